Source: an optimization exercise on an open RTL-to-GDS flow (aim: small area). Production flows keep margins and buffers that such runs may drop.
Function was checked by simulation only, so behaviour that the tests miss may differ from the original.
Runs are listed by start time; runs that overlapped did not see each other's results, and the first one shown may already differ from the original design.
Some runs may be left out. An edit can pass the tests and still lose a function that they never use.

### flow/design.v
module matrix_alu_responder #(
  parameter int DATA_W     = 16,
  parameter int NREG       = 8,
  parameter int MUL_CYCLES = 4
) (
  input  logic                  clk,
  input  logic                  reset,
  input  logic                  n_alu_enable,
  input  logic [2:0]            op_select,
  input  logic [2:0]            alu_address,
  input  logic [4*DATA_W-1:0]   data_in,
  output logic [4*DATA_W-1:0]   data_out,
  output logic                  data_valid,
  output logic                  busy,
  output logic                  done,
  output logic                  cmd_err
);
  localparam int W  = DATA_W;
  localparam int MW = 4 * DATA_W;
  localparam logic [2:0] OP_NOP   = 3'b000;
  localparam logic [2:0] OP_LOAD  = 3'b001;
  localparam logic [2:0] OP_ADD   = 3'b010;
  localparam logic [2:0] OP_SUB   = 3'b011;
  localparam logic [2:0] OP_SCAL  = 3'b100;
  localparam logic [2:0] OP_MATR  = 3'b101;
  localparam logic [2:0] OP_TRANS = 3'b110;
  localparam logic [2:0] OP_STORE = 3'b111;
  typedef enum logic {IDLE, MUL} state_t;
  state_t        state, state_nx;
  logic          prev_en;
  logic          accept;
  logic [1:0]    k;
  logic          k_last;
  logic [MW-1:0] regs [NREG];
  logic [MW-1:0] sh_a, sh_b;
  logic [MW-1:0] sres;
  logic [W-1:0]  mres;
  logic [1:0]    ai0, ai1, b0j, b1j;
  function automatic logic [W-1:0] el(
    input logic [MW-1:0] m,
    input logic [1:0]    idx
  );
    el = m[idx*W +: W];
  endfunction
  assign accept = prev_en & ~n_alu_enable;
  assign busy   = (state == MUL);
  assign k_last = (k == 2'(MUL_CYCLES - 1));
  assign data_valid = ~n_alu_enable & (op_select == OP_STORE);
  assign data_out   = data_valid ? regs[alu_address] : '0;
  always_comb begin
    sres = '0;
    for (int e = 0; e < 4; e++) begin
      unique case (op_select)
        OP_ADD:  sres[e*W +: W] = el(regs[0], 2'(e)) + el(regs[1], 2'(e));
        OP_SUB:  sres[e*W +: W] = el(regs[0], 2'(e)) - el(regs[1], 2'(e));
        OP_SCAL: sres[e*W +: W] = el(regs[0], 2'(e)) * el(regs[1], 2'd0);
        default: sres[e*W +: W] = '0;
      endcase
    end
    if (op_select == OP_TRANS)
      sres = {el(regs[0], 2'd3), el(regs[0], 2'd1),
              el(regs[0], 2'd2), el(regs[0], 2'd0)};
  end
  assign ai0  = {k[1], 1'b0};
  assign ai1  = {k[1], 1'b1};
  assign b0j  = {1'b0, k[0]};
  assign b1j  = {1'b1, k[0]};
  assign mres = el(sh_a, ai0) * el(sh_b, b0j)
              + el(sh_a, ai1) * el(sh_b, b1j);
  always_comb begin
    state_nx = state;
    unique case (state)
      IDLE: if (accept && op_select == OP_MATR) state_nx = MUL;
      MUL:  if (k_last) state_nx = IDLE;
      default: state_nx = IDLE;
    endcase
  end
  always_ff @(posedge clk or posedge reset) begin
    if (reset) state <= IDLE;
    else       state <= state_nx;
  end
  always_ff @(posedge clk or posedge reset) begin
    if (reset) begin
      prev_en <= 1'b1;
      k       <= '0;
      done    <= 1'b0;
      cmd_err <= 1'b0;
      sh_a    <= '0;
      sh_b    <= '0;
      for (int r = 0; r < NREG; r++) regs[r] <= '0;
    end else begin
      prev_en <= n_alu_enable;
      done    <= 1'b0;
      if (busy) begin
        regs[2][k*W +: W] <= mres;
        k <= k + 2'd1;
        if (k_last) done <= 1'b1;
      end
      if (accept) begin
        if (busy) begin
          if (op_select != OP_NOP && op_select != OP_STORE)
            cmd_err <= 1'b1;
        end else begin
          unique case (op_select)
            OP_LOAD: regs[alu_address] <= data_in;
            OP_ADD, OP_SUB, OP_SCAL, OP_TRANS: begin
              regs[2] <= sres;
              done    <= 1'b1;
            end
            OP_MATR: begin
              sh_a <= regs[0];
              sh_b <= regs[1];
              k    <= '0;
            end
            default: ;
          endcase
        end
      end
    end
  end
endmodule
### flow/run.sh
#!/bin/bash
# synth_recipe.tcl (not shown) runs the flow's synth.tcl, then flattens the netlist and writes it again
# the make line also repeats each setting of config.mk as NAME=value (left out here)
make -C /OpenROAD-flow-scripts/flow DESIGN_CONFIG=/design/flow/config.mk WORK_HOME=/design/flow/orfs CLKGATE_MAP_FILE= SYNTH_SCRIPT=/design/flow/synth_recipe.tcl finish
### flow/config.mk
export PLATFORM = sky130hd
export DESIGN_NAME = matrix_alu_responder
export DESIGN_NICKNAME = matrix_alu_responder
export VERILOG_FILES = /design/flow/design.v
export SDC_FILE = /design/flow/constraint.sdc
export NUM_CORES = 4
export LEC_CHECK = 0
export CAP_MARGIN = 20
export CORE_MARGIN = 2
export CORE_UTILIZATION = 40
export SLEW_MARGIN = 20
### flow/constraint.sdc
create_clock -name core_clock -period 12.0 [get_ports {clk}]
set_input_delay 2.4000 -clock core_clock [delete_from_list [all_inputs] [get_ports {clk}]]
set_output_delay 2.4000 -clock core_clock [all_outputs]
set_load 0.01 [all_outputs]
==> impl_metrics.py, run 1 <==
metrics = {
    "run_status": {
        "outcome": "complete, no violations",
    },
    "setup_path": {
        "arrival_ns": 9.29,
        "crit_fanout": 25,
        "slowest_stage": "dfrtp_2",
        "cp_data_required_time_ns": 12.54,
        "ff2ff_setup_slack_ns": 3.25,
        "r2r_end": "regs[2][15]",
        "path_cells": "buf_4, mux2i_2, nor2_1, fa_1, fa_1, fa_1, inv_1, fa_1, fa_1, fa_1, fa_1, fa_1, xor2_1, xnor2_1, xnor2_1, xnor2_1, xnor3_1, xnor2_1, xnor2_1, a221o_1",
        "cp-end-kind": "flop",
        "path_class": "reg2reg",
        "cpPeakStageDelay_ns": 0.88,
        "crit_family": "adder cells",
        "rr_worst_depth": 20,
        "crit_buf_inv": 2,
        "rr_startpoint": "k[0]",
        "crit_top_cell": "fa_1",
        "critPathLaunchType": "flop",
    },
    "global_routing": {
        "track_usage": 0.285,
        "antenna_found_initial": 16,
        "grt_pass1_vias": 45798,
        "grt_max_degree": 166,
        "gr-total-overflow": 0,
        "grt_pass1_wl_um": 311000,
    },
    "timing": {
        "tns_ns": 0,
        "maxSlewHeadroom": 0.273,
        "fin_skew_ns": 0.0543,
        "fin_crit_sh": 0.729,
        "slew_violations": 0,
        "fmax_ghz": 0.114,
        "setup_viol": 0,
        "worst_slew_pin_slew_ns": 1.09,
        "hold_viol_final": 0,
        "period_needed_ns": 8.75,
        "rsz0062_at_grt": "no",
    },
    "cts": {
        "cts_buffers": 74,
        "post_cts_resized": 0,
        "insertion_delay_ns": 0.69,
        "max-clock-path-buffers": 3,
        "cts_tree": "done",
        "postCtsHoldBufs": 0,
        "postCtsSetupRepairBufs": 0,
        "cts-root-buf": "clkbuf_16",
        "clk_pin_slew_worst_paths_ns": 0.07,
        "clkSinkCount": 646,
        "htree_levels": 3,
    },
    "synthesis": {
        "yosys_most_used_dff": "dfrtp_1",
        "synthArstFlopShare": 1.00,
        "syn-num-nets": 6794,
        "synth_top_area_share": 0.280,
        "synth.cell_area_um2": 57700,
        "yosysTopAreaCell": "dfrtp_1",
        "ys_types": 71,
        "ys_ff_latch": 646,
        "synth_edf_count": 0,
        "syn_inst": 5857,
        "yosys-top-cells-count": "inv_1, dfrtp_1, mux2_2, nand2_1, fa_1",
        "post-synth-top-count-cell": "inv_1",
        "ys_seq_area_frac": 0.280,
        "ys_warn_count": 2,
        "syn_area_per_cell_um2": 9.86,
        "yosys-top-cells-area": "dfrtp_1, fa_1, mux2_2",
    },
    "worst_hold_path": {
        "hp-start": "regs[6][59]",
        "hold_path_depth": 1,
        "min-delay-path-class": "reg2reg",
        "hold-path-endpoint": "regs[6][59]",
    },
    "layout": {
        "nNetsFinal": 6808,
        "n_fill_cell": 13765,
        "drive_above_1_share": 0.167,
        "stdcell_count": 7836,
        "syn_to_final_growth_pct": 10.8,
    },
    "placed_design": {
        "place.gp.congestion": 0.987,
        "dpl.hpwl_um": 153000,
        "dpl.cell_count": 7697,
        "io_buffers": 140,
    },
    "routing": {
        "drtPass1Iterations": 9,
        "ant_nets": 0,
        "post_drt_wl_per_cell_um": 26.8,
        "wl_um": 210000,
        "drc": 0,
        "viasPerCell": 5.79,
        "vias": 45338,
        "drtIter0Drc": 4414,
    },
    "die": {
        "design.portCount": 141,
        "die-area_um2": 147000,
        "die_h_um": 384,
        "die_w_um": 384,
        "start_util": 0.402,
        "coreArea_um2": 143000,
        "row_count": 139,
    },
    "job": {
        "drv_cap": 0,
    },
}
==> stage by stage <==
step           utilization  hold slack [ns]  setup slack [ns]  area [µm²]
6_report             0.446            0.501              3.25       64000
5_1_grt              0.446            0.508              2.88       64000
4_1_cts              0.445            0.505              2.99       63900
3_5_place_dp         0.428            0.489              3.03       61400
3_3_place_gp         0.428            0.481              3.16       61400
2_1_floorplan            -            0.474             0.774       57700
==> state kept, by name (all words and copies together) (netlist names) <==
name	flops
cmd_err	1
done	1
k	2
prev_en	1
regs	512
sh_a	64
sh_b	64
state	1
==> routing by layer <==
metal / GRT usage / routed length [µm]
met5: 0 / 59
met4: 0.102 / 8260
met3: 0.0528 / 18100
met2: 0.440 / 93700
met1: 0.400 / 90200
==> worst max-delay path by stage <==
stage                from     endpoint  slack (ns)  depth (start not counted)
floorplan           reset      cmd_err        0.77                          1
global placement     k[0]  regs[2][47]        3.16                         23
detailed placement   k[0]  regs[2][15]        3.03                         20
CTS                  k[0]  regs[2][15]        2.99                         20
global route         k[0]  regs[2][47]        2.88                         21
finish               k[0]  regs[2][15]        3.25                         20
==> placed cells by master (no fill, tap or decap), types with 12 or more instances in the layout <==
| cell | Yosys | layout |
|---|---|---|
| and2_1 | 196 | 196 |
| nor3_1 | 49 | 46 |
| nor2b_1 | 21 | 19 |
| fa_1 | 508 | 508 |
| o21a_1 | 23 | 23 |
| o31ai_1 | 15 | 15 |
| a211oi_1 | 24 | 24 |
| o211ai_1 | 45 | 45 |
| xor2_1 | 96 | 95 |
| a21o_1 | 24 | 24 |
| a222oi_1 | 29 | 29 |
| a221oi_1 | 23 | 23 |
| nand3_1 | 15 | 14 |
| o21ai_0 | 220 | 220 |
| ha_1 | 356 | 356 |
| nor2_1 | 334 | 330 |
| inv_1 | 745 | 744 |
| dfrtp_1 | 645 | 636 |
| mux2i_1 | 121 | 115 |
| clkbuf_16 | 0 | 74 |
| clkbuf_8 | 0 | 15 |
| a31oi_1 | 45 | 45 |
| o22ai_1 | 53 | 53 |
| a22oi_1 | 140 | 140 |
| xnor2_1 | 239 | 238 |
| clkdlybuf4s50_1 | 0 | 136 |
| mux2_2 | 596 | 596 |
| mux2i_2 | 10 | 16 |
| nand2b_1 | 38 | 36 |
| buf_4 | 2 | 152 |
| nand2_1 | 540 | 535 |
| a21oi_1 | 179 | 179 |
| or2_2 | 47 | 47 |
| nor4_1 | 12 | 12 |
==> layout make-up <==
class	instances	area, µm²	share of cell area
inverters	746	2800	0.0438
clock inverters	29	385	0.00602
well taps	1903	2380	0.0372
repair buffers	293	2590	0.0404
multi-input cells	4110	37500	0.586
diodes	9	22.5	0.000352
clock buffers	100	2100	0.0328
flip-flops and latches	646	16200	0.253
==> kinds of logic after synthesis <==
family / synth area share
xor+xnor: 0.0515
simple gates: 0.101
fa+ha+maj: 0.253
buf+inv: 0.0729
compound gates: 0.0981
flops: 0.280
mux: 0.143
Power of run 1 is not shown: the default activity estimate is doubtful for this run.
==> run 2: changes to the inputs <==
==> flow/design.v (replaced) <==
module matrix_alu_responder #(
  parameter int DATA_W     = 16,
  parameter int NREG       = 8,
  parameter int MUL_CYCLES = 4
) (
  input  logic                  clk,
  input  logic                  reset,
  input  logic                  n_alu_enable,
  input  logic [2:0]            op_select,
  input  logic [2:0]            alu_address,
  input  logic [4*DATA_W-1:0]   data_in,
  output logic [4*DATA_W-1:0]   data_out,
  output logic                  data_valid,
  output logic                  busy,
  output logic                  done,
  output logic                  cmd_err
);
  localparam int W  = DATA_W;
  localparam int MW = 4 * DATA_W;
  localparam logic [2:0] OP_NOP   = 3'b000;
  localparam logic [2:0] OP_LOAD  = 3'b001;
  localparam logic [2:0] OP_ADD   = 3'b010;
  localparam logic [2:0] OP_SUB   = 3'b011;
  localparam logic [2:0] OP_SCAL  = 3'b100;
  localparam logic [2:0] OP_MATR  = 3'b101;
  localparam logic [2:0] OP_TRANS = 3'b110;
  localparam logic [2:0] OP_STORE = 3'b111;
  logic          prev_en;
  logic          accept, go;
  logic [1:0]    k;
  logic          k_last;
  logic [MW-1:0] r0, r1, r2;
  logic [MW-1:0] rh [3:7];
  logic [3:0]    v2;
  logic [7:3]    vh;
  logic [2*W-1:0] sprod;
  logic [W-1:0]  a0, a1, b0, b1;
  logic [W-1:0]  p0, p1, mres;
  logic          hi;
  logic [MW-1:0] asres;
  logic          sub;
  function automatic logic [W-1:0] el(
    input logic [MW-1:0] m,
    input logic [1:0]    idx
  );
    el = m[idx*W +: W];
  endfunction
  assign accept = prev_en & ~n_alu_enable;
  assign go     = accept & ~busy;
  assign k_last = (k == 2'(MUL_CYCLES - 1));
  assign data_valid = ~n_alu_enable & (op_select == OP_STORE);
  always_comb begin
    data_out = '0;
    if (data_valid) begin
      unique case (alu_address)
        3'd0: data_out = r0;
        3'd1: data_out = r1;
        3'd2: for (int e = 0; e < 4; e++)
                data_out[e*W +: W] = v2[e] ? r2[e*W +: W] : '0;
        default: data_out = vh[alu_address] ? rh[alu_address] : '0;
      endcase
    end
  end
  assign hi = busy ? k[1] : prev_en;
  assign a0 = el(r0, {hi, 1'b0});
  assign a1 = el(r0, {hi, 1'b1});
  assign b0 = (busy & k[0]) ? el(r1, 2'd1) : el(r1, 2'd0);
  assign b1 = busy ? el(r1, {1'b1, k[0]}) : el(r1, 2'd0);
  assign p0 = a0 * b0;
  assign p1 = a1 * b1;
  assign mres = p0 + p1;
  assign sub = op_select[0];
  always_comb begin
    for (int e = 0; e < 4; e++) begin
      logic [W:0] s;
      s = {el(r0, 2'(e)), 1'b1} + {el(r1, 2'(e)) ^ {W{sub}}, sub};
      asres[e*W +: W] = s[W:1];
    end
  end
  always_ff @(posedge clk or posedge reset) begin
    if (reset) begin
      prev_en <= 1'b1;
      busy    <= 1'b0;
      k       <= '0;
      done    <= 1'b0;
      cmd_err <= 1'b0;
    end else begin
      prev_en <= n_alu_enable;
      done    <= 1'b0;
      if (busy) begin
        k <= k + 2'd1;
        if (k_last) begin
          busy <= 1'b0;
          done <= 1'b1;
        end
      end
      if (accept) begin
        if (busy) begin
          if (op_select != OP_NOP && op_select != OP_STORE)
            cmd_err <= 1'b1;
        end else begin
          unique case (op_select)
            OP_ADD, OP_SUB, OP_SCAL, OP_TRANS: done <= 1'b1;
            OP_MATR: busy <= 1'b1;
            default: ;
          endcase
        end
      end
    end
  end
  always_ff @(posedge clk or posedge reset) begin
    if (reset) begin
      r0    <= '0;
      r1    <= '0;
      sprod <= '0;
    end else begin
      if (go && op_select == OP_LOAD && alu_address == 3'd0) r0 <= data_in;
      if (go && op_select == OP_LOAD && alu_address == 3'd1) r1 <= data_in;
      if (!prev_en && !busy) sprod <= {p1, p0};
    end
  end
  always_ff @(posedge clk or posedge reset) begin
    if (reset) v2 <= '0;
    else if (go && (op_select == OP_LOAD ? alu_address == 3'd2
                                         : op_select[2] | op_select[1]) &&
             op_select != OP_MATR && op_select != OP_STORE)
      v2 <= 4'hf;
    else if (busy)
      v2[k] <= 1'b1;
  end
  always_ff @(posedge clk) begin
    if (busy)
      r2[k*W +: W] <= mres;
    else if (go) begin
      unique case (op_select)
        OP_LOAD:  if (alu_address == 3'd2) r2 <= data_in;
        OP_ADD,
        OP_SUB:   r2 <= asres;
        OP_SCAL:  r2 <= {p1, p0, sprod};
        OP_TRANS: r2 <= {el(r0, 2'd3), el(r0, 2'd1),
                         el(r0, 2'd2), el(r0, 2'd0)};
        default: ;
      endcase
    end
  end
  always_ff @(posedge clk or posedge reset) begin
    if (reset) vh <= '0;
    else if (go && op_select == OP_LOAD && alu_address >= 3'd3)
      vh[alu_address] <= 1'b1;
  end
  always_ff @(posedge clk) begin
    if (go && op_select == OP_LOAD && alu_address >= 3'd3)
      rh[alu_address] <= data_in;
  end
endmodule
==> run 2 against run 1 <==
Against the previous run: critical path type unchanged; design area is 35% lower; still clean; clock skew shrank 0.039 ns; sequential cell count is 87 lower.
==> impl_metrics.py, run 2 <==
metrics = {
    "run_status": {
        "outcome": "complete, no violations",
    },
    "setup_path": {
        "path_class": "reg2reg",
        "crit_family": "adder cells",
        "critPathLaunchType": "flop",
        "startpoint": "busy",
        "cpPeakStageDelay_ns": 0.93,
        "slowest_stage": "mux2i_4",
        "cp_data_required_time_ns": 12.42,
        "crit_buf_inv": 7,
        "cp-end-kind": "flop",
        "rr_startpoint": "busy",
        "arrival_ns": 9.95,
        "crit_fanout": 33,
    },
    "synthesis": {
        "syn_area_per_cell_um2": 11.2,
        "syn-num-nets": 3740,
        "yosysTopAreaCell": "edfxtp_1",
        "synth_edf_count": 384,
        "synthArstFlopShare": 0.313,
        "synth.cell_area_um2": 37100,
        "ys_types": 77,
        "ys_warn_count": 1,
        "synth_top_area_share": 0.311,
        "yosys-top-cells-count": "edfxtp_1, nor2_1, inv_1, nand2_1, mux2_2",
        "ys_ff_latch": 559,
        "post-synth-top-count-cell": "edfxtp_1",
        "syn_inst": 3320,
        "yosys_most_used_dff": "edfxtp_1",
        "ys_seq_area_frac": 0.429,
        "yosys-top-cells-area": "edfxtp_1, dfrtp_1, fa_1",
    },
    "die": {
        "coreArea_um2": 91800,
        "die-area_um2": 95100,
        "row_count": 111,
        "design.portCount": 141,
        "die_w_um": 308,
        "die_h_um": 308,
        "start_util": 0.404,
    },
    "cts": {
        "htree_levels": 2,
        "postCtsSetupRepairBufs": 0,
        "clk_pin_slew_worst_paths_ns": 0.07,
        "insertion_delay_ns": 0.63,
        "cts-root-buf": "clkbuf_16",
        "clkSinkCount": 559,
        "max-clock-path-buffers": 3,
        "post_cts_resized": 0,
        "cts_tree": "done",
        "postCtsHoldBufs": 0,
        "cts_buffers": 55,
    },
    "timing": {
        "worst_slew_pin_slew_ns": 1.15,
        "setup_viol": 0,
        "tns_ns": 0,
        "rsz0062_at_grt": "no",
        "period_needed_ns": 9.52,
        "fin_skew_ns": 0.0152,
        "fin_crit_sh": 0.794,
        "slew_violations": 0,
        "fmax_ghz": 0.105,
        "hold_viol_final": 0,
        "fin_ws_ns": 2.48,
        "maxSlewHeadroom": 0.228,
    },
    "global_routing": {
        "grt_pass1_vias": 27117,
        "grt_pass1_wl_um": 188000,
        "gr-total-overflow": 0,
        "grt_max_degree": 115,
        "antenna_found_initial": 4,
        "track_usage": 0.270,
    },
    "routing": {
        "drtIter0Drc": 3573,
        "drc": 0,
        "post_drt_wl_per_cell_um": 27.3,
        "viasPerCell": 5.91,
        "wl_um": 129000,
        "ant_nets": 0,
        "drtPass1Iterations": 8,
        "vias": 27828,
    },
    "layout": {
        "largest_register_ffs": 320,
        "stdcell_count": 4707,
        "postLayoutCoreUtil": 0.456,
        "top_register": "rh",
        "n_fill_cell": 8442,
        "syn_to_final_growth_pct": 13.0,
        "drive_above_1_share": 0.149,
        "nNetsFinal": 3835,
        "final_cell_mix": "edfxtp_1, inv_1, nor2_1",
        "layout_commonest_cell": "edfxtp_1",
    },
    "worst_hold_path": {
        "min-delay-path-class": "reg2reg",
        "hp-start": "v2[1]",
    },
    "placed_design": {
        "place.gp.congestion": 1.04,
        "pre_cts_ws_ns": 2.59,
        "dpl.cell_count": 4600,
        "dpl.hpwl_um": 92100,
        "io_buffers": 140,
    },
    "job": {
        "drv_cap": 0,
    },
}
[run 2: cell types whose count changed after synthesis, sizes merged, moves of 191 or more]
cell	delta
and2	-191
dfrtp	-471
edfxtp	+384
mux2	-378
fa	-347
nand2	-278
inv	-455
[run 2: through the flow]
| stage | hold WS [ns] | instance area, µm² |
|---|---|---|
| finish | 0.465 | 41900 |
| detailed placement | 0.449 | 40000 |
| floorplan | 0.429 | 37100 |
| CTS | 0.466 | 41800 |
| global route | 0.489 | 41900 |
| global placement | 0.444 | 40000 |
[run 2: area by class of cell]
class	instances	area, µm²	area share
Antenna cell	3	7.51	0.000179
Clock buffer	67	1430	0.0342
Clock inverter	36	420	0.0100
Inverter	293	1110	0.0264
Multi-Input combinational cell	2292	19500	0.465
Sequential cell	559	15900	0.380
Tap cell	1243	1560	0.0371
Timing Repair Buffer	214	1970	0.0471
[run 2: kinds of logic (layout without fill, tap and decap cells)]
family | Yosys count | in the layout | share of synthesized area
simple gates | 711 | 711 | 0.0819
compound gates | 676 | 676 | 0.122
flops | 559 | 559 | 0.429
buf+inv | 469 | 610 | 0.0486
fa+ha+maj | 347 | 347 | 0.150
mux | 339 | 339 | 0.116
xor+xnor | 219 | 219 | 0.0529
other cells | 0 | 3 | 0
[run 2: metal layers]
| layer | track usage | vias to the layer above | part of all wire |
|---|---|---|---|
| li1 | - | 12098 | - |
| met1 | 0.373 | 14087 | 0.41 |
| met2 | 0.407 | 1395 | 0.44 |
| met3 | 0.0514 | 244 | 0.096 |
| met4 | 0.133 | 4 | 0.056 |
| met5 | 0 | - | 0.00019 |
[run 2: worst paths after layout]
path / end / slack (ns) / cells after the start
worst max-delay path: r2[47] / 2.48 / 27
worst max register to register: r2[47] / 2.48 / 27
worst min-delay path: v2[1] / 0.47 / 1
worst min register to register: v2[1] / 0.47 / 1
max in group asynchronous: busy / 8.03 / 3
min in group asynchronous: r0[4] / 2.37 / 2
Power of run 2 is not shown: the default activity estimate is doubtful for this run.
==> run 3: changes to the inputs <==
--- a/flow/design.v
+++ b/flow/design.v
@@ -66,16 +66,13 @@
   assign a1 = el(r0, {hi, 1'b1});
   assign b0 = (busy & k[0]) ? el(r1, 2'd1) : el(r1, 2'd0);
   assign b1 = busy ? el(r1, {1'b1, k[0]}) : el(r1, 2'd0);
-  assign p0 = a0 * b0;
-  assign p1 = a1 * b1;
-  assign mres = p0 + p1;
+  mar_mul16lo u_mul0 (.a(a0), .b(b0), .p(p0));
+  mar_mul16lo u_mul1 (.a(a1), .b(b1), .p(p1));
+  mar_add16   u_madd (.a(p0), .b(p1), .ci(1'b0), .s(mres));
   assign sub = op_select[0];
-  always_comb begin
-    for (int e = 0; e < 4; e++) begin
-      logic [W:0] s;
-      s = {el(r0, 2'(e)), 1'b1} + {el(r1, 2'(e)) ^ {W{sub}}, sub};
-      asres[e*W +: W] = s[W:1];
-    end
+  for (genvar e = 0; e < 4; e++) begin : g_as
+    mar_add16 u_as (.a(el(r0, 2'(e))), .b(el(r1, 2'(e)) ^ {W{sub}}), .ci(sub),
+                    .s(asres[e*W +: W]));
   end
   always_ff @(posedge clk or posedge reset) begin
     if (reset) begin
@@ -153,3 +150,929 @@
       rh[alu_address] <= data_in;
   end
 endmodule
+module mar_add16 (
+  input  logic [15:0] a,
+  input  logic [15:0] b,
+  input  logic        ci,
+  output logic [15:0] s
+);
+  logic [16:0] c;
+  logic [15:0] x;
+  assign c[0] = ci;
+  for (genvar i = 0; i < 16; i++) begin : g_fa
+    assign x[i]   = a[i] ^ b[i];
+    assign s[i]   = x[i] ^ c[i];
+    assign c[i+1] = (a[i] & b[i]) | (c[i] & x[i]);
+  end
+endmodule
+module mar_mul16lo (
+  input  logic [15:0] a,
+  input  logic [15:0] b,
+  output logic [15:0] p
+);
+  logic t1;
+  logic t2;
+  logic t3;
+  logic t4;
+  logic t5;
+  logic t6;
+  logic t7;
+  logic t8;
+  logic t9;
+  logic t10;
+  logic t11;
+  logic t12;
+  logic t13;
+  logic t14;
+  logic t15;
+  logic t16;
+  logic t17;
+  logic t18;
+  logic t19;
+  logic t20;
+  logic t21;
+  logic t22;
+  logic t23;
+  logic t24;
+  logic t25;
+  logic t26;
+  logic t27;
+  logic t28;
+  logic t29;
+  logic t30;
+  logic t31;
+  logic t32;
+  logic t33;
+  logic t34;
+  logic t35;
+  logic t36;
+  logic t37;
+  logic t38;
+  logic t39;
+  logic t40;
+  logic t41;
+  logic t42;
+  logic t43;
+  logic t44;
+  logic t45;
+  logic t46;
+  logic t47;
+  logic t48;
+  logic t49;
+  logic t50;
+  logic t51;
+  logic t52;
+  logic t53;
+  logic t54;
+  logic t55;
+  logic t56;
+  logic t57;
+  logic t58;
+  logic t59;
+  logic t60;
+  logic t61;
+  logic t62;
+  logic t63;
+  logic t64;
+  logic t65;
+  logic t66;
+  logic t67;
+  logic t68;
+  logic t69;
+  logic t70;
+  logic t71;
+  logic t72;
+  logic t73;
+  logic t74;
+  logic t75;
+  logic t76;
+  logic t77;
+  logic t78;
+  logic t79;
+  logic t80;
+  logic t81;
+  logic t82;
+  logic t83;
+  logic t84;
+  logic t85;
+  logic t86;
+  logic t87;
+  logic t88;
+  logic t89;
+  logic t90;
+  logic t91;
+  logic t92;
+  logic t93;
+  logic t94;
+  logic t95;
+  logic t96;
+  logic t97;
+  logic t98;
+  logic t99;
+  logic t100;
+  logic t101;
+  logic t102;
+  logic t103;
+  logic t104;
+  logic t105;
+  logic t106;
+  logic t107;
+  logic t108;
+  logic t109;
+  logic t110;
+  logic t111;
+  logic t112;
+  logic t113;
+  logic t114;
+  logic t115;
+  logic t116;
+  logic t117;
+  logic t118;
+  logic t119;
+  logic t120;
+  logic t121;
+  logic t122;
+  logic t123;
+  logic t124;
+  logic t125;
+  logic t126;
+  logic t127;
+  logic t128;
+  logic t129;
+  logic t130;
+  logic t131;
+  logic t132;
+  logic t133;
+  logic t134;
+  logic t135;
+  logic t136;
+  logic t137;
+  logic t138;
+  logic t139;
+  logic t140;
+  logic t141;
+  logic t142;
+  logic t143;
+  logic t144;
+  logic t145;
+  logic t146;
+  logic t147;
+  logic t148;
+  logic t149;
+  logic t150;
+  logic t151;
+  logic t152;
+  logic t153;
+  logic t154;
+  logic t155;
+  logic t156;
+  logic t157;
+  logic t158;
+  logic t159;
+  logic t160;
+  logic t161;
+  logic t162;
+  logic t163;
+  logic t164;
+  logic t165;
+  logic t166;
+  logic t167;
+  logic t168;
+  logic t169;
+  logic t170;
+  logic t171;
+  logic t172;
+  logic t173;
+  logic t174;
+  logic t175;
+  logic t176;
+  logic t177;
+  logic t178;
+  logic t179;
+  logic t180;
+  logic t181;
+  logic t182;
+  logic t183;
+  logic t184;
+  logic t185;
+  logic t186;
+  logic t187;
+  logic t188;
+  logic t189;
+  logic t190;
+  logic t191;
+  logic t192;
+  logic t193;
+  logic t194;
+  logic t195;
+  logic t196;
+  logic t197;
+  logic t198;
+  logic t199;
+  logic t200;
+  logic t201;
+  logic t202;
+  logic t203;
+  logic t204;
+  logic t205;
+  logic t206;
+  logic t207;
+  logic t208;
+  logic t209;
+  logic t210;
+  logic t211;
+  logic t212;
+  logic t213;
+  logic t214;
+  logic t215;
+  logic t216;
+  logic t217;
+  logic t218;
+  logic t219;
+  logic t220;
+  logic t221;
+  logic t222;
+  logic t223;
+  logic t224;
+  logic t225;
+  logic t226;
+  logic t227;
+  logic t228;
+  logic t229;
+  logic t230;
+  logic t231;
+  logic t232;
+  logic t233;
+  logic t234;
+  logic t235;
+  logic t236;
+  logic t237;
+  logic t238;
+  logic t239;
+  logic t240;
+  logic t241;
+  logic t242;
+  logic t243;
+  logic t244;
+  logic t245;
+  logic t246;
+  logic t247;
+  logic t248;
+  logic t249;
+  logic t250;
+  logic t251;
+  logic t252;
+  logic t253;
+  logic t254;
+  logic t255;
+  logic t256;
+  logic t257;
+  logic t258;
+  logic t259;
+  logic t260;
+  logic t261;
+  logic t262;
+  logic t263;
+  logic t264;
+  logic t265;
+  logic t266;
+  logic t267;
+  logic t268;
+  logic t269;
+  logic t270;
+  logic t271;
+  logic t272;
+  logic t273;
+  logic t274;
+  logic t275;
+  logic t276;
+  logic t277;
+  logic t278;
+  logic t279;
+  logic t280;
+  logic t281;
+  logic t282;
+  logic t283;
+  logic t284;
+  logic t285;
+  logic t286;
+  logic t287;
+  logic t288;
+  logic t289;
+  logic t290;
+  logic t291;
+  logic t292;
+  logic t293;
+  logic t294;
+  logic t295;
+  logic t296;
+  logic t297;
+  logic t298;
+  logic t299;
+  logic t300;
+  logic t301;
+  logic t302;
+  logic t303;
+  logic t304;
+  logic t305;
+  logic t306;
+  logic t307;
+  logic t308;
+  logic t309;
+  logic t310;
+  logic t311;
+  logic t312;
+  logic t313;
+  logic t314;
+  logic t315;
+  logic t316;
+  logic t317;
+  logic t318;
+  logic t319;
+  logic t320;
+  logic t321;
+  logic t322;
+  logic t323;
+  logic t324;
+  logic t325;
+  logic t326;
+  logic t327;
+  logic t328;
+  logic t329;
+  logic t330;
+  logic t331;
+  logic t332;
+  logic t333;
+  logic t334;
+  logic t335;
+  logic t336;
+  logic t337;
+  logic t338;
+  logic t339;
+  logic t340;
+  logic t341;
+  logic t342;
+  logic t343;
+  logic t344;
+  logic t345;
+  logic t346;
+  logic t347;
+  logic t348;
+  logic t349;
+  logic t350;
+  logic t351;
+  logic t352;
+  logic t353;
+  logic t354;
+  logic t355;
+  logic t356;
+  logic t357;
+  logic t358;
+  logic t359;
+  logic t360;
+  logic t361;
+  logic t362;
+  logic t363;
+  logic t364;
+  logic t365;
+  logic t366;
+  logic t367;
+  logic t368;
+  logic t369;
+  logic t370;
+  logic t371;
+  logic t372;
+  logic t373;
+  logic t374;
+  logic t375;
+  logic t376;
+  logic t377;
+  logic t378;
+  logic t379;
+  logic t380;
+  logic t381;
+  logic t382;
+  logic t383;
+  logic t384;
+  logic t385;
+  logic t386;
+  logic t387;
+  logic t388;
+  logic t389;
+  logic t390;
+  logic t391;
+  logic t392;
+  logic t393;
+  logic t394;
+  logic t395;
+  logic t396;
+  logic t397;
+  logic t398;
+  logic t399;
+  logic t400;
+  logic t401;
+  logic t402;
+  logic t403;
+  logic t404;
+  logic t405;
+  logic t406;
+  logic t407;
+  logic t408;
+  logic t409;
+  logic t410;
+  logic t411;
+  logic t412;
+  logic t413;
+  logic t414;
+  logic t415;
+  logic t416;
+  logic t417;
+  logic t418;
+  logic t419;
+  logic t420;
+  logic t421;
+  logic t422;
+  logic t423;
+  logic t424;
+  logic t425;
+  logic t426;
+  logic t427;
+  logic t428;
+  logic t429;
+  logic t430;
+  logic t431;
+  logic t432;
+  logic t433;
+  logic t434;
+  logic t435;
+  logic t436;
+  logic t437;
+  logic t438;
+  logic t439;
+  logic t440;
+  logic t441;
+  logic t442;
+  logic t443;
+  logic t444;
+  logic t445;
+  logic t446;
+  logic t447;
+  logic t448;
+  logic t449;
+  logic t450;
+  logic t451;
+  logic t452;
+  assign t1 = a[0] & b[0];
+  assign t2 = a[1] & b[0];
+  assign t3 = a[2] & b[0];
+  assign t4 = a[3] & b[0];
+  assign t5 = a[4] & b[0];
+  assign t6 = a[5] & b[0];
+  assign t7 = a[6] & b[0];
+  assign t8 = a[7] & b[0];
+  assign t9 = a[8] & b[0];
+  assign t10 = a[9] & b[0];
+  assign t11 = a[10] & b[0];
+  assign t12 = a[11] & b[0];
+  assign t13 = a[12] & b[0];
+  assign t14 = a[13] & b[0];
+  assign t15 = a[14] & b[0];
+  assign t16 = a[15] & b[0];
+  assign t17 = a[0] & b[1];
+  assign t18 = a[1] & b[1];
+  assign t19 = a[2] & b[1];
+  assign t20 = a[3] & b[1];
+  assign t21 = a[4] & b[1];
+  assign t22 = a[5] & b[1];
+  assign t23 = a[6] & b[1];
+  assign t24 = a[7] & b[1];
+  assign t25 = a[8] & b[1];
+  assign t26 = a[9] & b[1];
+  assign t27 = a[10] & b[1];
+  assign t28 = a[11] & b[1];
+  assign t29 = a[12] & b[1];
+  assign t30 = a[13] & b[1];
+  assign t31 = a[14] & b[1];
+  assign t32 = a[0] & b[2];
+  assign t33 = a[1] & b[2];
+  assign t34 = a[2] & b[2];
+  assign t35 = a[3] & b[2];
+  assign t36 = a[4] & b[2];
+  assign t37 = a[5] & b[2];
+  assign t38 = a[6] & b[2];
+  assign t39 = a[7] & b[2];
+  assign t40 = a[8] & b[2];
+  assign t41 = a[9] & b[2];
+  assign t42 = a[10] & b[2];
+  assign t43 = a[11] & b[2];
+  assign t44 = a[12] & b[2];
+  assign t45 = a[13] & b[2];
+  assign t46 = a[0] & b[3];
+  assign t47 = a[1] & b[3];
+  assign t48 = a[2] & b[3];
+  assign t49 = a[3] & b[3];
+  assign t50 = a[4] & b[3];
+  assign t51 = a[5] & b[3];
+  assign t52 = a[6] & b[3];
+  assign t53 = a[7] & b[3];
+  assign t54 = a[8] & b[3];
+  assign t55 = a[9] & b[3];
+  assign t56 = a[10] & b[3];
+  assign t57 = a[11] & b[3];
+  assign t58 = a[12] & b[3];
+  assign t59 = a[0] & b[4];
+  assign t60 = a[1] & b[4];
+  assign t61 = a[2] & b[4];
+  assign t62 = a[3] & b[4];
+  assign t63 = a[4] & b[4];
+  assign t64 = a[5] & b[4];
+  assign t65 = a[6] & b[4];
+  assign t66 = a[7] & b[4];
+  assign t67 = a[8] & b[4];
+  assign t68 = a[9] & b[4];
+  assign t69 = a[10] & b[4];
+  assign t70 = a[11] & b[4];
+  assign t71 = a[0] & b[5];
+  assign t72 = a[1] & b[5];
+  assign t73 = a[2] & b[5];
+  assign t74 = a[3] & b[5];
+  assign t75 = a[4] & b[5];
+  assign t76 = a[5] & b[5];
+  assign t77 = a[6] & b[5];
+  assign t78 = a[7] & b[5];
+  assign t79 = a[8] & b[5];
+  assign t80 = a[9] & b[5];
+  assign t81 = a[10] & b[5];
+  assign t82 = a[0] & b[6];
+  assign t83 = a[1] & b[6];
+  assign t84 = a[2] & b[6];
+  assign t85 = a[3] & b[6];
+  assign t86 = a[4] & b[6];
+  assign t87 = a[5] & b[6];
+  assign t88 = a[6] & b[6];
+  assign t89 = a[7] & b[6];
+  assign t90 = a[8] & b[6];
+  assign t91 = a[9] & b[6];
+  assign t92 = a[0] & b[7];
+  assign t93 = a[1] & b[7];
+  assign t94 = a[2] & b[7];
+  assign t95 = a[3] & b[7];
+  assign t96 = a[4] & b[7];
+  assign t97 = a[5] & b[7];
+  assign t98 = a[6] & b[7];
+  assign t99 = a[7] & b[7];
+  assign t100 = a[8] & b[7];
+  assign t101 = a[0] & b[8];
+  assign t102 = a[1] & b[8];
+  assign t103 = a[2] & b[8];
+  assign t104 = a[3] & b[8];
+  assign t105 = a[4] & b[8];
+  assign t106 = a[5] & b[8];
+  assign t107 = a[6] & b[8];
+  assign t108 = a[7] & b[8];
+  assign t109 = a[0] & b[9];
+  assign t110 = a[1] & b[9];
+  assign t111 = a[2] & b[9];
+  assign t112 = a[3] & b[9];
+  assign t113 = a[4] & b[9];
+  assign t114 = a[5] & b[9];
+  assign t115 = a[6] & b[9];
+  assign t116 = a[0] & b[10];
+  assign t117 = a[1] & b[10];
+  assign t118 = a[2] & b[10];
+  assign t119 = a[3] & b[10];
+  assign t120 = a[4] & b[10];
+  assign t121 = a[5] & b[10];
+  assign t122 = a[0] & b[11];
+  assign t123 = a[1] & b[11];
+  assign t124 = a[2] & b[11];
+  assign t125 = a[3] & b[11];
+  assign t126 = a[4] & b[11];
+  assign t127 = a[0] & b[12];
+  assign t128 = a[1] & b[12];
+  assign t129 = a[2] & b[12];
+  assign t130 = a[3] & b[12];
+  assign t131 = a[0] & b[13];
+  assign t132 = a[1] & b[13];
+  assign t133 = a[2] & b[13];
+  assign t134 = a[0] & b[14];
+  assign t135 = a[1] & b[14];
+  assign t136 = a[0] & b[15];
+  assign t137 = t17 ^ t2;
+  assign t138 = t17 & t2;
+  assign t141 = t18 ^ t3;
+  assign t139 = t141 ^ t32;
+  assign t140 = (t18 & t3) | (t32 & t141);
+  assign t142 = t138 ^ t139;
+  assign t143 = t138 & t139;
+  assign t146 = t19 ^ t33;
+  assign t144 = t146 ^ t4;
+  assign t145 = (t19 & t33) | (t4 & t146);
+  assign t149 = t46 ^ t140;
+  assign t147 = t149 ^ t144;
+  assign t148 = (t46 & t140) | (t144 & t149);
+  assign t150 = t143 ^ t147;
+  assign t151 = t143 & t147;
+  assign t154 = t20 ^ t34;
+  assign t152 = t154 ^ t47;
+  assign t153 = (t20 & t34) | (t47 & t154);
+  assign t157 = t5 ^ t59;
+  assign t155 = t157 ^ t145;
+  assign t156 = (t5 & t59) | (t145 & t157);
+  assign t160 = t152 ^ t148;
+  assign t158 = t160 ^ t155;
+  assign t159 = (t152 & t148) | (t155 & t160);
+  assign t161 = t151 ^ t158;
+  assign t162 = t151 & t158;
+  assign t165 = t21 ^ t35;
+  assign t163 = t165 ^ t48;
+  assign t164 = (t21 & t35) | (t48 & t165);
+  assign t168 = t6 ^ t60;
+  assign t166 = t168 ^ t71;
+  assign t167 = (t6 & t60) | (t71 & t168);
+  assign t171 = t153 ^ t163;
+  assign t169 = t171 ^ t166;
+  assign t170 = (t153 & t163) | (t166 & t171);
+  assign t174 = t156 ^ t169;
+  assign t172 = t174 ^ t159;
+  assign t173 = (t156 & t169) | (t159 & t174);
+  assign t175 = t162 ^ t172;
+  assign t176 = t162 & t172;
+  assign t179 = t22 ^ t36;
+  assign t177 = t179 ^ t49;
+  assign t178 = (t22 & t36) | (t49 & t179);
+  assign t182 = t61 ^ t7;
+  assign t180 = t182 ^ t72;
+  assign t181 = (t61 & t7) | (t72 & t182);
+  assign t185 = t82 ^ t164;
+  assign t183 = t185 ^ t167;
+  assign t184 = (t82 & t164) | (t167 & t185);
+  assign t188 = t177 ^ t180;
+  assign t186 = t188 ^ t170;
+  assign t187 = (t177 & t180) | (t170 & t188);
+  assign t191 = t183 ^ t186;
+  assign t189 = t191 ^ t173;
+  assign t190 = (t183 & t186) | (t173 & t191);
+  assign t192 = t176 ^ t189;
+  assign t193 = t176 & t189;
+  assign t196 = t23 ^ t37;
+  assign t194 = t196 ^ t50;
+  assign t195 = (t23 & t37) | (t50 & t196);
+  assign t199 = t62 ^ t73;
+  assign t197 = t199 ^ t8;
+  assign t198 = (t62 & t73) | (t8 & t199);
+  assign t202 = t83 ^ t92;
+  assign t200 = t202 ^ t178;
+  assign t201 = (t83 & t92) | (t178 & t202);
+  assign t205 = t181 ^ t194;
+  assign t203 = t205 ^ t197;
+  assign t204 = (t181 & t194) | (t197 & t205);
+  assign t208 = t184 ^ t200;
+  assign t206 = t208 ^ t203;
+  assign t207 = (t184 & t200) | (t203 & t208);
+  assign t211 = t187 ^ t206;
+  assign t209 = t211 ^ t190;
+  assign t210 = (t187 & t206) | (t190 & t211);
+  assign t212 = t193 ^ t209;
+  assign t213 = t193 & t209;
+  assign t216 = t101 ^ t24;
+  assign t214 = t216 ^ t38;
+  assign t215 = (t101 & t24) | (t38 & t216);
+  assign t219 = t51 ^ t63;
+  assign t217 = t219 ^ t74;
+  assign t218 = (t51 & t63) | (t74 & t219);
+  assign t222 = t84 ^ t9;
+  assign t220 = t222 ^ t93;
+  assign t221 = (t84 & t9) | (t93 & t222);
+  assign t225 = t195 ^ t198;
+  assign t223 = t225 ^ t214;
+  assign t224 = (t195 & t198) | (t214 & t225);
+  assign t228 = t217 ^ t220;
+  assign t226 = t228 ^ t201;
+  assign t227 = (t217 & t220) | (t201 & t228);
+  assign t231 = t204 ^ t223;
+  assign t229 = t231 ^ t207;
+  assign t230 = (t204 & t223) | (t207 & t231);
+  assign t234 = t226 ^ t229;
+  assign t232 = t234 ^ t210;
+  assign t233 = (t226 & t229) | (t210 & t234);
+  assign t235 = t213 ^ t232;
+  assign t236 = t213 & t232;
+  assign t239 = t10 ^ t102;
+  assign t237 = t239 ^ t109;
+  assign t238 = (t10 & t102) | (t109 & t239);
+  assign t242 = t25 ^ t39;
+  assign t240 = t242 ^ t52;
+  assign t241 = (t25 & t39) | (t52 & t242);
+  assign t245 = t64 ^ t75;
+  assign t243 = t245 ^ t85;
+  assign t244 = (t64 & t75) | (t85 & t245);
+  assign t248 = t94 ^ t215;
+  assign t246 = t248 ^ t218;
+  assign t247 = (t94 & t215) | (t218 & t248);
+  assign t251 = t221 ^ t237;
+  assign t249 = t251 ^ t240;
+  assign t250 = (t221 & t237) | (t240 & t251);
+  assign t254 = t243 ^ t224;
+  assign t252 = t254 ^ t246;
+  assign t253 = (t243 & t224) | (t246 & t254);
+  assign t257 = t249 ^ t227;
+  assign t255 = t257 ^ t252;
+  assign t256 = (t249 & t227) | (t252 & t257);
+  assign t260 = t230 ^ t255;
+  assign t258 = t260 ^ t233;
+  assign t259 = (t230 & t255) | (t233 & t260);
+  assign t261 = t236 ^ t258;
+  assign t262 = t236 & t258;
+  assign t265 = t103 ^ t11;
+  assign t263 = t265 ^ t110;
+  assign t264 = (t103 & t11) | (t110 & t265);
+  assign t268 = t116 ^ t26;
+  assign t266 = t268 ^ t40;
+  assign t267 = (t116 & t26) | (t40 & t268);
+  assign t271 = t53 ^ t65;
+  assign t269 = t271 ^ t76;
+  assign t270 = (t53 & t65) | (t76 & t271);
+  assign t274 = t86 ^ t95;
+  assign t272 = t274 ^ t238;
+  assign t273 = (t86 & t95) | (t238 & t274);
+  assign t277 = t241 ^ t244;
+  assign t275 = t277 ^ t263;
+  assign t276 = (t241 & t244) | (t263 & t277);
+  assign t280 = t266 ^ t269;
+  assign t278 = t280 ^ t247;
+  assign t279 = (t266 & t269) | (t247 & t280);
+  assign t283 = t250 ^ t272;
+  assign t281 = t283 ^ t275;
+  assign t282 = (t250 & t272) | (t275 & t283);
+  assign t286 = t253 ^ t278;
+  assign t284 = t286 ^ t281;
+  assign t285 = (t253 & t278) | (t281 & t286);
+  assign t289 = t256 ^ t284;
+  assign t287 = t289 ^ t259;
+  assign t288 = (t256 & t284) | (t259 & t289);
+  assign t290 = t262 ^ t287;
+  assign t291 = t262 & t287;
+  assign t294 = t104 ^ t111;
+  assign t292 = t294 ^ t117;
+  assign t293 = (t104 & t111) | (t117 & t294);
+  assign t297 = t12 ^ t122;
+  assign t295 = t297 ^ t27;
+  assign t296 = (t12 & t122) | (t27 & t297);
+  assign t300 = t41 ^ t54;
+  assign t298 = t300 ^ t66;
+  assign t299 = (t41 & t54) | (t66 & t300);
+  assign t303 = t77 ^ t87;
+  assign t301 = t303 ^ t96;
+  assign t302 = (t77 & t87) | (t96 & t303);
+  assign t306 = t264 ^ t267;
+  assign t304 = t306 ^ t270;
+  assign t305 = (t264 & t267) | (t270 & t306);
+  assign t309 = t292 ^ t295;
+  assign t307 = t309 ^ t298;
+  assign t308 = (t292 & t295) | (t298 & t309);
+  assign t312 = t301 ^ t273;
+  assign t310 = t312 ^ t276;
+  assign t311 = (t301 & t273) | (t276 & t312);
+  assign t315 = t304 ^ t307;
+  assign t313 = t315 ^ t279;
+  assign t314 = (t304 & t307) | (t279 & t315);
+  assign t318 = t282 ^ t310;
+  assign t316 = t318 ^ t285;
+  assign t317 = (t282 & t310) | (t285 & t318);
+  assign t321 = t313 ^ t316;
+  assign t319 = t321 ^ t288;
+  assign t320 = (t313 & t316) | (t288 & t321);
+  assign t322 = t291 ^ t319;
+  assign t323 = t291 & t319;
+  assign t326 = t105 ^ t112;
+  assign t324 = t326 ^ t118;
+  assign t325 = (t105 & t112) | (t118 & t326);
+  assign t329 = t123 ^ t127;
+  assign t327 = t329 ^ t13;
+  assign t328 = (t123 & t127) | (t13 & t329);
+  assign t332 = t28 ^ t42;
+  assign t330 = t332 ^ t55;
+  assign t331 = (t28 & t42) | (t55 & t332);
+  assign t335 = t67 ^ t78;
+  assign t333 = t335 ^ t88;
+  assign t334 = (t67 & t78) | (t88 & t335);
+  assign t338 = t97 ^ t293;
+  assign t336 = t338 ^ t296;
+  assign t337 = (t97 & t293) | (t296 & t338);
+  assign t341 = t299 ^ t302;
+  assign t339 = t341 ^ t324;
+  assign t340 = (t299 & t302) | (t324 & t341);
+  assign t344 = t327 ^ t330;
+  assign t342 = t344 ^ t333;
+  assign t343 = (t327 & t330) | (t333 & t344);
+  assign t347 = t305 ^ t308;
+  assign t345 = t347 ^ t336;
+  assign t346 = (t305 & t308) | (t336 & t347);
+  assign t350 = t339 ^ t342;
+  assign t348 = t350 ^ t311;
+  assign t349 = (t339 & t342) | (t311 & t350);
+  assign t353 = t345 ^ t314;
+  assign t351 = t353 ^ t348;
+  assign t352 = (t345 & t314) | (t348 & t353);
+  assign t356 = t317 ^ t351;
+  assign t354 = t356 ^ t320;
+  assign t355 = (t317 & t351) | (t320 & t356);
+  assign t357 = t323 ^ t354;
+  assign t358 = t323 & t354;
+  assign t361 = t106 ^ t113;
+  assign t359 = t361 ^ t119;
+  assign t360 = (t106 & t113) | (t119 & t361);
+  assign t364 = t124 ^ t128;
+  assign t362 = t364 ^ t131;
+  assign t363 = (t124 & t128) | (t131 & t364);
+  assign t367 = t14 ^ t29;
+  assign t365 = t367 ^ t43;
+  assign t366 = (t14 & t29) | (t43 & t367);
+  assign t370 = t56 ^ t68;
+  assign t368 = t370 ^ t79;
+  assign t369 = (t56 & t68) | (t79 & t370);
+  assign t373 = t89 ^ t98;
+  assign t371 = t373 ^ t325;
+  assign t372 = (t89 & t98) | (t325 & t373);
+  assign t376 = t328 ^ t331;
+  assign t374 = t376 ^ t334;
+  assign t375 = (t328 & t331) | (t334 & t376);
+  assign t379 = t359 ^ t362;
+  assign t377 = t379 ^ t365;
+  assign t378 = (t359 & t362) | (t365 & t379);
+  assign t382 = t368 ^ t337;
+  assign t380 = t382 ^ t340;
+  assign t381 = (t368 & t337) | (t340 & t382);
+  assign t385 = t343 ^ t371;
+  assign t383 = t385 ^ t374;
+  assign t384 = (t343 & t371) | (t374 & t385);
+  assign t388 = t377 ^ t346;
+  assign t386 = t388 ^ t380;
+  assign t387 = (t377 & t346) | (t380 & t388);
+  assign t391 = t383 ^ t349;
+  assign t389 = t391 ^ t386;
+  assign t390 = (t383 & t349) | (t386 & t391);
+  assign t394 = t352 ^ t389;
+  assign t392 = t394 ^ t355;
+  assign t393 = (t352 & t389) | (t355 & t394);
+  assign t395 = t358 ^ t392;
+  assign t396 = t358 & t392;
+  assign t399 = t107 ^ t114;
+  assign t397 = t399 ^ t120;
+  assign t398 = (t107 & t114) | (t120 & t399);
+  assign t402 = t125 ^ t129;
+  assign t400 = t402 ^ t132;
+  assign t401 = (t125 & t129) | (t132 & t402);
+  assign t405 = t134 ^ t15;
+  assign t403 = t405 ^ t30;
+  assign t404 = (t134 & t15) | (t30 & t405);
+  assign t408 = t44 ^ t57;
+  assign t406 = t408 ^ t69;
+  assign t407 = (t44 & t57) | (t69 & t408);
+  assign t411 = t80 ^ t90;
+  assign t409 = t411 ^ t99;
+  assign t410 = (t80 & t90) | (t99 & t411);
+  assign t414 = t360 ^ t363;
+  assign t412 = t414 ^ t366;
+  assign t413 = (t360 & t363) | (t366 & t414);
+  assign t417 = t369 ^ t397;
+  assign t415 = t417 ^ t400;
+  assign t416 = (t369 & t397) | (t400 & t417);
+  assign t420 = t403 ^ t406;
+  assign t418 = t420 ^ t409;
+  assign t419 = (t403 & t406) | (t409 & t420);
+  assign t423 = t372 ^ t375;
+  assign t421 = t423 ^ t378;
+  assign t422 = (t372 & t375) | (t378 & t423);
+  assign t426 = t412 ^ t415;
+  assign t424 = t426 ^ t418;
+  assign t425 = (t412 & t415) | (t418 & t426);
+  assign t429 = t381 ^ t384;
+  assign t427 = t429 ^ t421;
+  assign t428 = (t381 & t384) | (t421 & t429);
+  assign t432 = t424 ^ t387;
+  assign t430 = t432 ^ t427;
+  assign t431 = (t424 & t387) | (t427 & t432);
+  assign t435 = t390 ^ t430;
+  assign t433 = t435 ^ t393;
+  assign t434 = (t390 & t430) | (t393 & t435);
+  assign t436 = t396 ^ t433;
+  assign t437 = t396 & t433;
+  assign t438 = t100 ^ t108 ^ t115;
+  assign t439 = t121 ^ t126 ^ t130;
+  assign t440 = t133 ^ t135 ^ t136;
+  assign t441 = t16 ^ t31 ^ t45;
+  assign t442 = t58 ^ t70 ^ t81;
+  assign t443 = t91 ^ t398 ^ t401;
+  assign t444 = t404 ^ t407 ^ t410;
+  assign t445 = t438 ^ t439 ^ t440;
+  assign t446 = t441 ^ t442 ^ t413;
+  assign t447 = t416 ^ t419 ^ t443;
+  assign t448 = t444 ^ t445 ^ t422;
+  assign t449 = t425 ^ t446 ^ t447;
+  assign t450 = t428 ^ t448 ^ t449;
+  assign t451 = t431 ^ t450 ^ t434;
+  assign t452 = t437 ^ t451;
+  assign p = {t452, t436, t395, t357, t322, t290, t261, t235, t212, t192, t175, t161, t150, t142, t137, t1};
+endmodule
==> run 3 against run 2 <==
Against the previous run: cell count is 15% lower; first-iteration DRC count is 14% lower; register-to-register slack got worse by 1.2 ns; largest cell class unchanged; highest routed layer unchanged.
==> impl_metrics.py, run 3 <==
metrics = {
    "die": {
        "die_w_um": 296,
        "coreArea_um2": 84900,
        "die_h_um": 296,
        "start_util": 0.402,
        "die-area_um2": 87600,
        "design.portCount": 141,
        "row_count": 107,
    },
    "layout": {
        "postLayoutCoreUtil": 0.458,
        "n_fill_cell": 7717,
        "largest_register_ffs": 320,
        "syn_to_final_growth_pct": 14.0,
        "multi_input_area_um2": 17000,
        "final_cell_mix": "edfxtp_1, nor2_1, mux2_2",
        "layout_commonest_cell": "edfxtp_1",
        "top_register": "rh",
        "drive_above_1_share": 0.189,
        "seq_area_um2": 15900,
        "nNetsFinal": 3182,
        "stdcell_count": 4006,
        "final_cell_area_um2": 38900,
    },
    "routing": {
        "drtPass1Iterations": 10,
        "route.met2.wl_um": 53100,
        "drc": 0,
        "ant_nets": 0,
        "wl_um": 118000,
        "drtIter0Drc": 3076,
        "post_drt_wl_per_cell_um": 29.4,
        "vias": 23799,
        "wl_met3_um": 10500,
        "m1WireLength_um": 48200,
        "routed.top_layer": "met5",
        "viasPerCell": 5.94,
    },
    "setup_path": {
        "arrival_ns": 11.19,
        "cp-end-kind": "flop",
        "ff2ff_setup_slack_ns": 1.29,
        "rr_worst_depth": 28,
        "critPathLaunchType": "flop",
        "cp_data_required_time_ns": 12.48,
        "r2r_end": "r2[15]",
        "rr_startpoint": "busy",
        "cpPeakStageDelay_ns": 0.71,
        "crit_fanout": 24,
        "crit_top_cell": "fa_1",
        "path_class": "reg2reg",
        "startpoint": "busy",
        "slowest_stage": "mux2i_1",
    },
    "timing": {
        "fin_crit_sh": 0.892,
        "slew_violations": 0,
        "fin_skew_ns": 0.0254,
        "setup_viol": 0,
        "tns_ns": 0,
        "period_needed_ns": 10.71,
        "worst_slew_pin_slew_ns": 1.11,
        "fmax_ghz": 0.0934,
        "hold_viol_final": 0,
        "maxSlewHeadroom": 0.242,
        "rsz0062_at_grt": "no",
    },
    "run_status": {
        "outcome": "complete, no violations",
    },
    "cts": {
        "max-clock-path-buffers": 3,
        "cts_buffers": 55,
        "post_cts_resized": 0,
        "clk_pin_slew_worst_paths_ns": 0.07,
        "htree_levels": 2,
        "postCtsHoldBufs": 0,
        "postCtsSetupRepairBufs": 0,
        "cts-root-buf": "clkbuf_16",
        "insertion_delay_ns": 0.63,
        "clkSinkCount": 559,
        "cts_tree": "done",
    },
    "synthesis": {
        "ys_seq_area_frac": 0.467,
        "synth.cell_area_um2": 34100,
        "syn-num-nets": 3076,
        "yosys_most_used_dff": "edfxtp_1",
        "syn_inst": 2709,
        "syn_area_per_cell_um2": 12.6,
        "yosysTopAreaCell": "edfxtp_1",
        "ys_warn_count": 1,
        "synth_top_area_share": 0.338,
        "synthArstFlopShare": 0.313,
        "yosys-top-cells-area": "edfxtp_1, fa_1, dfrtp_1",
        "ys_types": 61,
        "synth_edf_count": 384,
        "yosys-top-cells-count": "edfxtp_1, nor2_1, mux2_2, fa_1, a21oi_1",
        "post-synth-top-count-cell": "edfxtp_1",
        "ys_ff_latch": 559,
    },
    "worst_hold_path": {
        "hold_path_depth": 2,
        "hold-path-endpoint": "v2[1]",
        "hp-start": "v2[1]",
        "min-delay-path-class": "reg2reg",
    },
    "placed_design": {
        "postPlaceCellArea_um2": 37000,
        "dpl.cell_count": 3902,
        "io_buffers": 140,
        "place.gp.congestion": 0.984,
        "dpl.hpwl_um": 83400,
    },
    "global_routing": {
        "grt_max_degree": 123,
        "gr-total-overflow": 0,
        "grt_pass1_wl_um": 172000,
        "antenna_found_initial": 3,
        "track_usage": 0.270,
        "grt_pass1_vias": 24238,
    },
    "job": {
        "drv_cap": 0,
    },
}
## run 3: cell count changes in the layout (fill, tap and decap cells not counted), moves of 25 or more
cell / change
o21ai_0: -107
mux2i_1: +32
mux2_2: +35
xor2_1: -25
fa_1: +91
nand2_1: -151
xnor2_1: -66
inv_1: -115
ha_1: -144
## run 3: layout make-up
type	count	area share
well taps	1144	0.0368
inverters	176	0.0172
clock inverters	30	0.00795
diodes	1	0.0000644
clock buffers	73	0.0398
multi-input cells	1803	0.436
repair buffers	220	0.0523
flip-flops and latches	559	0.410
## run 3: logic make-up after synthesis
| kind of cell | Yosys count | share of synthesized area |
|---|---|---|
| xor gates and xnor gates | 129 | 0.0350 |
| muxes | 398 | 0.141 |
| buffers and inverters | 347 | 0.0394 |
| AOI/OAI and AO/OA | 452 | 0.0870 |
| adders and majority gates | 294 | 0.163 |
| DFF | 559 | 0.467 |
| and+or+nand+nor | 530 | 0.0678 |
## run 3: per-stage QoR
stage          hold slack (ns)  setup slack, ns
2_1_floorplan            0.431             1.62
3_3_place_gp             0.446             1.46
3_5_place_dp             0.454             1.24
4_1_cts                  0.470             1.23
5_1_grt                  0.499            0.819
6_report                 0.469             1.29
## run 3: worst max path at each step
stage | end | slack [ns] | cells after the start
2_1_floorplan | r2[47] | 1.62 | 24
3_3_place_gp | r2[15] | 1.46 | 28
3_5_place_dp | r2[15] | 1.24 | 28
4_1_cts | r2[15] | 1.23 | 28
5_1_grt | r2[47] | 0.82 | 28
6_report | r2[15] | 1.29 | 28
## run 3: routing by layer
layer  global-route usage  up-vias
li1                     -     9932
met1                0.375    12410
met2                0.414     1207
met3               0.0522      246
met4                0.115        4
met5                    0        -
## run 3: critical path, delay by kind of cell, from the launching register on
kind / cells / cell delay, ns
buffers and inverters: 2 / 0.57
adders and majority gates: 14 / 6.29
and+or+nand+nor: 1 / 0.25
DFF: 1 / 0.50
muxes: 2 / 1.20
AOI/OAI and AO/OA: 2 / 0.28
xor gates and xnor gates: 7 / 1.44
Power of run 3 is not shown: the default activity estimate is doubtful for this run.
==> run 4: changes to the inputs <==
--- a/flow/config.mk
+++ b/flow/config.mk
@@ -7,5 +7,6 @@
 export LEC_CHECK = 0
 export CAP_MARGIN = 20
 export CORE_MARGIN = 2
-export CORE_UTILIZATION = 40
+export CORE_UTILIZATION = 60
+export CTS_BUF_LIST = sky130_fd_sc_hd__clkbuf_8
 export SLEW_MARGIN = 20
==> run 4 against run 3 <==
Against the previous run: clock-buffer cell count up 27; register-to-register slack about the same; sequential share of layout area up 0.66 points; cell count down 8.0%; worst hold slack worse by 0.0040 ns; core utilization up 22 points; die area down 33%; non-clock buffer count down 6; critical endpoint is now r2[31].
==> impl_metrics.py, run 4 <==
metrics = {
    "routing": {
        "post_drt_wl_per_cell_um": 31.0,
        "ant_nets": 0,
        "viasPerCell": 6.67,
        "drtIter0Drc": 3424,
        "vias": 24560,
        "drtPass1Iterations": 8,
        "drc": 0,
        "wl_um": 114000,
    },
    "layout": {
        "top_register": "rh",
        "n_fill_cell": 4186,
        "layout_commonest_cell": "edfxtp_1",
        "drive_above_1_share": 0.196,
        "largest_register_ffs": 320,
        "final_cell_mix": "edfxtp_1, nor2_1, mux2_2",
        "syn_to_final_growth_pct": 12.2,
        "nNetsFinal": 3211,
    },
    "synthesis": {
        "synth_top_area_share": 0.338,
        "synth_edf_count": 384,
        "syn_inst": 2709,
        "yosys_most_used_dff": "edfxtp_1",
        "ys_seq_area_frac": 0.467,
        "syn-num-nets": 3076,
        "post-synth-top-count-cell": "edfxtp_1",
        "ys_ff_latch": 559,
        "synthArstFlopShare": 0.313,
        "synth.cell_area_um2": 34100,
        "ys_warn_count": 1,
        "yosys-top-cells-count": "edfxtp_1, nor2_1, mux2_2, fa_1, a21oi_1",
        "yosysTopAreaCell": "edfxtp_1",
        "yosys-top-cells-area": "edfxtp_1, fa_1, dfrtp_1",
        "ys_types": 61,
        "syn_area_per_cell_um2": 12.6,
    },
    "die": {
        "design.portCount": 141,
        "die_h_um": 242,
        "coreArea_um2": 56300,
        "die_w_um": 242,
        "start_util": 0.606,
        "die-area_um2": 58700,
        "row_count": 87,
    },
    "global_routing": {
        "grt_pass1_wl_um": 168000,
        "grt_max_degree": 114,
        "gr-total-overflow": 0,
        "grt_pass1_vias": 24843,
        "antenna_found_initial": 12,
        "track_usage": 0.394,
    },
    "job": {
        "drv_cap": 0,
    },
    "setup_path": {
        "r2r_end": "r2[31]",
        "crit_top_cell": "fa_1",
        "crit_family": "adder cells",
        "crit_buf_inv": 3,
        "ff2ff_setup_slack_ns": 1.29,
        "rr_startpoint": "busy",
        "crit_fanout": 16,
        "slowest_stage": "mux2i_1",
        "critPathLaunchType": "flop",
        "cpPeakStageDelay_ns": 0.65,
        "cp-end-kind": "flop",
        "rr_worst_depth": 26,
        "cp_data_required_time_ns": 12.54,
        "path_class": "reg2reg",
        "arrival_ns": 11.25,
    },
    "timing": {
        "hold_viol_final": 0,
        "slew_violations": 0,
        "tns_ns": 0,
        "worst_slew_pin_slew_ns": 1.16,
        "setup_viol": 0,
        "maxSlewHeadroom": 0.224,
        "fmax_ghz": 0.0934,
        "fin_skew_ns": 0.0449,
        "rsz0062_at_grt": "no",
        "period_needed_ns": 10.71,
        "fin_crit_sh": 0.892,
    },
    "cts": {
        "post_cts_resized": 0,
        "insertion_delay_ns": 0.71,
        "clk_pin_slew_worst_paths_ns": 0.06,
        "htree_levels": 3,
        "postCtsHoldBufs": 0,
        "cts-root-buf": "clkbuf_8",
        "cts_buffers": 90,
        "postCtsSetupRepairBufs": 0,
        "cts_tree": "done",
        "clkSinkCount": 559,
        "max-clock-path-buffers": 3,
    },
    "worst_hold_path": {
        "hold-path-endpoint": "v2[0]",
        "hp-start": "v2[0]",
        "hold_path_depth": 2,
        "min-delay-path-class": "reg2reg",
    },
    "run_status": {
        "outcome": "complete, no violations",
    },
    "placed_design": {
        "place.gp.congestion": 1.04,
        "dpl.hpwl_um": 81100,
        "io_buffers": 140,
    },
}
-- run 4: cell families after synthesis --
group,after synthesis,synth area share
flip-flops,559,0.467
AND/OR/NAND/NOR,530,0.0678
AO/OA/AOI/OAI,452,0.0870
multiplexers,398,0.141
buffers and inverters,347,0.0394
adder cells (fa/ha/maj),294,0.163
XOR/XNOR,129,0.0350
-- run 4: stage by stage --
stage               instances  cell area [µm²]   util  hold slack (ns)  setup WS [ns]
global route             3677            38200  0.679            0.487          0.904
global placement         3508            36400  0.647            0.444           1.33
floorplan                2709            34100      -            0.431           1.62
detailed placement       3508            36400  0.647            0.448           1.16
finish                   3684            38200  0.679            0.465           1.29
CTS                      3676            38200  0.679            0.464           1.16
-- run 4: layout make-up --
cell class | count | area [µm²] | area share
multi-input cells | 1803 | 17000 | 0.444
flip-flops and latches | 559 | 15900 | 0.416
inverters | 176 | 668 | 0.0175
diodes | 8 | 20.0 | 0.000524
repair buffers | 214 | 1940 | 0.0508
clock buffers | 100 | 1380 | 0.0360
clock inverters | 68 | 412 | 0.0108
well taps | 756 | 946 | 0.0247
-- run 4: worst max-delay path by stage --
stage / startpoint / end / depth (start not counted)
CTS: busy / r2[31] / 28
finish: busy / r2[31] / 26
global route: busy / r2[31] / 26
floorplan: op_select[0] / r2[47] / 24
detailed placement: busy / r2[31] / 28
global placement: busy / r2[15] / 28
-- run 4: tightest hold or removal path: cells and delay by family, from the launching register on --
kind	cells	cell delay, ns
AND/OR/NAND/NOR	1	0.05
AO/OA/AOI/OAI	1	0.04
flip-flops	1	0.34
-- run 4: metal layers --
layer | global-route usage | vias up | part of all wire
met5 | 0 | - | 0.00067
met2 | 0.568 | 1668 | 0.44
met3 | 0.0988 | 308 | 0.12
met4 | 0.183 | 10 | 0.050
li1 | - | 10019 | -
met1 | 0.566 | 12555 | 0.39
Power of run 4 is not shown: the default activity estimate is doubtful for this run.
==> run 5: changes to the inputs <==
==> flow/design.v (replaced) <==
module matrix_alu_responder #(
  parameter int DATA_W     = 16,
  parameter int NREG       = 8,
  parameter int MUL_CYCLES = 4
) (
  input  logic                  clk,
  input  logic                  reset,
  input  logic                  n_alu_enable,
  input  logic [2:0]            op_select,
  input  logic [2:0]            alu_address,
  input  logic [4*DATA_W-1:0]   data_in,
  output logic [4*DATA_W-1:0]   data_out,
  output logic                  data_valid,
  output logic                  busy,
  output logic                  done,
  output logic                  cmd_err
);
  localparam int W  = DATA_W;
  localparam int MW = 4 * DATA_W;
  localparam logic [2:0] OP_NOP   = 3'b000;
  localparam logic [2:0] OP_LOAD  = 3'b001;
  localparam logic [2:0] OP_ADD   = 3'b010;
  localparam logic [2:0] OP_SUB   = 3'b011;
  localparam logic [2:0] OP_SCAL  = 3'b100;
  localparam logic [2:0] OP_MATR  = 3'b101;
  localparam logic [2:0] OP_TRANS = 3'b110;
  localparam logic [2:0] OP_STORE = 3'b111;
  logic          prev_en;
  logic          accept, go;
  logic [1:0]    k;
  logic          k_last;
  logic [MW-1:0] r0, r1, r2;
  logic [MW-1:0] rh [3:7];
  logic [3:0]    v2;
  logic [7:3]    vh;
  logic [2*W-1:0] sprod;
  logic          vs;       
  logic [W-1:0]  a0, a1, b0, b1;
  logic [W-1:0]  p0, p1, mres;
  logic          hi;
  logic [MW-1:0] asres;
  logic          sub;
  function automatic logic [W-1:0] el(
    input logic [MW-1:0] m,
    input logic [1:0]    idx
  );
    el = m[idx*W +: W];
  endfunction
  assign accept = prev_en & ~n_alu_enable;
  assign go     = accept & ~busy;
  assign k_last = (k == 2'(MUL_CYCLES - 1));
  assign data_valid = ~n_alu_enable & (op_select == OP_STORE);
  logic [10:0] rsel;   
  always_comb begin
    rsel[0] = data_valid & (alu_address == 3'd0);
    rsel[1] = data_valid & (alu_address == 3'd1);
    for (int e = 0; e < 4; e++)
      rsel[2+e] = data_valid & (alu_address == 3'd2) & v2[e];
    for (int r = 3; r < 8; r++)
      rsel[r+3] = data_valid & (alu_address == 3'(r)) & vh[r];
  end
  always_comb begin
    data_out = ({MW{rsel[0]}} & r0) | ({MW{rsel[1]}} & r1);
    for (int e = 0; e < 4; e++)
      data_out[e*W +: W] |= {W{rsel[2+e]}} & r2[e*W +: W];
    for (int r = 3; r < 8; r++)
      data_out |= {MW{rsel[r+3]}} & rh[r];
  end
  assign hi = busy ? k[1] : prev_en;
  assign a0 = el(r0, {hi, 1'b0});
  assign a1 = el(r0, {hi, 1'b1});
  assign b0 = (busy & k[0]) ? el(r1, 2'd1) : el(r1, 2'd0);
  assign b1 = busy ? el(r1, {1'b1, k[0]}) : el(r1, 2'd0);
  mar_mul16lo u_mul0 (.a(a0), .b(b0), .p(p0));
  mar_mul16lo u_mul1 (.a(a1), .b(b1), .p(p1));
  mar_add16   u_madd (.a(p0), .b(p1), .ci(1'b0), .s(mres));
  assign sub = op_select[0];
  for (genvar e = 0; e < 4; e++) begin : g_as
    mar_add16 u_as (.a(el(r0, 2'(e))), .b(el(r1, 2'(e)) ^ {W{sub}}), .ci(sub),
                    .s(asres[e*W +: W]));
  end
  always_ff @(posedge clk or posedge reset) begin
    if (reset) begin
      prev_en <= 1'b1;
      busy    <= 1'b0;
      k       <= '0;
      done    <= 1'b0;
      cmd_err <= 1'b0;
    end else begin
      prev_en <= n_alu_enable;
      done    <= 1'b0;
      if (busy) begin
        k <= k + 2'd1;
        if (k_last) begin
          busy <= 1'b0;
          done <= 1'b1;
        end
      end
      if (accept) begin
        if (busy) begin
          if (op_select != OP_NOP && op_select != OP_STORE)
            cmd_err <= 1'b1;
        end else begin
          unique case (op_select)
            OP_ADD, OP_SUB, OP_SCAL, OP_TRANS: done <= 1'b1;
            OP_MATR: busy <= 1'b1;
            default: ;
          endcase
        end
      end
    end
  end
  always_ff @(posedge clk or posedge reset) begin
    if (reset) begin
      r0    <= '0;
      r1    <= '0;
      vs    <= 1'b0;
    end else begin
      if (go && op_select == OP_LOAD && alu_address == 3'd0) r0 <= data_in;
      if (go && op_select == OP_LOAD && alu_address == 3'd1) r1 <= data_in;
      if (!prev_en && !busy) vs <= 1'b1;
    end
  end
  always_ff @(posedge clk) begin
    if (!prev_en && !busy) sprod <= {p1, p0};
  end
  always_ff @(posedge clk or posedge reset) begin
    if (reset) v2 <= '0;
    else if (go && (op_select == OP_LOAD ? alu_address == 3'd2
                                         : op_select[2] | op_select[1]) &&
             op_select != OP_MATR && op_select != OP_STORE)
      v2 <= 4'hf;
    else if (busy)
      v2[k] <= 1'b1;
  end
  always_ff @(posedge clk) begin
    if (busy)
      r2[k*W +: W] <= mres;
    else if (go) begin
      unique case (op_select)
        OP_LOAD:  if (alu_address == 3'd2) r2 <= data_in;
        OP_ADD,
        OP_SUB:   r2 <= asres;
        OP_SCAL:  r2 <= {p1, p0, vs ? sprod : '0};
        OP_TRANS: r2 <= {el(r0, 2'd3), el(r0, 2'd1),
                         el(r0, 2'd2), el(r0, 2'd0)};
        default: ;
      endcase
    end
  end
  always_ff @(posedge clk or posedge reset) begin
    if (reset) vh <= '0;
    else if (go && op_select == OP_LOAD && alu_address >= 3'd3)
      vh[alu_address] <= 1'b1;
  end
  always_ff @(posedge clk) begin
    if (go && op_select == OP_LOAD && alu_address >= 3'd3)
      rh[alu_address] <= data_in;
  end
endmodule
module mar_add16 (
  input  logic [15:0] a,
  input  logic [15:0] b,
  input  logic        ci,
  output logic [15:0] s
);
  logic [16:0] c;
  logic [15:0] x;
  assign c[0] = ci;
  for (genvar i = 0; i < 16; i++) begin : g_fa
    assign x[i]   = a[i] ^ b[i];
    assign s[i]   = x[i] ^ c[i];
    assign c[i+1] = (a[i] & b[i]) | (c[i] & x[i]);
  end
endmodule
module mar_mul16lo (
  input  logic [15:0] a,
  input  logic [15:0] b,
  output logic [15:0] p
);
  logic one0;
  logic two0;
  logic neg0;
  logic t1;
  logic t2;
  logic t3;
  logic t4;
  logic t5;
  logic t6;
  logic t7;
  logic t8;
  logic t9;
  logic t10;
  logic t11;
  logic t12;
  logic t13;
  logic t14;
  logic t15;
  logic t16;
  logic one1;
  logic two1;
  logic neg1;
  logic t17;
  logic t18;
  logic t19;
  logic t20;
  logic t21;
  logic t22;
  logic t23;
  logic t24;
  logic t25;
  logic t26;
  logic t27;
  logic t28;
  logic t29;
  logic t30;
  logic one2;
  logic two2;
  logic neg2;
  logic t31;
  logic t32;
  logic t33;
  logic t34;
  logic t35;
  logic t36;
  logic t37;
  logic t38;
  logic t39;
  logic t40;
  logic t41;
  logic t42;
  logic one3;
  logic two3;
  logic neg3;
  logic t43;
  logic t44;
  logic t45;
  logic t46;
  logic t47;
  logic t48;
  logic t49;
  logic t50;
  logic t51;
  logic t52;
  logic one4;
  logic two4;
  logic neg4;
  logic t53;
  logic t54;
  logic t55;
  logic t56;
  logic t57;
  logic t58;
  logic t59;
  logic t60;
  logic one5;
  logic two5;
  logic neg5;
  logic t61;
  logic t62;
  logic t63;
  logic t64;
  logic t65;
  logic t66;
  logic one6;
  logic two6;
  logic neg6;
  logic t67;
  logic t68;
  logic t69;
  logic t70;
  logic one7;
  logic two7;
  logic neg7;
  logic t71;
  logic t72;
  logic t73;
  logic t74;
  logic t75;
  logic t76;
  logic t77;
  logic t78;
  logic t79;
  logic t80;
  logic t81;
  logic t82;
  logic t83;
  logic t84;
  logic t85;
  logic t86;
  logic t87;
  logic t88;
  logic t89;
  logic t90;
  logic t91;
  logic t92;
  logic t93;
  logic t94;
  logic t95;
  logic t96;
  logic t97;
  logic t98;
  logic t99;
  logic t100;
  logic t101;
  logic t102;
  logic t103;
  logic t104;
  logic t105;
  logic t106;
  logic t107;
  logic t108;
  logic t109;
  logic t110;
  logic t111;
  logic t112;
  logic t113;
  logic t114;
  logic t115;
  logic t116;
  logic t117;
  logic t118;
  logic t119;
  logic t120;
  logic t121;
  logic t122;
  logic t123;
  logic t124;
  logic t125;
  logic t126;
  logic t127;
  logic t128;
  logic t129;
  logic t130;
  logic t131;
  logic t132;
  logic t133;
  logic t134;
  logic t135;
  logic t136;
  logic t137;
  logic t138;
  logic t139;
  logic t140;
  logic t141;
  logic t142;
  logic t143;
  logic t144;
  logic t145;
  logic t146;
  logic t147;
  logic t148;
  logic t149;
  logic t150;
  logic t151;
  logic t152;
  logic t153;
  logic t154;
  logic t155;
  logic t156;
  logic t157;
  logic t158;
  logic t159;
  logic t160;
  logic t161;
  logic t162;
  logic t163;
  logic t164;
  logic t165;
  logic t166;
  logic t167;
  logic t168;
  logic t169;
  logic t170;
  logic t171;
  logic t172;
  logic t173;
  logic t174;
  logic t175;
  logic t176;
  logic t177;
  logic t178;
  logic t179;
  logic t180;
  logic t181;
  logic t182;
  logic t183;
  logic t184;
  logic t185;
  logic t186;
  logic t187;
  logic t188;
  logic t189;
  logic t190;
  logic t191;
  logic t192;
  logic t193;
  logic t194;
  logic t195;
  logic t196;
  logic t197;
  logic t198;
  logic t199;
  logic t200;
  logic t201;
  logic t202;
  logic t203;
  logic t204;
  logic t205;
  logic t206;
  logic t207;
  logic t208;
  logic t209;
  logic t210;
  logic t211;
  logic t212;
  logic t213;
  logic t214;
  logic t215;
  logic t216;
  logic t217;
  logic t218;
  logic t219;
  logic t220;
  logic t221;
  logic t222;
  logic t223;
  logic t224;
  logic t225;
  logic t226;
  logic t227;
  logic t228;
  logic t229;
  logic t230;
  logic t231;
  logic t232;
  logic t233;
  logic t234;
  logic t235;
  logic t236;
  logic t237;
  logic t238;
  logic t239;
  logic t240;
  logic t241;
  logic t242;
  logic t243;
  logic t244;
  logic t245;
  logic t246;
  logic t247;
  logic t248;
  logic t249;
  logic t250;
  logic t251;
  logic t252;
  logic t253;
  logic t254;
  logic t255;
  logic t256;
  logic t257;
  logic t258;
  logic t259;
  logic t260;
  logic t261;
  logic t262;
  logic t263;
  logic t264;
  assign one0 = b[0] ^ 1'b0;
  assign two0 = (b[1] & ~b[0] & ~1'b0) | (~b[1] & b[0] & 1'b0);
  assign neg0 = b[1];
  assign t1 = (a[0] & one0) ^ neg0;
  assign t2 = ((a[1] & one0) | (a[0] & two0)) ^ neg0;
  assign t3 = ((a[2] & one0) | (a[1] & two0)) ^ neg0;
  assign t4 = ((a[3] & one0) | (a[2] & two0)) ^ neg0;
  assign t5 = ((a[4] & one0) | (a[3] & two0)) ^ neg0;
  assign t6 = ((a[5] & one0) | (a[4] & two0)) ^ neg0;
  assign t7 = ((a[6] & one0) | (a[5] & two0)) ^ neg0;
  assign t8 = ((a[7] & one0) | (a[6] & two0)) ^ neg0;
  assign t9 = ((a[8] & one0) | (a[7] & two0)) ^ neg0;
  assign t10 = ((a[9] & one0) | (a[8] & two0)) ^ neg0;
  assign t11 = ((a[10] & one0) | (a[9] & two0)) ^ neg0;
  assign t12 = ((a[11] & one0) | (a[10] & two0)) ^ neg0;
  assign t13 = ((a[12] & one0) | (a[11] & two0)) ^ neg0;
  assign t14 = ((a[13] & one0) | (a[12] & two0)) ^ neg0;
  assign t15 = ((a[14] & one0) | (a[13] & two0)) ^ neg0;
  assign t16 = ((a[15] & one0) | (a[14] & two0)) ^ neg0;
  assign one1 = b[2] ^ b[1];
  assign two1 = (b[3] & ~b[2] & ~b[1]) | (~b[3] & b[2] & b[1]);
  assign neg1 = b[3];
  assign t17 = (a[0] & one1) ^ neg1;
  assign t18 = ((a[1] & one1) | (a[0] & two1)) ^ neg1;
  assign t19 = ((a[2] & one1) | (a[1] & two1)) ^ neg1;
  assign t20 = ((a[3] & one1) | (a[2] & two1)) ^ neg1;
  assign t21 = ((a[4] & one1) | (a[3] & two1)) ^ neg1;
  assign t22 = ((a[5] & one1) | (a[4] & two1)) ^ neg1;
  assign t23 = ((a[6] & one1) | (a[5] & two1)) ^ neg1;
  assign t24 = ((a[7] & one1) | (a[6] & two1)) ^ neg1;
  assign t25 = ((a[8] & one1) | (a[7] & two1)) ^ neg1;
  assign t26 = ((a[9] & one1) | (a[8] & two1)) ^ neg1;
  assign t27 = ((a[10] & one1) | (a[9] & two1)) ^ neg1;
  assign t28 = ((a[11] & one1) | (a[10] & two1)) ^ neg1;
  assign t29 = ((a[12] & one1) | (a[11] & two1)) ^ neg1;
  assign t30 = ((a[13] & one1) | (a[12] & two1)) ^ neg1;
  assign one2 = b[4] ^ b[3];
  assign two2 = (b[5] & ~b[4] & ~b[3]) | (~b[5] & b[4] & b[3]);
  assign neg2 = b[5];
  assign t31 = (a[0] & one2) ^ neg2;
  assign t32 = ((a[1] & one2) | (a[0] & two2)) ^ neg2;
  assign t33 = ((a[2] & one2) | (a[1] & two2)) ^ neg2;
  assign t34 = ((a[3] & one2) | (a[2] & two2)) ^ neg2;
  assign t35 = ((a[4] & one2) | (a[3] & two2)) ^ neg2;
  assign t36 = ((a[5] & one2) | (a[4] & two2)) ^ neg2;
  assign t37 = ((a[6] & one2) | (a[5] & two2)) ^ neg2;
  assign t38 = ((a[7] & one2) | (a[6] & two2)) ^ neg2;
  assign t39 = ((a[8] & one2) | (a[7] & two2)) ^ neg2;
  assign t40 = ((a[9] & one2) | (a[8] & two2)) ^ neg2;
  assign t41 = ((a[10] & one2) | (a[9] & two2)) ^ neg2;
  assign t42 = ((a[11] & one2) | (a[10] & two2)) ^ neg2;
  assign one3 = b[6] ^ b[5];
  assign two3 = (b[7] & ~b[6] & ~b[5]) | (~b[7] & b[6] & b[5]);
  assign neg3 = b[7];
  assign t43 = (a[0] & one3) ^ neg3;
  assign t44 = ((a[1] & one3) | (a[0] & two3)) ^ neg3;
  assign t45 = ((a[2] & one3) | (a[1] & two3)) ^ neg3;
  assign t46 = ((a[3] & one3) | (a[2] & two3)) ^ neg3;
  assign t47 = ((a[4] & one3) | (a[3] & two3)) ^ neg3;
  assign t48 = ((a[5] & one3) | (a[4] & two3)) ^ neg3;
  assign t49 = ((a[6] & one3) | (a[5] & two3)) ^ neg3;
  assign t50 = ((a[7] & one3) | (a[6] & two3)) ^ neg3;
  assign t51 = ((a[8] & one3) | (a[7] & two3)) ^ neg3;
  assign t52 = ((a[9] & one3) | (a[8] & two3)) ^ neg3;
  assign one4 = b[8] ^ b[7];
  assign two4 = (b[9] & ~b[8] & ~b[7]) | (~b[9] & b[8] & b[7]);
  assign neg4 = b[9];
  assign t53 = (a[0] & one4) ^ neg4;
  assign t54 = ((a[1] & one4) | (a[0] & two4)) ^ neg4;
  assign t55 = ((a[2] & one4) | (a[1] & two4)) ^ neg4;
  assign t56 = ((a[3] & one4) | (a[2] & two4)) ^ neg4;
  assign t57 = ((a[4] & one4) | (a[3] & two4)) ^ neg4;
  assign t58 = ((a[5] & one4) | (a[4] & two4)) ^ neg4;
  assign t59 = ((a[6] & one4) | (a[5] & two4)) ^ neg4;
  assign t60 = ((a[7] & one4) | (a[6] & two4)) ^ neg4;
  assign one5 = b[10] ^ b[9];
  assign two5 = (b[11] & ~b[10] & ~b[9]) | (~b[11] & b[10] & b[9]);
  assign neg5 = b[11];
  assign t61 = (a[0] & one5) ^ neg5;
  assign t62 = ((a[1] & one5) | (a[0] & two5)) ^ neg5;
  assign t63 = ((a[2] & one5) | (a[1] & two5)) ^ neg5;
  assign t64 = ((a[3] & one5) | (a[2] & two5)) ^ neg5;
  assign t65 = ((a[4] & one5) | (a[3] & two5)) ^ neg5;
  assign t66 = ((a[5] & one5) | (a[4] & two5)) ^ neg5;
  assign one6 = b[12] ^ b[11];
  assign two6 = (b[13] & ~b[12] & ~b[11]) | (~b[13] & b[12] & b[11]);
  assign neg6 = b[13];
  assign t67 = (a[0] & one6) ^ neg6;
  assign t68 = ((a[1] & one6) | (a[0] & two6)) ^ neg6;
  assign t69 = ((a[2] & one6) | (a[1] & two6)) ^ neg6;
  assign t70 = ((a[3] & one6) | (a[2] & two6)) ^ neg6;
  assign one7 = b[14] ^ b[13];
  assign two7 = (b[15] & ~b[14] & ~b[13]) | (~b[15] & b[14] & b[13]);
  assign neg7 = b[15];
  assign t71 = (a[0] & one7) ^ neg7;
  assign t72 = ((a[1] & one7) | (a[0] & two7)) ^ neg7;
  assign t73 = neg0 ^ t1;
  assign t74 = neg0 & t1;
  assign t75 = t2 ^ t74;
  assign t76 = t2 & t74;
  assign t79 = neg1 ^ t17;
  assign t77 = t79 ^ t3;
  assign t78 = (neg1 & t17) | (t3 & t79);
  assign t80 = t76 ^ t77;
  assign t81 = t76 & t77;
  assign t84 = t18 ^ t4;
  assign t82 = t84 ^ t78;
  assign t83 = (t18 & t4) | (t78 & t84);
  assign t85 = t81 ^ t82;
  assign t86 = t81 & t82;
  assign t89 = neg2 ^ t19;
  assign t87 = t89 ^ t31;
  assign t88 = (neg2 & t19) | (t31 & t89);
  assign t92 = t5 ^ t87;
  assign t90 = t92 ^ t83;
  assign t91 = (t5 & t87) | (t83 & t92);
  assign t93 = t86 ^ t90;
  assign t94 = t86 & t90;
  assign t97 = t20 ^ t32;
  assign t95 = t97 ^ t6;
  assign t96 = (t20 & t32) | (t6 & t97);
  assign t100 = t88 ^ t95;
  assign t98 = t100 ^ t91;
  assign t99 = (t88 & t95) | (t91 & t100);
  assign t101 = t94 ^ t98;
  assign t102 = t94 & t98;
  assign t105 = neg3 ^ t21;
  assign t103 = t105 ^ t33;
  assign t104 = (neg3 & t21) | (t33 & t105);
  assign t108 = t43 ^ t7;
  assign t106 = t108 ^ t103;
  assign t107 = (t43 & t7) | (t103 & t108);
  assign t111 = t96 ^ t106;
  assign t109 = t111 ^ t99;
  assign t110 = (t96 & t106) | (t99 & t111);
  assign t112 = t102 ^ t109;
  assign t113 = t102 & t109;
  assign t116 = t22 ^ t34;
  assign t114 = t116 ^ t44;
  assign t115 = (t22 & t34) | (t44 & t116);
  assign t119 = t8 ^ t104;
  assign t117 = t119 ^ t114;
  assign t118 = (t8 & t104) | (t114 & t119);
  assign t122 = t107 ^ t117;
  assign t120 = t122 ^ t110;
  assign t121 = (t107 & t117) | (t110 & t122);
  assign t123 = t113 ^ t120;
  assign t124 = t113 & t120;
  assign t127 = neg4 ^ t23;
  assign t125 = t127 ^ t35;
  assign t126 = (neg4 & t23) | (t35 & t127);
  assign t130 = t45 ^ t53;
  assign t128 = t130 ^ t9;
  assign t129 = (t45 & t53) | (t9 & t130);
  assign t133 = t115 ^ t125;
  assign t131 = t133 ^ t128;
  assign t132 = (t115 & t125) | (t128 & t133);
  assign t136 = t118 ^ t131;
  assign t134 = t136 ^ t121;
  assign t135 = (t118 & t131) | (t121 & t136);
  assign t137 = t124 ^ t134;
  assign t138 = t124 & t134;
  assign t141 = t10 ^ t24;
  assign t139 = t141 ^ t36;
  assign t140 = (t10 & t24) | (t36 & t141);
  assign t144 = t46 ^ t54;
  assign t142 = t144 ^ t126;
  assign t143 = (t46 & t54) | (t126 & t144);
  assign t147 = t129 ^ t139;
  assign t145 = t147 ^ t132;
  assign t146 = (t129 & t139) | (t132 & t147);
  assign t150 = t142 ^ t145;
  assign t148 = t150 ^ t135;
  assign t149 = (t142 & t145) | (t135 & t150);
  assign t151 = t138 ^ t148;
  assign t152 = t138 & t148;
  assign t155 = neg5 ^ t11;
  assign t153 = t155 ^ t25;
  assign t154 = (neg5 & t11) | (t25 & t155);
  assign t158 = t37 ^ t47;
  assign t156 = t158 ^ t55;
  assign t157 = (t37 & t47) | (t55 & t158);
  assign t161 = t61 ^ t140;
  assign t159 = t161 ^ t153;
  assign t160 = (t61 & t140) | (t153 & t161);
  assign t164 = t156 ^ t143;
  assign t162 = t164 ^ t159;
  assign t163 = (t156 & t143) | (t159 & t164);
  assign t167 = t146 ^ t162;
  assign t165 = t167 ^ t149;
  assign t166 = (t146 & t162) | (t149 & t167);
  assign t168 = t152 ^ t165;
  assign t169 = t152 & t165;
  assign t172 = t12 ^ t26;
  assign t170 = t172 ^ t38;
  assign t171 = (t12 & t26) | (t38 & t172);
  assign t175 = t48 ^ t56;
  assign t173 = t175 ^ t62;
  assign t174 = (t48 & t56) | (t62 & t175);
  assign t178 = t154 ^ t157;
  assign t176 = t178 ^ t170;
  assign t177 = (t154 & t157) | (t170 & t178);
  assign t181 = t173 ^ t160;
  assign t179 = t181 ^ t176;
  assign t180 = (t173 & t160) | (t176 & t181);
  assign t184 = t163 ^ t179;
  assign t182 = t184 ^ t166;
  assign t183 = (t163 & t179) | (t166 & t184);
  assign t185 = t169 ^ t182;
  assign t186 = t169 & t182;
  assign t189 = neg6 ^ t13;
  assign t187 = t189 ^ t27;
  assign t188 = (neg6 & t13) | (t27 & t189);
  assign t192 = t39 ^ t49;
  assign t190 = t192 ^ t57;
  assign t191 = (t39 & t49) | (t57 & t192);
  assign t195 = t63 ^ t67;
  assign t193 = t195 ^ t171;
  assign t194 = (t63 & t67) | (t171 & t195);
  assign t198 = t174 ^ t187;
  assign t196 = t198 ^ t190;
  assign t197 = (t174 & t187) | (t190 & t198);
  assign t201 = t177 ^ t193;
  assign t199 = t201 ^ t196;
  assign t200 = (t177 & t193) | (t196 & t201);
  assign t204 = t180 ^ t199;
  assign t202 = t204 ^ t183;
  assign t203 = (t180 & t199) | (t183 & t204);
  assign t205 = t186 ^ t202;
  assign t206 = t186 & t202;
  assign t209 = t14 ^ t28;
  assign t207 = t209 ^ t40;
  assign t208 = (t14 & t28) | (t40 & t209);
  assign t212 = t50 ^ t58;
  assign t210 = t212 ^ t64;
  assign t211 = (t50 & t58) | (t64 & t212);
  assign t215 = t68 ^ t188;
  assign t213 = t215 ^ t191;
  assign t214 = (t68 & t188) | (t191 & t215);
  assign t218 = t207 ^ t210;
  assign t216 = t218 ^ t194;
  assign t217 = (t207 & t210) | (t194 & t218);
  assign t221 = t197 ^ t213;
  assign t219 = t221 ^ t200;
  assign t220 = (t197 & t213) | (t200 & t221);
  assign t224 = t216 ^ t219;
  assign t222 = t224 ^ t203;
  assign t223 = (t216 & t219) | (t203 & t224);
  assign t225 = t206 ^ t222;
  assign t226 = t206 & t222;
  assign t229 = neg7 ^ t15;
  assign t227 = t229 ^ t29;
  assign t228 = (neg7 & t15) | (t29 & t229);
  assign t232 = t41 ^ t51;
  assign t230 = t232 ^ t59;
  assign t231 = (t41 & t51) | (t59 & t232);
  assign t235 = t65 ^ t69;
  assign t233 = t235 ^ t71;
  assign t234 = (t65 & t69) | (t71 & t235);
  assign t238 = t208 ^ t211;
  assign t236 = t238 ^ t227;
  assign t237 = (t208 & t211) | (t227 & t238);
  assign t241 = t230 ^ t233;
  assign t239 = t241 ^ t214;
  assign t240 = (t230 & t233) | (t214 & t241);
  assign t244 = t236 ^ t217;
  assign t242 = t244 ^ t239;
  assign t243 = (t236 & t217) | (t239 & t244);
  assign t247 = t220 ^ t242;
  assign t245 = t247 ^ t223;
  assign t246 = (t220 & t242) | (t223 & t247);
  assign t248 = t226 ^ t245;
  assign t249 = t226 & t245;
  assign t250 = t16 ^ t30;
  assign t251 = t42 ^ t52;
  assign t252 = t60 ^ t66;
  assign t253 = t70 ^ t72;
  assign t254 = t250 ^ t251;
  assign t255 = t252 ^ t253;
  assign t256 = t228 ^ t231;
  assign t257 = t234 ^ t254;
  assign t258 = t255 ^ t256;
  assign t259 = t257 ^ t237;
  assign t260 = t258 ^ t259;
  assign t261 = t240 ^ t260;
  assign t262 = t261 ^ t243;
  assign t263 = t262 ^ t246;
  assign t264 = t249 ^ t263;
  assign p = {t264, t248, t225, t205, t185, t168, t151, t137, t123, t112, t101, t93, t85, t80, t75, t73};
endmodule
==> flow/flow/run.sh (new file) <==
#!/bin/bash
# The standard layout (standard.sh, ORFS) with three changes:
#  1. Yosys's generic `abc -fast` inside `synth` is skipped (SYNTH_ARGS=-noabc),
#     so extract_fa sees the RTL's full adders as written and maps them to
#     fa/ha cells without inverters between them.
#  2. The cell mapping runs an area-oriented ABC script (flow/abc_area.script,
#     selected with ABC_AREA=1) instead of the delay-oriented default.
#  3. CTS inserts no dummy loads.
# Registers, their names and cell types are those of the standard synthesis.
set -euo pipefail
W="$(cd "$(dirname "$0")/.." && pwd)"
cd "$W"
rm -rf "$W/scripts_area"
cp -r "$FLOW_HOME/scripts" "$W/scripts_area"
cp "$W/flow/abc_area.script" "$W/scripts_area/abc_area.script"
export SCRIPTS_DIR="$W/scripts_area"
export SYNTH_ARGS="-noabc"
export ABC_AREA=1
export CTS_ARGS="-sink_clustering_enable -repair_clock_nets -dont_use_dummy_load"
bash "$W/standard.sh" > "$W/flow_make.log" 2>&1
==> flow/flow/abc_area.script (new file) <==
strash
&get -n
&st
&dch
&nf -a
&put
topo
==> flow/standard.sh (new file) <==
#!/bin/bash
# synth_recipe.tcl (not shown) runs the flow's synth.tcl, then flattens the netlist and writes it again
# the make line also repeats each setting of config.mk as NAME=value (left out here)
make -C /OpenROAD-flow-scripts/flow DESIGN_CONFIG=/design/flow/config.mk WORK_HOME=/design/flow/orfs CLKGATE_MAP_FILE= SYNTH_SCRIPT=/design/flow/synth_recipe.tcl "${@:-finish}"
--- a/flow/config.mk
+++ b/flow/config.mk
@@ -7,6 +7,5 @@
 export LEC_CHECK = 0
 export CAP_MARGIN = 20
 export CORE_MARGIN = 2
-export CORE_UTILIZATION = 60
-export CTS_BUF_LIST = sky130_fd_sc_hd__clkbuf_8
+export CORE_UTILIZATION = 40
 export SLEW_MARGIN = 20
removed: flow/run.sh
==> run 5 against run 4 <==
Against the previous run: still clean on timing, DRC and antenna; via count down 5.0%; non-clock buffer count is the same; core utilization is 21 points lower; die area increased by 37%; area after synthesis fell by 8.0%; worst setup slack got worse by 0.096 ns; critical endpoint is now r2[63].
==> impl_metrics.py, run 5 <==
metrics = {
    "setup_path": {
        "slowest_stage": "dfrtp_2",
        "crit_fanout": 39,
        "rr_startpoint": "k[0]",
        "cp_data_required_time_ns": 12.45,
        "crit_top_cell": "fa_1",
        "crit_family": "adder cells",
        "path_class": "reg2reg",
        "arrival_ns": 11.25,
        "crit_buf_inv": 2,
        "endpoint": "r2[63]",
        "r2r_end": "r2[63]",
        "critPathLaunchType": "flop",
        "crit_cells": 29,
        "cp-end-kind": "flop",
        "ff2ff_setup_slack_ns": 1.20,
        "cpPeakStageDelay_ns": 0.68,
        "rr_worst_depth": 29,
        "startpoint": "k[0]",
    },
    "cts": {
        "postCtsHoldBufs": 0,
        "insertion_delay_ns": 0.61,
        "postCtsSetupRepairBufs": 0,
        "clkSinkCount": 560,
        "htree_levels": 3,
        "cts-root-buf": "clkbuf_16",
        "max-clock-path-buffers": 3,
        "cts_tree": "done",
        "clk_pin_slew_worst_paths_ns": 0.06,
        "cts_buffers": 67,
        "post_cts_resized": 0,
    },
    "layout": {
        "layout_commonest_cell": "edfxtp_1",
        "final_cell_mix": "edfxtp_1, nand2_1, fa_1",
        "seq_area_um2": 16100,
        "drive_above_1_share": 0.0667,
        "largest_register_ffs": 320,
        "multi_input_area_um2": 15100,
        "top_register": "rh",
        "n_fill_cell": 7054,
        "nNetsFinal": 2884,
        "syn_to_final_growth_pct": 16.3,
    },
    "routing": {
        "ant_nets": 0,
        "vias": 23333,
        "drtPass1Iterations": 7,
        "drc": 0,
        "wl_um": 110000,
        "viasPerCell": 6.45,
        "drtIter0Drc": 2999,
        "post_drt_wl_per_cell_um": 30.4,
    },
    "die": {
        "start_util": 0.404,
        "coreArea_um2": 77600,
        "design.portCount": 141,
        "row_count": 102,
        "die_h_um": 284,
        "die_w_um": 284,
        "die-area_um2": 80700,
    },
    "synthesis": {
        "yosysTopAreaCell": "edfxtp_1",
        "syn_inst": 2296,
        "ys_seq_area_frac": 0.513,
        "yosys-top-cells-count": "edfxtp_1, nand2_1, fa_1, a222oi_1, dfrtp_1",
        "ys_warn_count": 1,
        "yosys-top-cells-area": "edfxtp_1, dfrtp_1, fa_1",
        "post-synth-top-count-cell": "edfxtp_1",
        "ys_ff_latch": 560,
        "syn-num-nets": 2601,
        "synth.cell_area_um2": 31400,
        "synth_edf_count": 416,
        "syn_area_per_cell_um2": 13.7,
        "synthArstFlopShare": 0.257,
        "yosys_most_used_dff": "edfxtp_1",
        "synth_top_area_share": 0.398,
        "ys_types": 51,
    },
    "placed_design": {
        "place.gp.congestion": 0.929,
        "dpl.hpwl_um": 75200,
        "io_buffers": 140,
    },
    "timing": {
        "setup_viol": 0,
        "maxSlewHeadroom": 0.189,
        "fin_crit_sh": 0.900,
        "period_needed_ns": 10.80,
        "tns_ns": 0,
        "rsz0062_at_grt": "no",
        "hold_viol_final": 0,
        "slew_violations": 0,
        "worst_slew_pin_slew_ns": 1.22,
        "fin_skew_ns": 0.0440,
        "fmax_ghz": 0.0926,
    },
    "job": {
        "drv_cap": 0,
    },
    "global_routing": {
        "gr-total-overflow": 0,
        "antenna_found_initial": 1,
        "grt_pass1_vias": 24048,
        "grt_pass1_wl_um": 163000,
        "grt_max_degree": 118,
        "track_usage": 0.272,
    },
    "worst_hold_path": {
        "hold_path_depth": 2,
        "min-delay-path-class": "reg2reg",
    },
    "run_status": {
        "outcome": "complete, no violations",
    },
}
==> run 5: routing by layer <==
metal | vias to the layer above | share of wire | global-route usage
li1 | 9775 | - | -
met4 | 2 | 0.054 | 0.130
met2 | 1199 | 0.47 | 0.434
met5 | - | 0.000091 | 0
met3 | 262 | 0.074 | 0.0409
met1 | 12095 | 0.41 | 0.365
==> run 5: how the worst min path moves through the flow <==
stage / endpoint / from / slack [ns]
floorplan: vh[3] / vh[3] / 0.43
global placement: vh[3] / vh[3] / 0.44
detailed placement: v2[0] / v2[0] / 0.45
CTS: v2[0] / v2[0] / 0.46
global route: vh[5] / vh[5] / 0.49
finish: v2[0] / v2[0] / 0.46
==> run 5: tightest hold or removal path: cells and delay by family (launching register included) <==
family / cells / cell delay, ns
simple gates: 1 / 0.05
flops: 1 / 0.33
compound gates: 1 / 0.04
==> run 5: area by class of cell <==
class / count / share of cell area
Sequential cell: 560 / 0.441
Multi-Input combinational cell: 1660 / 0.415
Timing Repair Buffer: 214 / 0.0544
Clock buffer: 67 / 0.0460
Tap cell: 1040 / 0.0357
Inverter: 76 / 0.00799
Antenna cell: 1 / 0.0000686
==> run 5: cell families (layout without fill, tap and decap cells) <==
group	after synthesis	after routing	share of synthesized area
XOR/XNOR	247	247	0.0716
adder cells (fa/ha/maj)	232	232	0.134
flip-flops	560	560	0.513
AO/OA/AOI/OAI	622	622	0.153
buffers and inverters	76	357	0.00909
AND/OR/NAND/NOR	383	383	0.0578
other	0	1	0
multiplexers	176	176	0.0614
==> run 5: metrics by stage <==
stage / area [µm²] / std cells / hold slack, ns / worst slack (ns) / util
6_report: 36500 / 3618 / 0.459 / 1.20 / 0.470
3_3_place_gp: 34800 / 3548 / 0.441 / 1.04 / 0.448
5_1_grt: 36500 / 3617 / 0.493 / 0.757 / 0.470
4_1_cts: 36500 / 3616 / 0.463 / 1.24 / 0.470
2_1_floorplan: 31400 / 2296 / 0.425 / 0.336 / -
3_5_place_dp: 34800 / 3549 / 0.447 / 0.995 / 0.448
Power of run 5 is not shown: the default activity estimate is doubtful for this run.
==> run 6: changes to the inputs <==
--- a/flow/flow/run.sh
+++ b/flow/flow/run.sh
@@ -5,7 +5,10 @@
 #     fa/ha cells without inverters between them.
 #  2. The cell mapping runs an area-oriented ABC script (flow/abc_area.script,
 #     selected with ABC_AREA=1) instead of the delay-oriented default.
-#  3. CTS inserts no dummy loads.
+#  3. CTS inserts no dummy loads and clusters up to 25 sinks within 100 um
+#     per leaf buffer (clock-pin slew stays near 100 ps).
+#  4. Port buffers are the smallest buffer, sky130_fd_sc_hd__buf_1; every
+#     input and output port still gets its own buffer.
 # Registers, their names and cell types are those of the standard synthesis.
 set -euo pipefail
 W="$(cd "$(dirname "$0")/.." && pwd)"
@@ -16,5 +19,6 @@
 export SCRIPTS_DIR="$W/scripts_area"
 export SYNTH_ARGS="-noabc"
 export ABC_AREA=1
-export CTS_ARGS="-sink_clustering_enable -repair_clock_nets -dont_use_dummy_load"
+export CTS_ARGS="-sink_clustering_enable -repair_clock_nets -dont_use_dummy_load -sink_clustering_size 25 -sink_clustering_max_diameter 100"
+export BUFFER_PORTS_ARGS="-buffer_cell sky130_fd_sc_hd__buf_1"
 bash "$W/standard.sh" > "$W/flow_make.log" 2>&1
==> run 6 against run 5 <==
Against the previous run: via count shrank 1.4%; cell count is 0.97% lower; register-to-register slack better by 0.11 ns; fmax rose by 1.1%; die area is the same; design area decreased by 4.9%; critical endpoint is now r2[31]; highest routed layer unchanged.
==> impl_metrics.py, run 6 <==
metrics = {
    "global_routing": {
        "grt_pass1_wl_um": 161000,
        "met2_usage": 0.432,
        "track_usage": 0.266,
        "met1_usage": 0.370,
        "grt_pass1_vias": 23479,
        "grt_use_met3": 0.0364,
        "grt_max_degree": 86,
        "grt.busiest_layer": "met2",
        "gr-total-overflow": 0,
        "antenna_found_initial": 3,
    },
    "layout": {
        "top_register": "rh",
        "nNetsFinal": 2850,
        "layout_commonest_cell": "edfxtp_1",
        "largest_register_ffs": 320,
        "syn_to_final_growth_pct": 10.5,
        "n_fill_cell": 7215,
        "drive_above_1_share": 0.0543,
        "final_cell_mix": "edfxtp_1, nand2_1, fa_1",
        "antenna_cells": 0,
    },
    "routing": {
        "vias": 23011,
        "wl_um": 109000,
        "drc": 0,
        "post_drt_wl_per_cell_um": 30.3,
        "drtIter0Drc": 3075,
        "drtPass1Iterations": 10,
        "viasPerCell": 6.42,
        "ant_nets": 0,
    },
    "cts": {
        "insertion_delay_ns": 0.66,
        "cts-root-buf": "clkbuf_16",
        "max-clock-path-buffers": 3,
        "cts_tree": "done",
        "clkSinkCount": 560,
        "postCtsHoldBufs": 0,
        "post_cts_resized": 0,
        "htree_levels": 1,
        "clk_pin_slew_worst_paths_ns": 0.11,
        "postCtsSetupRepairBufs": 0,
        "cts_buffers": 30,
    },
    "placed_design": {
        "place.gp.congestion": 0.931,
        "dpl.hpwl_um": 75100,
        "io_buffers": 140,
    },
    "timing": {
        "hold_viol_final": 0,
        "worst_slew_pin_slew_ns": 1.20,
        "slew_violations": 0,
        "fin_crit_sh": 0.891,
        "period_needed_ns": 10.69,
        "fin_skew_ns": 0.0764,
        "setup_viol": 0,
        "maxSlewHeadroom": 0.203,
        "tns_ns": 0,
        "fmax_ghz": 0.0936,
        "rsz0062_at_grt": "no",
    },
    "synthesis": {
        "synthArstFlopShare": 0.257,
        "ys_ff_latch": 560,
        "syn_area_per_cell_um2": 13.7,
        "yosys_most_used_dff": "edfxtp_1",
        "syn_inst": 2296,
        "yosysTopAreaCell": "edfxtp_1",
        "synth_top_area_share": 0.398,
        "post-synth-top-count-cell": "edfxtp_1",
        "ys_types": 51,
        "synth_edf_count": 416,
        "syn-num-nets": 2601,
        "ys_warn_count": 1,
        "ys_seq_area_frac": 0.513,
        "synth.cell_area_um2": 31400,
        "yosys-top-cells-count": "edfxtp_1, nand2_1, fa_1, a222oi_1, dfrtp_1",
        "yosys-top-cells-area": "edfxtp_1, dfrtp_1, fa_1",
    },
    "setup_path": {
        "path_class": "reg2reg",
        "critPathLaunchType": "flop",
        "crit_top_cell": "fa_1",
        "cp_data_required_time_ns": 12.48,
        "slowest_stage": "dfrtp_2",
        "rr_worst_depth": 31,
        "cpPeakStageDelay_ns": 0.81,
        "rr_startpoint": "busy",
        "startpoint": "busy",
        "cp-end-kind": "flop",
        "arrival_ns": 11.17,
        "crit_fanout": 37,
    },
    "die": {
        "die_h_um": 284,
        "start_util": 0.404,
        "die_w_um": 284,
        "die-area_um2": 80700,
        "design.portCount": 141,
        "coreArea_um2": 77600,
        "row_count": 102,
    },
    "worst_hold_path": {
        "min-delay-path-class": "reg2reg",
        "hold_path_depth": 1,
        "hp-start": "vs",
    },
    "job": {
        "drv_cap": 0,
    },
    "run_status": {
        "outcome": "complete, no violations",
    },
}
## run 6: cell counts after synthesis
Identical to the previous run, type by type.
## run 6: worst paths after layout
kind	end	slack (ns)
worst max-delay path	r2[31]	1.31
worst min-delay path	vs	0.47
worst max register to register	r2[31]	1.31
worst min register to register	vs	0.47
max in group asynchronous	r1[24]	8.51
min in group asynchronous	r1[55]	1.96
## run 6: cells by family after synthesis
family	Yosys count	share of synthesized area
AOI/OAI and AO/OA	622	0.153
xor gates and xnor gates	247	0.0716
adders and majority gates	232	0.134
buffers and inverters	76	0.00909
DFF	560	0.513
muxes	176	0.0614
and+or+nand+nor	383	0.0578
## run 6: per-layer routing
layer	vias up	part of all wire
met5	-	0.00037
met4	6	0.039
met3	200	0.074
met2	1165	0.47
met1	11949	0.42
li1	9691	-
## run 6: area by class of cell
class,count,area [µm²],area share
Clock buffer,30,751,0.0216
Multi-Input combinational cell,1660,15100,0.436
Timing Repair Buffer,217,1110,0.0320
Inverter,76,292,0.00841
Tap cell,1040,1300,0.0375
Sequential cell,560,16100,0.464
## run 6: metrics by stage
step	util	worst slack [ns]	hold slack, ns	instance area (µm²)	std cells
2_1_floorplan	-	0.336	0.425	31400	2296
3_3_place_gp	0.437	0.991	0.443	33900	3553
3_5_place_dp	0.437	0.959	0.452	33900	3553
4_1_cts	0.447	1.35	0.473	34700	3583
5_1_grt	0.447	0.867	0.496	34700	3583
6_report	0.447	1.31	0.472	34700	3583
## run 6: worst max-delay path: cells and delay by family, from the launching register on
kind | cells | cell delay (ns)
adder cells (fa/ha/maj) | 14 | 5.81
XOR/XNOR | 8 | 2.08
buffers and inverters | 4 | 0.83
flip-flops | 1 | 0.81
AO/OA/AOI/OAI | 3 | 0.56
AND/OR/NAND/NOR | 2 | 0.44
Power of run 6 is not shown: the default activity estimate is doubtful for this run.
==> run 7: changes to the inputs <==
--- a/flow/flow/run.sh
+++ b/flow/flow/run.sh
@@ -1,9 +1,10 @@
 #!/bin/bash
-# The standard layout (standard.sh, ORFS) with three changes:
+# The standard layout (standard.sh, ORFS) with these changes:
 #  1. Yosys's generic `abc -fast` inside `synth` is skipped (SYNTH_ARGS=-noabc),
 #     so extract_fa sees the RTL's full adders as written and maps them to
 #     fa/ha cells without inverters between them.
-#  2. The cell mapping runs an area-oriented ABC script (flow/abc_area.script,
+#  2. The cell mapping runs an area-oriented ABC script (flow/abc_area.script: repeated
+#     choice computation and area-only mapping with area recovery,
 #     selected with ABC_AREA=1) instead of the delay-oriented default.
 #  3. CTS inserts no dummy loads and clusters up to 25 sinks within 100 um
 #     per leaf buffer (clock-pin slew stays near 100 ps).
==> flow/flow/abc_area.script (replaced) <==
strash
dch -f
&get -n
&st
&dch -f
&nf -a -R 1000
&st
&dch -f
&nf -a -R 1000
&put
topo
--- a/flow/config.mk
+++ b/flow/config.mk
@@ -7,5 +7,5 @@
 export LEC_CHECK = 0
 export CAP_MARGIN = 20
 export CORE_MARGIN = 2
-export CORE_UTILIZATION = 40
+export CORE_UTILIZATION = 70
 export SLEW_MARGIN = 20
==> run 7 against run 6 <==
Against the previous run: clock-buffer cell count down 4; highest routed layer unchanged; still clean; largest cell class unchanged; first-iteration DRC count grew 48%; die area fell by 43%; critical path type unchanged; sequential share of layout area rose by 1.5 points; fmax down 4.0%; clock skew shrank 0.0011 ns.
==> impl_metrics.py, run 7 <==
metrics = {
    "cts": {
        "htree_levels": 1,
        "cts_tree": "done",
        "max-clock-path-buffers": 3,
        "clk_pin_slew_worst_paths_ns": 0.11,
        "insertion_delay_ns": 0.62,
        "cts-root-buf": "clkbuf_16",
        "postCtsHoldBufs": 0,
        "cts_buffers": 26,
        "clkSinkCount": 560,
    },
    "timing": {
        "setup_viol": 0,
        "worst_slew_pin_slew_ns": 1.18,
        "hold_viol_final": 0,
        "fin_crit_sh": 0.928,
        "rsz0062_at_grt": "no",
        "tns_ns": 0,
        "period_needed_ns": 11.13,
        "slew_violations": 0,
        "fmax_ghz": 0.0898,
        "maxSlewHeadroom": 0.215,
        "fin_skew_ns": 0.0753,
    },
    "global_routing": {
        "track_usage": 0.440,
        "grt_pass1_wl_um": 151000,
        "gr-total-overflow": 0,
        "grt_max_degree": 95,
        "antenna_found_initial": 6,
        "grt_pass1_vias": 24161,
    },
    "layout": {
        "largest_register_ffs": 320,
        "nNetsFinal": 2797,
        "final_cell_mix": "edfxtp_1, a222oi_1, fa_1",
        "drive_above_1_share": 0.0566,
        "top_register": "rh",
        "layout_commonest_cell": "edfxtp_1",
        "syn_to_final_growth_pct": 8.72,
    },
    "synthesis": {
        "muxShareOfSynthArea": 0.0648,
        "yosys-top-cells-area": "edfxtp_1, dfrtp_1, fa_1",
        "synth.cell_area_um2": 30900,
        "syn_inst": 2253,
        "yosys_most_used_dff": "edfxtp_1",
        "ys_warn_count": 1,
        "synth_edf_count": 416,
        "synth_top_area_share": 0.404,
        "synthSimpleGateAreaFrac": 0.0485,
        "synthArstFlopShare": 0.257,
        "synth-compound-area-share": 0.158,
        "synthAdderAreaFrac": 0.136,
        "post-synth-top-count-cell": "edfxtp_1",
        "yosysTopAreaCell": "edfxtp_1",
        "ys_seq_area_frac": 0.520,
        "synth_comb_area_leader": "compound AO/OA/AOI/OAI gates",
        "ys_ff_latch": 560,
        "yosys-top-cells-count": "edfxtp_1, a222oi_1, fa_1, dfrtp_1, xor2_1",
        "syn-num-nets": 2558,
        "synth_xor_area_frac": 0.0643,
        "ys_types": 43,
        "syn_area_per_cell_um2": 13.7,
    },
    "setup_path": {
        "ff2ff_setup_slack_ns": 0.87,
        "crit_buf_inv": 3,
        "cp-end-kind": "flop",
        "crit_top_cell": "fa_1",
        "slowest_stage": "dfrtp_1",
        "rr_startpoint": "k[0]",
        "rr_worst_depth": 33,
        "crit_cells": 33,
        "critPathLaunchType": "flop",
        "startpoint": "k[0]",
        "crit_family": "adder cells",
        "arrival_ns": 11.45,
        "path_class": "reg2reg",
        "cp_data_required_time_ns": 12.32,
        "r2r_end": "r2[31]",
        "cpPeakStageDelay_ns": 0.79,
        "endpoint": "r2[31]",
        "crit_fanout": 17,
    },
    "die": {
        "row_count": 77,
        "coreArea_um2": 43900,
        "start_util": 0.704,
        "die_h_um": 214,
        "die_w_um": 214,
        "design.portCount": 141,
        "die-area_um2": 45900,
    },
    "worst_hold_path": {
        "min-delay-path-class": "reg2reg",
    },
    "routing": {
        "vias": 23924,
        "viasPerCell": 7.75,
        "wl_um": 101000,
        "drc": 0,
        "drtIter0Drc": 4536,
        "drtPass1Iterations": 13,
        "ant_nets": 0,
        "post_drt_wl_per_cell_um": 32.6,
    },
    "placed_design": {
        "place.gp.congestion": 1.05,
        "dpl.hpwl_um": 66600,
        "io_buffers": 140,
    },
    "run_status": {
        "outcome": "complete, no violations",
    },
    "job": {
        "drv_cap": 0,
    },
}
[run 7: metal layers]
layer	vias to the layer above	wire length (µm)	track usage
li1	9589	-	-
met1	11845	34400	0.582
met2	2065	46000	0.678
met3	419	12800	0.0972
met4	6	7420	0.262
met5	-	35	0
[run 7: area by class of cell]
class / count / area, µm²
Inverter: 69 / 269
Timing Repair Buffer: 211 / 1070
Tap cell: 592 / 741
Antenna cell: 4 / 10.0
Fill cell: 2855 / 10300
Clock buffer: 26 / 651
Sequential cell: 560 / 16100
Multi-Input combinational cell: 1624 / 14800
[run 7: stage by stage]
stage | cells | worst slack (ns) | hold WS (ns) | util | instance area, µm²
final | 3086 | 0.868 | 0.474 | 0.765 | 33600
after global routing | 3083 | 0.340 | 0.493 | 0.765 | 33600
after detailed placement | 3056 | 0.858 | 0.451 | 0.750 | 32900
after floorplan | 2253 | 0.267 | 0.427 | - | 31000
after CTS | 3082 | 0.995 | 0.473 | 0.764 | 33600
after global placement | 3055 | 0.975 | 0.444 | 0.749 | 32900
[run 7: kinds of logic (layout without fill, tap and decap cells)]
family,count (synthesis),in the layout
other,0,4
muxes,185,185
DFF,560,560
AOI/OAI and AO/OA,655,655
xor gates and xnor gates,227,227
adders and majority gates,232,232
buffers and inverters,69,306
and+or+nand+nor,325,325
[run 7: what timing repair did]
action	CTS	global route
setup buffers	0	0
endpoints found under the setup margin	0	1
resized for setup	0	1
[run 7: worst min path at each step]
stage               start    end  depth (start not counted)
finish              vh[7]  vh[7]                          1
global route        v2[3]  v2[3]                          1
CTS                 v2[3]  v2[3]                          1
detailed placement  v2[3]  v2[3]                          1
global placement    v2[3]  v2[3]                          1
floorplan           vh[4]  vh[4]                          1
Power of run 7 is not shown: the default activity estimate is doubtful for this run.
==> run 8: changes to the inputs <==
--- a/flow/design.v
+++ b/flow/design.v
@@ -133,20 +133,24 @@
     else if (busy)
       v2[k] <= 1'b1;
   end
+  logic       w_ld, w_as, w_sc, w_tr;
+  logic [3:0] w_mm;
+  logic [MW-1:0] r2_sc, r2_tr;
+  assign w_ld = go & (op_select == OP_LOAD) & (alu_address == 3'd2);
+  assign w_as = go & (op_select == OP_ADD || op_select == OP_SUB);
+  assign w_sc = go & (op_select == OP_SCAL);
+  assign w_tr = go & (op_select == OP_TRANS);
+  assign r2_sc = {p1, p0, vs ? sprod : '0};
+  assign r2_tr = {el(r0, 2'd3), el(r0, 2'd1), el(r0, 2'd2), el(r0, 2'd0)};
+  always_comb for (int e = 0; e < 4; e++) w_mm[e] = busy & (k == 2'(e));
   always_ff @(posedge clk) begin
-    if (busy)
-      r2[k*W +: W] <= mres;
-    else if (go) begin
-      unique case (op_select)
-        OP_LOAD:  if (alu_address == 3'd2) r2 <= data_in;
-        OP_ADD,
-        OP_SUB:   r2 <= asres;
-        OP_SCAL:  r2 <= {p1, p0, vs ? sprod : '0};
-        OP_TRANS: r2 <= {el(r0, 2'd3), el(r0, 2'd1),
-                         el(r0, 2'd2), el(r0, 2'd0)};
-        default: ;
-      endcase
-    end
+    for (int e = 0; e < 4; e++)
+      if (w_mm[e] | w_ld | w_as | w_sc | w_tr)
+        r2[e*W +: W] <= ({W{w_mm[e]}} & mres) |
+                        ({W{w_ld}} & data_in[e*W +: W]) |
+                        ({W{w_as}} & asres[e*W +: W]) |
+                        ({W{w_sc}} & r2_sc[e*W +: W]) |
+                        ({W{w_tr}} & r2_tr[e*W +: W]);
   end
   always_ff @(posedge clk or posedge reset) begin
     if (reset) vh <= '0;
==> run 8 against run 7 <==
Against the previous run: critical path type unchanged; sequential cell count unchanged; critical path depth decreased by 3; worst setup slack improved by 0.33 ns; largest cell class unchanged; clock skew decreased by 0.038 ns; highest routed layer unchanged; wire length decreased by 6.5%; clock-buffer cell count increased by 1; sequential share of layout area increased by 1.3 points.
==> impl_metrics.py, run 8 <==
metrics = {
    "routing": {
        "drc": 0,
        "post_drt_wl_per_cell_um": 32.4,
        "ant_nets": 0,
        "drtIter0Drc": 4242,
        "wl_um": 94100,
        "vias": 22476,
        "drtPass1Iterations": 10,
        "viasPerCell": 7.73,
    },
    "placed_design": {
        "dpl.hpwl_um": 63000,
        "io_buffers": 140,
        "place.gp.congestion": 1.02,
    },
    "die": {
        "die_w_um": 212,
        "coreArea_um2": 42800,
        "die_h_um": 212,
        "row_count": 76,
        "start_util": 0.704,
        "die-area_um2": 44700,
        "design.portCount": 141,
    },
    "synthesis": {
        "yosys-top-cells-count": "edfxtp_1, a222oi_1, fa_1, dfrtp_1, a22oi_1",
        "synth.cell_area_um2": 30100,
        "yosys_most_used_dff": "edfxtp_1",
        "ys_types": 43,
        "syn_area_per_cell_um2": 14.2,
        "ys_seq_area_frac": 0.534,
        "yosysTopAreaCell": "edfxtp_1",
        "syn-num-nets": 2430,
        "ys_ff_latch": 560,
        "yosys-top-cells-area": "edfxtp_1, dfrtp_1, fa_1",
        "synth_top_area_share": 0.414,
        "synth_edf_count": 416,
        "ys_warn_count": 1,
        "synthArstFlopShare": 0.257,
        "syn_inst": 2125,
        "post-synth-top-count-cell": "edfxtp_1",
    },
    "global_routing": {
        "grt_pass1_vias": 22468,
        "antenna_found_initial": 2,
        "grt_pass1_wl_um": 141000,
        "track_usage": 0.429,
        "gr-total-overflow": 0,
        "grt_max_degree": 94,
    },
    "cts": {
        "cts-root-buf": "clkbuf_16",
        "clk_pin_slew_worst_paths_ns": 0.10,
        "htree_levels": 1,
        "clkSinkCount": 560,
        "cts_buffers": 27,
        "cts_tree": "done",
        "post_cts_resized": 0,
        "postCtsSetupRepairBufs": 0,
        "insertion_delay_ns": 0.61,
        "postCtsHoldBufs": 0,
        "max-clock-path-buffers": 3,
    },
    "job": {
        "drv_cap": 0,
    },
    "layout": {
        "syn_to_final_growth_pct": 8.57,
        "top_register": "rh",
        "n_fill_cell": 2704,
        "nNetsFinal": 2669,
        "antenna_cells": 0,
        "drive_above_1_share": 0.0546,
        "layout_commonest_cell": "edfxtp_1",
        "largest_register_ffs": 320,
        "final_cell_mix": "edfxtp_1, a222oi_1, fa_1",
        "postLayoutCoreUtil": 0.765,
    },
    "setup_path": {
        "cp_data_required_time_ns": 12.34,
        "cpPeakStageDelay_ns": 0.68,
        "crit_fanout": 30,
        "arrival_ns": 11.14,
        "critPathLaunchType": "flop",
        "crit_top_cell": "fa_1",
        "path_class": "reg2reg",
        "slowest_stage": "dfrtp_1",
        "cp-end-kind": "flop",
    },
    "timing": {
        "maxSlewHeadroom": 0.155,
        "period_needed_ns": 10.80,
        "fin_crit_sh": 0.900,
        "hold_ws_ns": 0.481,
        "rsz0062_at_grt": "no",
        "fmax_ghz": 0.0926,
        "tns_ns": 0,
        "worst_slew_pin_slew_ns": 1.27,
        "fin_skew_ns": 0.0375,
        "hold_viol_final": 0,
        "slew_violations": 0,
        "setup_viol": 0,
    },
    "worst_hold_path": {
        "min-delay-path-class": "reg2reg",
    },
    "run_status": {
        "outcome": "complete, no violations",
    },
}
run 8: changes by cell type after synthesis, moves of 9 or more:
cell / before / now
a31oi_1: 31 / 2
o21ai_0: 85 / 74
nor2b_1: 23 / 2
o22ai_1: 115 / 99
clkinv_1: 69 / 48
a22oi_1: 87 / 138
nand2_1: 82 / 106
mux2i_1: 64 / 55
a21oi_1: 73 / 22
a221oi_1: 41 / 6
xnor2_1: 100 / 109
a32oi_1: 15 / 0
run 8: cell families after synthesis:
group	Yosys count	synth area share
AOI/OAI and AO/OA	548	0.140
xor gates and xnor gates	230	0.0668
adders and majority gates	232	0.139
buffers and inverters	48	0.00598
DFF	560	0.534
muxes	177	0.0638
and+or+nand+nor	330	0.0500
run 8: path summary, 6_finish.rpt:
path	start	endpoint	slack (ns)	depth (start not counted)
worst max register to register	busy	r2[47]	1.20	30
worst min-delay path	vh[6]	vh[6]	0.48	1
worst min register to register	vh[6]	vh[6]	0.48	1
worst max-delay path	busy	r2[47]	1.20	30
max in group asynchronous	reset	r1[53]	8.78	3
min in group asynchronous	reset	vh[7]	1.90	2
run 8: metrics by stage:
stage	instance area [µm²]	setup slack [ns]	std cells
2_1_floorplan	30100	0.391	2125
3_3_place_gp	32000	1.02	2879
3_5_place_dp	32000	0.895	2880
4_1_cts	32700	1.36	2907
5_1_grt	32700	0.787	2908
6_report	32700	1.20	2908
run 8: final cells by class:
| cell class | instances | area (µm²) | area share |
|---|---|---|---|
| flip-flops and latches | 560 | 16100 | 0.492 |
| multi-input cells | 1517 | 14000 | 0.428 |
| repair buffers | 210 | 1070 | 0.0328 |
| well taps | 546 | 683 | 0.0209 |
| clock buffers | 27 | 676 | 0.0206 |
| inverters | 48 | 185 | 0.00566 |
run 8: routing by layer:
metal / vias to the layer above / global-route usage / wire length (µm)
met5: - / 0 / 27
li1: 9021 / - / -
met3: 398 / 0.0834 / 11600
met4: 4 / 0.262 / 6700
met1: 11178 / 0.585 / 33400
met2: 1875 / 0.647 / 42300
run 8: worst max-delay path, delay by kind of cell, from the launching register on:
kind,cells,cell delay [ns]
compound gates,2,0.32
xor+xnor,3,0.84
fa+ha+maj,16,6.78
buf+inv,7,1.34
flops,1,0.68
simple gates,2,0.51
Power of run 8 is not shown: the default activity estimate is doubtful for this run.
==> run 9: changes to the inputs <==
==> flow/design.v (replaced) <==
module matrix_alu_responder #(
  parameter int DATA_W     = 16,
  parameter int NREG       = 8,
  parameter int MUL_CYCLES = 4
) (
  input  logic                  clk,
  input  logic                  reset,
  input  logic                  n_alu_enable,
  input  logic [2:0]            op_select,
  input  logic [2:0]            alu_address,
  input  logic [4*DATA_W-1:0]   data_in,
  output logic [4*DATA_W-1:0]   data_out,
  output logic                  data_valid,
  output logic                  busy,
  output logic                  done,
  output logic                  cmd_err
);
  localparam int W  = DATA_W;
  localparam int MW = 4 * DATA_W;
  localparam logic [2:0] OP_NOP   = 3'b000;
  localparam logic [2:0] OP_LOAD  = 3'b001;
  localparam logic [2:0] OP_ADD   = 3'b010;
  localparam logic [2:0] OP_SUB   = 3'b011;
  localparam logic [2:0] OP_SCAL  = 3'b100;
  localparam logic [2:0] OP_MATR  = 3'b101;
  localparam logic [2:0] OP_TRANS = 3'b110;
  localparam logic [2:0] OP_STORE = 3'b111;
  logic          prev_en;
  logic          accept, go;
  logic [1:0]    k;
  logic          k_last;
  logic [MW-1:0] r0, r1, r2;
  logic [MW-1:0] rh [3:7];
  logic [3:0]    v2;
  logic [7:3]    vh;
  logic [2*W-1:0] sprod;
  logic          vs;       
  logic [W-1:0]  a0, a1, b0, b1;
  logic [W-1:0]  p0, p1, mres;
  logic          hi;
  logic [MW-1:0] asres;
  logic          sub;
  function automatic logic [W-1:0] el(
    input logic [MW-1:0] m,
    input logic [1:0]    idx
  );
    el = m[idx*W +: W];
  endfunction
  assign accept = prev_en & ~n_alu_enable;
  assign go     = accept & ~busy;
  assign k_last = (k == 2'(MUL_CYCLES - 1));
  assign data_valid = ~n_alu_enable & (op_select == OP_STORE);
  logic [10:0] rsel;   
  always_comb begin
    rsel[0] = data_valid & (alu_address == 3'd0);
    rsel[1] = data_valid & (alu_address == 3'd1);
    for (int e = 0; e < 4; e++)
      rsel[2+e] = data_valid & (alu_address == 3'd2) & v2[e];
    for (int r = 3; r < 8; r++)
      rsel[r+3] = data_valid & (alu_address == 3'(r)) & vh[r];
  end
  always_comb begin
    data_out = ({MW{rsel[0]}} & r0) | ({MW{rsel[1]}} & r1);
    for (int e = 0; e < 4; e++)
      data_out[e*W +: W] |= {W{rsel[2+e]}} & r2[e*W +: W];
    for (int r = 3; r < 8; r++)
      data_out |= {MW{rsel[r+3]}} & rh[r];
  end
  assign hi = busy ? k[1] : prev_en;
  assign a0 = el(r0, {hi, 1'b0});
  assign a1 = el(r0, {hi, 1'b1});
  assign b0 = (busy & k[0]) ? el(r1, 2'd1) : el(r1, 2'd0);
  assign b1 = busy ? el(r1, {1'b1, k[0]}) : el(r1, 2'd0);
  mar_mul16lo u_mul0 (.a(a0), .b(b0), .p(p0));
  mar_mul16lo u_mul1 (.a(a1), .b(b1), .p(p1));
  mar_add16   u_madd (.a(p0), .b(p1), .ci(1'b0), .s(mres));
  assign sub = op_select[0];
  for (genvar e = 0; e < 4; e++) begin : g_as
    mar_add16 u_as (.a(el(r0, 2'(e))), .b(el(r1, 2'(e)) ^ {W{sub}}), .ci(sub),
                    .s(asres[e*W +: W]));
  end
  always_ff @(posedge clk or posedge reset) begin
    if (reset) begin
      prev_en <= 1'b1;
      busy    <= 1'b0;
      k       <= '0;
      done    <= 1'b0;
      cmd_err <= 1'b0;
    end else begin
      prev_en <= n_alu_enable;
      done    <= 1'b0;
      if (busy) begin
        k <= k + 2'd1;
        if (k_last) begin
          busy <= 1'b0;
          done <= 1'b1;
        end
      end
      if (accept) begin
        if (busy) begin
          if (op_select != OP_NOP && op_select != OP_STORE)
            cmd_err <= 1'b1;
        end else begin
          unique case (op_select)
            OP_ADD, OP_SUB, OP_SCAL, OP_TRANS: done <= 1'b1;
            OP_MATR: busy <= 1'b1;
            default: ;
          endcase
        end
      end
    end
  end
  always_ff @(posedge clk or posedge reset) begin
    if (reset) begin
      r0    <= '0;
      r1    <= '0;
      vs    <= 1'b0;
    end else begin
      if (go && op_select == OP_LOAD && alu_address == 3'd0) r0 <= data_in;
      if (go && op_select == OP_LOAD && alu_address == 3'd1) r1 <= data_in;
      if (!prev_en && !busy) vs <= 1'b1;
    end
  end
  always_ff @(posedge clk) begin
    if (!prev_en && !busy) sprod <= {p1, p0};
  end
  always_ff @(posedge clk or posedge reset) begin
    if (reset) v2 <= '0;
    else if (go && (op_select == OP_LOAD ? alu_address == 3'd2
                                         : op_select[2] | op_select[1]) &&
             op_select != OP_MATR && op_select != OP_STORE)
      v2 <= 4'hf;
    else if (busy)
      v2[k] <= 1'b1;
  end
  logic       w_ld, w_as, w_sc, w_tr;
  logic [3:0] w_mm;
  logic [MW-1:0] r2_sc, r2_tr;
  assign w_ld = go & (op_select == OP_LOAD) & (alu_address == 3'd2);
  assign w_as = go & (op_select == OP_ADD || op_select == OP_SUB);
  assign w_sc = go & (op_select == OP_SCAL);
  assign w_tr = go & (op_select == OP_TRANS);
  assign r2_sc = {p1, p0, vs ? sprod : '0};
  assign r2_tr = {el(r0, 2'd3), el(r0, 2'd1), el(r0, 2'd2), el(r0, 2'd0)};
  always_comb for (int e = 0; e < 4; e++) w_mm[e] = busy & (k == 2'(e));
  always_ff @(posedge clk) begin
    for (int e = 0; e < 4; e++)
      if (w_mm[e] | w_ld | w_as | w_sc | w_tr)
        r2[e*W +: W] <= ({W{w_mm[e]}} & mres) |
                        ({W{w_ld}} & data_in[e*W +: W]) |
                        ({W{w_as}} & asres[e*W +: W]) |
                        ({W{w_sc}} & r2_sc[e*W +: W]) |
                        ({W{w_tr}} & r2_tr[e*W +: W]);
  end
  always_ff @(posedge clk or posedge reset) begin
    if (reset) vh <= '0;
    else if (go && op_select == OP_LOAD && alu_address >= 3'd3)
      vh[alu_address] <= 1'b1;
  end
  always_ff @(posedge clk) begin
    if (go && op_select == OP_LOAD && alu_address >= 3'd3)
      rh[alu_address] <= data_in;
  end
endmodule
module mar_add16 (
  input  logic [15:0] a,
  input  logic [15:0] b,
  input  logic        ci,
  output logic [15:0] s
);
  logic [16:0] c;
  logic [15:0] x;
  assign c[0] = ci;
  for (genvar i = 0; i < 16; i++) begin : g_fa
    assign x[i]   = a[i] ^ b[i];
    assign s[i]   = x[i] ^ c[i];
    assign c[i+1] = (a[i] & b[i]) | (c[i] & x[i]);
  end
endmodule
module mar_mul16lo (
  input  logic [15:0] a,
  input  logic [15:0] b,
  output logic [15:0] p
);
  logic one0;
  logic two0;
  logic neg0;
  logic t1;
  logic t2;
  logic t3;
  logic t4;
  logic t5;
  logic t6;
  logic t7;
  logic t8;
  logic t9;
  logic t10;
  logic t11;
  logic t12;
  logic t13;
  logic t14;
  logic t15;
  logic t16;
  logic t17;
  logic one1;
  logic two1;
  logic neg1;
  logic t18;
  logic t19;
  logic t20;
  logic t21;
  logic t22;
  logic t23;
  logic t24;
  logic t25;
  logic t26;
  logic t27;
  logic t28;
  logic t29;
  logic t30;
  logic t31;
  logic t32;
  logic one2;
  logic two2;
  logic neg2;
  logic t33;
  logic t34;
  logic t35;
  logic t36;
  logic t37;
  logic t38;
  logic t39;
  logic t40;
  logic t41;
  logic t42;
  logic t43;
  logic t44;
  logic t45;
  logic one3;
  logic two3;
  logic neg3;
  logic t46;
  logic t47;
  logic t48;
  logic t49;
  logic t50;
  logic t51;
  logic t52;
  logic t53;
  logic t54;
  logic t55;
  logic t56;
  logic one4;
  logic two4;
  logic neg4;
  logic t57;
  logic t58;
  logic t59;
  logic t60;
  logic t61;
  logic t62;
  logic t63;
  logic t64;
  logic t65;
  logic one5;
  logic two5;
  logic neg5;
  logic t66;
  logic t67;
  logic t68;
  logic t69;
  logic t70;
  logic t71;
  logic t72;
  logic one6;
  logic two6;
  logic neg6;
  logic t73;
  logic t74;
  logic t75;
  logic t76;
  logic t77;
  logic one7;
  logic two7;
  logic neg7;
  logic t78;
  logic t79;
  logic t80;
  logic t81;
  logic t82;
  logic t83;
  logic t84;
  logic t85;
  logic t86;
  logic t87;
  logic t88;
  logic t89;
  logic t90;
  logic t91;
  logic t92;
  logic t93;
  logic t94;
  logic t95;
  logic t96;
  logic t97;
  logic t98;
  logic t99;
  logic t100;
  logic t101;
  logic t102;
  logic t103;
  logic t104;
  logic t105;
  logic t106;
  logic t107;
  logic t108;
  logic t109;
  logic t110;
  logic t111;
  logic t112;
  logic t113;
  logic t114;
  logic t115;
  logic t116;
  logic t117;
  logic t118;
  logic t119;
  logic t120;
  logic t121;
  logic t122;
  logic t123;
  logic t124;
  logic t125;
  logic t126;
  logic t127;
  logic t128;
  logic t129;
  logic t130;
  logic t131;
  logic t132;
  logic t133;
  logic t134;
  logic t135;
  logic t136;
  logic t137;
  logic t138;
  logic t139;
  logic t140;
  logic t141;
  logic t142;
  logic t143;
  logic t144;
  logic t145;
  logic t146;
  logic t147;
  logic t148;
  logic t149;
  logic t150;
  logic t151;
  logic t152;
  logic t153;
  logic t154;
  logic t155;
  logic t156;
  logic t157;
  logic t158;
  logic t159;
  logic t160;
  logic t161;
  logic t162;
  logic t163;
  logic t164;
  logic t165;
  logic t166;
  logic t167;
  logic t168;
  logic t169;
  logic t170;
  logic t171;
  logic t172;
  logic t173;
  logic t174;
  logic t175;
  logic t176;
  logic t177;
  logic t178;
  logic t179;
  logic t180;
  logic t181;
  logic t182;
  logic t183;
  logic t184;
  logic t185;
  logic t186;
  logic t187;
  logic t188;
  logic t189;
  logic t190;
  logic t191;
  logic t192;
  logic t193;
  logic t194;
  logic t195;
  logic t196;
  logic t197;
  logic t198;
  logic t199;
  logic t200;
  logic t201;
  logic t202;
  logic t203;
  logic t204;
  logic t205;
  logic t206;
  logic t207;
  logic t208;
  logic t209;
  logic t210;
  logic t211;
  logic t212;
  logic t213;
  logic t214;
  logic t215;
  logic t216;
  logic t217;
  logic t218;
  logic t219;
  logic t220;
  logic t221;
  logic t222;
  logic t223;
  logic t224;
  logic t225;
  logic t226;
  logic t227;
  logic t228;
  logic t229;
  logic t230;
  logic t231;
  logic t232;
  logic t233;
  logic t234;
  logic t235;
  logic t236;
  logic t237;
  logic t238;
  logic t239;
  logic t240;
  logic t241;
  logic t242;
  logic t243;
  logic t244;
  logic t245;
  logic t246;
  logic t247;
  logic t248;
  logic t249;
  logic t250;
  logic t251;
  logic t252;
  logic t253;
  logic t254;
  logic t255;
  logic t256;
  assign one0 = b[0] ^ 1'b0;
  assign two0 = (b[1] & ~b[0] & ~1'b0) | (~b[1] & b[0] & 1'b0);
  assign neg0 = b[1];
  assign t1 = a[0] & one0;
  assign t2 = neg0 & ~t1;
  assign t3 = ((a[1] & one0) | (a[0] & two0)) ^ neg0;
  assign t4 = ((a[2] & one0) | (a[1] & two0)) ^ neg0;
  assign t5 = ((a[3] & one0) | (a[2] & two0)) ^ neg0;
  assign t6 = ((a[4] & one0) | (a[3] & two0)) ^ neg0;
  assign t7 = ((a[5] & one0) | (a[4] & two0)) ^ neg0;
  assign t8 = ((a[6] & one0) | (a[5] & two0)) ^ neg0;
  assign t9 = ((a[7] & one0) | (a[6] & two0)) ^ neg0;
  assign t10 = ((a[8] & one0) | (a[7] & two0)) ^ neg0;
  assign t11 = ((a[9] & one0) | (a[8] & two0)) ^ neg0;
  assign t12 = ((a[10] & one0) | (a[9] & two0)) ^ neg0;
  assign t13 = ((a[11] & one0) | (a[10] & two0)) ^ neg0;
  assign t14 = ((a[12] & one0) | (a[11] & two0)) ^ neg0;
  assign t15 = ((a[13] & one0) | (a[12] & two0)) ^ neg0;
  assign t16 = ((a[14] & one0) | (a[13] & two0)) ^ neg0;
  assign t17 = ((a[15] & one0) | (a[14] & two0)) ^ neg0;
  assign one1 = b[2] ^ b[1];
  assign two1 = (b[3] & ~b[2] & ~b[1]) | (~b[3] & b[2] & b[1]);
  assign neg1 = b[3];
  assign t18 = a[0] & one1;
  assign t19 = neg1 & ~t18;
  assign t20 = ((a[1] & one1) | (a[0] & two1)) ^ neg1;
  assign t21 = ((a[2] & one1) | (a[1] & two1)) ^ neg1;
  assign t22 = ((a[3] & one1) | (a[2] & two1)) ^ neg1;
  assign t23 = ((a[4] & one1) | (a[3] & two1)) ^ neg1;
  assign t24 = ((a[5] & one1) | (a[4] & two1)) ^ neg1;
  assign t25 = ((a[6] & one1) | (a[5] & two1)) ^ neg1;
  assign t26 = ((a[7] & one1) | (a[6] & two1)) ^ neg1;
  assign t27 = ((a[8] & one1) | (a[7] & two1)) ^ neg1;
  assign t28 = ((a[9] & one1) | (a[8] & two1)) ^ neg1;
  assign t29 = ((a[10] & one1) | (a[9] & two1)) ^ neg1;
  assign t30 = ((a[11] & one1) | (a[10] & two1)) ^ neg1;
  assign t31 = ((a[12] & one1) | (a[11] & two1)) ^ neg1;
  assign t32 = ((a[13] & one1) | (a[12] & two1)) ^ neg1;
  assign one2 = b[4] ^ b[3];
  assign two2 = (b[5] & ~b[4] & ~b[3]) | (~b[5] & b[4] & b[3]);
  assign neg2 = b[5];
  assign t33 = a[0] & one2;
  assign t34 = neg2 & ~t33;
  assign t35 = ((a[1] & one2) | (a[0] & two2)) ^ neg2;
  assign t36 = ((a[2] & one2) | (a[1] & two2)) ^ neg2;
  assign t37 = ((a[3] & one2) | (a[2] & two2)) ^ neg2;
  assign t38 = ((a[4] & one2) | (a[3] & two2)) ^ neg2;
  assign t39 = ((a[5] & one2) | (a[4] & two2)) ^ neg2;
  assign t40 = ((a[6] & one2) | (a[5] & two2)) ^ neg2;
  assign t41 = ((a[7] & one2) | (a[6] & two2)) ^ neg2;
  assign t42 = ((a[8] & one2) | (a[7] & two2)) ^ neg2;
  assign t43 = ((a[9] & one2) | (a[8] & two2)) ^ neg2;
  assign t44 = ((a[10] & one2) | (a[9] & two2)) ^ neg2;
  assign t45 = ((a[11] & one2) | (a[10] & two2)) ^ neg2;
  assign one3 = b[6] ^ b[5];
  assign two3 = (b[7] & ~b[6] & ~b[5]) | (~b[7] & b[6] & b[5]);
  assign neg3 = b[7];
  assign t46 = a[0] & one3;
  assign t47 = neg3 & ~t46;
  assign t48 = ((a[1] & one3) | (a[0] & two3)) ^ neg3;
  assign t49 = ((a[2] & one3) | (a[1] & two3)) ^ neg3;
  assign t50 = ((a[3] & one3) | (a[2] & two3)) ^ neg3;
  assign t51 = ((a[4] & one3) | (a[3] & two3)) ^ neg3;
  assign t52 = ((a[5] & one3) | (a[4] & two3)) ^ neg3;
  assign t53 = ((a[6] & one3) | (a[5] & two3)) ^ neg3;
  assign t54 = ((a[7] & one3) | (a[6] & two3)) ^ neg3;
  assign t55 = ((a[8] & one3) | (a[7] & two3)) ^ neg3;
  assign t56 = ((a[9] & one3) | (a[8] & two3)) ^ neg3;
  assign one4 = b[8] ^ b[7];
  assign two4 = (b[9] & ~b[8] & ~b[7]) | (~b[9] & b[8] & b[7]);
  assign neg4 = b[9];
  assign t57 = a[0] & one4;
  assign t58 = neg4 & ~t57;
  assign t59 = ((a[1] & one4) | (a[0] & two4)) ^ neg4;
  assign t60 = ((a[2] & one4) | (a[1] & two4)) ^ neg4;
  assign t61 = ((a[3] & one4) | (a[2] & two4)) ^ neg4;
  assign t62 = ((a[4] & one4) | (a[3] & two4)) ^ neg4;
  assign t63 = ((a[5] & one4) | (a[4] & two4)) ^ neg4;
  assign t64 = ((a[6] & one4) | (a[5] & two4)) ^ neg4;
  assign t65 = ((a[7] & one4) | (a[6] & two4)) ^ neg4;
  assign one5 = b[10] ^ b[9];
  assign two5 = (b[11] & ~b[10] & ~b[9]) | (~b[11] & b[10] & b[9]);
  assign neg5 = b[11];
  assign t66 = a[0] & one5;
  assign t67 = neg5 & ~t66;
  assign t68 = ((a[1] & one5) | (a[0] & two5)) ^ neg5;
  assign t69 = ((a[2] & one5) | (a[1] & two5)) ^ neg5;
  assign t70 = ((a[3] & one5) | (a[2] & two5)) ^ neg5;
  assign t71 = ((a[4] & one5) | (a[3] & two5)) ^ neg5;
  assign t72 = ((a[5] & one5) | (a[4] & two5)) ^ neg5;
  assign one6 = b[12] ^ b[11];
  assign two6 = (b[13] & ~b[12] & ~b[11]) | (~b[13] & b[12] & b[11]);
  assign neg6 = b[13];
  assign t73 = a[0] & one6;
  assign t74 = neg6 & ~t73;
  assign t75 = ((a[1] & one6) | (a[0] & two6)) ^ neg6;
  assign t76 = ((a[2] & one6) | (a[1] & two6)) ^ neg6;
  assign t77 = ((a[3] & one6) | (a[2] & two6)) ^ neg6;
  assign one7 = b[14] ^ b[13];
  assign two7 = (b[15] & ~b[14] & ~b[13]) | (~b[15] & b[14] & b[13]);
  assign neg7 = b[15];
  assign t78 = a[0] & one7;
  assign t79 = neg7 & ~t78;
  assign t80 = ((a[1] & one7) | (a[0] & two7)) ^ neg7;
  assign t81 = t2 ^ t3;
  assign t82 = t2 & t3;
  assign t85 = t18 ^ t4;
  assign t83 = t85 ^ t82;
  assign t84 = (t18 & t4) | (t82 & t85);
  assign t88 = t19 ^ t20;
  assign t86 = t88 ^ t5;
  assign t87 = (t19 & t20) | (t5 & t88);
  assign t89 = t86 ^ t84;
  assign t90 = t86 & t84;
  assign t93 = t21 ^ t33;
  assign t91 = t93 ^ t6;
  assign t92 = (t21 & t33) | (t6 & t93);
  assign t96 = t87 ^ t91;
  assign t94 = t96 ^ t90;
  assign t95 = (t87 & t91) | (t90 & t96);
  assign t99 = t22 ^ t34;
  assign t97 = t99 ^ t35;
  assign t98 = (t22 & t34) | (t35 & t99);
  assign t102 = t7 ^ t92;
  assign t100 = t102 ^ t97;
  assign t101 = (t7 & t92) | (t97 & t102);
  assign t103 = t100 ^ t95;
  assign t104 = t100 & t95;
  assign t107 = t23 ^ t36;
  assign t105 = t107 ^ t46;
  assign t106 = (t23 & t36) | (t46 & t107);
  assign t110 = t8 ^ t105;
  assign t108 = t110 ^ t98;
  assign t109 = (t8 & t105) | (t98 & t110);
  assign t113 = t101 ^ t108;
  assign t111 = t113 ^ t104;
  assign t112 = (t101 & t108) | (t104 & t113);
  assign t116 = t24 ^ t37;
  assign t114 = t116 ^ t47;
  assign t115 = (t24 & t37) | (t47 & t116);
  assign t119 = t48 ^ t9;
  assign t117 = t119 ^ t106;
  assign t118 = (t48 & t9) | (t106 & t119);
  assign t122 = t114 ^ t109;
  assign t120 = t122 ^ t117;
  assign t121 = (t114 & t109) | (t117 & t122);
  assign t123 = t120 ^ t112;
  assign t124 = t120 & t112;
  assign t127 = t10 ^ t25;
  assign t125 = t127 ^ t38;
  assign t126 = (t10 & t25) | (t38 & t127);
  assign t130 = t49 ^ t57;
  assign t128 = t130 ^ t115;
  assign t129 = (t49 & t57) | (t115 & t130);
  assign t133 = t125 ^ t118;
  assign t131 = t133 ^ t128;
  assign t132 = (t125 & t118) | (t128 & t133);
  assign t136 = t121 ^ t131;
  assign t134 = t136 ^ t124;
  assign t135 = (t121 & t131) | (t124 & t136);
  assign t139 = t11 ^ t26;
  assign t137 = t139 ^ t39;
  assign t138 = (t11 & t26) | (t39 & t139);
  assign t142 = t50 ^ t58;
  assign t140 = t142 ^ t59;
  assign t141 = (t50 & t58) | (t59 & t142);
  assign t145 = t126 ^ t137;
  assign t143 = t145 ^ t140;
  assign t144 = (t126 & t137) | (t140 & t145);
  assign t148 = t129 ^ t143;
  assign t146 = t148 ^ t132;
  assign t147 = (t129 & t143) | (t132 & t148);
  assign t149 = t146 ^ t135;
  assign t150 = t146 & t135;
  assign t153 = t12 ^ t27;
  assign t151 = t153 ^ t40;
  assign t152 = (t12 & t27) | (t40 & t153);
  assign t156 = t51 ^ t60;
  assign t154 = t156 ^ t66;
  assign t155 = (t51 & t60) | (t66 & t156);
  assign t159 = t138 ^ t141;
  assign t157 = t159 ^ t151;
  assign t158 = (t138 & t141) | (t151 & t159);
  assign t162 = t154 ^ t144;
  assign t160 = t162 ^ t157;
  assign t161 = (t154 & t144) | (t157 & t162);
  assign t165 = t160 ^ t147;
  assign t163 = t165 ^ t150;
  assign t164 = (t160 & t147) | (t150 & t165);
  assign t168 = t13 ^ t28;
  assign t166 = t168 ^ t41;
  assign t167 = (t13 & t28) | (t41 & t168);
  assign t171 = t52 ^ t61;
  assign t169 = t171 ^ t67;
  assign t170 = (t52 & t61) | (t67 & t171);
  assign t174 = t68 ^ t152;
  assign t172 = t174 ^ t155;
  assign t173 = (t68 & t152) | (t155 & t174);
  assign t177 = t166 ^ t169;
  assign t175 = t177 ^ t158;
  assign t176 = (t166 & t169) | (t158 & t177);
  assign t180 = t172 ^ t161;
  assign t178 = t180 ^ t175;
  assign t179 = (t172 & t161) | (t175 & t180);
  assign t181 = t178 ^ t164;
  assign t182 = t178 & t164;
  assign t185 = t14 ^ t29;
  assign t183 = t185 ^ t42;
  assign t184 = (t14 & t29) | (t42 & t185);
  assign t188 = t53 ^ t62;
  assign t186 = t188 ^ t69;
  assign t187 = (t53 & t62) | (t69 & t188);
  assign t191 = t73 ^ t167;
  assign t189 = t191 ^ t170;
  assign t190 = (t73 & t167) | (t170 & t191);
  assign t194 = t183 ^ t186;
  assign t192 = t194 ^ t173;
  assign t193 = (t183 & t186) | (t173 & t194);
  assign t197 = t189 ^ t176;
  assign t195 = t197 ^ t192;
  assign t196 = (t189 & t176) | (t192 & t197);
  assign t200 = t179 ^ t195;
  assign t198 = t200 ^ t182;
  assign t199 = (t179 & t195) | (t182 & t200);
  assign t203 = t15 ^ t30;
  assign t201 = t203 ^ t43;
  assign t202 = (t15 & t30) | (t43 & t203);
  assign t206 = t54 ^ t63;
  assign t204 = t206 ^ t70;
  assign t205 = (t54 & t63) | (t70 & t206);
  assign t209 = t74 ^ t75;
  assign t207 = t209 ^ t184;
  assign t208 = (t74 & t75) | (t184 & t209);
  assign t212 = t187 ^ t201;
  assign t210 = t212 ^ t204;
  assign t211 = (t187 & t201) | (t204 & t212);
  assign t215 = t190 ^ t207;
  assign t213 = t215 ^ t210;
  assign t214 = (t190 & t207) | (t210 & t215);
  assign t218 = t193 ^ t213;
  assign t216 = t218 ^ t196;
  assign t217 = (t193 & t213) | (t196 & t218);
  assign t219 = t216 ^ t199;
  assign t220 = t216 & t199;
  assign t223 = t16 ^ t31;
  assign t221 = t223 ^ t44;
  assign t222 = (t16 & t31) | (t44 & t223);
  assign t226 = t55 ^ t64;
  assign t224 = t226 ^ t71;
  assign t225 = (t55 & t64) | (t71 & t226);
  assign t229 = t76 ^ t78;
  assign t227 = t229 ^ t202;
  assign t228 = (t76 & t78) | (t202 & t229);
  assign t232 = t205 ^ t221;
  assign t230 = t232 ^ t224;
  assign t231 = (t205 & t221) | (t224 & t232);
  assign t235 = t208 ^ t211;
  assign t233 = t235 ^ t227;
  assign t234 = (t208 & t211) | (t227 & t235);
  assign t238 = t230 ^ t214;
  assign t236 = t238 ^ t233;
  assign t237 = (t230 & t214) | (t233 & t238);
  assign t241 = t236 ^ t217;
  assign t239 = t241 ^ t220;
  assign t240 = (t236 & t217) | (t220 & t241);
  assign t242 = t17 ^ t32;
  assign t243 = t45 ^ t56;
  assign t244 = t65 ^ t72;
  assign t245 = t77 ^ t79;
  assign t246 = t80 ^ t242;
  assign t247 = t243 ^ t244;
  assign t248 = t245 ^ t222;
  assign t249 = t225 ^ t246;
  assign t250 = t247 ^ t248;
  assign t251 = t249 ^ t228;
  assign t252 = t231 ^ t250;
  assign t253 = t251 ^ t252;
  assign t254 = t234 ^ t253;
  assign t255 = t254 ^ t237;
  assign t256 = t255 ^ t240;
  assign p = {t256, t239, t219, t198, t181, t163, t149, t134, t123, t111, t103, t94, t89, t83, t81, t1};
endmodule
==> run 9 against run 8 <==
Against the previous run: via count decreased by 0.57%; core utilization is 0.51 points higher; area after synthesis fell by 1.1%; critical endpoint is now r2[31]; wire length down 0.61%; critical path type is now in2reg; worst setup slack improved by 0.27 ns; worst hold slack better by 0.0023 ns; sequential cell count unchanged; sequential share of layout area grew 0.55 points; still clean; highest routed layer unchanged; design area shrank 1.1%.
==> impl_metrics.py, run 9 <==
metrics = {
    "synthesis": {
        "yosys_most_used_dff": "edfxtp_1",
        "yosys-top-cells-count": "edfxtp_1, a222oi_1, fa_1, dfrtp_1, a22oi_1",
        "muxShareOfSynthArea": 0.0661,
        "syn_inst": 2092,
        "ys_types": 43,
        "post-synth-top-count-cell": "edfxtp_1",
        "synth_xor_area_frac": 0.0640,
        "yosys-top-cells-area": "edfxtp_1, dfrtp_1, fa_1",
        "synthAdderAreaFrac": 0.132,
        "synth-compound-area-share": 0.144,
        "synth_top_area_share": 0.419,
        "yosysTopAreaCell": "edfxtp_1",
        "synthArstFlopShare": 0.257,
        "synth.cell_area_um2": 29800,
        "synth_edf_count": 416,
        "synth_comb_area_leader": "compound AO/OA/AOI/OAI gates",
        "syn-num-nets": 2377,
        "ys_warn_count": 1,
        "synthSimpleGateAreaFrac": 0.0505,
        "syn_area_per_cell_um2": 14.3,
        "ys_seq_area_frac": 0.540,
        "ys_ff_latch": 560,
    },
    "setup_path": {
        "path_class": "in2reg",
        "crit_fanout": 25,
        "cp_data_required_time_ns": 12.31,
        "critPathLaunchType": "primary input",
        "arrival_ns": 10.84,
        "ff2ff_setup_slack_ns": 1.93,
        "rr_startpoint": "busy",
        "rr_worst_depth": 24,
        "cp-end-kind": "flop",
        "r2r_end": "r2[63]",
    },
    "routing": {
        "vias": 22348,
        "wl_um": 93500,
        "viasPerCell": 7.79,
        "post_drt_wl_per_cell_um": 32.6,
        "drtIter0Drc": 4075,
        "drc": 0,
        "drtPass1Iterations": 13,
        "ant_nets": 0,
    },
    "timing": {
        "tns_ns": 0,
        "worst_slew_pin_slew_ns": 1.18,
        "rsz0062_at_grt": "no",
        "hold_viol_final": 0,
        "fin_crit_sh": 0.878,
        "fin_skew_ns": 0.0469,
        "fmax_ghz": 0.0949,
        "fin_ws_ns": 1.46,
        "setup_viol": 0,
        "slew_violations": 0,
        "maxSlewHeadroom": 0.212,
        "period_needed_ns": 10.54,
    },
    "worst_hold_path": {
        "hold-path-endpoint": "v2[2]",
        "min-delay-path-class": "reg2reg",
        "hold_path_depth": 2,
        "hp-start": "v2[2]",
    },
    "cts": {
        "cts_buffers": 26,
        "max-clock-path-buffers": 3,
        "postCtsSetupRepairBufs": 0,
        "clk_pin_slew_worst_paths_ns": 0.09,
        "htree_levels": 1,
        "cts_tree": "done",
        "post_cts_resized": 0,
        "cts-root-buf": "clkbuf_16",
        "insertion_delay_ns": 0.62,
        "postCtsHoldBufs": 0,
        "clkSinkCount": 560,
    },
    "placed_design": {
        "dpl.cell_count": 2837,
        "dpl.hpwl_um": 60200,
        "io_buffers": 140,
        "pre_cts_ws_ns": 0.897,
        "place.gp.congestion": 0.999,
    },
    "layout": {
        "largest_register_ffs": 320,
        "postLayoutCoreUtil": 0.770,
        "stdcell_count": 2868,
        "nNetsFinal": 2614,
        "top_register": "rh",
        "syn_to_final_growth_pct": 8.52,
        "layout_commonest_cell": "edfxtp_1",
        "drive_above_1_share": 0.0537,
        "final_cell_mix": "edfxtp_1, a222oi_1, fa_1",
    },
    "global_routing": {
        "grt_pass1_wl_um": 139000,
        "grt_pass1_vias": 22099,
        "gr-total-overflow": 0,
        "antenna_found_initial": 3,
        "grt_max_degree": 82,
        "track_usage": 0.428,
    },
    "run_status": {
        "outcome": "complete, no violations",
    },
    "die": {
        "row_count": 75,
        "die_w_um": 210,
        "die_h_um": 210,
        "coreArea_um2": 42000,
        "start_util": 0.709,
        "design.portCount": 141,
        "die-area_um2": 44300,
    },
    "job": {
        "drv_cap": 0,
    },
}
-- run 9: changes by cell type in the layout (fill, tap and decap cells not counted), sizes merged, moves of 5 or more --
cell	previous run	this run
o21a	0	5
nor2	82	99
a221oi	6	11
xnor2	109	97
clkinv	47	30
ha	60	40
a21oi	22	28
a22oi	138	131
mux2i	55	63
-- run 9: critical path: stages --
cell and delay (ns):
clkbuf_4 0.45, xor2_1 0.18, fa_1 0.44, fa_1 0.46, fa_1 0.46, fa_1 0.46
fa_1 0.46, fa_1 0.46, fa_1 0.46, fa_1 0.48, fa_1 0.47, fa_1 0.48
fa_1 0.48, fa_1 0.48, fa_1 0.47, fa_1 0.48, fa_1 0.47, xnor2_1 0.16
xnor2_1 0.14, a222oi_1 0.31, o211ai_1 0.14
-- run 9: final cells by class --
cell class / count / area [µm²]
Sequential cell: 560 / 16100
Multi-Input combinational cell: 1501 / 13800
Fill cell: 2640 / 9670
Timing Repair Buffer: 209 / 1060
Tap cell: 539 / 674
Clock buffer: 26 / 651
Inverter: 31 / 121
Antenna cell: 2 / 5.00
-- run 9: cell families after synthesis --
family,after synthesis
AO/OA/AOI/OAI,553
XOR/XNOR,218
adder cells (fa/ha/maj),212
buffers and inverters,31
flip-flops,560
multiplexers,182
AND/OR/NAND/NOR,336
-- run 9: per-layer routing --
| layer | wire length [µm] | vias to the layer above | track usage | part of all wire |
|---|---|---|---|---|
| met3 | 12100 | 385 | 0.0904 | 0.13 |
| met4 | 6580 | 2 | 0.250 | 0.070 |
| met2 | 42700 | 1956 | 0.659 | 0.46 |
| met1 | 32200 | 11070 | 0.573 | 0.34 |
| li1 | - | 8935 | - | - |
| met5 | 48 | - | 0 | 0.00051 |
-- run 9: metrics by stage --
stage | hold WS [ns] | area [µm²]
after floorplan | 0.427 | 29800
after CTS | 0.478 | 32300
after global routing | 0.493 | 32400
after global placement | 0.443 | 31600
final | 0.483 | 32400
after detailed placement | 0.453 | 31700
-- run 9: worst max-delay path by stage --
| stage | startpoint | endpoint | slack (ns) | depth (start not counted) |
|---|---|---|---|---|
| after floorplan | busy | r2[15] | 0.94 | 23 |
| after CTS | op_select[0] | r2[31] | 1.52 | 21 |
| final | op_select[0] | r2[31] | 1.46 | 21 |
| after detailed placement | op_select[0] | r2[15] | 0.90 | 21 |
| after global placement | op_select[0] | r2[31] | 1.03 | 21 |
| after global routing | op_select[0] | r2[31] | 1.11 | 21 |
Power of run 9 is left out: the tool's default activity adds up to more than one toggle a clock period on the data nets, which glitch-free logic cannot reach.
==> run 10: changes to the inputs <==
--- a/flow/flow/run.sh
+++ b/flow/flow/run.sh
@@ -6,8 +6,9 @@
 #  2. The cell mapping runs an area-oriented ABC script (flow/abc_area.script: repeated
 #     choice computation and area-only mapping with area recovery,
 #     selected with ABC_AREA=1) instead of the delay-oriented default.
-#  3. CTS inserts no dummy loads and clusters up to 25 sinks within 100 um
-#     per leaf buffer (clock-pin slew stays near 100 ps).
+#  3. CTS inserts no dummy loads and builds the tree from clkbuf_4 cells,
+#     up to 10 sinks within 50 um per leaf buffer (clock-pin slew stays
+#     near 115 ps).
 #  4. Port buffers are the smallest buffer, sky130_fd_sc_hd__buf_1; every
 #     input and output port still gets its own buffer.
 # Registers, their names and cell types are those of the standard synthesis.
@@ -20,6 +21,6 @@
 export SCRIPTS_DIR="$W/scripts_area"
 export SYNTH_ARGS="-noabc"
 export ABC_AREA=1
-export CTS_ARGS="-sink_clustering_enable -repair_clock_nets -dont_use_dummy_load -sink_clustering_size 25 -sink_clustering_max_diameter 100"
+export CTS_ARGS="-sink_clustering_enable -repair_clock_nets -dont_use_dummy_load -sink_clustering_size 10 -sink_clustering_max_diameter 50 -buf_list sky130_fd_sc_hd__clkbuf_4"
 export BUFFER_PORTS_ARGS="-buffer_cell sky130_fd_sc_hd__buf_1"
 bash "$W/standard.sh" > "$W/flow_make.log" 2>&1
==> run 10 against run 9 <==
Against the previous run: first-iteration DRC count increased by 2.0%; design area fell by 0.42%; die area did not move; largest cell class unchanged; via count rose by 0.61%; synthesized cell count is the same; cell count up 1.5%; critical endpoint is now r2[47].
==> impl_metrics.py, run 10 <==
metrics = {
    "cts": {
        "max-clock-path-buffers": 3,
        "post_cts_resized": 0,
        "clk_pin_slew_worst_paths_ns": 0.12,
        "cts_tree": "done",
        "cts_buffers": 68,
        "cts-root-buf": "clkbuf_4",
        "htree_levels": 3,
        "postCtsSetupRepairBufs": 0,
        "insertion_delay_ns": 0.83,
        "clkSinkCount": 560,
        "postCtsHoldBufs": 0,
    },
    "synthesis": {
        "yosys_most_used_dff": "edfxtp_1",
        "ys_seq_area_frac": 0.540,
        "post-synth-top-count-cell": "edfxtp_1",
        "syn_inst": 2092,
        "yosys-top-cells-count": "edfxtp_1, a222oi_1, fa_1, dfrtp_1, a22oi_1",
        "synth.cell_area_um2": 29800,
        "yosysTopAreaCell": "edfxtp_1",
        "syn_area_per_cell_um2": 14.3,
        "synth_top_area_share": 0.419,
        "syn-num-nets": 2377,
        "synth_edf_count": 416,
        "yosys-top-cells-area": "edfxtp_1, dfrtp_1, fa_1",
        "ys_warn_count": 1,
        "ys_types": 43,
        "ys_ff_latch": 560,
        "synthArstFlopShare": 0.257,
    },
    "routing": {
        "wl_um": 93600,
        "viasPerCell": 7.72,
        "ant_nets": 0,
        "drc": 0,
        "post_drt_wl_per_cell_um": 32.1,
        "vias": 22484,
        "drtIter0Drc": 4155,
        "drtPass1Iterations": 14,
    },
    "setup_path": {
        "path_cells": "clkbuf_4, xor2_1, fa_1, fa_1, fa_1, fa_1, fa_1, fa_1, fa_1, fa_1, fa_1, fa_1, fa_1, fa_1, fa_1, fa_1, fa_1, xnor2_1, xnor2_1, a222oi_1, o211ai_1",
        "crit_buf_inv": 1,
        "critPathLaunchType": "primary input",
        "crit_family": "adder cells",
        "crit_cells": 21,
        "cp_data_required_time_ns": 12.54,
        "rr_worst_depth": 26,
        "arrival_ns": 10.79,
        "path_class": "in2reg",
        "crit_top_cell": "fa_1",
        "cp-end-kind": "flop",
        "cpPeakStageDelay_ns": 0.49,
        "slowest_stage": "fa_1",
        "crit_fanout": 25,
    },
    "timing": {
        "hold_viol_final": 0,
        "maxSlewHeadroom": 0.211,
        "worst_slew_pin_slew_ns": 1.18,
        "setup_viol": 0,
        "fin_skew_ns": 0.0851,
        "fin_crit_sh": 0.855,
        "rsz0062_at_grt": "no",
        "fmax_ghz": 0.0975,
        "period_needed_ns": 10.26,
        "slew_violations": 0,
        "tns_ns": 0,
    },
    "global_routing": {
        "gr-total-overflow": 0,
        "grt_pass1_wl_um": 140000,
        "antenna_found_initial": 3,
        "track_usage": 0.432,
        "grt_pass1_vias": 22149,
        "grt_max_degree": 82,
    },
    "layout": {
        "drive_above_1_share": 0.0705,
        "layout_commonest_cell": "edfxtp_1",
        "syn_to_final_growth_pct": 8.07,
        "largest_register_ffs": 320,
        "top_register": "rh",
        "nNetsFinal": 2655,
        "final_cell_mix": "edfxtp_1, a222oi_1, fa_1",
    },
    "placed_design": {
        "place.gp.congestion": 0.999,
        "dpl.hpwl_um": 60200,
        "io_buffers": 140,
    },
    "die": {
        "die_h_um": 210,
        "start_util": 0.709,
        "design.portCount": 141,
        "row_count": 75,
        "coreArea_um2": 42000,
        "die_w_um": 210,
        "die-area_um2": 44300,
    },
    "worst_hold_path": {
        "min-delay-path-class": "reg2reg",
        "hold_path_depth": 1,
    },
    "run_status": {
        "outcome": "complete, no violations",
    },
    "job": {
        "drv_cap": 0,
    },
}
## run 10: cell types whose count changed in the layout (fill, tap and decap cells not counted)
cell	previous run	this run
diode_2	2	4
clkbuf_4	1	69
o21ai_1	4	5
clkbuf_16	26	0
mux2i_2	3	4
mux2i_1	60	59
buf_2	2	1
o21ai_0	65	64
## run 10: layer usage
layer  vias to the layer above  GRT usage  wire length (µm)
met3                       387      0.106             12100
met4                         2      0.246              6410
met2                      2009      0.653             42400
met1                     11051      0.581             32600
met5                         -          0                13
li1                       9035          -                 -
## run 10: final cells by class
type                            instances  area, µm²
Timing Repair Buffer                  208       1060
Sequential cell                       560      16100
Tap cell                              539        674
Inverter                               31        121
Antenna cell                            4       10.0
Fill cell                            2687       9810
Clock buffer                           68        510
Multi-Input combinational cell       1501      13800
## run 10: worst paths after layout
| kind | slack, ns | endpoint | start |
|---|---|---|---|
| setup / recovery | 1.74 | r2[47] | op_select[0] |
| max in group asynchronous | 8.66 | r0[42] | reset |
| setup reg to reg | 2.01 | r2[47] | k[0] |
| hold / removal | 0.48 | cmd_err | cmd_err |
| hold reg to reg | 0.48 | cmd_err | cmd_err |
| min in group asynchronous | 1.72 | vh[6] | reset |
## run 10: worst reg2reg max path, delay by kind of cell (launching register included)
kind / cells / cell delay, ns
buffers and inverters: 3 / 0.88
DFF: 1 / 0.64
and+or+nand+nor: 3 / 0.82
xor gates and xnor gates: 3 / 0.95
adders and majority gates: 14 / 5.83
AOI/OAI and AO/OA: 3 / 0.58
## run 10: metrics by stage
stage | hold WS (ns) | area (µm²) | utilization | setup WS [ns] | instances
3_5_place_dp | 0.453 | 31700 | 0.753 | 0.897 | 2837
5_1_grt | 0.495 | 32200 | 0.767 | 1.41 | 2910
2_1_floorplan | 0.427 | 29800 | - | 0.940 | 2092
6_report | 0.485 | 32200 | 0.767 | 1.74 | 2911
3_3_place_gp | 0.443 | 31600 | 0.753 | 1.03 | 2837
4_1_cts | 0.476 | 32200 | 0.765 | 1.82 | 2905
## run 10: cell families after synthesis
family                   synth area share
flip-flops                          0.540
adder cells (fa/ha/maj)             0.132
AND/OR/NAND/NOR                    0.0505
buffers and inverters             0.00390
AO/OA/AOI/OAI                       0.144
multiplexers                       0.0661
XOR/XNOR                           0.0640
Power of run 10 is left out for the same reason.
==> run 11: changes to the inputs <==
--- a/flow/flow/run.sh
+++ b/flow/flow/run.sh
@@ -11,6 +11,9 @@
 #     near 115 ps).
 #  4. Port buffers are the smallest buffer, sky130_fd_sc_hd__buf_1; every
 #     input and output port still gets its own buffer.
+#  5. Half-adder cells are not used (added to DONT_USE_CELLS in a config that
+#     includes the standard flow's config.mk): extract_fa then maps only full adders and
+#     does not turn address and counter decode logic into half adders.
 # Registers, their names and cell types are those of the standard synthesis.
 set -euo pipefail
 W="$(cd "$(dirname "$0")/.." && pwd)"
@@ -23,4 +26,6 @@
 export ABC_AREA=1
 export CTS_ARGS="-sink_clustering_enable -repair_clock_nets -dont_use_dummy_load -sink_clustering_size 10 -sink_clustering_max_diameter 50 -buf_list sky130_fd_sc_hd__clkbuf_4"
 export BUFFER_PORTS_ARGS="-buffer_cell sky130_fd_sc_hd__buf_1"
-bash "$W/standard.sh" > "$W/flow_make.log" 2>&1
+printf 'include %s/config.mk\nexport DONT_USE_CELLS = sky130_fd_sc_hd__ha_1 sky130_fd_sc_hd__ha_2 sky130_fd_sc_hd__ha_4\n' "$W" > "$W/config_area.mk"
+sed "s|DESIGN_CONFIG=[^ ]*|DESIGN_CONFIG=$W/config_area.mk|" "$W/standard.sh" > "$W/standard_area.sh"
+bash "$W/standard_area.sh" > "$W/flow_make.log" 2>&1
==> run 11 against run 10 <==
Against the previous run: first-iteration DRC count decreased by 5.6%; core utilization about the same; register-to-register slack improved by 0.14 ns; clock skew decreased by 0.0022 ns; die area decreased by 0.90%; largest cell class unchanged; non-clock buffer count increased by 8.
==> impl_metrics.py, run 11 <==
metrics = {
    "die": {
        "start_util": 0.706,
        "design.portCount": 141,
        "die_h_um": 209,
        "die-area_um2": 43900,
        "die_w_um": 209,
        "row_count": 75,
        "coreArea_um2": 41900,
    },
    "synthesis": {
        "syn_area_per_cell_um2": 13.9,
        "ys_warn_count": 1,
        "synthArstFlopShare": 0.257,
        "yosysTopAreaCell": "edfxtp_1",
        "synth.cell_area_um2": 29600,
        "ys_ff_latch": 560,
        "ys_types": 42,
        "syn_inst": 2119,
        "yosys-top-cells-area": "edfxtp_1, dfrtp_1, fa_1",
        "synth_top_area_share": 0.423,
        "synth_edf_count": 416,
        "post-synth-top-count-cell": "edfxtp_1",
        "syn-num-nets": 2364,
        "yosys-top-cells-count": "edfxtp_1, fa_1, nand2_1, dfrtp_1, a222oi_1",
        "yosys_most_used_dff": "edfxtp_1",
        "ys_seq_area_frac": 0.545,
    },
    "global_routing": {
        "antenna_found_initial": 2,
        "grt_pass1_wl_um": 139000,
        "gr-total-overflow": 0,
        "track_usage": 0.430,
        "grt_pass1_vias": 22359,
        "grt_max_degree": 77,
    },
    "cts": {
        "postCtsSetupRepairBufs": 0,
        "htree_levels": 3,
        "post_cts_resized": 0,
        "cts-root-buf": "clkbuf_4",
        "clk_pin_slew_worst_paths_ns": 0.11,
        "insertion_delay_ns": 0.83,
        "max-clock-path-buffers": 3,
        "clkSinkCount": 560,
        "cts_buffers": 70,
        "postCtsHoldBufs": 0,
        "cts_tree": "done",
    },
    "setup_path": {
        "arrival_ns": 10.99,
        "critPathLaunchType": "primary input",
        "cp_data_required_time_ns": 12.56,
        "cp-end-kind": "flop",
        "path_class": "in2reg",
        "crit_fanout": 19,
        "ff2ff_setup_slack_ns": 2.15,
    },
    "layout": {
        "final_cell_mix": "edfxtp_1, fa_1, nand2_1",
        "nNetsFinal": 2652,
        "syn_to_final_growth_pct": 8.60,
        "drive_above_1_share": 0.0753,
        "largest_register_ffs": 320,
        "postLayoutCoreUtil": 0.767,
        "layout_commonest_cell": "edfxtp_1",
        "top_register": "rh",
    },
    "routing": {
        "ant_nets": 0,
        "drc": 0,
        "drtIter0Drc": 3923,
        "wl_um": 93000,
        "post_drt_wl_per_cell_um": 31.6,
        "viasPerCell": 7.60,
        "drtPass1Iterations": 10,
        "vias": 22387,
    },
    "timing": {
        "setup_viol": 0,
        "fin_skew_ns": 0.0828,
        "worst_slew_pin_slew_ns": 1.15,
        "slew_violations": 0,
        "fin_crit_sh": 0.870,
        "fmax_ghz": 0.0958,
        "rsz0062_at_grt": "no",
        "hold_viol_final": 0,
        "maxSlewHeadroom": 0.230,
        "period_needed_ns": 10.43,
        "tns_ns": 0,
    },
    "placed_design": {
        "dpl.hpwl_um": 61300,
        "io_buffers": 140,
        "place.gp.congestion": 0.974,
    },
    "worst_hold_path": {
        "min-delay-path-class": "reg2reg",
    },
    "job": {
        "drv_cap": 0,
    },
    "run_status": {
        "outcome": "complete, no violations",
    },
}
run 11: worst max-delay path: stages:
cell      delay (ns)
clkbuf_4        0.38
xor2_1          0.16
fa_1            0.46
fa_1            0.53
fa_1            0.49
fa_1            0.46
fa_1            0.46
fa_1            0.46
fa_1            0.47
fa_1            0.47
fa_1            0.53
fa_1            0.48
fa_1            0.48
fa_1            0.48
fa_1            0.46
fa_1            0.48
fa_1            0.44
xnor2_1         0.16
o21ai_0         0.18
a21oi_1         0.07
a221o_1         0.26
a21oi_1         0.11
o21ai_0         0.09
run 11: logic make-up (layout without fill, tap and decap cells):
| group | count (synthesis) | after routing | share of synthesized area |
|---|---|---|---|
| other | 0 | 3 | 0 |
| buffers and inverters | 22 | 308 | 0.00279 |
| and+or+nand+nor | 432 | 432 | 0.0657 |
| DFF | 560 | 560 | 0.545 |
| xor gates and xnor gates | 217 | 217 | 0.0643 |
| adders and majority gates | 172 | 172 | 0.117 |
| muxes | 175 | 175 | 0.0642 |
| AOI/OAI and AO/OA | 541 | 541 | 0.142 |
run 11: final cells by class:
type	instances	area, µm²
Multi-Input combinational cell	1537	13600
Inverter	22	87.6
Clock buffer	70	526
Tap cell	539	674
Fill cell	2683	9760
Sequential cell	560	16100
Timing Repair Buffer	216	1150
Antenna cell	3	7.51
run 11: layer usage:
metal / routed length, µm / up-vias / global-route usage
li1: - / 9026 / -
met1: 33400 / 11122 / 0.583
met2: 41800 / 1837 / 0.642
met3: 11700 / 402 / 0.117
met4: 6060 / 0 / 0.235
met5: 0 / - / 0
run 11: path summary, 6_finish.rpt:
kind                       cells after the start         start      end
setup / recovery                              23  op_select[0]   r2[63]
hold / removal                                 1       cmd_err  cmd_err
setup reg to reg                              25          busy   r2[31]
hold reg to reg                                1       cmd_err  cmd_err
max in group asynchronous                      4         reset   r1[38]
min in group asynchronous                      2         reset   r0[33]
run 11: per-stage QoR:
stage | setup WS [ns] | area, µm² | hold slack, ns | std cells
final | 1.57 | 32100 | 0.473 | 2947
after global routing | 1.29 | 32100 | 0.491 | 2947
after CTS | 1.60 | 32000 | 0.476 | 2939
after detailed placement | 0.730 | 31500 | 0.450 | 2869
after global placement | 0.790 | 31500 | 0.441 | 2869
after floorplan | 0.907 | 29600 | 0.431 | 2119
Power of run 11 is left out for the same reason.
==> run 12: changes to the inputs <==
--- a/flow/flow/run.sh
+++ b/flow/flow/run.sh
@@ -6,9 +6,6 @@
 #  2. The cell mapping runs an area-oriented ABC script (flow/abc_area.script: repeated
 #     choice computation and area-only mapping with area recovery,
 #     selected with ABC_AREA=1) instead of the delay-oriented default.
-#  3. CTS inserts no dummy loads and builds the tree from clkbuf_4 cells,
-#     up to 10 sinks within 50 um per leaf buffer (clock-pin slew stays
-#     near 115 ps).
 #  4. Port buffers are the smallest buffer, sky130_fd_sc_hd__buf_1; every
 #     input and output port still gets its own buffer.
 #  5. Half-adder cells are not used (added to DONT_USE_CELLS in a config that
@@ -24,7 +21,7 @@
 export SCRIPTS_DIR="$W/scripts_area"
 export SYNTH_ARGS="-noabc"
 export ABC_AREA=1
-export CTS_ARGS="-sink_clustering_enable -repair_clock_nets -dont_use_dummy_load -sink_clustering_size 10 -sink_clustering_max_diameter 50 -buf_list sky130_fd_sc_hd__clkbuf_4"
+export CTS_ARGS="-sink_clustering_enable -repair_clock_nets -dont_use_dummy_load -sink_clustering_size 16 -sink_clustering_max_diameter 60 -buf_list sky130_fd_sc_hd__clkbuf_8"
 export BUFFER_PORTS_ARGS="-buffer_cell sky130_fd_sc_hd__buf_1"
 printf 'include %s/config.mk\nexport DONT_USE_CELLS = sky130_fd_sc_hd__ha_1 sky130_fd_sc_hd__ha_2 sky130_fd_sc_hd__ha_4\n' "$W" > "$W/config_area.mk"
 sed "s|DESIGN_CONFIG=[^ ]*|DESIGN_CONFIG=$W/config_area.mk|" "$W/standard.sh" > "$W/standard_area.sh"
==> run 12 against run 11 <==
Against the previous run: highest routed layer unchanged; via count shrank 0.85%; synthesized cell count is the same; critical path type unchanged; wire length shrank 0.82%; die area is the same; first-iteration DRC count grew 0.94%; largest cell class unchanged; sequential cell count is the same; critical endpoint is now r2[15].
==> impl_metrics.py, run 12 <==
metrics = {
    "run_status": {
        "outcome": "complete, no violations",
    },
    "routing": {
        "vias": 22197,
        "drtIter0Drc": 3960,
        "post_drt_wl_per_cell_um": 31.6,
        "ant_nets": 0,
        "viasPerCell": 7.61,
        "drc": 0,
        "drtPass1Iterations": 11,
        "wl_um": 92200,
    },
    "setup_path": {
        "critPathLaunchType": "primary input",
        "crit_buf_inv": 1,
        "crit_cells": 23,
        "rr_worst_depth": 25,
        "path_class": "in2reg",
        "path_cells": "clkbuf_4, xor2_1, fa_1, fa_1, fa_1, fa_1, fa_1, fa_1, fa_1, fa_1, fa_1, fa_1, fa_1, fa_1, fa_1, fa_1, fa_1, xor2_1, o21ai_0, a21oi_1, a221o_1, a21oi_1, o31ai_1",
        "slowest_stage": "fa_1",
        "endpoint": "r2[15]",
        "ff2ff_setup_slack_ns": 2.12,
        "cp_data_required_time_ns": 12.39,
        "arrival_ns": 10.97,
        "startpoint": "op_select[0]",
        "r2r_end": "r2[31]",
        "cpPeakStageDelay_ns": 0.50,
        "crit_family": "adder cells",
        "cp-end-kind": "flop",
        "rr_startpoint": "busy",
        "crit_fanout": 19,
        "crit_top_cell": "fa_1",
    },
    "die": {
        "design.portCount": 141,
        "coreArea_um2": 41900,
        "die_h_um": 209,
        "die-area_um2": 43900,
        "row_count": 75,
        "start_util": 0.706,
        "die_w_um": 209,
    },
    "synthesis": {
        "ys_warn_count": 1,
        "yosys-top-cells-count": "edfxtp_1, fa_1, nand2_1, dfrtp_1, a222oi_1",
        "synth_edf_count": 416,
        "synth_top_area_share": 0.423,
        "synth.cell_area_um2": 29600,
        "yosys_most_used_dff": "edfxtp_1",
        "synthArstFlopShare": 0.257,
        "yosysTopAreaCell": "edfxtp_1",
        "syn_inst": 2119,
        "ys_seq_area_frac": 0.545,
        "syn-num-nets": 2364,
        "syn_area_per_cell_um2": 13.9,
        "ys_ff_latch": 560,
        "post-synth-top-count-cell": "edfxtp_1",
        "yosys-top-cells-area": "edfxtp_1, dfrtp_1, fa_1",
        "ys_types": 42,
    },
    "job": {
        "drv_cap": 0,
    },
    "timing": {
        "worst_slew_pin_slew_ns": 1.10,
        "rsz0062_at_grt": "no",
        "fin_ws_ns": 1.42,
        "maxSlewHeadroom": 0.243,
        "fin_skew_ns": 0.0725,
        "fmax_ghz": 0.0945,
        "fin_crit_sh": 0.882,
        "period_needed_ns": 10.58,
        "setup_viol": 0,
        "hold_viol_final": 0,
        "tns_ns": 0,
        "slew_violations": 0,
    },
    "cts": {
        "clkSinkCount": 560,
        "postCtsSetupRepairBufs": 0,
        "cts_tree": "done",
        "post_cts_resized": 0,
        "cts-root-buf": "clkbuf_8",
        "clk_pin_slew_worst_paths_ns": 0.09,
        "postCtsHoldBufs": 0,
        "cts_buffers": 45,
        "htree_levels": 2,
        "insertion_delay_ns": 0.68,
        "max-clock-path-buffers": 3,
    },
    "global_routing": {
        "grt_use_met3": 0.109,
        "antenna_found_initial": 0,
        "grt.busiest_layer": "met2",
        "grt_pass1_wl_um": 138000,
        "gr-total-overflow": 0,
        "track_usage": 0.426,
        "met1_usage": 0.579,
        "met2_usage": 0.645,
        "grt_max_degree": 77,
        "grt_pass1_vias": 22189,
    },
    "layout": {
        "nNetsFinal": 2626,
        "postLayoutCoreUtil": 0.769,
        "drive_above_1_share": 0.0647,
        "antenna_cells": 0,
        "multi_input_area_um2": 13600,
        "seq_area_um2": 16100,
        "final_cell_mix": "edfxtp_1, fa_1, nand2_1",
        "largest_register_ffs": 320,
        "top_register": "rh",
        "layout_commonest_cell": "edfxtp_1",
        "n_fill_cell": 2654,
        "syn_to_final_growth_pct": 8.85,
    },
    "placed_design": {
        "pre_cts_ws_ns": 0.730,
        "io_buffers": 140,
        "place.gp.congestion": 0.974,
        "dpl.hpwl_um": 61300,
    },
    "worst_hold_path": {
        "min-delay-path-class": "reg2reg",
    },
}
-- run 12: cell counts after synthesis --
Identical to the previous run, type by type.
-- run 12: through the flow --
step	cell area, µm²	hold slack (ns)	cells
3_5_place_dp	31500	0.450	2869
6_report	32200	0.471	2918
3_3_place_gp	31500	0.441	2869
5_1_grt	32200	0.480	2918
2_1_floorplan	29600	0.431	2119
4_1_cts	32100	0.472	2914
-- run 12: cell type report --
| cell class | instances | share of cell area |
|---|---|---|
| well taps | 539 | 0.0210 |
| clock buffers | 45 | 0.0193 |
| repair buffers | 215 | 0.0354 |
| multi-input cells | 1537 | 0.421 |
| flip-flops and latches | 560 | 0.500 |
| inverters | 22 | 0.00272 |
-- run 12: layer usage --
layer	vias up	part of all wire
li1	8945	-
met5	-	0
met1	10945	0.35
met4	0	0.061
met2	1923	0.45
met3	384	0.13
-- run 12: worst min-delay path by stage --
stage,start,to,slack (ns),cells after the start
floorplan,v2[0],v2[0],0.43,1
global placement,cmd_err,cmd_err,0.44,1
detailed placement,cmd_err,cmd_err,0.45,1
CTS,v2[1],v2[1],0.47,1
global route,v2[1],v2[1],0.48,1
finish,v2[1],v2[1],0.47,1
-- run 12: logic make-up after synthesis --
group,after synthesis,synth area share
compound gates,541,0.142
xor+xnor,217,0.0643
fa+ha+maj,172,0.117
buf+inv,22,0.00279
flops,560,0.545
mux,175,0.0642
simple gates,432,0.0657
Power of run 12 is left out for the same reason.
==> run 13: changes to the inputs <==
--- a/flow/design.v
+++ b/flow/design.v
@@ -30,6 +30,8 @@
   logic [1:0]    k;
   logic          k_last;
   logic [MW-1:0] r0, r1, r2;
+  logic [MW-1:0] r1q;
+  logic          v1;
   logic [MW-1:0] rh [3:7];
   logic [3:0]    v2;
   logic [7:3]    vh;
@@ -113,15 +115,19 @@
   always_ff @(posedge clk or posedge reset) begin
     if (reset) begin
       r0    <= '0;
-      r1    <= '0;
+      v1    <= 1'b0;
       vs    <= 1'b0;
     end else begin
       if (go && op_select == OP_LOAD && alu_address == 3'd0) r0 <= data_in;
-      if (go && op_select == OP_LOAD && alu_address == 3'd1) r1 <= data_in;
+      if (go && op_select == OP_LOAD && alu_address == 3'd1) v1 <= 1'b1;
       if (!prev_en && !busy) vs <= 1'b1;
     end
   end
   always_ff @(posedge clk) begin
+    if (go && op_select == OP_LOAD && alu_address == 3'd1) r1q <= data_in;
+  end
+  assign r1 = v1 ? r1q : '0;
+  always_ff @(posedge clk) begin
     if (!prev_en && !busy) sprod <= {p1, p0};
   end
   always_ff @(posedge clk or posedge reset) begin
==> run 13 against run 12 <==
Against the previous run: critical endpoint is now r2[47]; area after synthesis is 0.58% lower; die area is 0.57% lower; register-to-register slack worse by 0.66 ns; largest cell class unchanged; clock skew is 0.017 ns higher; synthesized cell count is 1.4% higher.
==> impl_metrics.py, run 13 <==
metrics = {
    "placed_design": {
        "place.gp.congestion": 1.04,
        "dpl.hpwl_um": 61600,
        "pre_cts_ws_ns": 0.662,
        "io_buffers": 140,
    },
    "timing": {
        "fin_skew_ns": 0.0899,
        "fmax_ghz": 0.0931,
        "maxSlewHeadroom": 0.212,
        "setup_viol": 0,
        "worst_slew_pin_slew_ns": 1.18,
        "rsz0062_at_grt": "no",
        "tns_ns": 0,
        "period_needed_ns": 10.74,
        "fin_crit_sh": 0.895,
        "hold_viol_final": 0,
        "fin_ws_ns": 1.26,
        "hold_ws_ns": 0.480,
        "slew_violations": 0,
    },
    "layout": {
        "drive_above_1_share": 0.0616,
        "n_fill_cell": 2615,
        "postLayoutCoreUtil": 0.766,
        "top_register": "rh",
        "layout_commonest_cell": "edfxtp_1",
        "nNetsFinal": 2650,
        "largest_register_ffs": 320,
        "final_cell_mix": "edfxtp_1, nand2_1, fa_1",
        "syn_to_final_growth_pct": 8.65,
    },
    "global_routing": {
        "grt_pass1_vias": 23033,
        "gr-total-overflow": 0,
        "antenna_found_initial": 4,
        "track_usage": 0.446,
        "grt_max_degree": 66,
        "grt_pass1_wl_um": 143000,
    },
    "setup_path": {
        "cpPeakStageDelay_ns": 0.61,
        "cp_data_required_time_ns": 12.36,
        "slowest_stage": "clkbuf_4",
        "crit_fanout": 33,
        "cp-end-kind": "flop",
        "rr_worst_depth": 25,
        "endpoint": "r2[47]",
        "critPathLaunchType": "primary input",
        "rr_startpoint": "busy",
        "path_cells": "clkbuf_4, buf_4, xnor2_1, fa_1, fa_1, fa_1, fa_1, fa_1, fa_1, fa_1, fa_1, fa_1, fa_1, fa_1, fa_1, fa_1, fa_1, xnor2_1, o21ai_0, a21oi_1, a221o_1, a21oi_1, o21ai_0",
        "crit_family": "adder cells",
        "crit_buf_inv": 2,
        "path_class": "in2reg",
        "r2r_end": "r2[47]",
        "crit_top_cell": "fa_1",
        "crit_cells": 23,
        "arrival_ns": 11.11,
        "ff2ff_setup_slack_ns": 1.46,
        "startpoint": "op_select[0]",
    },
    "synthesis": {
        "ys_types": 45,
        "synth.cell_area_um2": 29400,
        "syn-num-nets": 2393,
        "synth_top_area_share": 0.491,
        "yosys-top-cells-area": "edfxtp_1, fa_1, dfrtp_1",
        "ys_seq_area_frac": 0.560,
        "post-synth-top-count-cell": "edfxtp_1",
        "yosys-top-cells-count": "edfxtp_1, nand2_1, fa_1, a222oi_1, o21ai_0",
        "yosysTopAreaCell": "edfxtp_1",
        "synthArstFlopShare": 0.144,
        "yosys_most_used_dff": "edfxtp_1",
        "ys_warn_count": 1,
        "syn_inst": 2148,
        "syn_area_per_cell_um2": 13.7,
        "ys_ff_latch": 561,
        "synth_edf_count": 480,
    },
    "routing": {
        "post_drt_wl_per_cell_um": 32.4,
        "ant_nets": 0,
        "vias": 22660,
        "drc": 0,
        "viasPerCell": 7.69,
        "drtIter0Drc": 3948,
        "wl_um": 95300,
        "drtPass1Iterations": 9,
    },
    "cts": {
        "max-clock-path-buffers": 3,
        "postCtsHoldBufs": 0,
        "cts_tree": "done",
        "cts_buffers": 45,
        "clkSinkCount": 561,
        "post_cts_resized": 0,
        "insertion_delay_ns": 0.70,
        "postCtsSetupRepairBufs": 0,
        "htree_levels": 2,
        "clk_pin_slew_worst_paths_ns": 0.10,
        "cts-root-buf": "clkbuf_8",
    },
    "die": {
        "die_h_um": 209,
        "die_w_um": 209,
        "design.portCount": 141,
        "coreArea_um2": 41700,
        "die-area_um2": 43600,
        "start_util": 0.705,
        "row_count": 75,
    },
    "worst_hold_path": {
        "min-delay-path-class": "reg2reg",
        "hp-start": "v2[0]",
    },
    "run_status": {
        "outcome": "complete, no violations",
    },
    "job": {
        "drv_cap": 0,
    },
}
## run 13: cell types whose count changed in the layout (fill, tap and decap cells not counted), sizes merged, moves of 17 or more
cell / delta
mux2i: -17
a22o: -58
nand2: +100
mux2: -51
dfrtp: -63
o21ai: +51
xor2: -21
clkinv: -17
edfxtp: +64
a21oi: +17
xnor2: +20
## run 13: routing by layer
layer	global-route usage	vias to the layer above	routed length, µm
met2	0.674	2138	43100
met3	0.103	472	12500
li1	-	9023	-
met1	0.591	11023	32400
met5	0	-	41
met4	0.288	4	7300
## run 13: cells by family (layout without fill, tap and decap cells)
group,after synthesis,after routing,synth area share
other cells,0,4,0
xor+xnor,216,216,0.0644
simple gates,509,509,0.0749
mux,107,107,0.0393
compound gates,578,578,0.144
flops,561,561,0.560
buf+inv,5,260,0.000639
fa+ha+maj,172,172,0.117
## run 13: cell type report
class                      count  area (µm²)  share of cell area
sequential                   561       16400               0.515
multi-input combinational   1582       13100               0.410
inverter                       5        21.3            0.000666
antenna                        4        10.0            0.000314
clock buffer                  45         619              0.0194
timing repair buffer         210        1070              0.0336
tap                          539         674              0.0211
## run 13: worst min-delay path by stage
stage               endpoint  slack, ns  depth (start not counted)
finish                 v2[0]       0.48                          1
global route              vs       0.50                          1
CTS                    v2[1]       0.47                          1
detailed placement     v2[1]       0.45                          1
global placement       v2[2]       0.45                          1
floorplan              v2[0]       0.43                          1
## run 13: per-stage QoR
stage | instances | instance area, µm²
after floorplan | 2148 | 29400
after global placement | 2895 | 31200
after detailed placement | 2897 | 31300
after CTS | 2942 | 31900
after global routing | 2944 | 31900
final | 2946 | 31900
Power of run 13 is not shown: the default activity estimate is doubtful for this run.
==> run 14: changes to the inputs <==
--- a/flow/config.mk
+++ b/flow/config.mk
@@ -7,5 +7,5 @@
 export LEC_CHECK = 0
 export CAP_MARGIN = 20
 export CORE_MARGIN = 2
-export CORE_UTILIZATION = 70
+export CORE_UTILIZATION = 80
 export SLEW_MARGIN = 20
==> run 14 against run 13 <==
Against the previous run: critical endpoint is now r2[15]; critical path type unchanged; die area is 12% lower; core utilization is 11 points higher; sequential share of layout area rose by 0.12 points; design area shrank 0.23%; critical path depth is 1 lower; still clean; largest cell class unchanged.
==> impl_metrics.py, run 14 <==
metrics = {
    "synthesis": {
        "ys_warn_count": 1,
        "ys_ff_latch": 561,
        "yosysTopAreaCell": "edfxtp_1",
        "yosys_most_used_dff": "edfxtp_1",
        "syn_inst": 2148,
        "yosys-top-cells-count": "edfxtp_1, nand2_1, fa_1, a222oi_1, o21ai_0",
        "syn_area_per_cell_um2": 13.7,
        "synthArstFlopShare": 0.144,
        "syn-num-nets": 2393,
        "post-synth-top-count-cell": "edfxtp_1",
        "synth_edf_count": 480,
        "synth_top_area_share": 0.491,
        "ys_seq_area_frac": 0.560,
        "yosys-top-cells-area": "edfxtp_1, fa_1, dfrtp_1",
        "synth.cell_area_um2": 29400,
        "ys_types": 45,
    },
    "global_routing": {
        "antenna_found_initial": 6,
        "track_usage": 0.551,
        "grt_pass1_vias": 24965,
        "grt_pass1_wl_um": 152000,
        "gr-total-overflow": 0,
        "grt_max_degree": 66,
    },
    "setup_path": {
        "rr_startpoint": "v1",
        "r2r_end": "r2[31]",
        "path_cells": "clkbuf_4, buf_4, fa_1, fa_1, fa_1, fa_1, fa_1, fa_1, fa_1, fa_1, fa_1, fa_1, fa_1, fa_1, fa_1, fa_1, fa_1, xnor2_1, o21ai_0, a21oi_1, a221oi_1, o311ai_0",
        "crit_top_cell": "fa_1",
        "ff2ff_setup_slack_ns": 1.31,
        "critPathLaunchType": "primary input",
        "cp_data_required_time_ns": 12.40,
        "cpPeakStageDelay_ns": 0.50,
        "rr_worst_depth": 24,
        "startpoint": "op_select[0]",
        "cp-end-kind": "flop",
        "arrival_ns": 11.41,
        "path_class": "in2reg",
        "slowest_stage": "fa_1",
        "crit_fanout": 25,
    },
    "layout": {
        "nNetsFinal": 2645,
        "final_cell_mix": "edfxtp_1, nand2_1, fa_1",
        "top_register": "rh",
        "drive_above_1_share": 0.0617,
        "syn_to_final_growth_pct": 8.40,
        "largest_register_ffs": 320,
        "layout_commonest_cell": "edfxtp_1",
    },
    "placed_design": {
        "io_buffers": 140,
        "dpl.hpwl_um": 63900,
        "place.gp.congestion": 1.04,
    },
    "die": {
        "die-area_um2": 38300,
        "coreArea_um2": 36300,
        "start_util": 0.808,
        "design.portCount": 141,
        "row_count": 70,
        "die_h_um": 196,
        "die_w_um": 196,
    },
    "worst_hold_path": {
        "min-delay-path-class": "reg2reg",
        "hp-start": "v2[3]",
        "hold-path-endpoint": "v2[3]",
        "hold_path_depth": 1,
    },
    "timing": {
        "fmax_ghz": 0.0908,
        "worst_slew_pin_slew_ns": 1.18,
        "slew_violations": 0,
        "maxSlewHeadroom": 0.216,
        "hold_viol_final": 0,
        "setup_viol": 0,
        "fin_crit_sh": 0.917,
        "period_needed_ns": 11.01,
        "rsz0062_at_grt": "no",
        "tns_ns": 0,
        "fin_skew_ns": 0.0491,
    },
    "routing": {
        "drtIter0Drc": 5677,
        "vias": 24557,
        "post_drt_wl_per_cell_um": 35.5,
        "drc": 0,
        "ant_nets": 0,
        "wl_um": 102000,
        "drtPass1Iterations": 16,
        "viasPerCell": 8.55,
    },
    "cts": {
        "postCtsHoldBufs": 0,
        "cts_tree": "done",
        "max-clock-path-buffers": 3,
        "htree_levels": 2,
        "cts-root-buf": "clkbuf_8",
        "postCtsSetupRepairBufs": 0,
        "post_cts_resized": 0,
        "clk_pin_slew_worst_paths_ns": 0.10,
        "clkSinkCount": 561,
        "cts_buffers": 44,
        "insertion_delay_ns": 0.68,
    },
    "job": {
        "drv_cap": 0,
    },
    "run_status": {
        "outcome": "complete, no violations",
    },
}
run 14: cells by family after synthesis:
group,count (synthesis),share of synthesized area
xor+xnor,216,0.0644
flops,561,0.560
fa+ha+maj,172,0.117
mux,107,0.0393
compound gates,578,0.144
simple gates,509,0.0749
buf+inv,5,0.000639
run 14: metal layers:
| metal | part of all wire | global-route usage |
|---|---|---|
| met1 | 0.29 | 0.665 |
| met2 | 0.43 | 0.796 |
| met3 | 0.17 | 0.231 |
| met4 | 0.10 | 0.416 |
| met5 | 0.00030 | 0.0128 |
run 14: cell type report:
cell class	instances	area (µm²)
timing repair buffer	206	1060
fill	1548	4500
tap	468	586
clock buffer	44	606
antenna	7	17.5
inverter	5	20.0
multi-input combinational	1582	13100
sequential	561	16400
run 14: through the flow:
| stage | hold WS (ns) | cells | setup slack, ns | utilization | instance area (µm²) |
|---|---|---|---|---|---|
| after floorplan | 0.431 | 2148 | 0.851 | - | 29400 |
| after global placement | 0.446 | 2819 | 0.942 | 0.856 | 31100 |
| after detailed placement | 0.454 | 2819 | 0.706 | 0.856 | 31100 |
| after CTS | 0.493 | 2863 | 1.10 | 0.873 | 31700 |
| after global routing | 0.501 | 2867 | 0.856 | 0.876 | 31800 |
| final | 0.499 | 2873 | 0.992 | 0.876 | 31800 |
run 14: critical path: cells and delay by family:
kind	cells	cell delay (ns)
buffers and inverters	2	0.72
xor gates and xnor gates	1	0.18
AOI/OAI and AO/OA	4	0.98
adders and majority gates	15	7.07
run 14: worst max path at each step:
| stage | endpoint | slack [ns] | cells after the start |
|---|---|---|---|
| floorplan | data_out[35] | 0.85 | 7 |
| global placement | r2[15] | 0.94 | 22 |
| detailed placement | r2[63] | 0.71 | 23 |
| CTS | r2[15] | 1.10 | 22 |
| global route | r2[15] | 0.86 | 22 |
| finish | r2[15] | 0.99 | 22 |
Power of run 14 is not shown: the default activity estimate is doubtful for this run.
==> run 15: changes to the inputs <==
--- a/flow/design.v
+++ b/flow/design.v
@@ -68,18 +68,25 @@
     for (int r = 3; r < 8; r++)
       data_out |= {MW{rsel[r+3]}} & rh[r];
   end
-  assign hi = busy ? k[1] : prev_en;
-  assign a0 = el(r0, {hi, 1'b0});
-  assign a1 = el(r0, {hi, 1'b1});
-  assign b0 = (busy & k[0]) ? el(r1, 2'd1) : el(r1, 2'd0);
-  assign b1 = busy ? el(r1, {1'b1, k[0]}) : el(r1, 2'd0);
+  logic asm;
+  assign asm = ~busy & prev_en & (op_select[2:1] == 2'b01);
+  assign hi  = busy ? k[1] : prev_en;
+  assign a0  = el(r0, {hi, 1'b0});
+  assign a1  = asm ? el(r1, 2'd2) : el(r0, {hi, 1'b1});
+  assign b0  = asm ? W'(1) : (busy & k[0]) ? el(r1, 2'd1) : el(r1, 2'd0);
+  assign b1  = asm ? {{(W-1){sub}}, 1'b1}
+                   : busy ? el(r1, {1'b1, k[0]}) : el(r1, 2'd0);
   mar_mul16lo u_mul0 (.a(a0), .b(b0), .p(p0));
   mar_mul16lo u_mul1 (.a(a1), .b(b1), .p(p1));
   mar_add16   u_madd (.a(p0), .b(p1), .ci(1'b0), .s(mres));
   assign sub = op_select[0];
   for (genvar e = 0; e < 4; e++) begin : g_as
-    mar_add16 u_as (.a(el(r0, 2'(e))), .b(el(r1, 2'(e)) ^ {W{sub}}), .ci(sub),
-                    .s(asres[e*W +: W]));
+    if (e == 2) begin : g_mul
+      assign asres[e*W +: W] = mres;
+    end else begin : g_add
+      mar_add16 u_as (.a(el(r0, 2'(e))), .b(el(r1, 2'(e)) ^ {W{sub}}), .ci(sub),
+                      .s(asres[e*W +: W]));
+    end
   end
   always_ff @(posedge clk or posedge reset) begin
     if (reset) begin
--- a/flow/config.mk
+++ b/flow/config.mk
@@ -7,5 +7,5 @@
 export LEC_CHECK = 0
 export CAP_MARGIN = 20
 export CORE_MARGIN = 2
-export CORE_UTILIZATION = 80
+export CORE_UTILIZATION = 70
 export SLEW_MARGIN = 20
==> run 15 against run 14 <==
Against the previous run: wire length down 2.7%; highest routed layer is now met4; via count down 6.3%; register-to-register slack better by 0.47 ns; clock skew up 0.041 ns; non-clock buffer count up 6; sequential cell count unchanged; critical path type unchanged; clock-buffer cell count unchanged; global-route usage down 9.0 points.
==> impl_metrics.py, run 15 <==
metrics = {
    "routing": {
        "post_drt_wl_per_cell_um": 33.9,
        "vias": 23011,
        "wl_um": 99300,
        "ant_nets": 0,
        "viasPerCell": 7.86,
        "drc": 0,
        "drtPass1Iterations": 13,
        "drtIter0Drc": 4873,
    },
    "layout": {
        "final_cell_mix": "edfxtp_1, nand2_1, fa_1",
        "top_register": "rh",
        "nNetsFinal": 2623,
        "syn_to_final_growth_pct": 8.84,
        "n_fill_cell": 2444,
        "layout_commonest_cell": "edfxtp_1",
        "largest_register_ffs": 320,
        "final_cell_area_um2": 31700,
        "drive_above_1_share": 0.0611,
    },
    "synthesis": {
        "synth.cell_area_um2": 29100,
        "synth_edf_count": 480,
        "syn-num-nets": 2365,
        "yosys-top-cells-count": "edfxtp_1, nand2_1, fa_1, a222oi_1, a22oi_1",
        "ys_seq_area_frac": 0.565,
        "yosys_most_used_dff": "edfxtp_1",
        "synth_top_area_share": 0.495,
        "ys_types": 46,
        "post-synth-top-count-cell": "edfxtp_1",
        "ys_warn_count": 1,
        "syn_area_per_cell_um2": 13.6,
        "yosysTopAreaCell": "edfxtp_1",
        "yosys-top-cells-area": "edfxtp_1, fa_1, dfrtp_1",
        "syn_inst": 2135,
        "synthArstFlopShare": 0.144,
        "ys_ff_latch": 561,
    },
    "timing": {
        "slew_violations": 0,
        "fin_crit_sh": 0.917,
        "hold_viol_final": 0,
        "period_needed_ns": 11.01,
        "setup_viol": 0,
        "maxSlewHeadroom": 0.214,
        "fmax_ghz": 0.0909,
        "tns_ns": 0,
        "worst_slew_pin_slew_ns": 1.18,
        "rsz0062_at_grt": "no",
        "fin_skew_ns": 0.0901,
    },
    "die": {
        "row_count": 74,
        "start_util": 0.712,
        "coreArea_um2": 40900,
        "die-area_um2": 43300,
        "die_w_um": 208,
        "die_h_um": 208,
        "design.portCount": 141,
    },
    "cts": {
        "clkSinkCount": 561,
        "post_cts_resized": 0,
        "postCtsHoldBufs": 0,
        "cts-root-buf": "clkbuf_8",
        "htree_levels": 2,
        "clk_pin_slew_worst_paths_ns": 0.10,
        "max-clock-path-buffers": 3,
        "cts_buffers": 44,
        "insertion_delay_ns": 0.71,
        "postCtsSetupRepairBufs": 0,
        "cts_tree": "done",
    },
    "setup_path": {
        "arrival_ns": 11.42,
        "cp_data_required_time_ns": 12.41,
        "crit_fanout": 13,
        "critPathLaunchType": "primary input",
        "path_class": "in2reg",
        "cp-end-kind": "flop",
    },
    "worst_hold_path": {
        "min-delay-path-class": "reg2reg",
    },
    "job": {
        "drv_cap": 0,
    },
    "global_routing": {
        "grt_pass1_vias": 22887,
        "gr-total-overflow": 0,
        "antenna_found_initial": 3,
        "grt_max_degree": 65,
        "grt_pass1_wl_um": 146000,
        "track_usage": 0.461,
    },
    "run_status": {
        "outcome": "complete, no violations",
    },
    "placed_design": {
        "place.gp.congestion": 0.980,
        "postPlaceCellArea_um2": 31000,
        "dpl.hpwl_um": 64500,
        "io_buffers": 140,
    },
}
[run 15: cell count changes after synthesis, sizes merged, moves of 15 or more]
| cell | delta |
|---|---|
| or3 | -15 |
| xnor2 | -23 |
| o22ai | -35 |
| a22oi | +39 |
| nand2 | +25 |
| o21ai | -58 |
| fa | -15 |
[run 15: cells by family (layout without fill, tap and decap cells)]
logic type / count (synthesis) / after routing / synth area share
AOI/OAI and AO/OA: 562 / 562 / 0.147
xor gates and xnor gates: 204 / 204 / 0.0613
adders and majority gates: 157 / 157 / 0.108
buffers and inverters: 7 / 263 / 0.000902
DFF: 561 / 561 / 0.565
muxes: 102 / 102 / 0.0378
other: 0 / 4 / 0
and+or+nand+nor: 542 / 542 / 0.0806
[run 15: worst max-delay path, stage by stage]
cell and delay (ns):
buf_1 0.32, nor4bb_4 0.74, nor2_1 0.14, and2_0 0.21, nor2_1 0.72, a22oi_1 0.22
xor2_1 0.20, fa_1 0.57, and2_0 0.19, fa_1 0.52, fa_1 0.44, fa_1 0.39
fa_1 0.42, fa_1 0.40, fa_1 0.44, fa_1 0.40, fa_1 0.39, fa_1 0.39
fa_1 0.39, fa_1 0.39, fa_1 0.40, xor2_1 0.18, xnor2_1 0.30, or3_1 0.16
nand3_1 0.07
[run 15: area by class of cell]
cell class | instances | area, µm² | area share
clock buffer | 44 | 606 | 0.0191
inverter | 7 | 28.8 | 0.000908
antenna | 4 | 10.0 | 0.000316
timing repair buffer | 212 | 1100 | 0.0349
tap | 532 | 666 | 0.0210
sequential | 561 | 16400 | 0.519
multi-input combinational | 1567 | 12800 | 0.405
[run 15: stage by stage]
stage,instances,worst slack [ns],utilization,hold slack [ns]
5_1_grt,2926,0.682,0.775,0.506
2_1_floorplan,2135,0.162,-,0.435
4_1_cts,2919,1.08,0.772,0.474
3_5_place_dp,2875,0.380,0.757,0.461
6_report,2927,0.993,0.775,0.471
3_3_place_gp,2875,0.686,0.757,0.452
[run 15: worst paths after layout]
check,depth (start not counted),slack [ns],start,endpoint
worst max-delay path,25,0.99,op_select[1],r2[31]
worst min-delay path,1,0.47,v2[1],v2[1]
max in group asynchronous,3,8.90,reset,r0[39]
min in group asynchronous,2,1.82,reset,r0[43]
worst max register to register,27,1.78,v1,r2[31]
worst min register to register,1,0.47,v2[1],v2[1]
[run 15: per-layer routing]
layer / global-route usage / routed length, µm
met5: 0 / 0
met4: 0.332 / 8800
met3: 0.107 / 14200
met2: 0.682 / 43900
met1: 0.607 / 32300
Power of run 15 is not shown: the default activity estimate is doubtful for this run.
==> run 16: changes to the inputs <==
--- a/flow/flow/run.sh
+++ b/flow/flow/run.sh
@@ -11,6 +11,8 @@
 #  5. Half-adder cells are not used (added to DONT_USE_CELLS in a config that
 #     includes the standard flow's config.mk): extract_fa then maps only full adders and
 #     does not turn address and counter decode logic into half adders.
+#  6. After global routing, repair_timing -recover_power 100 (ORFS's
+#     RECOVER_POWER) downsizes cells on paths that have slack to spare.
 # Registers, their names and cell types are those of the standard synthesis.
 set -euo pipefail
 W="$(cd "$(dirname "$0")/.." && pwd)"
@@ -23,6 +25,7 @@
 export ABC_AREA=1
 export CTS_ARGS="-sink_clustering_enable -repair_clock_nets -dont_use_dummy_load -sink_clustering_size 16 -sink_clustering_max_diameter 60 -buf_list sky130_fd_sc_hd__clkbuf_8"
 export BUFFER_PORTS_ARGS="-buffer_cell sky130_fd_sc_hd__buf_1"
+export RECOVER_POWER=100
 printf 'include %s/config.mk\nexport DONT_USE_CELLS = sky130_fd_sc_hd__ha_1 sky130_fd_sc_hd__ha_2 sky130_fd_sc_hd__ha_4\n' "$W" > "$W/config_area.mk"
 sed "s|DESIGN_CONFIG=[^ ]*|DESIGN_CONFIG=$W/config_area.mk|" "$W/standard.sh" > "$W/standard_area.sh"
 bash "$W/standard_area.sh" > "$W/flow_make.log" 2>&1
==> run 16 against run 15 <==
Against the previous run: the layout now fails its checks (capacitance limit, slew limit); critical endpoint is now data_out[26]; wire length is 0.28% higher; clock skew is 0.0046 ns lower; sequential cell count stayed put; largest cell class unchanged; register-to-register slack worse by 0.71 ns; worst setup slack worse by 0.26 ns; critical path type is now in2out; synthesized cell count stayed put; fmax is 2.3% lower; die area stayed put; first-iteration DRC count is 4.2% lower; highest routed layer is now met5.
==> impl_metrics.py, run 16 <==
metrics = {
    "synthesis": {
        "synth.cell_area_um2": 29100,
        "syn-num-nets": 2365,
        "synth_top_area_share": 0.495,
        "ys_seq_area_frac": 0.565,
        "yosys-top-cells-count": "edfxtp_1, nand2_1, fa_1, a222oi_1, a22oi_1",
        "ys_ff_latch": 561,
        "synth_edf_count": 480,
        "yosys_most_used_dff": "edfxtp_1",
        "ys_types": 46,
        "syn_inst": 2135,
        "yosys-top-cells-area": "edfxtp_1, fa_1, dfrtp_1",
        "synthArstFlopShare": 0.144,
        "ys_warn_count": 1,
        "syn_area_per_cell_um2": 13.6,
        "post-synth-top-count-cell": "edfxtp_1",
        "yosysTopAreaCell": "edfxtp_1",
    },
    "timing": {
        "rsz0062_at_grt": "no",
        "slew_violations": 741,
        "fin_skew_ns": 0.0854,
        "setup_viol": 0,
        "fmax_ghz": 0.0888,
        "period_needed_ns": 11.27,
        "tns_ns": 0,
        "hold_viol_final": 0,
        "hold_ws_ns": 0.470,
        "maxSlewHeadroom": -2.26,
        "worst_slew_pin_slew_ns": 4.89,
        "fin_crit_sh": 0.939,
    },
    "routing": {
        "drtPass1Iterations": 10,
        "vias": 23026,
        "drc": 0,
        "ant_nets": 0,
        "post_drt_wl_per_cell_um": 34.0,
        "wl_um": 99500,
        "drtIter0Drc": 4666,
        "viasPerCell": 7.86,
    },
    "layout": {
        "largest_register_ffs": 320,
        "layout_commonest_cell": "edfxtp_1",
        "syn_to_final_growth_pct": 8.20,
        "drive_above_1_share": 0.0489,
        "top_register": "rh",
        "nNetsFinal": 2623,
        "final_cell_mix": "edfxtp_1, nand2_1, fa_1",
    },
    "cts": {
        "postCtsHoldBufs": 0,
        "cts_tree": "done",
        "insertion_delay_ns": 0.70,
        "max-clock-path-buffers": 3,
        "post_cts_resized": 0,
        "clkSinkCount": 561,
        "cts-root-buf": "clkbuf_8",
        "cts_buffers": 44,
        "htree_levels": 2,
        "postCtsSetupRepairBufs": 0,
        "clk_pin_slew_worst_paths_ns": 0.04,
    },
    "die": {
        "design.portCount": 141,
        "die_h_um": 208,
        "die-area_um2": 43300,
        "die_w_um": 208,
        "row_count": 74,
        "coreArea_um2": 40900,
        "start_util": 0.712,
    },
    "run_status": {
        "violatedChecks": "capacitance limit, slew limit",
        "outcome": "failed layout checks",
    },
    "placed_design": {
        "io_buffers": 140,
        "dpl.hpwl_um": 64500,
        "place.gp.congestion": 0.980,
    },
    "setup_path": {
        "cpPeakStageDelay_ns": 2.87,
        "crit_fanout": 64,
        "arrival_ns": 8.87,
        "critPathLaunchType": "primary input",
        "slowest_stage": "clkbuf_1",
        "cp-end-kind": "output pin",
        "crit_buf_inv": 5,
        "path_class": "in2out",
        "crit_family": "buffers and inverters",
        "cp_data_required_time_ns": 9.60,
        "path_cells": "clkbuf_4, clkbuf_1, nand3_1, or2_0, clkinv_1, nand2_1, nor3_1, clkbuf_1, a222oi_1, nand3_1, buf_1",
    },
    "global_routing": {
        "grt_pass1_wl_um": 146000,
        "track_usage": 0.461,
        "antenna_found_initial": 3,
        "grt_max_degree": 65,
        "gr-total-overflow": 0,
        "grt_pass1_vias": 22887,
    },
    "job": {
        "drv_cap": 22,
    },
    "worst_hold_path": {
        "min-delay-path-class": "reg2reg",
    },
}
run 16: kinds of logic (layout without fill, tap and decap cells):
family,Yosys count,count (layout),share of synthesized area
compound gates,562,562,0.147
xor+xnor,204,204,0.0613
fa+ha+maj,157,157,0.108
buf+inv,7,263,0.000902
flops,561,561,0.565
mux,102,102,0.0378
other cells,0,5,0
simple gates,542,542,0.0806
run 16: worst paths after layout:
check                             start           end  slack [ns]  cells after the start
setup / recovery           op_select[0]  data_out[26]        0.73                     11
hold / removal                    v2[1]         v2[1]        0.47                      1
setup reg to reg                   busy        r2[31]        1.07                     27
hold reg to reg                   v2[1]         v2[1]        0.47                      1
max in group asynchronous         reset            v1        5.57                      3
min in group asynchronous         reset        r0[23]        2.30                      2
run 16: area by class of cell:
class | instances | area [µm²]
sequential | 561 | 16400
multi-input combinational | 1567 | 12700
fill | 2486 | 9410
timing repair buffer | 212 | 1010
tap | 532 | 666
clock buffer | 44 | 606
inverter | 7 | 27.5
antenna | 5 | 12.5
run 16: through the flow:
stage	setup WS (ns)	utilization	area, µm²	instances
global placement	0.686	0.757	31000	2875
global route	0.449	0.770	31500	2926
floorplan	0.162	-	29100	2135
detailed placement	0.380	0.757	31000	2875
finish	0.733	0.770	31500	2928
CTS	1.08	0.772	31600	2919
run 16: metal layers:
layer  GRT usage  routed length, µm  up-vias  share of wire
li1            -                  -     8995              -
met1       0.607              32900    11164           0.33
met2       0.682              44300     2315           0.44
met3       0.107              13400      550           0.13
met4       0.332               8940        2          0.090
met5           0                  8        -       0.000080
Power of run 16 is not shown: the default activity estimate is doubtful for this run.
==> run 17: changes to the inputs <==
--- a/flow/design.v
+++ b/flow/design.v
@@ -158,12 +158,12 @@
   always_comb for (int e = 0; e < 4; e++) w_mm[e] = busy & (k == 2'(e));
   always_ff @(posedge clk) begin
     for (int e = 0; e < 4; e++)
-      if (w_mm[e] | w_ld | w_as | w_sc | w_tr)
-        r2[e*W +: W] <= ({W{w_mm[e]}} & mres) |
-                        ({W{w_ld}} & data_in[e*W +: W]) |
-                        ({W{w_as}} & asres[e*W +: W]) |
-                        ({W{w_sc}} & r2_sc[e*W +: W]) |
-                        ({W{w_tr}} & r2_tr[e*W +: W]);
+      r2[e*W +: W] <= ({W{w_mm[e]}} & mres) |
+                      ({W{w_ld}} & data_in[e*W +: W]) |
+                      ({W{w_as}} & asres[e*W +: W]) |
+                      ({W{w_sc}} & r2_sc[e*W +: W]) |
+                      ({W{w_tr}} & r2_tr[e*W +: W]) |
+                      ({W{~(w_mm[e] | w_ld | w_as | w_sc | w_tr)}} & r2[e*W +: W]);
   end
   always_ff @(posedge clk or posedge reset) begin
     if (reset) vh <= '0;
--- a/flow/flow/run.sh
+++ b/flow/flow/run.sh
@@ -11,8 +11,6 @@
 #  5. Half-adder cells are not used (added to DONT_USE_CELLS in a config that
 #     includes the standard flow's config.mk): extract_fa then maps only full adders and
 #     does not turn address and counter decode logic into half adders.
-#  6. After global routing, repair_timing -recover_power 100 (ORFS's
-#     RECOVER_POWER) downsizes cells on paths that have slack to spare.
 # Registers, their names and cell types are those of the standard synthesis.
 set -euo pipefail
 W="$(cd "$(dirname "$0")/.." && pwd)"
@@ -25,7 +23,6 @@
 export ABC_AREA=1
 export CTS_ARGS="-sink_clustering_enable -repair_clock_nets -dont_use_dummy_load -sink_clustering_size 16 -sink_clustering_max_diameter 60 -buf_list sky130_fd_sc_hd__clkbuf_8"
 export BUFFER_PORTS_ARGS="-buffer_cell sky130_fd_sc_hd__buf_1"
-export RECOVER_POWER=100
 printf 'include %s/config.mk\nexport DONT_USE_CELLS = sky130_fd_sc_hd__ha_1 sky130_fd_sc_hd__ha_2 sky130_fd_sc_hd__ha_4\n' "$W" > "$W/config_area.mk"
 sed "s|DESIGN_CONFIG=[^ ]*|DESIGN_CONFIG=$W/config_area.mk|" "$W/standard.sh" > "$W/standard_area.sh"
 bash "$W/standard_area.sh" > "$W/flow_make.log" 2>&1
==> run 17 against run 16 <==
Against the previous run: now clean on timing, DRC and antenna; cell count grew 0.85%; clock-buffer cell count grew 1; design area shrank 0.60%; global-route usage grew 1.1 points.
==> impl_metrics.py, run 17 <==
metrics = {
    "run_status": {
        "outcome": "complete, no violations",
    },
    "layout": {
        "top_register": "rh",
        "syn_to_final_growth_pct": 9.16,
        "drive_above_1_share": 0.0629,
        "layout_commonest_cell": "edfxtp_1",
        "largest_register_ffs": 320,
        "nNetsFinal": 2648,
        "stdcell_count": 2953,
        "n_fill_cell": 2505,
        "final_cell_mix": "edfxtp_1, nand2_1, a222oi_1",
    },
    "routing": {
        "wl_um": 98700,
        "vias": 23405,
        "post_drt_wl_per_cell_um": 33.4,
        "viasPerCell": 7.93,
        "ant_nets": 0,
        "drc": 0,
        "drtIter0Drc": 4747,
        "drtPass1Iterations": 13,
    },
    "synthesis": {
        "ys_types": 48,
        "syn_area_per_cell_um2": 13.3,
        "synth_top_area_share": 0.435,
        "synthArstFlopShare": 0.144,
        "synth.cell_area_um2": 28700,
        "yosysTopAreaCell": "edfxtp_1",
        "yosys_most_used_dff": "edfxtp_1",
        "yosys-top-cells-count": "edfxtp_1, nand2_1, a222oi_1, nor2_1, fa_1",
        "ys_ff_latch": 561,
        "ys_seq_area_frac": 0.551,
        "synth_edf_count": 416,
        "post-synth-top-count-cell": "edfxtp_1",
        "yosys-top-cells-area": "edfxtp_1, fa_1, dfrtp_1",
        "syn_inst": 2154,
        "syn-num-nets": 2384,
        "ys_warn_count": 1,
    },
    "job": {
        "drv_cap": 0,
    },
    "worst_hold_path": {
        "hold_path_depth": 2,
        "hp-start": "sprod[9]",
        "min-delay-path-class": "reg2reg",
        "hold-path-endpoint": "r2[9]",
    },
    "die": {
        "row_count": 74,
        "die-area_um2": 42600,
        "design.portCount": 141,
        "die_w_um": 206,
        "die_h_um": 206,
        "coreArea_um2": 40600,
        "start_util": 0.706,
    },
    "cts": {
        "cts_buffers": 45,
        "cts-root-buf": "clkbuf_8",
        "insertion_delay_ns": 0.70,
        "htree_levels": 2,
        "clkSinkCount": 561,
        "clk_pin_slew_worst_paths_ns": 0.09,
        "postCtsHoldBufs": 0,
        "postCtsSetupRepairBufs": 0,
        "cts_tree": "done",
        "post_cts_resized": 0,
        "max-clock-path-buffers": 3,
    },
    "setup_path": {
        "rr_startpoint": "busy",
        "arrival_ns": 11.28,
        "path_class": "in2reg",
        "r2r_end": "r2[62]",
        "rr_worst_depth": 26,
        "startpoint": "op_select[1]",
        "critPathLaunchType": "primary input",
        "cp-end-kind": "flop",
        "ff2ff_setup_slack_ns": 1.76,
        "cp_data_required_time_ns": 12.55,
        "crit_fanout": 38,
    },
    "placed_design": {
        "pre_cts_ws_ns": 0.695,
        "dpl.cell_count": 2901,
        "dpl.hpwl_um": 63500,
        "place.gp.congestion": 1.03,
        "io_buffers": 140,
    },
    "timing": {
        "rsz0062_at_grt": "no",
        "fin_ws_ns": 1.27,
        "hold_viol_final": 0,
        "fin_crit_sh": 0.894,
        "period_needed_ns": 10.73,
        "hold_ws_ns": 0.452,
        "slew_violations": 0,
        "fmax_ghz": 0.0932,
        "fin_skew_ns": 0.0627,
        "setup_viol": 0,
        "maxSlewHeadroom": 0.225,
        "worst_slew_pin_slew_ns": 1.16,
        "tns_ns": 0,
    },
    "global_routing": {
        "grt_pass1_vias": 22796,
        "antenna_found_initial": 7,
        "grt_max_degree": 70,
        "track_usage": 0.472,
        "grt_pass1_wl_um": 144000,
        "gr-total-overflow": 0,
    },
}
==> run 17: cell count changes in the layout (fill, tap and decap cells not counted), sizes merged, moves of 20 or more <==
| cell | change |
|---|---|
| a22oi | -21 |
| xor2 | -38 |
| mux2i | -20 |
| clkbuf | -81 |
| a222oi | +45 |
| buf | +87 |
| dfxtp | +64 |
| edfxtp | -64 |
| nand2 | -38 |
| nor2 | +57 |
==> run 17: cell families after synthesis <==
logic type | synth area share
DFF | 0.551
AOI/OAI and AO/OA | 0.168
xor gates and xnor gates | 0.0562
buffers and inverters | 0.00118
muxes | 0.0318
and+or+nand+nor | 0.0827
adders and majority gates | 0.110
==> run 17: through the flow <==
step,util,area [µm²]
after global routing,0.770,31300
after detailed placement,0.753,30600
after global placement,0.753,30600
after CTS,0.769,31200
after floorplan,-,28700
final,0.771,31300
==> run 17: layer usage <==
metal | vias to the layer above | share of wire | track usage
met1 | 11206 | 0.33 | 0.603
met5 | - | 0.00010 | 0
li1 | 9211 | - | -
met4 | 2 | 0.087 | 0.324
met2 | 2428 | 0.44 | 0.694
met3 | 558 | 0.15 | 0.147
==> run 17: area by class of cell <==
| class | count | area [µm²] | area share |
|---|---|---|---|
| Clock buffer | 45 | 619 | 0.0198 |
| Tap cell | 532 | 666 | 0.0212 |
| Sequential cell | 561 | 15800 | 0.505 |
| Antenna cell | 5 | 12.5 | 0.000399 |
| Multi-Input combinational cell | 1584 | 13000 | 0.416 |
| Timing Repair Buffer | 217 | 1170 | 0.0373 |
| Inverter | 9 | 36.3 | 0.00116 |
==> run 17: worst max-delay path, cell delays in order <==
cell      delay (ns)
buf_1           0.29
nor4bb_4        0.32
buf_4           0.50
a31o_1          0.62
and2_0          0.36
nor3_1          0.14
fa_1            0.56
fa_1            0.43
fa_1            0.40
fa_1            0.43
fa_1            0.40
fa_1            0.40
fa_1            0.39
fa_1            0.42
fa_1            0.41
fa_1            0.41
fa_1            0.40
fa_1            0.39
fa_1            0.38
fa_1            0.61
a222oi_1        0.48
nand2_1         0.10
==> run 17: how the worst max path moves through the flow <==
stage	end	slack, ns	cells after the start
final	r2[62]	1.27	22
after global routing	r2[47]	1.01	32
after CTS	r2[15]	1.42	22
after detailed placement	r2[15]	0.69	22
after global placement	r2[63]	0.98	22
after floorplan	r2[15]	0.50	22
Power of run 17 is not shown: the default activity estimate is doubtful for this run.

-- port drivers added, routing unchanged --
No port has a modelled driver above. Below, the same layouts with a new extraction and two added sets of constraints. Step 1, drivers: a clkbuf_16 drives clk and a buf_2 each remaining input, both assumed. Step 2 also shifts input and output timing later by t, the mid clock arrival at the registers, as if the neighbouring blocks saw the same clock. Three values: no drivers, after step 1, after step 2; two values: the first two.
run | shift t [ns] | setup slack, ns | cell pins on the clock port's net
run 1 | 0.731 | 3.248 / 3.248 / 3.248 | 1
run 2 | 0.688 | 2.476 / 2.476 / 2.476 | 1
run 3 | 0.677 | 1.293 / 1.293 / 1.293 | 1
run 4 | 0.748 | 1.294 / 1.294 / 1.294 | 1
run 5 | 0.649 | 1.198 / 1.198 / 0.959 | 1
run 6 | 0.679 | 1.312 / 1.312 / 0.811 | 1
run 7 | 0.647 | 0.868 / 0.868 / 0.844 | 1
run 8 | 0.657 | 1.197 / 1.197 / 0.912 | 1
run 9 | 0.657 | 1.464 / 1.493 / 0.836 | 1
run 10 | 0.846 | 1.744 / 1.767 / 0.921 | 1
run 11 | 0.844 | 1.566 / 1.537 / 0.694 | 1
run 12 | 0.698 | 1.421 / 1.404 / 0.706 | 1
run 13 | 0.718 | 1.257 / 1.261 / 0.544 | 1
run 14 | 0.715 | 0.992 / 0.950 / 0.235 | 1
run 15 | 0.717 | 0.993 / 1.008 / 0.291 | 1
run 16 | 0.712 | 0.733 / 0.688 / 0.064 | 1
run 17 | 0.724 | 1.271 / 1.303 / 0.579 | 1
The setup slack of run 11, which loses most, moves by -0.029 ns with the drivers and by -0.872 ns with both steps.
